Context: an optimization exercise on an open-source flow, tuned for small area, a short achievable clock period and few clock cycles per item. The choices shown serve that exercise and are no tape-out recipe. At most, simulation tests tie the RTL to the original design; equivalence was not proved. Order is by start time. A run may have started before the one above it ended, and the first run may already hold edits. The series may have gaps, and a smaller design here may also do less where the tests do not look. No functional check of the RTL was part of runs 4 to 10.

==> design.v <==
package grid_pkg;
    localparam int GRID_COLS  = 10;
    localparam int GRID_ROWS  = 20;
    localparam int GRID_CELLS = GRID_COLS * GRID_ROWS;
    typedef logic [7:0] cell_idx_t;
    typedef logic [4:0] row_idx_t;
    typedef logic [3:0] col_idx_t;
    typedef logic [GRID_ROWS-1:0] row_mask_t;
    localparam cell_idx_t CELL_NONE = 8'd255;
endpackage
package piece_pkg;
    typedef enum logic [2:0] {
        PIECE_NONE   = 3'd0,
        PIECE_SQUARE = 3'd1,
        PIECE_BAR    = 3'd2,
        PIECE_S      = 3'd3,
        PIECE_Z      = 3'd4,
        PIECE_L      = 3'd5,
        PIECE_J      = 3'd6,
        PIECE_T      = 3'd7
    } piece_type_t;
    typedef logic [1:0] rotation_t;
    typedef logic [2:0] color_t;
endpackage
module piece_cell_decoder (
    input  piece_pkg::piece_type_t piece_type,
    input  piece_pkg::rotation_t   rotation,
    input  grid_pkg::cell_idx_t    location,
    output grid_pkg::cell_idx_t    cell_0,
    output grid_pkg::cell_idx_t    cell_1,
    output grid_pkg::cell_idx_t    cell_2,
    output grid_pkg::cell_idx_t    cell_3
);
    logic signed [5:0] off_0, off_1, off_2, off_3;
    logic              shape_ok;
    function automatic grid_pkg::cell_idx_t offset_cell(
        input logic [7:0]        loc,
        input logic signed [5:0] delta
    );
        logic signed [9:0] sum;
        sum = $signed({2'b00, loc}) + {{4{delta[5]}}, delta};
        if (sum < 0 || sum > 255) begin
            offset_cell = grid_pkg::CELL_NONE;
        end else begin
            offset_cell = sum[7:0];
        end
    endfunction
    always_comb begin
        off_0    = 6'sd0;
        off_1    = 6'sd0;
        off_2    = 6'sd0;
        off_3    = 6'sd0;
        shape_ok = 1'b1;
        case (piece_type)
            piece_pkg::PIECE_SQUARE: begin
                off_0 = 0; off_1 = 1; off_2 = -10; off_3 = -9;
            end
            piece_pkg::PIECE_BAR: begin
                if (rotation[0]) begin
                    off_0 = 10; off_1 = 0; off_2 = -10; off_3 = -20;
                end else begin
                    off_0 = 0; off_1 = -1; off_2 = 1; off_3 = 2;
                end
            end
            piece_pkg::PIECE_S: begin
                if (rotation[0]) begin
                    off_0 = 0; off_1 = -10; off_2 = -9; off_3 = -19;
                end else begin
                    off_0 = 0; off_1 = 1; off_2 = -10; off_3 = -11;
                end
            end
            piece_pkg::PIECE_Z: begin
                if (rotation[0]) begin
                    off_0 = 1; off_1 = -9; off_2 = -10; off_3 = -20;
                end else begin
                    off_0 = 0; off_1 = 1; off_2 = -9; off_3 = -8;
                end
            end
            piece_pkg::PIECE_L: begin
                case (rotation)
                    2'd0:    begin off_0 = 0; off_1 = -10; off_2 = -20; off_3 = -19; end
                    2'd1:    begin off_0 = 0; off_1 = 1;   off_2 = 2;   off_3 = -10; end
                    2'd2:    begin off_0 = 0; off_1 = 1;   off_2 = -9;  off_3 = -19; end
                    default: begin off_0 = 2; off_1 = -8;  off_2 = -9;  off_3 = -10; end
                endcase
            end
            piece_pkg::PIECE_J: begin
                case (rotation)
                    2'd0:    begin off_0 = 0;  off_1 = -10; off_2 = -20; off_3 = -21; end
                    2'd1:    begin off_0 = -1; off_1 = -11; off_2 = -10; off_3 = -9;  end
                    2'd2:    begin off_0 = 0;  off_1 = -1;  off_2 = -11; off_3 = -21; end
                    default: begin off_0 = -1; off_1 = 0;   off_2 = 1;   off_3 = -9;  end
                endcase
            end
            piece_pkg::PIECE_T: begin
                case (rotation)
                    2'd0:    begin off_0 = 0; off_1 = -1; off_2 = 1;   off_3 = -10; end
                    2'd1:    begin off_0 = 0; off_1 = 10; off_2 = -10; off_3 = -1;  end
                    2'd2:    begin off_0 = 0; off_1 = 10; off_2 = 1;   off_3 = -1;  end
                    default: begin off_0 = 0; off_1 = 10; off_2 = -10; off_3 = 1;   end
                endcase
            end
            default: begin
                shape_ok = 1'b0;
            end
        endcase
        if (shape_ok) begin
            cell_0 = offset_cell(location, off_0);
            cell_1 = offset_cell(location, off_1);
            cell_2 = offset_cell(location, off_2);
            cell_3 = offset_cell(location, off_3);
        end else begin
            cell_0 = grid_pkg::CELL_NONE;
            cell_1 = grid_pkg::CELL_NONE;
            cell_2 = grid_pkg::CELL_NONE;
            cell_3 = grid_pkg::CELL_NONE;
        end
    end
endmodule
module grid_update_fsm (
    input  logic                   clk,
    input  logic                   rst_n,
    input  logic                   place,
    input  piece_pkg::piece_type_t piece_type,
    input  piece_pkg::rotation_t   rotation,
    input  grid_pkg::cell_idx_t    location,
    input  logic                   clear,
    input  grid_pkg::row_mask_t    full_rows,
    input  grid_pkg::cell_idx_t    cell_0,
    input  grid_pkg::cell_idx_t    cell_1,
    input  grid_pkg::cell_idx_t    cell_2,
    input  grid_pkg::cell_idx_t    cell_3,
    input  piece_pkg::color_t      scan_data,
    output piece_pkg::piece_type_t held_type,
    output piece_pkg::rotation_t   held_rotation,
    output grid_pkg::cell_idx_t    held_location,
    output logic                   busy,
    output logic                   wr_en,
    output grid_pkg::cell_idx_t    wr_addr,
    output piece_pkg::color_t      wr_data,
    output grid_pkg::cell_idx_t    scan_addr
);
    typedef enum logic [1:0] {
        ST_IDLE,
        ST_WRITE_PIECE,
        ST_COMPACT,
        ST_FILL
    } grid_state_t;
    localparam grid_pkg::row_idx_t LAST_ROW = grid_pkg::GRID_ROWS - 1;
    localparam grid_pkg::row_idx_t END_ROW  = grid_pkg::GRID_ROWS;
    localparam grid_pkg::col_idx_t LAST_COL = grid_pkg::GRID_COLS - 1;
    grid_state_t         state;
    logic [1:0]          piece_step;
    grid_pkg::row_idx_t  read_row;
    grid_pkg::row_idx_t  write_row;
    grid_pkg::col_idx_t  col;
    grid_pkg::row_mask_t held_rows;
    grid_pkg::cell_idx_t cur_cell;
    logic                row_masked;
    function automatic grid_pkg::cell_idx_t cell_at(
        input grid_pkg::row_idx_t row,
        input grid_pkg::col_idx_t column
    );
        logic [7:0] idx;
        idx = row * 8'd10 + column;
        cell_at = idx;
    endfunction
    always_ff @(posedge clk) begin
        if (state == ST_IDLE && place) begin
            held_type     <= piece_type;
            held_rotation <= rotation;
            held_location <= location;
        end else if (state == ST_IDLE && clear) begin
            held_rows <= full_rows;
        end
    end
    always_ff @(posedge clk or negedge rst_n) begin
        if (!rst_n) begin
            state      <= ST_IDLE;
            piece_step <= '0;
            read_row   <= '0;
            write_row  <= '0;
            col        <= '0;
        end else begin
            case (state)
                ST_IDLE: begin
                    if (place) begin
                        state      <= ST_WRITE_PIECE;
                        piece_step <= '0;
                    end else if (clear) begin
                        state     <= ST_COMPACT;
                        read_row  <= '0;
                        write_row <= '0;
                        col       <= '0;
                    end
                end
                ST_WRITE_PIECE: begin
                    piece_step <= piece_step + 2'd1;
                    if (piece_step == 2'd3) begin
                        state <= ST_IDLE;
                    end
                end
                ST_COMPACT: begin
                    if (row_masked || col == LAST_COL) begin
                        col      <= '0;
                        read_row <= read_row + 5'd1;
                        if (!row_masked) begin
                            write_row <= write_row + 5'd1;
                        end
                        if (read_row == LAST_ROW) begin
                            state <= ST_FILL;
                        end
                    end else begin
                        col <= col + 4'd1;
                    end
                end
                ST_FILL: begin
                    if (write_row == END_ROW) begin
                        state <= ST_IDLE;
                    end else if (col == LAST_COL) begin
                        col       <= '0;
                        write_row <= write_row + 5'd1;
                    end else begin
                        col <= col + 4'd1;
                    end
                end
                default: state <= ST_IDLE;
            endcase
        end
    end
    always_comb begin
        case (piece_step)
            2'd0:    cur_cell = cell_0;
            2'd1:    cur_cell = cell_1;
            2'd2:    cur_cell = cell_2;
            default: cur_cell = cell_3;
        endcase
    end
    assign row_masked = held_rows[read_row];
    assign scan_addr  = cell_at(read_row, col);
    assign busy       = (state != ST_IDLE);
    always_comb begin
        wr_en   = 1'b0;
        wr_addr = cell_at(write_row, col);
        wr_data = '0;
        case (state)
            ST_WRITE_PIECE: begin
                wr_en   = (cur_cell < 8'd200);
                wr_addr = cur_cell;
                wr_data = held_type;
            end
            ST_COMPACT: begin
                wr_en   = !row_masked;
                wr_data = scan_data;
            end
            ST_FILL: begin
                wr_en = (write_row != END_ROW);
            end
            default: ;
        endcase
    end
endmodule
module color_grid_ram (
    input  logic                clk,
    input  logic                rst_n,
    input  logic                wr_en,
    input  grid_pkg::cell_idx_t wr_addr,
    input  piece_pkg::color_t   wr_data,
    input  grid_pkg::cell_idx_t read_addr,
    output piece_pkg::color_t   read_data,
    input  grid_pkg::cell_idx_t scan_addr,
    output piece_pkg::color_t   scan_data
);
    localparam grid_pkg::cell_idx_t CELL_END = 8'd200;
    piece_pkg::color_t              mem [grid_pkg::GRID_CELLS];
    logic [grid_pkg::GRID_CELLS-1:0] written;
    always_ff @(posedge clk) begin
        if (wr_en && wr_addr < CELL_END) begin
            mem[wr_addr] <= wr_data;
        end
    end
    always_ff @(posedge clk or negedge rst_n) begin
        if (!rst_n) begin
            written <= '0;
        end else if (wr_en && wr_addr < CELL_END) begin
            written[wr_addr] <= 1'b1;
        end
    end
    assign read_data = (read_addr < CELL_END && written[read_addr]) ? mem[read_addr] : '0;
    assign scan_data = (scan_addr < CELL_END && written[scan_addr]) ? mem[scan_addr] : '0;
endmodule
module tetris_color_grid (
    input  logic                   clk,
    input  logic                   rst_n,
    input  logic                   place,
    input  piece_pkg::piece_type_t piece_type,
    input  piece_pkg::rotation_t   rotation,
    input  grid_pkg::cell_idx_t    location,
    input  logic                   clear,
    input  grid_pkg::row_mask_t    full_rows,
    output logic                   busy,
    input  grid_pkg::cell_idx_t    read_addr,
    output piece_pkg::color_t      read_data
);
    piece_pkg::piece_type_t held_type;
    piece_pkg::rotation_t   held_rotation;
    grid_pkg::cell_idx_t    held_location;
    grid_pkg::cell_idx_t    cell_0;
    grid_pkg::cell_idx_t    cell_1;
    grid_pkg::cell_idx_t    cell_2;
    grid_pkg::cell_idx_t    cell_3;
    logic                   wr_en;
    grid_pkg::cell_idx_t    wr_addr;
    piece_pkg::color_t      wr_data;
    grid_pkg::cell_idx_t    scan_addr;
    piece_pkg::color_t      scan_data;
    piece_cell_decoder decode_i (
        .piece_type (held_type),
        .rotation   (held_rotation),
        .location   (held_location),
        .cell_0     (cell_0),
        .cell_1     (cell_1),
        .cell_2     (cell_2),
        .cell_3     (cell_3)
    );
    grid_update_fsm execute_i (
        .clk           (clk),
        .rst_n         (rst_n),
        .place         (place),
        .piece_type    (piece_type),
        .rotation      (rotation),
        .location      (location),
        .clear         (clear),
        .full_rows     (full_rows),
        .cell_0        (cell_0),
        .cell_1        (cell_1),
        .cell_2        (cell_2),
        .cell_3        (cell_3),
        .scan_data     (scan_data),
        .held_type     (held_type),
        .held_rotation (held_rotation),
        .held_location (held_location),
        .busy          (busy),
        .wr_en         (wr_en),
        .wr_addr       (wr_addr),
        .wr_data       (wr_data),
        .scan_addr     (scan_addr)
    );
    color_grid_ram result_i (
        .clk       (clk),
        .rst_n     (rst_n),
        .wr_en     (wr_en),
        .wr_addr   (wr_addr),
        .wr_data   (wr_data),
        .read_addr (read_addr),
        .read_data (read_data),
        .scan_addr (scan_addr),
        .scan_data (scan_data)
    );
endmodule
==> run.sh <==
#!/bin/bash
# synth_recipe.tcl (not shown) runs the flow's synth.tcl, then flattens the netlist and writes it again
# the make line also repeats each setting of config.mk as NAME=value (left out here)
make -C /OpenROAD-flow-scripts/flow DESIGN_CONFIG=/design/flow/config.mk WORK_HOME=/design/flow/orfs CLKGATE_MAP_FILE= SYNTH_SCRIPT=/design/flow/synth_recipe.tcl finish
==> config.mk <==
export PLATFORM = sky130hd
export DESIGN_NAME = tetris_color_grid
export DESIGN_NICKNAME = tetris_color_grid
export VERILOG_FILES = /design/flow/design.v
export SDC_FILE = /design/flow/constraint.sdc
export NUM_CORES = 4
export LEC_CHECK = 0
export CAP_MARGIN = 20
export CORE_MARGIN = 2
export CORE_UTILIZATION = 40
export SLEW_MARGIN = 20
==> constraint.sdc <==
create_clock -name core_clock -period 7.0 [get_ports {clk}]
set_input_delay 1.4000 -clock core_clock [delete_from_list [all_inputs] [get_ports {clk}]]
set_output_delay 1.4000 -clock core_clock [all_outputs]
set_load 0.01 [all_outputs]
==> key figures, run 1 <==
Timing
  • F_max: 148 MHz
  • Fin. Hold Viols: 0
  • Setup tns final: 0 ns
  • RSZ-0062 raised after global routing: no
  • Final setup margin: approximately 0.24 ns
  • Setup-failing EPs final: 0
  • Pins over their slew limit: 0
  • Worst slew pin tran: 1.10 ns
  • Max_slew headroom: 26.5%
  • Post-route minimum period: 6.76 ns
  • Fin crit share: 96.5%
  • Worst Skew: 0.0487 ns

Global route
  • Global route total overflow: 0
  • Vias in the first global route: about 30k
  • Largest net degree at the start of global routing: 201
  • GRT Util Overall: 22.2%
  • Initial antenna violation count: 1
  • First-pass GRT wire length: 194000 µm

Clock network
  • Post-CTS Setup Bufs: 0
  • Clock latency (worst-skew pair): slightly below 0.7 ns
  • Number of CTS-inserted buffers: 91
  • Clock buffer depth: 3
  • Clk slew on worst S/H paths: 0.06 ns
  • H-tree depth: 3
  • Post-cts hold buffer count: 0
  • Root Driver: clkbuf_16
  • CTS tree: done
  • CTS resizes: 0
  • CTS Sinks: around 850

Job
  • Maxcap violations: 0

Floorplan
  • Die Y: 340 µm
  • I/O pin total: between 40 and 50
  • Core footprint: 0.112 mm²
  • Initial Util: 40.2%
  • Die area: 0.116 mm²
  • Core Rows: 123
  • Die width: 340 µm

Routing
  • DR WL/cell: 28.9 µm
  • DR iter-0 viols: 3274
  • Via Count: 28.6k
  • Post-route ant nets: 0
  • Post-DR vias/cell: 6.41
  • Drt total wl: around 130000 µm
  • Residual DRC: 0
  • Drt first pass iters: 8

Outcome
  • Status: no timing/DRC/antenna violations

Layout
  • Diode count: 0
  • Nets: ~3.0k
  • Area grow syn2layout: 12.7%
  • Final instance area: slightly above 0.05 mm²
  • Fillers: 9667
  • Area of the multi-input gates: 0.0197 mm²
  • FF+latch area: roughly 0.024 mm²
  • Share of cells above drive strength 1: between 20 and 30%

Logic synthesis
  • Share of the yosys chip area belonging to registers: 54.1%
  • Post-synth EDFFs: 633
  • Yosys warns: 3
  • Synth async-reset ratio: 25.6%
  • Mapped Area: ~0.045 mm²
  • Post-Syn Instances: 2851
  • Syn Area/Cell: 15.9 µm²
  • Post-synth top flop: edfxtp_1
  • Synthesized flop and latch total: between 800 and 900
  • Yosys cell types: 93

Place
  • Gpl congestion: 0.918
  • Setup WS pre-CTS: 0.413 ns
  • DP Area: between 0.04 and 0.05 mm²
  • Dpl hpwl: 84100 µm
  • PortBufs: 48

Worst setup path
  • Reg-to-reg critical path startpoint: execute_i.held_rotation[0]$_DFFE_PP_
  • Crit-path max FO: 15
  • CP Capture Type: flip-flop
  • Reg2reg setup slack: approximately 0.24 ns
  • Required @ worst endpoint: roughly 7.6 ns
  • Reg2Reg Depth: 24
  • Worst EP arrival: 7.37 ns
  • R2R Path End: result_i.written[137]$_DFFE_PN0P_
  • Last element of the critical path: result_i.written[137]$_DFFE_PN0P_
  • Kind of critical path: flip-flop to flip-flop
  • Critical path origin: execute_i.held_rotation[0]$_DFFE_PP_
  • Setup crit start kind: flip-flop

Hold path
  • Hold Path Class: flip-flop to flip-flop
[cells in the final DEF, fill, tap and decap left out, types with 35 or more instances in the layout]
cell type,count
edfxtp_1,633
mux4_2,507
nor2_1,275
dfrtp_1,217
nand2_1,103
buf_4,92
clkbuf_16,91
ha_1,76
a21o_1,70
o21bai_1,67
a21oi_1,60
o21ai_0,60
a31o_2,55
inv_1,44
clkdlybuf4s50_1,44
mux2i_1,35
[cells by family (layout without fill, tap and decap cells)]
kind of cell               Yosys count  count (layout)  share of synthesized area, %
xor gates and xnor gates            35              35                         0.678
DFF                                851             851                          54.1
adders and majority gates           85              85                          2.49
buffers and inverters              270             378                          2.49
muxes                              553             553                          26.3
AOI/OAI and AO/OA                  485             485                          7.93
and+or+nand+nor                    572             572                          5.97
[cell usage after synthesis, types with 5 or more instances]
cell / n / area, µm²
a2111oi_0: 5 / 43.8
a211oi_1: 25 / 188
a21o_1: 70 / 526
a21oi_1: 60 / 300
a22oi_1: 9 / 67.6
a31o_1: 21 / 184
a31o_2: 55 / 482
a31oi_1: 11 / 68.8
a41o_1: 11 / 110
and2_1: 21 / 131
and3_1: 12 / 75.1
buf_1: 59 / 221
buf_2: 28 / 140
buf_6: 9 / 101
clkbuf_1: 122 / 458
dfrtp_1: 218 / 5460
edfxtp_1: 633 / 19000
fa_1: 8 / 160
ha_1: 77 / 963
inv_1: 44 / 165
mux2_2: 11 / 124
mux2i_1: 35 / 350
mux4_2: 507 / 11400
nand2_1: 103 / 387
nand2b_1: 16 / 100
nand3_1: 27 / 135
nand3b_1: 6 / 45.0
nand4_1: 5 / 31.3
nor2_1: 275 / 1030
nor2b_1: 37 / 231
nor3_1: 19 / 95.1
nor3b_1: 8 / 60.1
o211ai_1: 5 / 37.5
o21a_1: 10 / 75.1
o21ai_0: 60 / 300
o21bai_1: 67 / 503
o22ai_1: 5 / 31.3
o31a_1: 6 / 52.6
o31ai_1: 10 / 75.1
or2_2: 5 / 31.3
or3_1: 6 / 37.5
xnor2_1: 23 / 201
xor2_1: 12 / 105
[registers in the layout (all words and copies together) (netlist names)]
signal,flops
result_i.mem,600
result_i.written,200
execute_i.held_rows,20
execute_i.held_location,8
execute_i.read_row,5
execute_i.write_row,5
execute_i.col,4
execute_i.held_type,3
execute_i.held_rotation,2
execute_i.piece_step,2
execute_i.state,2
[routing by layer]
layer	part of all wire, %	track usage (%)	vias to the layer above
li1	-	-	11688
met1	39	29.8	15136
met2	49	36.9	1478
met3	7.9	3.64	267
met4	3.5	7.98	0
met5	0	0	-
[how the worst min path moves through the flow]
stage                                                 start                           endpoint  slack, ns  cells after the start
after floorplan           result_i.written[150]$_DFFE_PN0P_  result_i.written[150]$_DFFE_PN0P_       0.44                      1
after global placement     result_i.written[63]$_DFFE_PN0P_   result_i.written[63]$_DFFE_PN0P_       0.45                      1
after detailed placement   result_i.written[50]$_DFFE_PN0P_   result_i.written[50]$_DFFE_PN0P_       0.46                      1
after CTS                  result_i.written[50]$_DFFE_PN0P_   result_i.written[50]$_DFFE_PN0P_       0.47                      1
after global routing       result_i.written[47]$_DFFE_PN0P_   result_i.written[47]$_DFFE_PN0P_       0.50                      1
final                      result_i.written[50]$_DFFE_PN0P_   result_i.written[50]$_DFFE_PN0P_       0.47                      1
[stage by stage]
step / hold slack (ns) / util (%) / instances
final: 0.472 / 45.3 / 4459
after global routing: 0.496 / 45.3 / 4459
after CTS: 0.475 / 45.3 / 4458
after detailed placement: 0.462 / 42.6 / 4292
after global placement: 0.451 / 42.6 / 4292
after floorplan: 0.439 / - / 2851
[critical path, stage by stage (launching register included)]
cell and delay [ns]:
edfxtp_1 0.60, inv_1 0.24, ha_1 0.32, nor2_1 0.10, or2_2 0.29, a31oi_1 0.16, o21a_1 0.18, inv_1 0.07
fa_1 0.39, nor2b_1 0.16, o31ai_1 0.12, a31oi_1 0.24, a2111oi_0 0.10, a31oi_1 0.67, o31ai_1 0.23, a221oi_2 0.35
buf_4 0.21, inv_2 0.07, ha_1 0.22, inv_1 0.16, xnor2_1 0.17, buf_4 0.28, and3_1 0.63, and2_1 0.50
a31o_1 0.22
[final cells by class]
type / count / share of cell area [%]
clock buffer: 106 / 4.66
inverter: 50 / 0.371
timing repair buffer: 162 / 3.19
tap: 1500 / 3.69
sequential: 851 / 48.1
clock inverter: 60 / 1.29
multi-input combinational: 1730 / 38.7
Testbench counts, summed over its fixed seeds: cycles 48,397, commands 960.
Power of run 1 is not shown: the default activity estimate is doubtful for this run.
==> run 2, diff against run 1 <==
==> design.v (replaced) <==
package grid_pkg;
    localparam int GRID_COLS  = 10;
    localparam int GRID_ROWS  = 20;
    localparam int GRID_CELLS = GRID_COLS * GRID_ROWS;
    typedef logic [7:0] cell_idx_t;
    typedef logic [4:0] row_idx_t;
    typedef logic [3:0] col_idx_t;
    typedef logic [GRID_ROWS-1:0] row_mask_t;
    localparam cell_idx_t CELL_NONE = 8'd255;
endpackage
package piece_pkg;
    typedef enum logic [2:0] {
        PIECE_NONE   = 3'd0,
        PIECE_SQUARE = 3'd1,
        PIECE_BAR    = 3'd2,
        PIECE_S      = 3'd3,
        PIECE_Z      = 3'd4,
        PIECE_L      = 3'd5,
        PIECE_J      = 3'd6,
        PIECE_T      = 3'd7
    } piece_type_t;
    typedef logic [1:0] rotation_t;
    typedef logic [2:0] color_t;
endpackage
module piece_cell_decoder (
    input  piece_pkg::piece_type_t piece_type,
    input  piece_pkg::rotation_t   rotation,
    input  grid_pkg::cell_idx_t    location,
    output grid_pkg::cell_idx_t    cell_0,
    output grid_pkg::cell_idx_t    cell_1,
    output grid_pkg::cell_idx_t    cell_2,
    output grid_pkg::cell_idx_t    cell_3
);
    logic signed [5:0] off_0, off_1, off_2, off_3;
    logic              shape_ok;
    function automatic grid_pkg::cell_idx_t offset_cell(
        input logic [7:0]        loc,
        input logic signed [5:0] delta
    );
        logic signed [9:0] sum;
        sum = $signed({2'b00, loc}) + {{4{delta[5]}}, delta};
        if (sum < 0 || sum > 255) begin
            offset_cell = grid_pkg::CELL_NONE;
        end else begin
            offset_cell = sum[7:0];
        end
    endfunction
    always_comb begin
        off_0    = 6'sd0;
        off_1    = 6'sd0;
        off_2    = 6'sd0;
        off_3    = 6'sd0;
        shape_ok = 1'b1;
        case (piece_type)
            piece_pkg::PIECE_SQUARE: begin
                off_0 = 0; off_1 = 1; off_2 = -10; off_3 = -9;
            end
            piece_pkg::PIECE_BAR: begin
                if (rotation[0]) begin
                    off_0 = 10; off_1 = 0; off_2 = -10; off_3 = -20;
                end else begin
                    off_0 = 0; off_1 = -1; off_2 = 1; off_3 = 2;
                end
            end
            piece_pkg::PIECE_S: begin
                if (rotation[0]) begin
                    off_0 = 0; off_1 = -10; off_2 = -9; off_3 = -19;
                end else begin
                    off_0 = 0; off_1 = 1; off_2 = -10; off_3 = -11;
                end
            end
            piece_pkg::PIECE_Z: begin
                if (rotation[0]) begin
                    off_0 = 1; off_1 = -9; off_2 = -10; off_3 = -20;
                end else begin
                    off_0 = 0; off_1 = 1; off_2 = -9; off_3 = -8;
                end
            end
            piece_pkg::PIECE_L: begin
                case (rotation)
                    2'd0:    begin off_0 = 0; off_1 = -10; off_2 = -20; off_3 = -19; end
                    2'd1:    begin off_0 = 0; off_1 = 1;   off_2 = 2;   off_3 = -10; end
                    2'd2:    begin off_0 = 0; off_1 = 1;   off_2 = -9;  off_3 = -19; end
                    default: begin off_0 = 2; off_1 = -8;  off_2 = -9;  off_3 = -10; end
                endcase
            end
            piece_pkg::PIECE_J: begin
                case (rotation)
                    2'd0:    begin off_0 = 0;  off_1 = -10; off_2 = -20; off_3 = -21; end
                    2'd1:    begin off_0 = -1; off_1 = -11; off_2 = -10; off_3 = -9;  end
                    2'd2:    begin off_0 = 0;  off_1 = -1;  off_2 = -11; off_3 = -21; end
                    default: begin off_0 = -1; off_1 = 0;   off_2 = 1;   off_3 = -9;  end
                endcase
            end
            piece_pkg::PIECE_T: begin
                case (rotation)
                    2'd0:    begin off_0 = 0; off_1 = -1; off_2 = 1;   off_3 = -10; end
                    2'd1:    begin off_0 = 0; off_1 = 10; off_2 = -10; off_3 = -1;  end
                    2'd2:    begin off_0 = 0; off_1 = 10; off_2 = 1;   off_3 = -1;  end
                    default: begin off_0 = 0; off_1 = 10; off_2 = -10; off_3 = 1;   end
                endcase
            end
            default: begin
                shape_ok = 1'b0;
            end
        endcase
        if (shape_ok) begin
            cell_0 = offset_cell(location, off_0);
            cell_1 = offset_cell(location, off_1);
            cell_2 = offset_cell(location, off_2);
            cell_3 = offset_cell(location, off_3);
        end else begin
            cell_0 = grid_pkg::CELL_NONE;
            cell_1 = grid_pkg::CELL_NONE;
            cell_2 = grid_pkg::CELL_NONE;
            cell_3 = grid_pkg::CELL_NONE;
        end
    end
endmodule
module grid_update_fsm (
    input  logic                clk,
    input  logic                rst_n,
    input  logic                place,
    input  logic                clear,
    input  grid_pkg::row_mask_t full_rows,
    output logic                busy,
    output logic                init,
    output logic                do_place,
    output grid_pkg::row_mask_t shift_row
);
    localparam int R = grid_pkg::GRID_ROWS;
    grid_pkg::row_mask_t pend;       
    grid_pkg::row_mask_t cur;        
    logic [R:0]          above;      
    assign busy     = init | (|pend);
    assign do_place = !busy && place;
    assign cur      = busy ? pend : ((!place && clear) ? full_rows : '0);
    always_comb begin
        above[R] = 1'b0;
        for (int r = R - 1; r >= 0; r--) begin
            above[r] = above[r+1] | cur[r];
        end
        for (int r = 0; r < R; r++) begin
            shift_row[r] = above[0] & !above[r+1];
        end
    end
    always_ff @(posedge clk or negedge rst_n) begin
        if (!rst_n) begin
            init <= 1'b1;
            pend <= '0;
        end else begin
            init <= 1'b0;
            pend <= cur & above[R:1];
        end
    end
endmodule
module color_grid_ram (
    input  logic                clk,
    input  grid_pkg::row_mask_t shift_row,
    input  logic [grid_pkg::GRID_CELLS-1:0] hit,
    input  piece_pkg::color_t   wr_data,
    input  grid_pkg::cell_idx_t read_addr,
    output piece_pkg::color_t   read_data
);
    localparam int N = grid_pkg::GRID_CELLS;
    localparam int C = grid_pkg::GRID_COLS;
    piece_pkg::color_t mem [N];
    always_ff @(posedge clk) begin
        for (int i = 0; i < N; i++) begin
            if (shift_row[i / C]) begin
                mem[i] <= (i + C < N) ? mem[(i + C) % N] : 3'd0;
            end else if (hit[i]) begin
                mem[i] <= wr_data;
            end
        end
    end
    always_comb begin
        read_data = '0;
        for (int i = 0; i < N; i++) begin
            if (read_addr == i) read_data = mem[i];
        end
    end
endmodule
module tetris_color_grid (
    input  logic                   clk,
    input  logic                   rst_n,
    input  logic                   place,
    input  piece_pkg::piece_type_t piece_type,
    input  piece_pkg::rotation_t   rotation,
    input  grid_pkg::cell_idx_t    location,
    input  logic                   clear,
    input  grid_pkg::row_mask_t    full_rows,
    output logic                   busy,
    input  grid_pkg::cell_idx_t    read_addr,
    output piece_pkg::color_t      read_data
);
    localparam int N = grid_pkg::GRID_CELLS;
    logic                   init;
    logic                   do_place;
    grid_pkg::row_mask_t    shift_row;
    grid_pkg::cell_idx_t    pc [4];
    logic [15:0]            hi [4];
    logic [15:0]            lo [4];
    logic [N-1:0]           hit;
    piece_pkg::color_t      wr_data;
    piece_cell_decoder decode_i (
        .piece_type (piece_type),
        .rotation   (rotation),
        .location   (location),
        .cell_0     (pc[0]),
        .cell_1     (pc[1]),
        .cell_2     (pc[2]),
        .cell_3     (pc[3])
    );
    grid_update_fsm execute_i (
        .clk       (clk),
        .rst_n     (rst_n),
        .place     (place),
        .clear     (clear),
        .full_rows (full_rows),
        .busy      (busy),
        .init      (init),
        .do_place  (do_place),
        .shift_row (shift_row)
    );
    always_comb begin
        for (int k = 0; k < 4; k++) begin
            hi[k] = '0;
            lo[k] = '0;
            hi[k][pc[k][7:4]] = do_place;
            lo[k][pc[k][3:0]] = 1'b1;
        end
        for (int i = 0; i < N; i++) begin
            hit[i] = init;
            for (int k = 0; k < 4; k++) begin
                hit[i] = hit[i] | (hi[k][i / 16] & lo[k][i % 16]);
            end
        end
    end
    assign wr_data = init ? 3'd0 : piece_type;
    color_grid_ram result_i (
        .clk       (clk),
        .shift_row (shift_row),
        .hit       (hit),
        .wr_data   (wr_data),
        .read_addr (read_addr),
        .read_data (read_data)
    );
endmodule
==> key figures, run 2 <==
Place
  • PortBufs: 48 (unchanged)
  • Gpl congestion: 1.05 (was 0.918)
  • Dpl hpwl: 182000 µm (was 84100 µm)

Logic synthesis
  • Compound-cell area share of the yosys netlist: 31.0% (was 7.93%)
  • Post-synth EDFFs: 570 (was 633)
  • Yosys warns: 11 (was 3)
  • Syn Area/Cell: 9.48 µm² (was 15.9 µm²)
  • Synth async-reset ratio: 3.23% (was 25.6%)
  • Mux share of post-synthesis cell area: 2.90% (was 26.3%)
  • Post-Syn Instances: 4345 (was 2851)
  • Share of the yosys chip area belonging to registers: 44.2% (was 54.1%)
  • Synthesized flop and latch total: 620 (was 851)
  • Xor/xnor share of the synthesized area: 0.659% (was 0.678%)
  • Yosys cell types: 114 (was 93)
  • Mapped Area: 0.0412 mm² (was 0.0452 mm²)
  • Post-synth top flop: edfxtp_1 (unchanged)
  • Simple-gate portion of the synthesized area: 14.5% (was 5.97%)
  • Main combinational cell family by area after synthesis: compound AO/OA/AOI/OAI gates (was multiplexers)
  • Dominant cells by area after synthesis: edfxtp_1 42%, a21o_1 6.2%, nand2_1 4.1% (was edfxtp_1 42%, mux4_2 25%, dfrtp_1 12%)
  • Most frequent cells after synthesis: 570 x edfxtp_1, 445 x nand2_1, 343 x a21o_1 (was 633 x edfxtp_1, 507 x mux4_2, 275 x nor2_1)
  • Post-synthesis adder-cell area fraction: 1.71% (was 2.49%)
  • Synth area leader: edfxtp_1 (unchanged)
  • Yosys top cell area share: 41.5% (was 42.1%)
  • Most frequent cell after synthesis: edfxtp_1 (unchanged)

Timing
  • Fin. Hold Viols: 0 (unchanged)
  • F_max: 143 MHz (was 148 MHz)
  • Setup tns final: -0.00913 ns (was 0 ns)
  • Setup-failing EPs final: 1 (was 0)
  • Max_slew headroom: 19.6% (was 26.5%)
  • Post-route minimum period: 7.01 ns (was 6.76 ns)
  • Pins over their slew limit: 0 (unchanged)
  • RSZ-0062 raised after global routing: no (unchanged)
  • Final setup margin: -0.00913 ns (was 0.242 ns)
  • Worst Skew: 0.0311 ns (was 0.0487 ns)
  • Fin crit share: 100% (was 96.5%)
  • Worst slew pin tran: 1.21 ns (was 1.10 ns)

Clock network
  • Clock buffer depth: 3 (unchanged)
  • Clk slew on worst S/H paths: 0.06 ns (about the same)
  • CTS Sinks: 620 (was 851)
  • Number of CTS-inserted buffers: 74 (was 91)
  • Post-CTS Setup Bufs: 0 (unchanged)
  • CTS tree: done (unchanged)
  • Post-cts hold buffer count: 0 (unchanged)
  • H-tree depth: 3 (unchanged)
  • Root Driver: clkbuf_16 (unchanged)
  • Clock latency (worst-skew pair): 0.69 ns (about the same)

Worst setup path
  • Required @ worst endpoint: 5.60 ns (was 7.61 ns)
  • Worst EP arrival: 5.61 ns (was 7.37 ns)
  • Kind of critical path: input port to primary output (was flip-flop to flip-flop)
  • CP Capture Type: primary output (was flip-flop)
  • Setup crit start kind: input port (was flip-flop)
  • Crit-path max FO: 13 (was 15)

Layout
  • Top Registers: result_i.mem: 600 flops, execute_i.pend: 19 flops, execute_i.init: 1 flops (was result_i.mem: 600 flops, result_i.written: 200 flops, execute_i.held_rows: 20 flops)
  • Share of cells above drive strength 1: 21.2% (was 29.9%)
  • Commonest non-fill, non-tap cells in the layout: 570 x edfxtp_1, 495 x buf_4, 443 x nand2_1, 343 x a21o_1, 324 x nor2_1 (was 633 x edfxtp_1, 507 x mux4_2, 275 x nor2_1, 217 x dfrtp_1, 103 x nand2_1)
  • Max reg flops: 600 (unchanged)
  • Nets: 4776 (was 3016)
  • Most common cell after layout, fill and taps aside: edfxtp_1 (unchanged)
  • Fillers: 9602 (was 9667)
  • Area grow syn2layout: 22.7% (was 12.7%)
  • Most flops, register: result_i.mem (unchanged)

Routing
  • DR iter-0 viols: 8452 (was 3274)
  • DR WL/cell: 38.4 µm (was 28.9 µm)
  • Via Count: 43.2k (was 28.6k)
  • Drt total wl: 235000 µm (was 129000 µm)
  • Residual DRC: 0 (unchanged)
  • Post-route ant nets: 0 (unchanged)
  • Drt first pass iters: 8 (unchanged)
  • Post-DR vias/cell: 7.06 (was 6.41)

Outcome
  • Failing Checks: setup timing
  • Status: failed layout checks (was no timing/DRC/antenna violations)

Hold path
  • Hold Path Class: flip-flop to flip-flop (unchanged)

Global route
  • Largest net degree at the start of global routing: 134 (was 201)
  • GRT Util Overall: 43.0% (was 22.2%)
  • Vias in the first global route: 39.7k (was 29.6k)
  • Initial antenna violation count: 10 (was 1)
  • Global route total overflow: 0 (unchanged)
  • First-pass GRT wire length: 321000 µm (was 194000 µm)

Floorplan
  • Die Y: 325 µm (was 340 µm)
  • Core Rows: 117 (was 123)
  • I/O pin total: 49 (unchanged)
  • Die width: 325 µm (was 340 µm)
  • Initial Util: 40.4% (was 40.2%)
  • Core footprint: 0.102 mm² (was 0.112 mm²)
  • Die area: 0.106 mm² (was 0.116 mm²)

Job
  • Maxcap violations: 0 (unchanged)
-- run 2: changes by cell type in the layout (fill, tap and decap cells not counted), moves of 74 or more --
cell	previous run	this run
a21o_1	70	343
a21oi_1	60	265
a221oi_1	3	155
a22oi_1	9	109
a31o_2	55	129
buf_12	21	106
buf_4	92	495
dfrtp_1	217	19
inv_1	44	120
mux4_2	507	10
nand2_1	103	443
o211ai_1	5	102
o21ai_0	60	236
-- run 2: cell families (layout without fill, tap and decap cells) --
| group | count (synthesis) | in the layout |
|---|---|---|
| buffers and inverters | 515 | 908 |
| XOR/XNOR | 31 | 31 |
| AND/OR/NAND/NOR | 1241 | 1241 |
| other | 1 | 8 |
| flip-flops | 620 | 620 |
| AO/OA/AOI/OAI | 1780 | 1780 |
| adder cells (fa/ha/maj) | 54 | 54 |
| multiplexers | 103 | 103 |
-- run 2: through the flow --
step	hold slack [ns]	worst slack [ns]	cell area, µm²	util [%]	instances
6_report	0.491	-0.00913	50600	49.6	6113
3_5_place_dp	0.481	-0.143	47900	47.0	5969
5_1_grt	0.513	0.00530	50500	49.5	6106
3_3_place_gp	0.473	-0.152	47900	47.0	5969
2_1_floorplan	0.454	0.326	41200	-	4345
4_1_cts	0.490	0.0471	50500	49.5	6106
-- run 2: final cells by class --
type / count / area [µm²] / area share [%]
clock buffers: 89 / 1970 / 3.90
clock inverters: 48 / 607 / 1.20
diodes: 7 / 17.5 / 0.0346
multi-input cells: 3210 / 21300 / 42.1
flip-flops and latches: 620 / 18200 / 36.0
repair buffers: 648 / 6310 / 12.5
inverters: 123 / 462 / 0.913
well taps: 1368 / 1710 / 3.39
-- run 2: metal layers --
metal / vias to the layer above / track usage (%) / routed length, µm
met1: 21094 / 55.5 / 86900
met2: 3688 / 61.8 / 96300
met5: - / 0.861 / 200
met3: 835 / 15.0 / 33500
li1: 17554 / - / -
met4: 12 / 25.9 / 17800
-- run 2: critical path: stages --
cell             delay [ns]
buf_2                  0.19
buf_4                  0.24
or2_2                  0.41
buf_4                  0.22
nor2_1                 0.72
a22o_1                 0.31
nor3_1                 0.07
o31ai_1                0.27
a21oi_1                0.12
o21bai_1               0.17
a32oi_1                0.34
nand4b_1               0.15
buf_4                  0.18
a21oi_1                0.19
clkdlybuf4s50_1        0.59
-- run 2: worst paths after layout --
check,startpoint,slack (ns),end,cells past startpoint
worst max-delay path,read_addr[3],-0.009,read_data[2],15
worst min-delay path,result_i.mem[190][0]$_SDFFE_PN0P_,0.49,result_i.mem[190][0]$_SDFFE_PN0P_,2
worst max register to register,execute_i.init$_DFF_PN1_,1.86,result_i.mem[113][2]$_DFFE_PP_,13
worst min register to register,result_i.mem[190][0]$_SDFFE_PN0P_,0.49,result_i.mem[190][0]$_SDFFE_PN0P_,2
max in group asynchronous,rst_n,5.14,execute_i.pend[16]$_DFF_PN0_,1
min in group asynchronous,rst_n,1.26,execute_i.pend[11]$_DFF_PN0_,1
-- run 2: what timing repair did --
item	CTS	global route
gates resized for setup	1	9
cloned	0	0
setup endpoints to repair	1	5
Testbench counts for the RTL of run 2, summed over its fixed seeds: cycles 1,195, commands 960.
Power of run 2 is not shown: the default activity estimate is doubtful for this run.
==> run 3, diff against run 2 <==
--- a/design.v
+++ b/design.v
@@ -26,24 +26,18 @@
     input  piece_pkg::piece_type_t piece_type,
     input  piece_pkg::rotation_t   rotation,
     input  grid_pkg::cell_idx_t    location,
-    output grid_pkg::cell_idx_t    cell_0,
-    output grid_pkg::cell_idx_t    cell_1,
-    output grid_pkg::cell_idx_t    cell_2,
-    output grid_pkg::cell_idx_t    cell_3
+    output logic                   shape_ok,
+    output logic [8:0]             cell_0,
+    output logic [8:0]             cell_1,
+    output logic [8:0]             cell_2,
+    output logic [8:0]             cell_3
 );
     logic signed [5:0] off_0, off_1, off_2, off_3;
-    logic              shape_ok;
-    function automatic grid_pkg::cell_idx_t offset_cell(
+    function automatic logic [8:0] offset_cell(
         input logic [7:0]        loc,
         input logic signed [5:0] delta
     );
-        logic signed [9:0] sum;
-        sum = $signed({2'b00, loc}) + {{4{delta[5]}}, delta};
-        if (sum < 0 || sum > 255) begin
-            offset_cell = grid_pkg::CELL_NONE;
-        end else begin
-            offset_cell = sum[7:0];
-        end
+        offset_cell = {1'b0, loc} + {{3{delta[5]}}, delta};
     endfunction
     always_comb begin
         off_0    = 6'sd0;
@@ -104,17 +98,10 @@
                 shape_ok = 1'b0;
             end
         endcase
-        if (shape_ok) begin
-            cell_0 = offset_cell(location, off_0);
-            cell_1 = offset_cell(location, off_1);
-            cell_2 = offset_cell(location, off_2);
-            cell_3 = offset_cell(location, off_3);
-        end else begin
-            cell_0 = grid_pkg::CELL_NONE;
-            cell_1 = grid_pkg::CELL_NONE;
-            cell_2 = grid_pkg::CELL_NONE;
-            cell_3 = grid_pkg::CELL_NONE;
-        end
+        cell_0 = offset_cell(location, off_0);
+        cell_1 = offset_cell(location, off_1);
+        cell_2 = offset_cell(location, off_2);
+        cell_3 = offset_cell(location, off_3);
     end
 endmodule
 module grid_update_fsm (
@@ -126,22 +113,30 @@
     output logic                busy,
     output logic                init,
     output logic                do_place,
-    output grid_pkg::row_mask_t shift_row
+    output grid_pkg::row_mask_t shift_1,
+    output grid_pkg::row_mask_t shift_2
 );
     localparam int R = grid_pkg::GRID_ROWS;
     grid_pkg::row_mask_t pend;       
     grid_pkg::row_mask_t cur;        
-    logic [R:0]          above;      
+    logic [R+1:0]        one_up;     
+    logic [R+1:0]        two_up;     
     assign busy     = init | (|pend);
     assign do_place = !busy && place;
     assign cur      = busy ? pend : ((!place && clear) ? full_rows : '0);
     always_comb begin
-        above[R] = 1'b0;
+        one_up[R+1] = 1'b0;
+        two_up[R+1] = 1'b0;
+        one_up[R]   = 1'b0;
+        two_up[R]   = 1'b0;
         for (int r = R - 1; r >= 0; r--) begin
-            above[r] = above[r+1] | cur[r];
+            one_up[r] = one_up[r+1] | cur[r];
+            two_up[r] = two_up[r+1] | (one_up[r+1] & cur[r]);
         end
         for (int r = 0; r < R; r++) begin
-            shift_row[r] = above[0] & !above[r+1];
+            shift_2[r] = two_up[0] & !one_up[r+2];
+            shift_1[r] = two_up[0] ? (!two_up[r+1] & one_up[r+2])
+                                   : (one_up[0] & !one_up[r+1]);
         end
     end
     always_ff @(posedge clk or negedge rst_n) begin
@@ -150,13 +145,14 @@
             pend <= '0;
         end else begin
             init <= 1'b0;
-            pend <= cur & above[R:1];
+            pend <= cur & two_up[R:1];
         end
     end
 endmodule
 module color_grid_ram (
     input  logic                clk,
-    input  grid_pkg::row_mask_t shift_row,
+    input  grid_pkg::row_mask_t shift_1,
+    input  grid_pkg::row_mask_t shift_2,
     input  logic [grid_pkg::GRID_CELLS-1:0] hit,
     input  piece_pkg::color_t   wr_data,
     input  grid_pkg::cell_idx_t read_addr,
@@ -165,19 +161,33 @@
     localparam int N = grid_pkg::GRID_CELLS;
     localparam int C = grid_pkg::GRID_COLS;
     piece_pkg::color_t mem [N];
+    piece_pkg::color_t fill [grid_pkg::GRID_ROWS];
+    always_comb begin
+        for (int r = 0; r < grid_pkg::GRID_ROWS; r++) begin
+            fill[r] = wr_data & {3{!(shift_1[r] | shift_2[r])}};
+        end
+    end
     always_ff @(posedge clk) begin
         for (int i = 0; i < N; i++) begin
-            if (shift_row[i / C]) begin
-                mem[i] <= (i + C < N) ? mem[(i + C) % N] : 3'd0;
-            end else if (hit[i]) begin
-                mem[i] <= wr_data;
-            end
-        end
-    end
-    always_comb begin
+            if (shift_1[i / C] | shift_2[i / C] | hit[i]) begin
+                mem[i] <= ({3{shift_1[i / C]}} & ((i + C < N) ? mem[(i + C) % N] : 3'd0))
+                        | ({3{shift_2[i / C]}} & ((i + 2 * C < N) ? mem[(i + 2 * C) % N] : 3'd0))
+                        | fill[i / C];
+            end
+        end
+    end
+    localparam int NB = (N + 15) / 16;
+    piece_pkg::color_t blk [NB];
+    always_comb begin
+        for (int b = 0; b < NB; b++) begin
+            blk[b] = '0;
+            for (int j = 0; j < 16; j++) begin
+                if (b * 16 + j < N && read_addr[3:0] == j) blk[b] = mem[(b * 16 + j) % N];
+            end
+        end
         read_data = '0;
-        for (int i = 0; i < N; i++) begin
-            if (read_addr == i) read_data = mem[i];
+        for (int b = 0; b < NB; b++) begin
+            if (read_addr[7:4] == b) read_data = blk[b];
         end
     end
 endmodule
@@ -197,8 +207,10 @@
     localparam int N = grid_pkg::GRID_CELLS;
     logic                   init;
     logic                   do_place;
-    grid_pkg::row_mask_t    shift_row;
-    grid_pkg::cell_idx_t    pc [4];
+    grid_pkg::row_mask_t    shift_1;
+    grid_pkg::row_mask_t    shift_2;
+    logic [8:0]             pc [4];
+    logic                   shape_ok;
     logic [15:0]            hi [4];
     logic [15:0]            lo [4];
     logic [N-1:0]           hit;
@@ -207,6 +219,7 @@
         .piece_type (piece_type),
         .rotation   (rotation),
         .location   (location),
+        .shape_ok   (shape_ok),
         .cell_0     (pc[0]),
         .cell_1     (pc[1]),
         .cell_2     (pc[2]),
@@ -221,13 +234,14 @@
         .busy      (busy),
         .init      (init),
         .do_place  (do_place),
-        .shift_row (shift_row)
+        .shift_1   (shift_1),
+        .shift_2   (shift_2)
     );
     always_comb begin
         for (int k = 0; k < 4; k++) begin
             hi[k] = '0;
             lo[k] = '0;
-            hi[k][pc[k][7:4]] = do_place;
+            hi[k][pc[k][7:4]] = do_place & shape_ok & !pc[k][8];
             lo[k][pc[k][3:0]] = 1'b1;
         end
         for (int i = 0; i < N; i++) begin
@@ -240,7 +254,8 @@
     assign wr_data = init ? 3'd0 : piece_type;
     color_grid_ram result_i (
         .clk       (clk),
-        .shift_row (shift_row),
+        .shift_1   (shift_1),
+        .shift_2   (shift_2),
         .hit       (hit),
         .wr_data   (wr_data),
         .read_addr (read_addr),
--- a/config.mk
+++ b/config.mk
@@ -5,7 +5,9 @@
 export SDC_FILE = /design/flow/constraint.sdc
 export NUM_CORES = 4
 export LEC_CHECK = 0
+export ABC_CLOCK_PERIOD_IN_PS = 4500
 export CAP_MARGIN = 20
 export CORE_MARGIN = 2
-export CORE_UTILIZATION = 40
+export CORE_UTILIZATION = 55
+export SETUP_SLACK_MARGIN = 2.5
 export SLEW_MARGIN = 20
==> key figures, run 3 <==
Floorplan
  • Die Y: 275 µm (was 325 µm)
  • I/O pin total: 49 (unchanged)
  • Core Rows: 99 (was 117)
  • Die width: 275 µm (was 325 µm)
  • Initial Util: 55.6% (was 40.4%)

Clock network
  • Post-cts hold buffer count: 0 (unchanged)
  • Root Driver: clkbuf_16 (unchanged)
  • Clock buffer depth: 3 (unchanged)
  • Number of CTS-inserted buffers: 67 (was 74)
  • CTS Sinks: 619 (was 620)
  • H-tree depth: 3 (unchanged)

Logic synthesis
  • Syn Area/Cell: 10.1 µm² (was 9.48 µm²)
  • Synth async-reset ratio: 3.07% (was 3.23%)
  • Synthesized flop and latch total: 619 (was 620)
  • Most frequent cell after synthesis: edfxtp_1 (unchanged)
  • Post-synth top flop: edfxtp_1 (unchanged)
  • Synth area leader: edfxtp_1 (unchanged)
  • Share of the yosys chip area belonging to registers: 45.6% (was 44.2%)
  • Yosys cell types: 96 (was 114)
  • Dominant cells by area after synthesis: edfxtp_1 44%, a221o_1 11%, nand2_1 3.5% (was edfxtp_1 42%, a21o_1 6.2%, nand2_1 4.1%)
  • Yosys top cell area share: 44.4% (was 41.5%)
  • Yosys warns: 13 (was 11)
  • Mapped Area: 0.0405 mm² (was 0.0412 mm²)
  • Post-synth EDFFs: 600 (was 570)
  • Post-Syn Instances: 3999 (was 4345)
  • Most frequent cells after synthesis: 600 x edfxtp_1, 458 x a221o_1, 374 x nand2_1 (was 570 x edfxtp_1, 445 x nand2_1, 343 x a21o_1)

Place
  • PortBufs: 48 (unchanged)
  • Gpl congestion: 1.24 (was 1.05)
  • Dpl hpwl: 172000 µm (was 182000 µm)

Global route
  • Largest net degree at the start of global routing: 62
  • Global route total overflow: 180
  • GRT Util Overall: 78.3%

Outcome
  • Stopping stage: global routing (5_1_grt)
  • Run-stopping error: [ERROR GRT-0232] Routing congestion too high. Check the congestion heatmap in the GUI.
  • Status: did not finish (was failed layout checks)

Timing
  • Worst endpoint type: output port
  • Worst_ep grt: read_data[2]
run 3: worst max-delay path by stage:
stage	endpoint	startpoint	cells past startpoint	slack, ns
4_1_cts	read_data[2]	read_addr[0]	13	1.26
2_1_floorplan	result_i.mem[13][0]$_DFFE_PP_	rotation[0]	19	1.58
3_3_place_gp	read_data[1]	read_addr[4]	14	0.11
3_5_place_dp	read_data[0]	read_addr[1]	16	0.1
run 3: timing repair:
item | in CTS
gates resized for setup | 1131
setup buffers | 477
endpoints found under the setup margin | 1174
cloned | 67
pin swaps | 445
run 3: logic make-up after synthesis:
group / synth area share (%)
compound gates: 32.1
xor+xnor: 0.951
fa+ha+maj: 1.67
buf+inv: 3.95
flops: 45.6
mux: 2.12
other cells: 0.00925
simple gates: 13.6
run 3: layer usage:
metal	overflow	GRT usage (%)
met1	4	78.4
met5	0	43.9
met4	78	73.9
met3	3	68.2
met2	95	91.6
run 3: through the flow:
step | hold slack (ns) | worst slack (ns) | cells | area [µm²] | utilization, %
floorplan | 0.515 | 1.58 | 3999 | 43000 | -
global placement | 0.558 | 0.109 | 4937 | 44600 | 61.1
detailed placement | 0.565 | 0.0978 | 4938 | 44600 | 61.2
CTS | 0.576 | 1.26 | 5605 | 56900 | 78.0
Testbench counts for the RTL of run 3, summed over its fixed seeds: cycles 1,039, commands 960.
==> run 4, diff against run 3 <==
==> design.v (replaced) <==
package grid_pkg;
    localparam int GRID_COLS  = 10;
    localparam int GRID_ROWS  = 20;
    localparam int GRID_CELLS = GRID_COLS * GRID_ROWS;
    typedef logic [7:0] cell_idx_t;
    typedef logic [4:0] row_idx_t;
    typedef logic [3:0] col_idx_t;
    typedef logic [GRID_ROWS-1:0] row_mask_t;
    localparam cell_idx_t CELL_NONE = 8'd255;
endpackage
package piece_pkg;
    typedef enum logic [2:0] {
        PIECE_NONE   = 3'd0,
        PIECE_SQUARE = 3'd1,
        PIECE_BAR    = 3'd2,
        PIECE_S      = 3'd3,
        PIECE_Z      = 3'd4,
        PIECE_L      = 3'd5,
        PIECE_J      = 3'd6,
        PIECE_T      = 3'd7
    } piece_type_t;
    typedef logic [1:0] rotation_t;
    typedef logic [2:0] color_t;
endpackage
module piece_cell_decoder (
    input  logic                   en,
    input  piece_pkg::piece_type_t piece_type,
    input  piece_pkg::rotation_t   rotation,
    input  grid_pkg::cell_idx_t    location,
    output logic [12:0]            hi_0,
    output logic [12:0]            hi_1,
    output logic [12:0]            hi_2,
    output logic [12:0]            hi_3,
    output logic [15:0]            lo_0,
    output logic [15:0]            lo_1,
    output logic [15:0]            lo_2,
    output logic [15:0]            lo_3
);
    logic [15:0] hd;    
    logic [15:0] ld;    
    logic [3:0]  l;
    assign l = location[3:0];
    always_comb begin
        hd = '0;
        ld = '0;
        hd[location[7:4]] = 1'b1;
        ld[location[3:0]] = 1'b1;
    end
    logic [1:0] s0;
    logic [4:0] s1;
    logic [5:0] s2;
    logic [4:0] s3;
    always_comb begin
        s0 = '0;
        s1 = '0;
        s2 = '0;
        s3 = '0;
        case ({piece_type, rotation})
            5'd4: begin s0[1] = 1'b1; s1[4] = 1'b1; s2[1] = 1'b1; s3[2] = 1'b1; end
            5'd5: begin s0[1] = 1'b1; s1[4] = 1'b1; s2[1] = 1'b1; s3[2] = 1'b1; end
            5'd6: begin s0[1] = 1'b1; s1[4] = 1'b1; s2[1] = 1'b1; s3[2] = 1'b1; end
            5'd7: begin s0[1] = 1'b1; s1[4] = 1'b1; s2[1] = 1'b1; s3[2] = 1'b1; end
            5'd8: begin s0[1] = 1'b1; s1[3] = 1'b1; s2[4] = 1'b1; s3[4] = 1'b1; end
            5'd9: begin s0[1] = 1'b1; s1[0] = 1'b1; s2[5] = 1'b1; s3[1] = 1'b1; end
            5'd10: begin s0[1] = 1'b1; s1[3] = 1'b1; s2[4] = 1'b1; s3[4] = 1'b1; end
            5'd11: begin s0[1] = 1'b1; s1[0] = 1'b1; s2[5] = 1'b1; s3[1] = 1'b1; end
            5'd12: begin s0[1] = 1'b1; s1[1] = 1'b1; s2[4] = 1'b1; s3[1] = 1'b1; end
            5'd13: begin s0[1] = 1'b1; s1[2] = 1'b1; s2[2] = 1'b1; s3[0] = 1'b1; end
            5'd14: begin s0[1] = 1'b1; s1[1] = 1'b1; s2[4] = 1'b1; s3[1] = 1'b1; end
            5'd15: begin s0[1] = 1'b1; s1[2] = 1'b1; s2[2] = 1'b1; s3[0] = 1'b1; end
            5'd16: begin s0[1] = 1'b1; s1[4] = 1'b1; s2[3] = 1'b1; s3[2] = 1'b1; end
            5'd17: begin s0[0] = 1'b1; s1[0] = 1'b1; s2[4] = 1'b1; s3[1] = 1'b1; end
            5'd18: begin s0[1] = 1'b1; s1[4] = 1'b1; s2[3] = 1'b1; s3[2] = 1'b1; end
            5'd19: begin s0[0] = 1'b1; s1[0] = 1'b1; s2[4] = 1'b1; s3[1] = 1'b1; end
            5'd20: begin s0[1] = 1'b1; s1[0] = 1'b1; s2[1] = 1'b1; s3[0] = 1'b1; end
            5'd21: begin s0[1] = 1'b1; s1[4] = 1'b1; s2[1] = 1'b1; s3[4] = 1'b1; end
            5'd22: begin s0[1] = 1'b1; s1[4] = 1'b1; s2[2] = 1'b1; s3[0] = 1'b1; end
            5'd23: begin s0[0] = 1'b1; s1[2] = 1'b1; s2[3] = 1'b1; s3[4] = 1'b1; end
            5'd24: begin s0[1] = 1'b1; s1[0] = 1'b1; s2[0] = 1'b1; s3[1] = 1'b1; end
            5'd25: begin s0[0] = 1'b1; s1[1] = 1'b1; s2[1] = 1'b1; s3[3] = 1'b1; end
            5'd26: begin s0[1] = 1'b1; s1[1] = 1'b1; s2[0] = 1'b1; s3[3] = 1'b1; end
            5'd27: begin s0[1] = 1'b1; s1[3] = 1'b1; s2[4] = 1'b1; s3[2] = 1'b1; end
            5'd28: begin s0[1] = 1'b1; s1[3] = 1'b1; s2[4] = 1'b1; s3[1] = 1'b1; end
            5'd29: begin s0[1] = 1'b1; s1[2] = 1'b1; s2[5] = 1'b1; s3[3] = 1'b1; end
            5'd30: begin s0[1] = 1'b1; s1[4] = 1'b1; s2[5] = 1'b1; s3[3] = 1'b1; end
            5'd31: begin s0[1] = 1'b1; s1[4] = 1'b1; s2[5] = 1'b1; s3[1] = 1'b1; end
            default: ;
        endcase
    end
    logic c0_m1;
    assign c0_m1 = en & ((s0[0] & (l <= 4'd8)));
    logic c0_p0;
    assign c0_p0 = en & ((s0[0] & (l >= 4'd9)) | (s0[1] & 1'b1));
    always_comb begin
        for (int h = 0; h < 13; h++) begin
            hi_0[h] = 1'b0;
            if (h - (-1) >= 0 && h - (-1) < 16) hi_0[h] = hi_0[h] | (c0_m1 & hd[(h - (-1) + 16) % 16]);
            if (h - (0) >= 0 && h - (0) < 16) hi_0[h] = hi_0[h] | (c0_p0 & hd[(h - (0) + 16) % 16]);
        end
        for (int j = 0; j < 16; j++) begin
            lo_0[j] = 1'b0;
            lo_0[j] = lo_0[j] | (s0[0] & ld[(j - (-9) + 32) % 16]);
            lo_0[j] = lo_0[j] | (s0[1] & ld[(j - (0) + 32) % 16]);
        end
    end
    logic c1_m2;
    assign c1_m2 = en & ((s1[0] & (l <= 4'd3)));
    logic c1_m1;
    assign c1_m1 = en & ((s1[0] & (l >= 4'd4)) | (s1[1] & (l <= 4'd10)) | (s1[2] & (l <= 4'd9)) | (s1[3] & (l <= 4'd0)));
    logic c1_p0;
    assign c1_p0 = en & ((s1[1] & (l >= 4'd11)) | (s1[2] & (l >= 4'd10)) | (s1[3] & (l >= 4'd1)) | (s1[4] & (l <= 4'd14)));
    logic c1_p1;
    assign c1_p1 = en & ((s1[4] & (l >= 4'd15)));
    always_comb begin
        for (int h = 0; h < 13; h++) begin
            hi_1[h] = 1'b0;
            if (h - (-2) >= 0 && h - (-2) < 16) hi_1[h] = hi_1[h] | (c1_m2 & hd[(h - (-2) + 16) % 16]);
            if (h - (-1) >= 0 && h - (-1) < 16) hi_1[h] = hi_1[h] | (c1_m1 & hd[(h - (-1) + 16) % 16]);
            if (h - (0) >= 0 && h - (0) < 16) hi_1[h] = hi_1[h] | (c1_p0 & hd[(h - (0) + 16) % 16]);
            if (h - (1) >= 0 && h - (1) < 16) hi_1[h] = hi_1[h] | (c1_p1 & hd[(h - (1) + 16) % 16]);
        end
        for (int j = 0; j < 16; j++) begin
            lo_1[j] = 1'b0;
            lo_1[j] = lo_1[j] | (s1[0] & ld[(j - (-20) + 32) % 16]);
            lo_1[j] = lo_1[j] | (s1[1] & ld[(j - (-11) + 32) % 16]);
            lo_1[j] = lo_1[j] | (s1[2] & ld[(j - (-10) + 32) % 16]);
            lo_1[j] = lo_1[j] | (s1[3] & ld[(j - (-1) + 32) % 16]);
            lo_1[j] = lo_1[j] | (s1[4] & ld[(j - (1) + 32) % 16]);
        end
    end
    logic c2_m2;
    assign c2_m2 = en & ((s2[0] & (l <= 4'd4)));
    logic c2_m1;
    assign c2_m1 = en & ((s2[0] & (l >= 4'd5)) | (s2[1] & (l <= 4'd9)) | (s2[2] & (l <= 4'd8)) | (s2[3] & (l <= 4'd7)));
    logic c2_p0;
    assign c2_p0 = en & ((s2[1] & (l >= 4'd10)) | (s2[2] & (l >= 4'd9)) | (s2[3] & (l >= 4'd8)) | (s2[4] & (l <= 4'd14)) | (s2[5] & (l <= 4'd5)));
    logic c2_p1;
    assign c2_p1 = en & ((s2[4] & (l >= 4'd15)) | (s2[5] & (l >= 4'd6)));
    always_comb begin
        for (int h = 0; h < 13; h++) begin
            hi_2[h] = 1'b0;
            if (h - (-2) >= 0 && h - (-2) < 16) hi_2[h] = hi_2[h] | (c2_m2 & hd[(h - (-2) + 16) % 16]);
            if (h - (-1) >= 0 && h - (-1) < 16) hi_2[h] = hi_2[h] | (c2_m1 & hd[(h - (-1) + 16) % 16]);
            if (h - (0) >= 0 && h - (0) < 16) hi_2[h] = hi_2[h] | (c2_p0 & hd[(h - (0) + 16) % 16]);
            if (h - (1) >= 0 && h - (1) < 16) hi_2[h] = hi_2[h] | (c2_p1 & hd[(h - (1) + 16) % 16]);
        end
        for (int j = 0; j < 16; j++) begin
            lo_2[j] = 1'b0;
            lo_2[j] = lo_2[j] | (s2[0] & ld[(j - (-21) + 32) % 16]);
            lo_2[j] = lo_2[j] | (s2[1] & ld[(j - (-10) + 32) % 16]);
            lo_2[j] = lo_2[j] | (s2[2] & ld[(j - (-9) + 32) % 16]);
            lo_2[j] = lo_2[j] | (s2[3] & ld[(j - (-8) + 32) % 16]);
            lo_2[j] = lo_2[j] | (s2[4] & ld[(j - (1) + 32) % 16]);
            lo_2[j] = lo_2[j] | (s2[5] & ld[(j - (10) + 32) % 16]);
        end
    end
    logic c3_m2;
    assign c3_m2 = en & ((s3[0] & (l <= 4'd2)));
    logic c3_m1;
    assign c3_m1 = en & ((s3[0] & (l >= 4'd3)) | (s3[1] & (l <= 4'd9)) | (s3[2] & (l <= 4'd8)) | (s3[3] & (l <= 4'd0)));
    logic c3_p0;
    assign c3_p0 = en & ((s3[1] & (l >= 4'd10)) | (s3[2] & (l >= 4'd9)) | (s3[3] & (l >= 4'd1)) | (s3[4] & (l <= 4'd13)));
    logic c3_p1;
    assign c3_p1 = en & ((s3[4] & (l >= 4'd14)));
    always_comb begin
        for (int h = 0; h < 13; h++) begin
            hi_3[h] = 1'b0;
            if (h - (-2) >= 0 && h - (-2) < 16) hi_3[h] = hi_3[h] | (c3_m2 & hd[(h - (-2) + 16) % 16]);
            if (h - (-1) >= 0 && h - (-1) < 16) hi_3[h] = hi_3[h] | (c3_m1 & hd[(h - (-1) + 16) % 16]);
            if (h - (0) >= 0 && h - (0) < 16) hi_3[h] = hi_3[h] | (c3_p0 & hd[(h - (0) + 16) % 16]);
            if (h - (1) >= 0 && h - (1) < 16) hi_3[h] = hi_3[h] | (c3_p1 & hd[(h - (1) + 16) % 16]);
        end
        for (int j = 0; j < 16; j++) begin
            lo_3[j] = 1'b0;
            lo_3[j] = lo_3[j] | (s3[0] & ld[(j - (-19) + 32) % 16]);
            lo_3[j] = lo_3[j] | (s3[1] & ld[(j - (-10) + 32) % 16]);
            lo_3[j] = lo_3[j] | (s3[2] & ld[(j - (-9) + 32) % 16]);
            lo_3[j] = lo_3[j] | (s3[3] & ld[(j - (-1) + 32) % 16]);
            lo_3[j] = lo_3[j] | (s3[4] & ld[(j - (2) + 32) % 16]);
        end
    end
endmodule
module grid_update_fsm (
    input  logic                clk,
    input  logic                rst_n,
    input  logic                place,
    input  logic                clear,
    input  grid_pkg::row_mask_t full_rows,
    output logic                busy,
    output logic                init,
    output logic                do_place,
    output grid_pkg::row_mask_t shift_1,
    output grid_pkg::row_mask_t shift_2
);
    localparam int R = grid_pkg::GRID_ROWS;
    grid_pkg::row_mask_t pend;       
    logic                more;       
    grid_pkg::row_mask_t pend_1;     
    grid_pkg::row_mask_t pend_2;
    grid_pkg::row_mask_t cur;        
    grid_pkg::row_mask_t left;       
    grid_pkg::row_mask_t new_1;      
    grid_pkg::row_mask_t new_2;
    grid_pkg::row_mask_t nxt_1;      
    grid_pkg::row_mask_t nxt_2;
    logic                do_clear;
    function automatic logic [3*R-1:0] moves(input grid_pkg::row_mask_t m);
        logic [R+1:0]        one_up;    
        logic [R+1:0]        two_up;    
        grid_pkg::row_mask_t s1, s2, rest;
        one_up[R+1] = 1'b0;
        two_up[R+1] = 1'b0;
        one_up[R]   = 1'b0;
        two_up[R]   = 1'b0;
        for (int r = R - 1; r >= 0; r--) begin
            one_up[r] = one_up[r+1] | m[r];
            two_up[r] = two_up[r+1] | (one_up[r+1] & m[r]);
        end
        for (int r = 0; r < R; r++) begin
            s2[r]   = two_up[0] & !one_up[r+2];
            s1[r]   = two_up[0] ? (!two_up[r+1] & one_up[r+2])
                                : (one_up[0] & !one_up[r+1]);
            rest[r] = m[r] & two_up[r+1];
        end
        moves = {rest, s2, s1};
    endfunction
    assign busy     = init | more;
    assign do_place = !busy && place;
    assign do_clear = !busy && !place && clear;
    assign cur      = busy ? pend : (do_clear ? full_rows : '0);
    logic [3*R-1:0] mv_new, mv_cur, mv_nxt;
    assign mv_new = moves(full_rows);
    assign mv_cur = moves(cur);
    assign left   = mv_cur[3*R-1:2*R];
    assign mv_nxt = moves(left);
    assign new_1  = mv_new[R-1:0];
    assign new_2  = mv_new[2*R-1:R];
    assign nxt_1  = mv_nxt[R-1:0];
    assign nxt_2  = mv_nxt[2*R-1:R];
    assign shift_1 = busy ? pend_1 : (do_clear ? new_1 : '0);
    assign shift_2 = busy ? pend_2 : (do_clear ? new_2 : '0);
    always_ff @(posedge clk or negedge rst_n) begin
        if (!rst_n) begin
            init   <= 1'b1;
            pend   <= '0;
            more   <= 1'b0;
            pend_1 <= '0;
            pend_2 <= '0;
        end else begin
            init   <= 1'b0;
            pend   <= left;
            more   <= |left;
            pend_1 <= nxt_1;
            pend_2 <= nxt_2;
        end
    end
endmodule
module color_grid_ram (
    input  logic                clk,
    input  grid_pkg::row_mask_t shift_1,
    input  grid_pkg::row_mask_t shift_2,
    input  logic                init,
    input  logic [grid_pkg::GRID_CELLS-1:0] hit,
    input  piece_pkg::color_t   wr_data,
    input  grid_pkg::cell_idx_t read_addr,
    output piece_pkg::color_t   read_data
);
    localparam int N = grid_pkg::GRID_CELLS;
    localparam int C = grid_pkg::GRID_COLS;
    piece_pkg::color_t mem [N];
    piece_pkg::color_t fill [grid_pkg::GRID_ROWS];
    always_comb begin
        for (int r = 0; r < grid_pkg::GRID_ROWS; r++) begin
            fill[r] = wr_data & {3{!(shift_1[r] | shift_2[r] | init)}};
        end
    end
    always_ff @(posedge clk) begin
        for (int i = 0; i < N; i++) begin
            if (shift_1[i / C] | shift_2[i / C] | init | hit[i]) begin
                mem[i] <= ({3{shift_1[i / C]}} & ((i + C < N) ? mem[(i + C) % N] : 3'd0))
                        | ({3{shift_2[i / C]}} & ((i + 2 * C < N) ? mem[(i + 2 * C) % N] : 3'd0))
                        | fill[i / C];
            end
        end
    end
    localparam int NB = (N + 15) / 16;
    piece_pkg::color_t blk [NB];
    always_comb begin
        for (int b = 0; b < NB; b++) begin
            blk[b] = '0;
            for (int j = 0; j < 16; j++) begin
                if (b * 16 + j < N && read_addr[3:0] == j) blk[b] = mem[(b * 16 + j) % N];
            end
        end
        read_data = '0;
        for (int b = 0; b < NB; b++) begin
            if (read_addr[7:4] == b) read_data = blk[b];
        end
    end
endmodule
module tetris_color_grid (
    input  logic                   clk,
    input  logic                   rst_n,
    input  logic                   place,
    input  piece_pkg::piece_type_t piece_type,
    input  piece_pkg::rotation_t   rotation,
    input  grid_pkg::cell_idx_t    location,
    input  logic                   clear,
    input  grid_pkg::row_mask_t    full_rows,
    output logic                   busy,
    input  grid_pkg::cell_idx_t    read_addr,
    output piece_pkg::color_t      read_data
);
    localparam int N = grid_pkg::GRID_CELLS;
    logic                   init;
    logic                   do_place;
    grid_pkg::row_mask_t    shift_1;
    grid_pkg::row_mask_t    shift_2;
    logic [12:0]            hi [4];
    logic [15:0]            lo [4];
    logic [N-1:0]           hit;
    piece_pkg::color_t      wr_data;
    piece_cell_decoder decode_i (
        .en         (do_place),
        .piece_type (piece_type),
        .rotation   (rotation),
        .location   (location),
        .hi_0       (hi[0]),
        .hi_1       (hi[1]),
        .hi_2       (hi[2]),
        .hi_3       (hi[3]),
        .lo_0       (lo[0]),
        .lo_1       (lo[1]),
        .lo_2       (lo[2]),
        .lo_3       (lo[3])
    );
    grid_update_fsm execute_i (
        .clk       (clk),
        .rst_n     (rst_n),
        .place     (place),
        .clear     (clear),
        .full_rows (full_rows),
        .busy      (busy),
        .init      (init),
        .do_place  (do_place),
        .shift_1   (shift_1),
        .shift_2   (shift_2)
    );
    always_comb begin
        for (int i = 0; i < N; i++) begin
            hit[i] = 1'b0;
            for (int k = 0; k < 4; k++) begin
                hit[i] = hit[i] | (hi[k][i / 16] & lo[k][i % 16]);
            end
        end
    end
    assign wr_data = piece_type;
    color_grid_ram result_i (
        .clk       (clk),
        .shift_1   (shift_1),
        .shift_2   (shift_2),
        .init      (init),
        .hit       (hit),
        .wr_data   (wr_data),
        .read_addr (read_addr),
        .read_data (read_data)
    );
endmodule
==> config.mk (replaced) <==
export PLATFORM = sky130hd
export DESIGN_NAME = tetris_color_grid
export DESIGN_NICKNAME = tetris_color_grid
export VERILOG_FILES = /design/flow/design.v
export SDC_FILE = /design/flow/constraint.sdc
export NUM_CORES = 4
export LEC_CHECK = 0
export CAP_MARGIN = 20
export CORE_MARGIN = 2
export CORE_UTILIZATION = 40
export SETUP_SLACK_MARGIN = 0.5
export SLEW_MARGIN = 20
==> key figures, run 4 <==
Outcome
  • Status: no timing/DRC/antenna violations (was did not finish)

Logic synthesis
  • Synth area leader: edfxtp_1 (unchanged)
  • Dominant cells by area after synthesis: edfxtp_1 42%, a221o_1 11%, a22oi_1 4.5% (was edfxtp_1 44%, a221o_1 11%, nand2_1 3.5%)
  • Yosys top cell area share: 42.4% (was 44.4%)
  • Syn Area/Cell: 9.86 µm² (was 10.1 µm²)
  • Main combinational cell family by area after synthesis: compound AO/OA/AOI/OAI gates (unchanged)
  • Post-synthesis adder-cell area fraction: 0.694% (was 1.67%)
  • Yosys cell types: 104 (was 96)
  • Xor/xnor share of the synthesized area: 0.103% (was 0.951%)
  • Mapped Area: 0.0425 mm² (was 0.0405 mm²)
  • Most frequent cell after synthesis: edfxtp_1 (unchanged)
  • Synthesized flop and latch total: 655 (was 619)
  • Post-synth top flop: edfxtp_1 (unchanged)
  • Most frequent cells after synthesis: 600 x edfxtp_1, 478 x nand2_1, 456 x a221o_1 (was 600 x edfxtp_1, 458 x a221o_1, 374 x nand2_1)
  • Post-Syn Instances: 4312 (was 3999)
  • Synth async-reset ratio: 8.40% (was 3.07%)
  • Yosys warns: 9 (was 13)
  • Share of the yosys chip area belonging to registers: 45.6% (about the same)
  • Compound-cell area share of the yosys netlist: 34.9% (was 32.1%)
  • Simple-gate portion of the synthesized area: 12.7% (was 13.6%)
  • Mux share of post-synthesis cell area: 1.44% (was 2.12%)
  • Post-synth EDFFs: 600 (unchanged)

Global route
  • Initial antenna violation count: 3
  • Global route total overflow: 0
  • First-pass GRT wire length: 327000 µm
  • Largest net degree at the start of global routing: 56
  • GRT Util Overall: around 43%
  • Vias in the first global route: 40.7k

Routing
  • DR WL/cell: 41.1 µm
  • Post-route ant nets: 0
  • Via Count: 44.6k
  • DR iter-0 viols: 8888
  • Post-DR vias/cell: between 7 and 8
  • Residual DRC: 0
  • Drt first pass iters: 19
  • Drt total wl: ~240000 µm

Layout
  • Max reg flops: 600
  • Share of cells above drive strength 1: 16.0%
  • Area of the multi-input gates: 0.0219 mm²
  • Top Registers: result_i.mem: 600 flops, execute_i.pend: 18 flops, execute_i.pend_1: 18 flops
  • Area grow syn2layout: 15.3%
  • Nets: 4431
  • Final instance area: 0.0490 mm²
  • Non-Filler Instances: 5816
  • Fillers: 9980
  • Commonest non-fill, non-tap cells in the layout: 600 x edfxtp_1, 477 x nand2_1, 456 x a221o_1, 350 x buf_4, 316 x nor2_1
  • FF+latch area: 0.0194 mm²
  • Most common cell after layout, fill and taps aside: edfxtp_1
  • Most flops, register: result_i.mem

Timing
  • Fin. Hold Viols: 0
  • RSZ-0062 raised after global routing: no
  • Worst slew pin tran: 1.24 ns
  • Setup-failing EPs final: 0
  • Setup tns final: 0 ns
  • Max_slew headroom: between 15 and 20%
  • Pins over their slew limit: 0
  • Post-route minimum period: about 6.3 ns
  • F_max: around 160 MHz
  • Worst Skew: between 0.02 and 0.025 ns
  • Fin crit share: 90.3%

Clock network
  • Post-cts hold buffer count: 0 (unchanged)
  • Clock latency (worst-skew pair): about 0.66 ns
  • CTS Sinks: 655 (was 619)
  • Number of CTS-inserted buffers: 73 (was 67)
  • Root Driver: clkbuf_16 (unchanged)
  • H-tree depth: 3 (unchanged)
  • Clk slew on worst S/H paths: 0.06 ns
  • Clock buffer depth: 3 (unchanged)
  • CTS tree: done

Hold path
  • Hold Path Depth: 1
  • Hold Path Class: flip-flop to flip-flop

Worst setup path
  • Setup crit start kind: input port
  • Reg2Reg Depth: 15
  • Worst EP arrival: 4.92 ns
  • Kind of critical path: input port to primary output
  • CP Capture Type: primary output
  • Crit-path max FO: 23
  • Required @ worst endpoint: 5.60 ns

Floorplan
  • Die width: 330 µm (was 275 µm)
  • Initial Util: 40.3% (was 55.6%)
  • Die area: 0.109 mm²
  • Core Rows: 119 (was 99)
  • I/O pin total: 49 (unchanged)
  • Core footprint: 0.105 mm²
  • Die Y: 330 µm (was 275 µm)

Place
  • Gpl congestion: 1.11 (was 1.24)
  • Dpl hpwl: 183000 µm (was 172000 µm)
  • DP Area: 0.0462 mm² (was 0.0446 mm²)
  • Post-Place Cells: 5664 (was 4938)
  • PortBufs: 48 (unchanged)

Job
  • Maxcap violations: 0
[run 4: cell count changes after synthesis, moves of 31 or more]
cell / delta
a22oi_1: +132
a21oi_1: -95
a222oi_1: -97
dfrtp_1: +36
o211ai_1: -31
nand3_1: -44
nand2_1: +104
xnor2_1: -36
clkbuf_1: +95
o22ai_1: +179
a211oi_1: +145
[run 4: cells by family after synthesis]
group | count (synthesis)
flip-flops | 655
other | 1
buffers and inverters | 498
AND/OR/NAND/NOR | 1160
XOR/XNOR | 5
multiplexers | 51
adder cells (fa/ha/maj) | 25
AO/OA/AOI/OAI | 1917
[run 4: area by class of cell]
type | count | area share (%)
Multi-Input combinational cell | 3159 | 44.6
Sequential cell | 655 | 39.6
Tap cell | 1391 | 3.55
Clock inverter | 45 | 1.15
Clock buffer | 85 | 3.82
Inverter | 62 | 0.475
Antenna cell | 2 | 0.0102
Timing Repair Buffer | 417 | 6.87
[run 4: worst paths after layout]
path | slack, ns | start | end
min in group asynchronous | 0.88 | rst_n | execute_i.pend_1[2]$_DFF_PN0_
setup reg to reg | 1.96 | execute_i.init$_DFF_PN1_ | execute_i.pend_1[2]$_DFF_PN0_
hold reg to reg | 0.60 | result_i.mem[18][1]$_DFFE_PP_ | result_i.mem[8][1]$_DFFE_PP_
max in group asynchronous | 5.62 | rst_n | execute_i.pend[17]$_DFF_PN0_
setup / recovery | 0.68 | read_addr[0] | read_data[2]
hold / removal | 0.60 | result_i.mem[18][1]$_DFFE_PP_ | result_i.mem[8][1]$_DFFE_PP_
[run 4: critical path, cell delays in order]
cell,delay (ns)
buf_4,0.30
buf_4,0.20
buf_4,0.29
mux4_2,0.59
a22oi_1,0.20
o221ai_1,0.19
o221ai_1,0.13
a31oi_1,0.17
or4_1,0.51
o22ai_2,0.19
o311a_1,0.27
a311oi_4,0.16
buf_4,0.19
buf_6,0.11
[run 4: what timing repair did]
item | 4_1_cts | 5_1_grt
resized for setup | 38 | 16
pin swaps | 17 | 20
endpoints found under the setup margin | 3 | 3
setup buffers | 11 | 6
[run 4: routing by layer]
| metal | global-route usage, % | up-vias | share of wire, % |
|---|---|---|---|
| li1 | - | 17866 | - |
| met1 | 52.7 | 21588 | 35 |
| met2 | 62.8 | 4099 | 41 |
| met3 | 13.8 | 1013 | 14 |
| met4 | 30.9 | 4 | 9.6 |
| met5 | 0 | - | 0.012 |
[run 4: per-stage QoR]
step                setup WS [ns]  utilization, %  hold slack [ns]
floorplan                    1.07               -            0.545
global placement           -0.587            43.8            0.594
detailed placement         -0.593            43.9            0.579
CTS                         0.486            46.4            0.598
global route                0.568            46.5            0.633
finish                      0.677            46.5            0.599
Power of run 4 is not shown: the default activity estimate is doubtful for this run.
==> run 5, diff against run 4 <==
--- a/config.mk
+++ b/config.mk
@@ -8,5 +8,5 @@
 export CAP_MARGIN = 20
 export CORE_MARGIN = 2
 export CORE_UTILIZATION = 40
-export SETUP_SLACK_MARGIN = 0.5
+export SETUP_SLACK_MARGIN = 1.5
 export SLEW_MARGIN = 20
==> key figures, run 5 <==
Layout
  • Top Registers: result_i.mem: 600 flops, execute_i.pend: 18 flops, execute_i.pend_1: 18 flops (unchanged)
  • Non-Filler Instances: 5902 (was 5816)
  • Share of cells above drive strength 1: 19.1% (was 16.0%)
  • Area of the multi-input gates: 0.0225 mm² (was 0.0219 mm²)
  • Commonest non-fill, non-tap cells in the layout: 600 x edfxtp_1, 462 x nand2_1, 454 x a221o_1, 396 x buf_4, 311 x nor2_1 (was 600 x edfxtp_1, 477 x nand2_1, 456 x a221o_1, 350 x buf_4, 316 x nor2_1)
  • Fillers: 9731 (was 9980)
  • FF+latch area: 0.0194 mm² (unchanged)
  • Nets: 4510 (was 4431)
  • Most flops, register: result_i.mem (unchanged)
  • Area grow syn2layout: 19.0% (was 15.3%)
  • Core Util, Final: 48.0% (was 46.5%)
  • Most common cell after layout, fill and taps aside: edfxtp_1 (unchanged)
  • Max reg flops: 600 (unchanged)

Worst setup path
  • Crit-path max FO: 6 (was 23)
  • Last element of the critical path: read_data[1] (was read_data[2])
  • Kind of critical path: input port to primary output (unchanged)
  • CP Capture Type: primary output (unchanged)
  • Largest stage delay on the critical path: 0.62 ns (was 0.59 ns)
  • Slowest CP cell: or4_4 (was mux4_2)
  • Reg2Reg Depth: 15 (unchanged)
  • Setup crit start kind: input port (unchanged)
  • Critical path origin: read_addr[2] (was read_addr[0])
  • R2R Path End: execute_i.pend_1[7]$_DFF_PN0_ (was execute_i.pend_1[2]$_DFF_PN0_)
  • Worst EP arrival: 4.61 ns (was 4.92 ns)
  • Reg2reg setup slack: 2.11 ns (was 1.96 ns)
  • Reg-to-reg critical path startpoint: execute_i.more$_DFF_PN0_ (was execute_i.init$_DFF_PN1_)
  • CP Depth: 18 (was 14)
  • Required @ worst endpoint: 5.60 ns (about the same)
  • Worst path bufs/invs: 6 (was 5)
  • Cell Chain, Critical Path: buf_8, buf_12, nand2b_4, buf_8, nor2_4, a222oi_1, nand3_1, a21oi_1, o32ai_1, o21ai_2, buf_4, o2111ai_4, o221a_4, nor4_4, buf_4, a21oi_2, or4_4, buf_6 (was buf_4, buf_4, buf_4, mux4_2, a22oi_1, o221ai_1, o221ai_1, a31oi_1, or4_1, o22ai_2, o311a_1, a311oi_4, buf_4, buf_6)
  • Worst path top cell family by delay: compound AO/OA/AOI/OAI gates (unchanged)

Logic synthesis
  • Post-synth top flop: edfxtp_1 (unchanged)
  • Yosys warns: 9 (unchanged)
  • Share of the yosys chip area belonging to registers: 45.6% (unchanged)
  • Most frequent cells after synthesis: 600 x edfxtp_1, 478 x nand2_1, 456 x a221o_1 (unchanged)
  • Synth async-reset ratio: 8.40% (unchanged)
  • Post-Syn Instances: 4312 (unchanged)
  • Yosys cell types: 104 (unchanged)
  • Synthesized flop and latch total: 655 (unchanged)
  • Mapped Area: 0.0425 mm² (unchanged)
  • Synth area leader: edfxtp_1 (unchanged)
  • Dominant cells by area after synthesis: edfxtp_1 42%, a221o_1 11%, a22oi_1 4.5% (unchanged)
  • Yosys top cell area share: 42.4% (unchanged)
  • Post-synth EDFFs: 600 (unchanged)
  • Most frequent cell after synthesis: edfxtp_1 (unchanged)
  • Syn Area/Cell: 9.86 µm² (unchanged)

Routing
  • Drt total wl: 252000 µm (was 239000 µm)
  • DR iter-0 viols: 8134 (was 8888)
  • Residual DRC: 0 (unchanged)
  • Post-route ant nets: 0 (unchanged)
  • Post-DR vias/cell: 7.66 (about the same)
  • DR WL/cell: 42.6 µm (was 41.1 µm)
  • Drt first pass iters: 10 (was 19)
  • Via Count: 45.2k (was 44.6k)

Floorplan
  • Die width: 330 µm (unchanged)
  • Core footprint: 0.105 mm² (unchanged)
  • Core Rows: 119 (unchanged)
  • Initial Util: 40.3% (unchanged)
  • Die area: 0.109 mm² (unchanged)
  • I/O pin total: 49 (unchanged)
  • Die Y: 330 µm (unchanged)

Job
  • Maxcap violations: 0 (unchanged)

Clock network
  • Clock buffer depth: 3 (unchanged)
  • CTS Sinks: 655 (unchanged)
  • Post-cts hold buffer count: 0 (unchanged)
  • Number of CTS-inserted buffers: 76 (was 73)
  • CTS tree: done (unchanged)
  • Clock latency (worst-skew pair): 0.68 ns (was 0.66 ns)
  • Clk slew on worst S/H paths: 0.06 ns (about the same)
  • H-tree depth: 3 (unchanged)
  • Root Driver: clkbuf_16 (unchanged)

Place
  • Setup WS pre-CTS: -0.338 ns (was -0.593 ns)
  • Dpl hpwl: 193000 µm (was 183000 µm)
  • Post-Place Cells: 5704 (was 5664)
  • PortBufs: 48 (unchanged)
  • Gpl congestion: 1.07 (was 1.11)

Hold path
  • Hold_sp: result_i.mem[16][0]$_DFFE_PP_ (was result_i.mem[18][1]$_DFFE_PP_)
  • Hold Path Class: flip-flop to flip-flop (unchanged)

Global route
  • Vias in the first global route: 41.1k (was 40.7k)
  • First-pass GRT wire length: 343000 µm (was 327000 µm)
  • Initial antenna violation count: 8 (was 3)
  • Largest net degree at the start of global routing: 56 (unchanged)
  • GRT Util Overall: 45.2% (was 42.7%)
  • Global route total overflow: 0 (unchanged)

Timing
  • Fin. Hold Viols: 0 (unchanged)
  • Max_slew headroom: 21.3% (was 16.8%)
  • Setup tns final: 0 ns (unchanged)
  • Worst Skew: 0.0362 ns (was 0.0245 ns)
  • Pins over their slew limit: 0 (unchanged)
  • Post-route minimum period: 6.01 ns (was 6.32 ns)
  • Final setup margin: 0.986 ns (was 0.677 ns)
  • F_max: 166 MHz (was 158 MHz)
  • Worst slew pin tran: 1.18 ns (was 1.24 ns)
  • RSZ-0062 raised after global routing: yes (was no)
  • Fin crit share: 85.9% (was 90.3%)
  • Setup-failing EPs final: 0 (unchanged)

Outcome
  • Status: no timing/DRC/antenna violations (unchanged)
-- run 5: cell families after synthesis --
logic type	after synthesis	share of synthesized area (%)
simple gates	1160	12.7
xor+xnor	5	0.103
fa+ha+maj	25	0.695
other cells	1	0.00882
mux	51	1.44
buf+inv	498	4.52
flops	655	45.6
compound gates	1917	34.9
-- run 5: metal layers --
| metal | up-vias | wire length [µm] | share of wire [%] | global-route usage [%] |
|---|---|---|---|---|
| li1 | 18081 | - | - | - |
| met1 | 22100 | 88600 | 35 | 55.3 |
| met2 | 3975 | 105000 | 42 | 66.5 |
| met3 | 1025 | 32000 | 13 | 13.6 |
| met4 | 8 | 25600 | 10 | 34.9 |
| met5 | - | 175 | 0.070 | 0.130 |
-- run 5: per-stage QoR --
step / hold slack, ns / instance area, µm²
6_report: 0.588 / 50600
5_1_grt: 0.616 / 50600
4_1_cts: 0.584 / 49800
3_5_place_dp: 0.571 / 46600
3_3_place_gp: 0.571 / 46500
2_1_floorplan: 0.545 / 42500
-- run 5: repair_timing --
item	4_1_cts	5_1_grt
cloned	2	1
endpoints found under the setup margin	117	710
setup buffers	17	33
pin swaps	40	44
resized for setup	133	100
-- run 5: cell type report --
type                       instances  share of cell area [%]
multi-input combinational       3160                    44.4
clock inverter                    42                   0.922
sequential                       655                    38.3
tap                             1391                    3.44
inverter                          62                   0.460
clock buffer                      96                    4.05
antenna                            4                  0.0198
timing repair buffer             492                    8.35
-- run 5: worst min path at each step --
| stage | to | depth (start not counted) | slack, ns |
|---|---|---|---|
| 2_1_floorplan | result_i.mem[182][2]$_DFFE_PP_ | 1 | 0.54 |
| 3_3_place_gp | result_i.mem[6][0]$_DFFE_PP_ | 1 | 0.57 |
| 3_5_place_dp | result_i.mem[6][0]$_DFFE_PP_ | 1 | 0.57 |
| 4_1_cts | result_i.mem[6][0]$_DFFE_PP_ | 1 | 0.58 |
| 5_1_grt | result_i.mem[6][0]$_DFFE_PP_ | 1 | 0.62 |
| 6_report | result_i.mem[6][0]$_DFFE_PP_ | 1 | 0.59 |
Power of run 5 is not shown: the default activity estimate is doubtful for this run.
==> run 6, diff against run 5 <==
--- a/design.v
+++ b/design.v
@@ -195,14 +195,8 @@
     localparam int R = grid_pkg::GRID_ROWS;
     grid_pkg::row_mask_t pend;       
     logic                more;       
-    grid_pkg::row_mask_t pend_1;     
-    grid_pkg::row_mask_t pend_2;
     grid_pkg::row_mask_t cur;        
     grid_pkg::row_mask_t left;       
-    grid_pkg::row_mask_t new_1;      
-    grid_pkg::row_mask_t new_2;
-    grid_pkg::row_mask_t nxt_1;      
-    grid_pkg::row_mask_t nxt_2;
     logic                do_clear;
     function automatic logic [3*R-1:0] moves(input grid_pkg::row_mask_t m);
         logic [R+1:0]        one_up;    
@@ -228,30 +222,20 @@
     assign do_place = !busy && place;
     assign do_clear = !busy && !place && clear;
     assign cur      = busy ? pend : (do_clear ? full_rows : '0);
-    logic [3*R-1:0] mv_new, mv_cur, mv_nxt;
-    assign mv_new = moves(full_rows);
-    assign mv_cur = moves(cur);
-    assign left   = mv_cur[3*R-1:2*R];
-    assign mv_nxt = moves(left);
-    assign new_1  = mv_new[R-1:0];
-    assign new_2  = mv_new[2*R-1:R];
-    assign nxt_1  = mv_nxt[R-1:0];
-    assign nxt_2  = mv_nxt[2*R-1:R];
-    assign shift_1 = busy ? pend_1 : (do_clear ? new_1 : '0);
-    assign shift_2 = busy ? pend_2 : (do_clear ? new_2 : '0);
+    logic [3*R-1:0] mv;
+    assign mv      = moves(cur);
+    assign shift_1 = mv[R-1:0];
+    assign shift_2 = mv[2*R-1:R];
+    assign left    = mv[3*R-1:2*R];
     always_ff @(posedge clk or negedge rst_n) begin
         if (!rst_n) begin
             init   <= 1'b1;
             pend   <= '0;
             more   <= 1'b0;
-            pend_1 <= '0;
-            pend_2 <= '0;
         end else begin
             init   <= 1'b0;
             pend   <= left;
             more   <= |left;
-            pend_1 <= nxt_1;
-            pend_2 <= nxt_2;
         end
     end
 endmodule
--- a/config.mk
+++ b/config.mk
@@ -8,5 +8,6 @@
 export CAP_MARGIN = 20
 export CORE_MARGIN = 2
 export CORE_UTILIZATION = 40
-export SETUP_SLACK_MARGIN = 1.5
+export SETUP_SLACK_MARGIN = 1.0
 export SLEW_MARGIN = 20
+export SYNTH_HIERARCHICAL = 1
==> key figures, run 6 <==
Global route
  • Largest net degree at the start of global routing: 48 (was 56)
  • Met1 Use GR: 49.3% (was 55.3%)
  • Gr busiest metal: met2 (unchanged)
  • Vias in the first global route: 38.0k (was 41.1k)
  • Met3 Usage GRT: 13.7% (was 13.6%)
  • First-pass GRT wire length: 305000 µm (was 343000 µm)
  • Initial antenna violation count: 20 (was 8)
  • GRT met2 Usage: 54.6% (was 66.5%)
  • GRT Util Overall: 38.1% (was 45.2%)
  • Global route total overflow: 0 (unchanged)

Clock network
  • H-tree depth: 3 (unchanged)
  • Root Driver: clkbuf_16 (unchanged)
  • Clock latency (worst-skew pair): 0.68 ns (about the same)
  • Number of CTS-inserted buffers: 72 (was 76)
  • CTS tree: done (unchanged)
  • Post-cts hold buffer count: 0 (unchanged)
  • Clock buffer depth: 3 (unchanged)
  • CTS Sinks: 620 (was 655)
  • Clk slew on worst S/H paths: 0.06 ns (about the same)

Logic synthesis
  • Synthesized flop and latch total: 620 (was 655)
  • Post-Syn Instances: 4140 (was 4312)
  • Most frequent cells after synthesis: 600 x edfxtp_1, 573 x a221o_1, 431 x a22oi_1 (was 600 x edfxtp_1, 478 x nand2_1, 456 x a221o_1)
  • Yosys warns: 15 (was 9)
  • Synth async-reset ratio: 3.23% (was 8.40%)
  • Synth area leader: edfxtp_1 (unchanged)
  • Most frequent cell after synthesis: edfxtp_1 (unchanged)
  • Dominant cells by area after synthesis: edfxtp_1 41%, a221o_1 13%, a22oi_1 7.4% (was edfxtp_1 42%, a221o_1 11%, a22oi_1 4.5%)
  • Post-synth EDFFs: 600 (unchanged)
  • Yosys cell types: 109 (was 104)
  • Syn Area/Cell: 10.5 µm² (was 9.86 µm²)
  • Yosys top cell area share: 41.4% (was 42.4%)
  • Mapped Area: 0.0435 mm² (was 0.0425 mm²)
  • Post-synth top flop: edfxtp_1 (unchanged)
  • Share of the yosys chip area belonging to registers: 42.5% (was 45.6%)

Timing
  • Max_slew headroom: 26.3% (was 21.3%)
  • Pins over their slew limit: 0 (unchanged)
  • Setup tns final: 0 ns (unchanged)
  • Setup-failing EPs final: 0 (unchanged)
  • RSZ-0062 raised after global routing: yes (unchanged)
  • F_max: 164 MHz (was 166 MHz)
  • Fin. Hold Viols: 0 (unchanged)
  • Post-route minimum period: 6.10 ns (was 6.01 ns)
  • Worst Skew: 0.0445 ns (was 0.0362 ns)
  • Worst slew pin tran: 1.11 ns (was 1.18 ns)
  • Fin crit share: 87.2% (was 85.9%)

Job
  • Maxcap violations: 0 (unchanged)

Place
  • Gpl congestion: 1.11 (was 1.07)
  • PortBufs: 48 (unchanged)
  • Dpl hpwl: 164000 µm (was 193000 µm)

Worst setup path
  • Slowest CP cell: o41ai_4 (was or4_4)
  • Crit-path max FO: 36 (was 6)
  • Worst EP arrival: 4.70 ns (was 4.61 ns)
  • Setup crit start kind: input port (unchanged)
  • Cell Chain, Critical Path: buf_6, and2_0, buf_4, o221ai_1, o21a_1, a21oi_1, a21oi_1, o41ai_4, buf_4, clkdlybuf4s50_1 (was buf_8, buf_12, nand2b_4, buf_8, nor2_4, a222oi_1, nand3_1, a21oi_1, o32ai_1, o21ai_2, buf_4, o2111ai_4, o221a_4, nor4_4, buf_4, a21oi_2, or4_4, buf_6)
  • Worst path bufs/invs: 4 (was 6)
  • Worst path top cell family by delay: buffers and inverters (was compound AO/OA/AOI/OAI gates)
  • Required @ worst endpoint: 5.60 ns (about the same)
  • Largest stage delay on the critical path: 0.55 ns (was 0.62 ns)
  • CP Capture Type: primary output (unchanged)
  • Kind of critical path: input port to primary output (unchanged)

Hold path
  • Hold Path Class: flip-flop to flip-flop (unchanged)

Routing
  • Post-DR vias/cell: 7.74 (was 7.66)
  • Via Count: 42.0k (was 45.2k)
  • Drt first pass iters: 12 (was 10)
  • DR WL/cell: 40.8 µm (was 42.6 µm)
  • Drt total wl: 221000 µm (was 252000 µm)
  • Residual DRC: 0 (unchanged)
  • DR iter-0 viols: 9594 (was 8134)
  • Post-route ant nets: 0 (unchanged)

Layout
  • Commonest non-fill, non-tap cells in the layout: 600 x edfxtp_1, 573 x a221o_1, 431 x a22oi_1, 345 x nand2_1, 223 x buf_4 (was 600 x edfxtp_1, 462 x nand2_1, 454 x a221o_1, 396 x buf_4, 311 x nor2_1)
  • Top Registers: result_i.mem: 600 flops, execute_i.pend: 18 flops (was result_i.mem: 600 flops, execute_i.pend: 18 flops, execute_i.pend_1: 18 flops)
  • Nets: 4009 (was 4510)
  • Core Util, Final: 43.9% (was 48.0%)
  • Area grow syn2layout: 9.19% (was 19.0%)
  • Most flops, register: result_i.mem (unchanged)
  • Most common cell after layout, fill and taps aside: edfxtp_1 (unchanged)
  • Fillers: 10.2k (was 9731)
  • Max reg flops: 600 (unchanged)
  • Share of cells above drive strength 1: 13.8% (was 19.1%)

Floorplan
  • Die width: 334 µm (was 330 µm)
  • Die area: 0.111 mm² (was 0.109 mm²)
  • Core Rows: 121 (was 119)
  • Initial Util: 40.2% (was 40.3%)
  • I/O pin total: 49 (unchanged)
  • Core footprint: 0.108 mm² (was 0.105 mm²)
  • Die Y: 334 µm (was 330 µm)

Outcome
  • Status: no timing/DRC/antenna violations (unchanged)
run 6: changes by cell type in the layout (fill, tap and decap cells not counted), moves of 35 or more:
cell	delta
nand2_1	-117
dfrtp_1	-35
and2_1	+42
a22oi_1	+185
o211ai_1	-55
buf_4	-173
o22ai_1	-114
inv_1	-39
nor2_1	-197
a221o_1	+119
nand2b_1	+196
mux4_2	+36
a211oi_1	-137
a21oi_1	-52
run 6: cells by family after synthesis:
group,synth area share (%)
DFF,42.5
and+or+nand+nor,12.1
muxes,4.46
other,0.00861
buffers and inverters,7.45
adders and majority gates,0.638
xor gates and xnor gates,0.121
AOI/OAI and AO/OA,32.7
run 6: through the flow:
step	setup slack [ns]	area, µm²	hold slack, ns	std cells
2_1_floorplan	2.22	43500	0.541	4140
3_3_place_gp	0.198	44700	0.555	5274
3_5_place_dp	0.211	44700	0.558	5274
4_1_cts	1.01	47300	0.572	5410
5_1_grt	0.903	47500	0.595	5417
6_report	0.896	47500	0.576	5427
run 6: layout make-up:
cell class / instances / area [µm²] / share of cell area [%]
antenna: 12 / 30.0 / 0.0632
clock buffer: 83 / 1890 / 3.97
inverter: 27 / 108 / 0.226
clock inverter: 47 / 483 / 1.02
tap: 1414 / 1770 / 3.72
sequential: 620 / 18500 / 39.0
multi-input combinational: 2933 / 22200 / 46.6
timing repair buffer: 291 / 2580 / 5.44
run 6: worst reg2reg max path, cell delays in order (launching register included):
cell,delay (ns)
dfrtp_1,0.63
nor2_4,0.12
inv_2,0.47
a21oi_1,0.19
o21ai_1,0.60
nand3_1,0.14
buf_4,0.21
a221oi_1,0.33
nand4_1,0.33
nor2b_2,0.23
buf_4,0.37
or3_1,0.19
a21oi_2,0.14
nor3_1,0.66
and2_1,0.53
a221o_1,0.22
run 6: Yosys stat by module (local to each module, per instance):
module              times used  flip-flops and latches
tetris_color_grid            1                       0
color_grid_ram               1                     600
piece_cell_decoder           1                       0
grid_update_fsm              1                      20
run 6: metal layers:
| layer | wire length [µm] | share of wire [%] | up-vias |
|---|---|---|---|
| met5 | 251 | 0.11 | - |
| met4 | 17000 | 7.7 | 26 |
| met3 | 31800 | 14 | 884 |
| met2 | 90900 | 41 | 3887 |
| met1 | 81600 | 37 | 20566 |
| li1 | - | - | 16619 |
run 6: repair_timing:
action,in CTS,in global routing
pin swaps,2,3
setup buffers,4,1
gates resized for setup,46,13
setup endpoints to repair,3,3
cloned,2,3
run 6: worst paths after layout:
| path | startpoint | slack, ns | cells past startpoint | end |
|---|---|---|---|---|
| max | read_addr[3] | 0.90 | 10 | read_data[0] |
| min | result_i.mem[12][1]$_DFFE_PP_ | 0.58 | 1 | result_i.mem[2][1]$_DFFE_PP_ |
| max reg2reg | execute_i.more$_DFF_PN0_ | 1.50 | 15 | result_i.mem[51][2]$_DFFE_PP_ |
| min reg2reg | result_i.mem[12][1]$_DFFE_PP_ | 0.58 | 1 | result_i.mem[2][1]$_DFFE_PP_ |
| max in group asynchronous | rst_n | 5.17 | 1 | execute_i.pend[1]$_DFF_PN0_ |
| min in group asynchronous | rst_n | 1.26 | 1 | execute_i.pend[2]$_DFF_PN0_ |
Power of run 6 is not shown: the default activity estimate is doubtful for this run.
==> run 7, diff against run 6 <==
--- a/config.mk
+++ b/config.mk
@@ -8,6 +8,6 @@
 export CAP_MARGIN = 20
 export CORE_MARGIN = 2
 export CORE_UTILIZATION = 40
-export SETUP_SLACK_MARGIN = 1.0
+export SETUP_SLACK_MARGIN = 2.5
 export SLEW_MARGIN = 20
 export SYNTH_HIERARCHICAL = 1
==> key figures, run 7 <==
Outcome
  • Status: no timing/DRC/antenna violations (unchanged)

Timing
  • Max_slew headroom: 32.2% (was 26.3%)
  • Final setup margin: 1.56 ns (was 0.896 ns)
  • RSZ-0062 raised after global routing: yes (unchanged)
  • Worst slew pin tran: 1.02 ns (was 1.11 ns)
  • Fin crit share: 77.8% (was 87.2%)
  • Fin. Hold Viols: 0 (unchanged)
  • Pins over their slew limit: 0 (unchanged)
  • Setup-failing EPs final: 0 (unchanged)
  • Post-route minimum period: 5.44 ns (was 6.10 ns)
  • F_max: 184 MHz (was 164 MHz)
  • Setup tns final: 0 ns (unchanged)
  • Worst Skew: 0.0596 ns (was 0.0445 ns)

Logic synthesis
  • Syn Area/Cell: 10.5 µm² (unchanged)
  • Synthesized flop and latch total: 620 (unchanged)
  • Yosys warns: 15 (unchanged)
  • Mapped Area: 0.0435 mm² (unchanged)
  • Post-Syn Instances: 4140 (unchanged)
  • Dominant cells by area after synthesis: edfxtp_1 41%, a221o_1 13%, a22oi_1 7.4% (unchanged)
  • Synth area leader: edfxtp_1 (unchanged)
  • Most frequent cell after synthesis: edfxtp_1 (unchanged)
  • Yosys top cell area share: 41.4% (unchanged)
  • Post-synth top flop: edfxtp_1 (unchanged)
  • Share of the yosys chip area belonging to registers: 42.5% (unchanged)
  • Post-synth EDFFs: 600 (unchanged)
  • Yosys cell types: 109 (unchanged)
  • Most frequent cells after synthesis: 600 x edfxtp_1, 573 x a221o_1, 431 x a22oi_1 (unchanged)
  • Synth async-reset ratio: 3.23% (unchanged)

Floorplan
  • Core Rows: 121 (unchanged)
  • Die area: 0.111 mm² (unchanged)
  • Die Y: 334 µm (unchanged)
  • Die width: 334 µm (unchanged)
  • I/O pin total: 49 (unchanged)
  • Initial Util: 40.2% (unchanged)
  • Core footprint: 0.108 mm² (unchanged)

Clock network
  • CTS tree: done (unchanged)
  • Clock latency (worst-skew pair): 0.70 ns (was 0.68 ns)
  • CTS Sinks: 620 (unchanged)
  • H-tree depth: 3 (unchanged)
  • Root Driver: clkbuf_16 (unchanged)
  • Clk slew on worst S/H paths: 0.06 ns (about the same)
  • Number of CTS-inserted buffers: 70 (was 72)
  • Clock buffer depth: 3 (unchanged)

Place
  • PortBufs: 48 (unchanged)
  • Post-Place Cells: 5268 (was 5274)
  • Setup WS pre-CTS: 0.487 ns (was 0.211 ns)
  • Gpl congestion: 1.07 (was 1.11)
  • Dpl hpwl: 166000 µm (was 164000 µm)

Worst setup path
  • Setup crit start kind: input port (unchanged)
  • Reg2Reg Depth: 20 (was 15)
  • Crit-path max FO: 20 (was 36)
  • Reg-to-reg critical path startpoint: execute_i.init$_DFF_PN1_ (was execute_i.more$_DFF_PN0_)
  • Worst EP arrival: 4.04 ns (was 4.70 ns)
  • Last element of the critical path: read_data[1] (was read_data[0])
  • CP Capture Type: primary output (unchanged)
  • Kind of critical path: input port to primary output (unchanged)
  • Reg2reg setup slack: 2.54 ns (was 1.50 ns)
  • Required @ worst endpoint: 5.60 ns (about the same)
  • R2R Path End: result_i.mem[57][0]$_DFFE_PP_ (was result_i.mem[51][2]$_DFFE_PP_)
  • Critical path origin: read_addr[3] (unchanged)

Routing
  • DR iter-0 viols: 8756 (was 9594)
  • Drt total wl: 233000 µm (was 221000 µm)
  • Post-DR vias/cell: 7.85 (was 7.74)
  • Drt first pass iters: 14 (was 12)
  • Residual DRC: 0 (unchanged)
  • DR WL/cell: 41.8 µm (was 40.8 µm)
  • Post-route ant nets: 0 (unchanged)
  • Via Count: 43.8k (was 42.0k)

Global route
  • Initial antenna violation count: 14 (was 20)
  • Largest net degree at the start of global routing: 35 (was 48)
  • Vias in the first global route: 39.5k (was 38.0k)
  • GRT Util Overall: 39.6% (was 38.1%)
  • Global route total overflow: 0 (unchanged)
  • First-pass GRT wire length: 316000 µm (was 305000 µm)

Layout
  • Most common cell after layout, fill and taps aside: edfxtp_1 (unchanged)
  • Most flops, register: result_i.mem (unchanged)
  • Nets: 4168 (was 4009)
  • FF+latch area: 0.0185 mm² (about the same)
  • Top Registers: result_i.mem: 600 flops, execute_i.pend: 18 flops (unchanged)
  • Area grow syn2layout: 18.1% (was 9.19%)
  • Area of the multi-input gates: 0.0241 mm² (was 0.0222 mm²)
  • Max reg flops: 600 (unchanged)
  • Share of cells above drive strength 1: 25.8% (was 13.8%)
  • Non-Filler Instances: 5582 (was 5427)
  • Commonest non-fill, non-tap cells in the layout: 600 x edfxtp_1, 556 x a221o_1, 418 x a22oi_1, 316 x nand2_1, 296 x buf_4 (was 600 x edfxtp_1, 573 x a221o_1, 431 x a22oi_1, 345 x nand2_1, 223 x buf_4)
  • Fillers: 9864 (was 10.2k)

Hold path
  • Hold Path Class: flip-flop to flip-flop (unchanged)

Job
  • Maxcap violations: 0 (unchanged)
==> run 7: cell count changes in the layout (fill, tap and decap cells not counted), moves of 17 or more <==
cell,previous run,this run
nand2_2,1,25
a221o_1,573,556
or3_4,2,19
nand2_1,345,316
and2_1,88,32
buf_6,7,29
a211o_1,24,5
nand2b_1,222,144
and2_4,0,51
buf_12,6,28
buf_4,223,296
nand2b_2,1,69
or3_1,25,7
clkdlybuf4s50_1,39,16
==> run 7: per-module statistics from Yosys (local to each module, per instance) <==
module              cell area, µm²  times used
color_grid_ram               32500           1
tetris_color_grid             5090           1
piece_cell_decoder            3860           1
grid_update_fsm               2090           1
==> run 7: worst min-delay path by stage <==
stage               cells after the start                             end  slack (ns)                      startpoint
CTS                                     1    result_i.mem[0][0]$_DFFE_PP_        0.58   result_i.mem[10][0]$_DFFE_PP_
detailed placement                      1    result_i.mem[0][0]$_DFFE_PP_        0.57   result_i.mem[10][0]$_DFFE_PP_
finish                                  1    result_i.mem[0][0]$_DFFE_PP_        0.59   result_i.mem[10][0]$_DFFE_PP_
global route                            1  result_i.mem[187][1]$_DFFE_PP_        0.61  result_i.mem[197][1]$_DFFE_PP_
floorplan                               1  result_i.mem[187][1]$_DFFE_PP_        0.54  result_i.mem[197][1]$_DFFE_PP_
global placement                        1    result_i.mem[0][0]$_DFFE_PP_        0.56   result_i.mem[10][0]$_DFFE_PP_
==> run 7: metrics by stage <==
stage               hold slack, ns  area (µm²)  util [%]
floorplan                    0.541       43700         -
global placement             0.561       44700      41.2
finish                       0.591       51400      47.4
detailed placement           0.567       44700      41.2
CTS                          0.581       50100      46.2
global route                 0.608       51400      47.4
==> run 7: critical path, cell delays in order <==
cell and delay, ns:
buf_6 0.16, buf_4 0.24, nor2b_2 0.16, buf_6 0.15
nand2_1 0.16, a21o_1 0.28, a31o_2 0.24, a221oi_1 0.31
nor3_2 0.08, buf_4 0.17, o211ai_1 0.39, buf_2 0.26
==> run 7: kinds of logic (layout without fill, tap and decap cells) <==
family                     after synthesis  in the layout  share of synthesized area [%]
AOI/OAI and AO/OA                     1749           1750                           32.7
xor gates and xnor gates                 6              6                          0.121
adders and majority gates               23             23                          0.638
buffers and inverters                  587            594                           7.45
DFF                                    620            620                           42.5
muxes                                  136            136                           4.46
other                                    1             10                        0.00861
and+or+nand+nor                       1018           1029                           12.1
==> run 7: cell type report <==
cell class,instances,share of cell area (%)
repair inverters,1,0.0146
repair buffers,439,8.84
clock buffers,87,3.53
diodes,9,0.0438
multi-input cells,2945,46.9
clock inverters,40,0.937
flip-flops and latches,620,36.0
well taps,1414,3.44
inverters,27,0.239
==> run 7: layer usage <==
layer  wire [µm]  part of all wire, %  vias up  global-route usage, %
li1            -                    -    16990                      -
met3       34000                   15     1077                   13.5
met1       83300                   36    21333                   50.6
met5          53                0.023        -                      0
met2       96500                   41     4384                   57.9
met4       19500                  8.4        8                   23.6
==> run 7: repair_timing <==
action                     4_1_cts  5_1_grt
pin swaps                       72       63
setup endpoints to repair     1204     1198
resized for setup              509      214
setup buffers                   99       38
cloned                          24       17
hold buffers                     0        0
Power of run 7 is not shown: the default activity estimate is doubtful for this run.
==> run 8, diff against run 7 <==
--- a/design.v
+++ b/design.v
@@ -252,18 +252,12 @@
     localparam int N = grid_pkg::GRID_CELLS;
     localparam int C = grid_pkg::GRID_COLS;
     piece_pkg::color_t mem [N];
-    piece_pkg::color_t fill [grid_pkg::GRID_ROWS];
-    always_comb begin
-        for (int r = 0; r < grid_pkg::GRID_ROWS; r++) begin
-            fill[r] = wr_data & {3{!(shift_1[r] | shift_2[r] | init)}};
-        end
-    end
     always_ff @(posedge clk) begin
         for (int i = 0; i < N; i++) begin
             if (shift_1[i / C] | shift_2[i / C] | init | hit[i]) begin
                 mem[i] <= ({3{shift_1[i / C]}} & ((i + C < N) ? mem[(i + C) % N] : 3'd0))
                         | ({3{shift_2[i / C]}} & ((i + 2 * C < N) ? mem[(i + 2 * C) % N] : 3'd0))
-                        | fill[i / C];
+                        | wr_data;
             end
         end
     end
@@ -338,7 +332,7 @@
             end
         end
     end
-    assign wr_data = piece_type;
+    assign wr_data = do_place ? piece_type : 3'd0;
     color_grid_ram result_i (
         .clk       (clk),
         .shift_1   (shift_1),
==> key figures, run 8 <==
Worst setup path
  • Setup crit start kind: input port (unchanged)
  • Cell Chain, Critical Path: buf_16, buf_16, buf_4, o21ai_0, a21oi_1, nor3_1, o22ai_1, a21oi_2, o41a_1, buf_2 (was buf_6, buf_4, nor2b_2, buf_6, nand2_1, a21o_1, a31o_2, a221oi_1, nor3_2, buf_4, o211ai_1, buf_2)
  • CP Capture Type: primary output (unchanged)
  • Worst path top cell family by delay: compound AO/OA/AOI/OAI gates (unchanged)
  • Crit-path max FO: 28 (was 20)
  • Worst EP arrival: 4.18 ns (was 4.04 ns)
  • Largest stage delay on the critical path: 0.61 ns (was 0.39 ns)
  • Critical path's most frequent cell: buf_16
  • Kind of critical path: input port to primary output (unchanged)
  • Worst path bufs/invs: 4 (was 5)
  • Slowest CP cell: o21ai_0 (was o211ai_1)
  • Required @ worst endpoint: 5.60 ns (about the same)

Global route
  • Gr busiest metal: met2 (unchanged)
  • Global route total overflow: 0 (unchanged)
  • Vias in the first global route: 39.0k (was 39.5k)
  • Initial antenna violation count: 19 (was 14)
  • Largest net degree at the start of global routing: 80 (was 35)
  • GRT met2 Usage: 54.3% (was 57.9%)
  • GRT Util Overall: 38.8% (was 39.6%)
  • Met3 Usage GRT: 12.8% (was 13.5%)
  • Met1 Use GR: 50.2% (was 50.6%)
  • First-pass GRT wire length: 303000 µm (was 316000 µm)

Routing
  • DR WL/cell: 39.9 µm (was 41.8 µm)
  • DR iter-0 viols: 7776 (was 8756)
  • Drt total wl: 220000 µm (was 233000 µm)
  • Via Count: 42.8k (was 43.8k)
  • Post-DR vias/cell: 7.76 (was 7.85)
  • Drt first pass iters: 9 (was 14)
  • Residual DRC: 0 (unchanged)
  • Post-route ant nets: 0 (unchanged)

Floorplan
  • Die Y: 331 µm (was 334 µm)
  • Core Rows: 119 (was 121)
  • Die area: 0.110 mm² (was 0.111 mm²)
  • I/O pin total: 49 (unchanged)
  • Core footprint: 0.106 mm² (was 0.108 mm²)
  • Initial Util: 40.5% (was 40.2%)
  • Die width: 331 µm (was 334 µm)

Timing
  • Setup-failing EPs final: 0 (unchanged)
  • Worst Skew: 0.0340 ns (was 0.0596 ns)
  • RSZ-0062 raised after global routing: yes (unchanged)
  • Setup tns final: 0 ns (unchanged)
  • Fin crit share: 79.8% (was 77.8%)
  • Worst slew pin tran: 1.25 ns (was 1.02 ns)
  • Pins over their slew limit: 0 (unchanged)
  • Fin. Hold Viols: 0 (unchanged)
  • Post-route minimum period: 5.58 ns (was 5.44 ns)
  • Max_slew headroom: 16.9% (was 32.2%)
  • F_max: 179 MHz (was 184 MHz)

Clock network
  • Number of CTS-inserted buffers: 71 (was 70)
  • Root Driver: clkbuf_16 (unchanged)
  • Post-cts hold buffer count: 0 (unchanged)
  • CTS Sinks: 620 (unchanged)
  • Clock latency (worst-skew pair): 0.63 ns (was 0.70 ns)
  • Clock buffer depth: 3 (unchanged)
  • Clk slew on worst S/H paths: 0.06 ns (about the same)
  • H-tree depth: 3 (unchanged)
  • CTS tree: done (unchanged)

Layout
  • Share of cells above drive strength 1: 24.3% (was 25.8%)
  • Most common cell after layout, fill and taps aside: edfxtp_1 (unchanged)
  • Commonest non-fill, non-tap cells in the layout: 600 x edfxtp_1, 552 x a221o_1, 409 x a22oi_1, 287 x nand2_1, 283 x buf_4 (was 600 x edfxtp_1, 556 x a221o_1, 418 x a22oi_1, 316 x nand2_1, 296 x buf_4)
  • Max reg flops: 600 (unchanged)
  • Most flops, register: result_i.mem (unchanged)
  • Nets: 4122 (was 4168)
  • Top Registers: result_i.mem: 600 flops, execute_i.pend: 18 flops (unchanged)
  • Area grow syn2layout: 18.5% (was 18.1%)

Logic synthesis
  • Share of the yosys chip area belonging to registers: 43.3% (was 42.5%)
  • Syn Area/Cell: 10.5 µm² (about the same)
  • Mapped Area: 0.0428 mm² (was 0.0435 mm²)
  • Yosys cell types: 105 (was 109)
  • Post-synth top flop: edfxtp_1 (unchanged)
  • Synth area leader: edfxtp_1 (unchanged)
  • Post-Syn Instances: 4088 (was 4140)
  • Synthesized flop and latch total: 620 (unchanged)
  • Most frequent cell after synthesis: edfxtp_1 (unchanged)
  • Yosys warns: 14 (was 15)
  • Synth async-reset ratio: 3.23% (unchanged)
  • Yosys top cell area share: 42.1% (was 41.4%)
  • Post-synth EDFFs: 600 (unchanged)
  • Most frequent cells after synthesis: 600 x edfxtp_1, 577 x a221o_1, 424 x a22oi_1 (was 600 x edfxtp_1, 573 x a221o_1, 431 x a22oi_1)
  • Dominant cells by area after synthesis: edfxtp_1 42%, a221o_1 14%, a22oi_1 7.4% (was edfxtp_1 41%, a221o_1 13%, a22oi_1 7.4%)

Job
  • Maxcap violations: 0 (unchanged)

Outcome
  • Status: no timing/DRC/antenna violations (unchanged)

Place
  • Gpl congestion: 1.09 (was 1.07)
  • PortBufs: 48 (unchanged)
  • Dpl hpwl: 153000 µm (was 166000 µm)

Hold path
  • Hold Path Class: flip-flop to flip-flop (unchanged)
-- run 8: cell count changes after synthesis, sizes merged, moves of 8 or more --
| cell | change |
|---|---|
| a21oi | +19 |
| a22oi | -8 |
| a2bb2oi | -10 |
| and2 | -60 |
| clkbuf | -20 |
| mux2i | +8 |
| mux4 | -9 |
| nand3 | +11 |
| nor2 | +23 |
| nor2b | -11 |
| nor3 | +19 |
| o21ai | +19 |
| o22ai | +8 |
-- run 8: logic make-up after synthesis --
family                   after synthesis  share of synthesized area, %
AND/OR/NAND/NOR                      983                          11.5
AO/OA/AOI/OAI                       1756                          33.1
other                                  1                       0.00877
adder cells (fa/ha/maj)               23                         0.649
flip-flops                           620                          43.3
XOR/XNOR                               6                         0.123
multiplexers                         133                          4.20
buffers and inverters                566                          7.18
-- run 8: metal layers --
layer | vias to the layer above | share of wire (%)
li1 | 16841 | -
met1 | 20969 | 36
met2 | 4010 | 40
met3 | 978 | 14
met4 | 10 | 9.1
met5 | - | 0.040
-- run 8: layout make-up --
type | instances | area (µm²)
inverters | 25 | 106
flip-flops and latches | 620 | 18500
diodes | 15 | 37.5
clock inverters | 42 | 357
clock buffers | 83 | 1840
multi-input cells | 2908 | 23500
repair buffers | 432 | 4550
fillers | 9655 | 55000
well taps | 1391 | 1740
-- run 8: what timing repair did --
| action | CTS | global route |
|---|---|---|
| pin swaps | 63 | 42 |
| cloned | 25 | 2 |
| setup buffers | 86 | 37 |
| endpoints found under the setup margin | 1174 | 1105 |
| gates resized for setup | 465 | 162 |
-- run 8: per-stage QoR --
step	cell area [µm²]	hold slack, ns	setup slack, ns	utilization (%)	instances
2_1_floorplan	43000	0.541	2.27	-	4088
3_3_place_gp	44400	0.561	0.284	42.0	5226
3_5_place_dp	44400	0.572	0.293	42.0	5226
4_1_cts	49700	0.585	1.51	47.0	5462
5_1_grt	50700	0.606	1.44	47.9	5503
6_report	50700	0.582	1.42	48.0	5516
-- run 8: final timing paths --
path / cells past startpoint / start / end / slack (ns)
min: 1 / result_i.mem[195][0]$_DFFE_PP_ / result_i.mem[185][0]$_DFFE_PP_ / 0.58
max in group asynchronous: 1 / rst_n / execute_i.more$_DFF_PN0_ / 5.02
min in group asynchronous: 1 / rst_n / execute_i.pend[16]$_DFF_PN0_ / 1.31
max reg2reg: 19 / execute_i.init$_DFF_PN1_ / result_i.mem[83][1]$_DFFE_PP_ / 2.62
min reg2reg: 1 / result_i.mem[195][0]$_DFFE_PP_ / result_i.mem[185][0]$_DFFE_PP_ / 0.58
max: 10 / read_addr[0] / read_data[2] / 1.42
-- run 8: per-module statistics from Yosys (local to each module, per instance) --
module              times used  cells inside  flops+latches  cell area [µm²]
color_grid_ram               1          2457            600            31700
tetris_color_grid            1           767              0             5100
grid_update_fsm              1           277             20             2090
piece_cell_decoder           1           587              0             3850
-- run 8: worst reg2reg max path, cell delays in order (launching register included) --
cell	delay, ns
dfstp_4	0.73
nor2_4	0.09
inv_4	0.15
buf_12	0.21
a21oi_2	0.12
or3_4	0.40
and2_4	0.18
a221oi_2	0.29
nand4_1	0.18
buf_4	0.17
buf_4	0.13
a211oi_2	0.22
buf_6	0.15
buf_8	0.14
nand2_2	0.09
a21oi_4	0.27
nor3_4	0.08
buf_12	0.16
buf_4	0.18
nand2b_4	0.16
Power of run 8 is not shown: the default activity estimate is doubtful for this run.
==> run 9, diff against run 8 <==
--- a/design.v
+++ b/design.v
@@ -261,18 +261,38 @@
             end
         end
     end
+    logic [N-1:0] plane [3];
+    always_comb begin
+        for (int i = 0; i < N; i++) begin
+            for (int k = 0; k < 3; k++) plane[k][i] = mem[i][k];
+        end
+    end
+    for (genvar k = 0; k < 3; k++) begin : g_rd
+        grid_read_bit read_i (
+            .cells     (plane[k]),
+            .read_addr (read_addr),
+            .read_bit  (read_data[k])
+        );
+    end
+endmodule
+module grid_read_bit (
+    input  logic [grid_pkg::GRID_CELLS-1:0] cells,
+    input  grid_pkg::cell_idx_t             read_addr,
+    output logic                            read_bit
+);
+    localparam int N  = grid_pkg::GRID_CELLS;
     localparam int NB = (N + 15) / 16;
-    piece_pkg::color_t blk [NB];
+    logic [NB-1:0] blk;
     always_comb begin
         for (int b = 0; b < NB; b++) begin
-            blk[b] = '0;
+            blk[b] = 1'b0;
             for (int j = 0; j < 16; j++) begin
-                if (b * 16 + j < N && read_addr[3:0] == j) blk[b] = mem[(b * 16 + j) % N];
+                if (b * 16 + j < N && read_addr[3:0] == j) blk[b] = cells[(b * 16 + j) % N];
             end
         end
-        read_data = '0;
+        read_bit = 1'b0;
         for (int b = 0; b < NB; b++) begin
-            if (read_addr[7:4] == b) read_data = blk[b];
+            if (read_addr[7:4] == b) read_bit = blk[b];
         end
     end
 endmodule
==> key figures, run 9 <==
Logic synthesis
  • Post-Syn Instances: 4398 (was 4088)
  • Most frequent cell after synthesis: edfxtp_1 (unchanged)
  • Synthesized flop and latch total: 620 (unchanged)
  • Yosys cell types: 103 (was 105)
  • Yosys top cell area share: 40.4% (was 42.1%)
  • Post-synth top flop: edfxtp_1 (unchanged)
  • Syn Area/Cell: 10.1 µm² (was 10.5 µm²)
  • Synth area leader: edfxtp_1 (unchanged)
  • Yosys warns: 17 (was 14)
  • Dominant cells by area after synthesis: edfxtp_1 40%, a221o_1 13%, a22oi_1 7.4% (was edfxtp_1 42%, a221o_1 14%, a22oi_1 7.4%)
  • Post-synth EDFFs: 600 (unchanged)
  • Most frequent cells after synthesis: 600 x edfxtp_1, 575 x a221o_1, 438 x a22oi_1 (was 600 x edfxtp_1, 577 x a221o_1, 424 x a22oi_1)
  • Mapped Area: 0.0446 mm² (was 0.0428 mm²)
  • Synth async-reset ratio: 3.23% (unchanged)
  • Share of the yosys chip area belonging to registers: 41.6% (was 43.3%)

Global route
  • Global route total overflow: 0 (unchanged)
  • First-pass GRT wire length: 364000 µm (was 303000 µm)
  • GRT Util Overall: 45.5% (was 38.8%)
  • Initial antenna violation count: 29 (was 19)
  • Vias in the first global route: 43.9k (was 39.0k)
  • Largest net degree at the start of global routing: 91 (was 80)

Floorplan
  • I/O pin total: 49 (unchanged)
  • Die Y: 338 µm (was 331 µm)
  • Die area: 0.114 mm² (was 0.110 mm²)
  • Core footprint: 0.111 mm² (was 0.106 mm²)
  • Die width: 338 µm (was 331 µm)
  • Initial Util: 40.3% (was 40.5%)
  • Core Rows: 122 (was 119)

Timing
  • Final setup margin: 1.66 ns (was 1.42 ns)
  • Worst slew pin tran: 1.05 ns (was 1.25 ns)
  • F_max: 187 MHz (was 179 MHz)
  • Setup-failing EPs final: 0 (unchanged)
  • Fin. Hold Viols: 0 (unchanged)
  • RSZ-0062 raised after global routing: yes (unchanged)
  • Worst Skew: 0.0411 ns (was 0.0340 ns)
  • Fin crit share: 76.2% (was 79.8%)
  • Post-route minimum period: 5.34 ns (was 5.58 ns)
  • Setup tns final: 0 ns (unchanged)
  • Max_slew headroom: 29.1% (was 16.9%)
  • Pins over their slew limit: 0 (unchanged)

Routing
  • Via Count: 48.7k (was 42.8k)
  • DR top layer: met5 (unchanged)
  • Drt total wl: 269000 µm (was 220000 µm)
  • Post-route ant nets: 0 (unchanged)
  • DR WL met3: 46700 µm (was 31200 µm)
  • DR iter-0 viols: 10.8k (was 7776)
  • Residual DRC: 0 (unchanged)
  • DR WL/cell: 45.5 µm (was 39.9 µm)
  • Met2 WL: 104000 µm (was 88800 µm)
  • Post-DR vias/cell: 8.22 (was 7.76)
  • Met1 wire length: 91300 µm (was 80100 µm)
  • Drt first pass iters: 9 (unchanged)

Layout
  • Fillers: 10.1k (was 9655)
  • Most flops, register: result_i.mem (unchanged)
  • Area grow syn2layout: 20.8% (was 18.5%)
  • Share of cells above drive strength 1: 27.6% (was 24.3%)
  • Max reg flops: 600 (unchanged)
  • Most common cell after layout, fill and taps aside: edfxtp_1 (unchanged)
  • Commonest non-fill, non-tap cells in the layout: 600 x edfxtp_1, 549 x a221o_1, 424 x a22oi_1, 314 x nand2_1, 314 x buf_4 (was 600 x edfxtp_1, 552 x a221o_1, 409 x a22oi_1, 287 x nand2_1, 283 x buf_4)
  • Final instance area: 0.0538 mm² (was 0.0507 mm²)
  • Top Registers: result_i.mem: 600 flops, execute_i.pend: 18 flops (unchanged)
  • Nets: 4433 (was 4122)

Worst setup path
  • Reg-to-reg critical path startpoint: execute_i.init$_DFF_PN1_ (unchanged)
  • Crit-path max FO: 20 (was 28)
  • Kind of critical path: input port to primary output (unchanged)
  • Setup crit start kind: input port (unchanged)
  • Required @ worst endpoint: 5.60 ns (about the same)
  • Reg2reg setup slack: 2.49 ns (was 2.62 ns)
  • Worst EP arrival: 3.94 ns (was 4.18 ns)
  • CP Capture Type: primary output (unchanged)
  • Critical path origin: read_addr[2] (was read_addr[0])

Clock network
  • Clk slew on worst S/H paths: 0.05 ns (was 0.06 ns)
  • CTS Sinks: 620 (unchanged)
  • Root Driver: clkbuf_16 (unchanged)
  • Post-cts hold buffer count: 0 (unchanged)
  • Clock latency (worst-skew pair): 0.68 ns (was 0.63 ns)
  • CTS tree: done (unchanged)
  • Number of CTS-inserted buffers: 74 (was 71)
  • H-tree depth: 3 (unchanged)
  • Clock buffer depth: 3 (unchanged)

Place
  • Setup WS pre-CTS: 0.302 ns (was 0.293 ns)
  • PortBufs: 48 (unchanged)
  • DP Area: 0.0463 mm² (was 0.0444 mm²)
  • Dpl hpwl: 186000 µm (was 153000 µm)
  • Gpl congestion: 1.09 (about the same)

Job
  • Maxcap violations: 0 (unchanged)

Hold path
  • Hold_sp: result_i.mem[14][1]$_DFFE_PP_ (was result_i.mem[195][0]$_DFFE_PP_)
  • Hold Path Class: flip-flop to flip-flop (unchanged)

Outcome
  • Status: no timing/DRC/antenna violations (unchanged)
-- run 9: cell types whose count changed in the layout (fill, tap and decap cells not counted), sizes merged, moves of 28 or more --
cell    change
buf        +68
nand2      +28
or4       +199
a21oi      +42
nand3      +33
nand2b    -188
-- run 9: final timing paths --
path	endpoint	depth (start not counted)
worst max-delay path	read_data[0]	10
min in group asynchronous	execute_i.pend[14]$_DFF_PN0_	1
worst min register to register	result_i.mem[4][1]$_DFFE_PP_	1
worst max register to register	result_i.mem[147][1]$_DFFE_PP_	15
max in group asynchronous	execute_i.more$_DFF_PN0_	1
worst min-delay path	result_i.mem[4][1]$_DFFE_PP_	1
-- run 9: kinds of logic after synthesis --
logic type	share of synthesized area [%]
other	0.00842
buffers and inverters	8.11
muxes	2.66
DFF	41.6
AOI/OAI and AO/OA	34.1
xor gates and xnor gates	0.118
adders and majority gates	0.623
and+or+nand+nor	12.8
-- run 9: area by class of cell --
cell class / instances / area (µm²) / share of cell area (%)
sequential: 620 / 18500 / 34.4
antenna: 10 / 25.0 / 0.0465
timing repair inverter: 1 / 6.26 / 0.0116
timing repair buffer: 507 / 5580 / 10.4
multi-input combinational: 3129 / 25300 / 47.0
clock inverter: 44 / 437 / 0.811
tap: 1488 / 1860 / 3.46
clock buffer: 90 / 1940 / 3.61
inverter: 36 / 174 / 0.323
-- run 9: per-module statistics from Yosys, one instance, submodules excluded --
module / flops+latches / copies in the design / cell area, µm² / cells
grid_read_bit: 0 / 3 / 2470 / 388
color_grid_ram: 600 / 1 / 26100 / 1603
piece_cell_decoder: 0 / 1 / 3850 / 587
grid_update_fsm: 20 / 1 / 2090 / 277
tetris_color_grid: 0 / 1 / 5100 / 767
-- run 9: timing repair --
action,CTS,global route
pin swaps,113,66
setup buffers,132,36
resized for setup,552,192
endpoints found under the setup margin,1174,1140
cloned,38,7
-- run 9: through the flow --
stage | utilization (%) | cells | hold slack, ns
3_3_place_gp | 41.8 | 5564 | 0.549
3_5_place_dp | 41.9 | 5568 | 0.563
6_report | 48.7 | 5925 | 0.588
4_1_cts | 47.7 | 5872 | 0.577
5_1_grt | 48.7 | 5916 | 0.600
2_1_floorplan | - | 4398 | 0.540
-- run 9: critical path, stage by stage --
cell,delay [ns]
bufbuf_16,0.30
nor3_2,0.48
a22oi_1,0.18
o21ai_0,0.38
o211ai_1,0.14
a21oi_1,0.19
o21a_1,0.20
a2111oi_4,0.08
a41oi_4,0.39
buf_6,0.17
-- run 9: metal layers --
layer,track usage (%),vias to the layer above
li1,-,18324
met1,55.6,23587
met2,62.7,5281
met3,21.4,1513
met4,32.1,22
met5,0,-
Power of run 9 is not shown: the default activity estimate is doubtful for this run.
==> run 10, diff against run 9 <==
==> design.v (replaced) <==
package grid_pkg;
    localparam int GRID_COLS  = 10;
    localparam int GRID_ROWS  = 20;
    localparam int GRID_CELLS = GRID_COLS * GRID_ROWS;
    typedef logic [7:0] cell_idx_t;
    typedef logic [4:0] row_idx_t;
    typedef logic [3:0] col_idx_t;
    typedef logic [GRID_ROWS-1:0] row_mask_t;
    localparam cell_idx_t CELL_NONE = 8'd255;
endpackage
package piece_pkg;
    typedef enum logic [2:0] {
        PIECE_NONE   = 3'd0,
        PIECE_SQUARE = 3'd1,
        PIECE_BAR    = 3'd2,
        PIECE_S      = 3'd3,
        PIECE_Z      = 3'd4,
        PIECE_L      = 3'd5,
        PIECE_J      = 3'd6,
        PIECE_T      = 3'd7
    } piece_type_t;
    typedef logic [1:0] rotation_t;
    typedef logic [2:0] color_t;
endpackage
module piece_cell_decoder (
    input  logic                   en,
    input  piece_pkg::piece_type_t piece_type,
    input  piece_pkg::rotation_t   rotation,
    input  grid_pkg::cell_idx_t    location,
    output logic [20:0]            row,
    output logic [95:0]            col
);
    logic [7:0] hd;    
    logic [31:0] ld;    
    always_comb begin
        hd = '0;
        ld = '0;
        hd[location[7:5]] = 1'b1;
        ld[location[4:0]] = 1'b1;
    end
    logic o_m21, o_m20, o_m19, o_m11, o_m10, o_m9, o_m8, o_m1, o_p0, o_p1, o_p2, o_p10;
    always_comb begin
        o_m21 = 1'b0;
        o_m20 = 1'b0;
        o_m19 = 1'b0;
        o_m11 = 1'b0;
        o_m10 = 1'b0;
        o_m9 = 1'b0;
        o_m8 = 1'b0;
        o_m1 = 1'b0;
        o_p0 = 1'b0;
        o_p1 = 1'b0;
        o_p2 = 1'b0;
        o_p10 = 1'b0;
        case ({piece_type, rotation})
            5'd4: begin o_m10 = 1'b1; o_m9 = 1'b1; o_p0 = 1'b1; o_p1 = 1'b1; end
            5'd5: begin o_m10 = 1'b1; o_m9 = 1'b1; o_p0 = 1'b1; o_p1 = 1'b1; end
            5'd6: begin o_m10 = 1'b1; o_m9 = 1'b1; o_p0 = 1'b1; o_p1 = 1'b1; end
            5'd7: begin o_m10 = 1'b1; o_m9 = 1'b1; o_p0 = 1'b1; o_p1 = 1'b1; end
            5'd8: begin o_m1 = 1'b1; o_p0 = 1'b1; o_p1 = 1'b1; o_p2 = 1'b1; end
            5'd9: begin o_m20 = 1'b1; o_m10 = 1'b1; o_p0 = 1'b1; o_p10 = 1'b1; end
            5'd10: begin o_m1 = 1'b1; o_p0 = 1'b1; o_p1 = 1'b1; o_p2 = 1'b1; end
            5'd11: begin o_m20 = 1'b1; o_m10 = 1'b1; o_p0 = 1'b1; o_p10 = 1'b1; end
            5'd12: begin o_m11 = 1'b1; o_m10 = 1'b1; o_p0 = 1'b1; o_p1 = 1'b1; end
            5'd13: begin o_m19 = 1'b1; o_m10 = 1'b1; o_m9 = 1'b1; o_p0 = 1'b1; end
            5'd14: begin o_m11 = 1'b1; o_m10 = 1'b1; o_p0 = 1'b1; o_p1 = 1'b1; end
            5'd15: begin o_m19 = 1'b1; o_m10 = 1'b1; o_m9 = 1'b1; o_p0 = 1'b1; end
            5'd16: begin o_m9 = 1'b1; o_m8 = 1'b1; o_p0 = 1'b1; o_p1 = 1'b1; end
            5'd17: begin o_m20 = 1'b1; o_m10 = 1'b1; o_m9 = 1'b1; o_p1 = 1'b1; end
            5'd18: begin o_m9 = 1'b1; o_m8 = 1'b1; o_p0 = 1'b1; o_p1 = 1'b1; end
            5'd19: begin o_m20 = 1'b1; o_m10 = 1'b1; o_m9 = 1'b1; o_p1 = 1'b1; end
            5'd20: begin o_m20 = 1'b1; o_m19 = 1'b1; o_m10 = 1'b1; o_p0 = 1'b1; end
            5'd21: begin o_m10 = 1'b1; o_p0 = 1'b1; o_p1 = 1'b1; o_p2 = 1'b1; end
            5'd22: begin o_m19 = 1'b1; o_m9 = 1'b1; o_p0 = 1'b1; o_p1 = 1'b1; end
            5'd23: begin o_m10 = 1'b1; o_m9 = 1'b1; o_m8 = 1'b1; o_p2 = 1'b1; end
            5'd24: begin o_m21 = 1'b1; o_m20 = 1'b1; o_m10 = 1'b1; o_p0 = 1'b1; end
            5'd25: begin o_m11 = 1'b1; o_m10 = 1'b1; o_m9 = 1'b1; o_m1 = 1'b1; end
            5'd26: begin o_m21 = 1'b1; o_m11 = 1'b1; o_m1 = 1'b1; o_p0 = 1'b1; end
            5'd27: begin o_m9 = 1'b1; o_m1 = 1'b1; o_p0 = 1'b1; o_p1 = 1'b1; end
            5'd28: begin o_m10 = 1'b1; o_m1 = 1'b1; o_p0 = 1'b1; o_p1 = 1'b1; end
            5'd29: begin o_m10 = 1'b1; o_m1 = 1'b1; o_p0 = 1'b1; o_p10 = 1'b1; end
            5'd30: begin o_m1 = 1'b1; o_p0 = 1'b1; o_p1 = 1'b1; o_p10 = 1'b1; end
            5'd31: begin o_m10 = 1'b1; o_p0 = 1'b1; o_p1 = 1'b1; o_p10 = 1'b1; end
            default: ;
        endcase
    end
    assign row[0] = 1'b0;
    assign row[1] = en & hd[0];
    assign row[2] = en & hd[1];
    assign row[3] = en & hd[2];
    assign row[4] = en & hd[3];
    assign row[5] = en & hd[4];
    assign row[6] = en & hd[5];
    assign col[0] = (o_p1 & ld[31]) | (o_p2 & ld[30]) | (o_p10 & ld[22]);
    assign col[1] = (o_p2 & ld[31]) | (o_p10 & ld[23]);
    assign col[2] = (o_p10 & ld[24]);
    assign col[3] = (o_p10 & ld[25]);
    assign col[4] = (o_p10 & ld[26]);
    assign col[5] = (o_p10 & ld[27]);
    assign col[6] = (o_p10 & ld[28]);
    assign col[7] = (o_p10 & ld[29]);
    assign col[8] = (o_p10 & ld[30]);
    assign col[9] = (o_p10 & ld[31]);
    assign col[10] = 1'b0;
    assign col[11] = 1'b0;
    assign col[12] = 1'b0;
    assign col[13] = 1'b0;
    assign col[14] = 1'b0;
    assign col[15] = 1'b0;
    assign col[16] = 1'b0;
    assign col[17] = 1'b0;
    assign col[18] = 1'b0;
    assign col[19] = 1'b0;
    assign col[20] = 1'b0;
    assign col[21] = 1'b0;
    assign col[22] = 1'b0;
    assign col[23] = 1'b0;
    assign col[24] = 1'b0;
    assign col[25] = 1'b0;
    assign col[26] = 1'b0;
    assign col[27] = 1'b0;
    assign col[28] = 1'b0;
    assign col[29] = 1'b0;
    assign col[30] = 1'b0;
    assign col[31] = 1'b0;
    assign row[7] = en & hd[0];
    assign row[8] = en & hd[1];
    assign row[9] = en & hd[2];
    assign row[10] = en & hd[3];
    assign row[11] = en & hd[4];
    assign row[12] = en & hd[5];
    assign row[13] = en & hd[6];
    assign col[32] = (o_m21 & ld[21]) | (o_m20 & ld[20]) | (o_m19 & ld[19]) | (o_m11 & ld[11]) | (o_m10 & ld[10]) | (o_m9 & ld[9]) | (o_m8 & ld[8]) | (o_m1 & ld[1]) | (o_p0 & ld[0]);
    assign col[33] = (o_m21 & ld[22]) | (o_m20 & ld[21]) | (o_m19 & ld[20]) | (o_m11 & ld[12]) | (o_m10 & ld[11]) | (o_m9 & ld[10]) | (o_m8 & ld[9]) | (o_m1 & ld[2]) | (o_p0 & ld[1]) | (o_p1 & ld[0]);
    assign col[34] = (o_m21 & ld[23]) | (o_m20 & ld[22]) | (o_m19 & ld[21]) | (o_m11 & ld[13]) | (o_m10 & ld[12]) | (o_m9 & ld[11]) | (o_m8 & ld[10]) | (o_m1 & ld[3]) | (o_p0 & ld[2]) | (o_p1 & ld[1]) | (o_p2 & ld[0]);
    assign col[35] = (o_m21 & ld[24]) | (o_m20 & ld[23]) | (o_m19 & ld[22]) | (o_m11 & ld[14]) | (o_m10 & ld[13]) | (o_m9 & ld[12]) | (o_m8 & ld[11]) | (o_m1 & ld[4]) | (o_p0 & ld[3]) | (o_p1 & ld[2]) | (o_p2 & ld[1]);
    assign col[36] = (o_m21 & ld[25]) | (o_m20 & ld[24]) | (o_m19 & ld[23]) | (o_m11 & ld[15]) | (o_m10 & ld[14]) | (o_m9 & ld[13]) | (o_m8 & ld[12]) | (o_m1 & ld[5]) | (o_p0 & ld[4]) | (o_p1 & ld[3]) | (o_p2 & ld[2]);
    assign col[37] = (o_m21 & ld[26]) | (o_m20 & ld[25]) | (o_m19 & ld[24]) | (o_m11 & ld[16]) | (o_m10 & ld[15]) | (o_m9 & ld[14]) | (o_m8 & ld[13]) | (o_m1 & ld[6]) | (o_p0 & ld[5]) | (o_p1 & ld[4]) | (o_p2 & ld[3]);
    assign col[38] = (o_m21 & ld[27]) | (o_m20 & ld[26]) | (o_m19 & ld[25]) | (o_m11 & ld[17]) | (o_m10 & ld[16]) | (o_m9 & ld[15]) | (o_m8 & ld[14]) | (o_m1 & ld[7]) | (o_p0 & ld[6]) | (o_p1 & ld[5]) | (o_p2 & ld[4]);
    assign col[39] = (o_m21 & ld[28]) | (o_m20 & ld[27]) | (o_m19 & ld[26]) | (o_m11 & ld[18]) | (o_m10 & ld[17]) | (o_m9 & ld[16]) | (o_m8 & ld[15]) | (o_m1 & ld[8]) | (o_p0 & ld[7]) | (o_p1 & ld[6]) | (o_p2 & ld[5]);
    assign col[40] = (o_m21 & ld[29]) | (o_m20 & ld[28]) | (o_m19 & ld[27]) | (o_m11 & ld[19]) | (o_m10 & ld[18]) | (o_m9 & ld[17]) | (o_m8 & ld[16]) | (o_m1 & ld[9]) | (o_p0 & ld[8]) | (o_p1 & ld[7]) | (o_p2 & ld[6]);
    assign col[41] = (o_m21 & ld[30]) | (o_m20 & ld[29]) | (o_m19 & ld[28]) | (o_m11 & ld[20]) | (o_m10 & ld[19]) | (o_m9 & ld[18]) | (o_m8 & ld[17]) | (o_m1 & ld[10]) | (o_p0 & ld[9]) | (o_p1 & ld[8]) | (o_p2 & ld[7]);
    assign col[42] = (o_m21 & ld[31]) | (o_m20 & ld[30]) | (o_m19 & ld[29]) | (o_m11 & ld[21]) | (o_m10 & ld[20]) | (o_m9 & ld[19]) | (o_m8 & ld[18]) | (o_m1 & ld[11]) | (o_p0 & ld[10]) | (o_p1 & ld[9]) | (o_p2 & ld[8]) | (o_p10 & ld[0]);
    assign col[43] = (o_m20 & ld[31]) | (o_m19 & ld[30]) | (o_m11 & ld[22]) | (o_m10 & ld[21]) | (o_m9 & ld[20]) | (o_m8 & ld[19]) | (o_m1 & ld[12]) | (o_p0 & ld[11]) | (o_p1 & ld[10]) | (o_p2 & ld[9]) | (o_p10 & ld[1]);
    assign col[44] = (o_m19 & ld[31]) | (o_m11 & ld[23]) | (o_m10 & ld[22]) | (o_m9 & ld[21]) | (o_m8 & ld[20]) | (o_m1 & ld[13]) | (o_p0 & ld[12]) | (o_p1 & ld[11]) | (o_p2 & ld[10]) | (o_p10 & ld[2]);
    assign col[45] = (o_m11 & ld[24]) | (o_m10 & ld[23]) | (o_m9 & ld[22]) | (o_m8 & ld[21]) | (o_m1 & ld[14]) | (o_p0 & ld[13]) | (o_p1 & ld[12]) | (o_p2 & ld[11]) | (o_p10 & ld[3]);
    assign col[46] = (o_m11 & ld[25]) | (o_m10 & ld[24]) | (o_m9 & ld[23]) | (o_m8 & ld[22]) | (o_m1 & ld[15]) | (o_p0 & ld[14]) | (o_p1 & ld[13]) | (o_p2 & ld[12]) | (o_p10 & ld[4]);
    assign col[47] = (o_m11 & ld[26]) | (o_m10 & ld[25]) | (o_m9 & ld[24]) | (o_m8 & ld[23]) | (o_m1 & ld[16]) | (o_p0 & ld[15]) | (o_p1 & ld[14]) | (o_p2 & ld[13]) | (o_p10 & ld[5]);
    assign col[48] = (o_m11 & ld[27]) | (o_m10 & ld[26]) | (o_m9 & ld[25]) | (o_m8 & ld[24]) | (o_m1 & ld[17]) | (o_p0 & ld[16]) | (o_p1 & ld[15]) | (o_p2 & ld[14]) | (o_p10 & ld[6]);
    assign col[49] = (o_m11 & ld[28]) | (o_m10 & ld[27]) | (o_m9 & ld[26]) | (o_m8 & ld[25]) | (o_m1 & ld[18]) | (o_p0 & ld[17]) | (o_p1 & ld[16]) | (o_p2 & ld[15]) | (o_p10 & ld[7]);
    assign col[50] = (o_m11 & ld[29]) | (o_m10 & ld[28]) | (o_m9 & ld[27]) | (o_m8 & ld[26]) | (o_m1 & ld[19]) | (o_p0 & ld[18]) | (o_p1 & ld[17]) | (o_p2 & ld[16]) | (o_p10 & ld[8]);
    assign col[51] = (o_m11 & ld[30]) | (o_m10 & ld[29]) | (o_m9 & ld[28]) | (o_m8 & ld[27]) | (o_m1 & ld[20]) | (o_p0 & ld[19]) | (o_p1 & ld[18]) | (o_p2 & ld[17]) | (o_p10 & ld[9]);
    assign col[52] = (o_m11 & ld[31]) | (o_m10 & ld[30]) | (o_m9 & ld[29]) | (o_m8 & ld[28]) | (o_m1 & ld[21]) | (o_p0 & ld[20]) | (o_p1 & ld[19]) | (o_p2 & ld[18]) | (o_p10 & ld[10]);
    assign col[53] = (o_m10 & ld[31]) | (o_m9 & ld[30]) | (o_m8 & ld[29]) | (o_m1 & ld[22]) | (o_p0 & ld[21]) | (o_p1 & ld[20]) | (o_p2 & ld[19]) | (o_p10 & ld[11]);
    assign col[54] = (o_m9 & ld[31]) | (o_m8 & ld[30]) | (o_m1 & ld[23]) | (o_p0 & ld[22]) | (o_p1 & ld[21]) | (o_p2 & ld[20]) | (o_p10 & ld[12]);
    assign col[55] = (o_m8 & ld[31]) | (o_m1 & ld[24]) | (o_p0 & ld[23]) | (o_p1 & ld[22]) | (o_p2 & ld[21]) | (o_p10 & ld[13]);
    assign col[56] = (o_m1 & ld[25]) | (o_p0 & ld[24]) | (o_p1 & ld[23]) | (o_p2 & ld[22]) | (o_p10 & ld[14]);
    assign col[57] = (o_m1 & ld[26]) | (o_p0 & ld[25]) | (o_p1 & ld[24]) | (o_p2 & ld[23]) | (o_p10 & ld[15]);
    assign col[58] = (o_m1 & ld[27]) | (o_p0 & ld[26]) | (o_p1 & ld[25]) | (o_p2 & ld[24]) | (o_p10 & ld[16]);
    assign col[59] = (o_m1 & ld[28]) | (o_p0 & ld[27]) | (o_p1 & ld[26]) | (o_p2 & ld[25]) | (o_p10 & ld[17]);
    assign col[60] = (o_m1 & ld[29]) | (o_p0 & ld[28]) | (o_p1 & ld[27]) | (o_p2 & ld[26]) | (o_p10 & ld[18]);
    assign col[61] = (o_m1 & ld[30]) | (o_p0 & ld[29]) | (o_p1 & ld[28]) | (o_p2 & ld[27]) | (o_p10 & ld[19]);
    assign col[62] = (o_m1 & ld[31]) | (o_p0 & ld[30]) | (o_p1 & ld[29]) | (o_p2 & ld[28]) | (o_p10 & ld[20]);
    assign col[63] = (o_p0 & ld[31]) | (o_p1 & ld[30]) | (o_p2 & ld[29]) | (o_p10 & ld[21]);
    assign row[14] = en & hd[1];
    assign row[15] = en & hd[2];
    assign row[16] = en & hd[3];
    assign row[17] = en & hd[4];
    assign row[18] = en & hd[5];
    assign row[19] = en & hd[6];
    assign row[20] = en & hd[7];
    assign col[64] = 1'b0;
    assign col[65] = 1'b0;
    assign col[66] = 1'b0;
    assign col[67] = 1'b0;
    assign col[68] = 1'b0;
    assign col[69] = 1'b0;
    assign col[70] = 1'b0;
    assign col[71] = 1'b0;
    assign col[72] = 1'b0;
    assign col[73] = 1'b0;
    assign col[74] = 1'b0;
    assign col[75] = (o_m21 & ld[0]);
    assign col[76] = (o_m21 & ld[1]) | (o_m20 & ld[0]);
    assign col[77] = (o_m21 & ld[2]) | (o_m20 & ld[1]) | (o_m19 & ld[0]);
    assign col[78] = (o_m21 & ld[3]) | (o_m20 & ld[2]) | (o_m19 & ld[1]);
    assign col[79] = (o_m21 & ld[4]) | (o_m20 & ld[3]) | (o_m19 & ld[2]);
    assign col[80] = (o_m21 & ld[5]) | (o_m20 & ld[4]) | (o_m19 & ld[3]);
    assign col[81] = (o_m21 & ld[6]) | (o_m20 & ld[5]) | (o_m19 & ld[4]);
    assign col[82] = (o_m21 & ld[7]) | (o_m20 & ld[6]) | (o_m19 & ld[5]);
    assign col[83] = (o_m21 & ld[8]) | (o_m20 & ld[7]) | (o_m19 & ld[6]);
    assign col[84] = (o_m21 & ld[9]) | (o_m20 & ld[8]) | (o_m19 & ld[7]);
    assign col[85] = (o_m21 & ld[10]) | (o_m20 & ld[9]) | (o_m19 & ld[8]) | (o_m11 & ld[0]);
    assign col[86] = (o_m21 & ld[11]) | (o_m20 & ld[10]) | (o_m19 & ld[9]) | (o_m11 & ld[1]) | (o_m10 & ld[0]);
    assign col[87] = (o_m21 & ld[12]) | (o_m20 & ld[11]) | (o_m19 & ld[10]) | (o_m11 & ld[2]) | (o_m10 & ld[1]) | (o_m9 & ld[0]);
    assign col[88] = (o_m21 & ld[13]) | (o_m20 & ld[12]) | (o_m19 & ld[11]) | (o_m11 & ld[3]) | (o_m10 & ld[2]) | (o_m9 & ld[1]) | (o_m8 & ld[0]);
    assign col[89] = (o_m21 & ld[14]) | (o_m20 & ld[13]) | (o_m19 & ld[12]) | (o_m11 & ld[4]) | (o_m10 & ld[3]) | (o_m9 & ld[2]) | (o_m8 & ld[1]);
    assign col[90] = (o_m21 & ld[15]) | (o_m20 & ld[14]) | (o_m19 & ld[13]) | (o_m11 & ld[5]) | (o_m10 & ld[4]) | (o_m9 & ld[3]) | (o_m8 & ld[2]);
    assign col[91] = (o_m21 & ld[16]) | (o_m20 & ld[15]) | (o_m19 & ld[14]) | (o_m11 & ld[6]) | (o_m10 & ld[5]) | (o_m9 & ld[4]) | (o_m8 & ld[3]);
    assign col[92] = (o_m21 & ld[17]) | (o_m20 & ld[16]) | (o_m19 & ld[15]) | (o_m11 & ld[7]) | (o_m10 & ld[6]) | (o_m9 & ld[5]) | (o_m8 & ld[4]);
    assign col[93] = (o_m21 & ld[18]) | (o_m20 & ld[17]) | (o_m19 & ld[16]) | (o_m11 & ld[8]) | (o_m10 & ld[7]) | (o_m9 & ld[6]) | (o_m8 & ld[5]);
    assign col[94] = (o_m21 & ld[19]) | (o_m20 & ld[18]) | (o_m19 & ld[17]) | (o_m11 & ld[9]) | (o_m10 & ld[8]) | (o_m9 & ld[7]) | (o_m8 & ld[6]);
    assign col[95] = (o_m21 & ld[20]) | (o_m20 & ld[19]) | (o_m19 & ld[18]) | (o_m11 & ld[10]) | (o_m10 & ld[9]) | (o_m9 & ld[8]) | (o_m8 & ld[7]) | (o_m1 & ld[0]);
endmodule
module grid_update_fsm (
    input  logic                clk,
    input  logic                rst_n,
    input  logic                place,
    input  logic                clear,
    input  grid_pkg::row_mask_t full_rows,
    output logic                busy,
    output logic                init,
    output logic                do_place,
    output grid_pkg::row_mask_t shift_1,
    output grid_pkg::row_mask_t shift_2
);
    localparam int R = grid_pkg::GRID_ROWS;
    grid_pkg::row_mask_t pend;       
    logic                more;       
    grid_pkg::row_mask_t cur;        
    grid_pkg::row_mask_t left;       
    logic                do_clear;
    function automatic logic [3*R-1:0] moves(input grid_pkg::row_mask_t m);
        logic [R+1:0]        one_up;    
        logic [R+1:0]        two_up;    
        grid_pkg::row_mask_t s1, s2, rest;
        one_up[R+1] = 1'b0;
        two_up[R+1] = 1'b0;
        one_up[R]   = 1'b0;
        two_up[R]   = 1'b0;
        for (int r = R - 1; r >= 0; r--) begin
            one_up[r] = one_up[r+1] | m[r];
            two_up[r] = two_up[r+1] | (one_up[r+1] & m[r]);
        end
        for (int r = 0; r < R; r++) begin
            s2[r]   = two_up[0] & !one_up[r+2];
            s1[r]   = two_up[0] ? (!two_up[r+1] & one_up[r+2])
                                : (one_up[0] & !one_up[r+1]);
            rest[r] = m[r] & two_up[r+1];
        end
        moves = {rest, s2, s1};
    endfunction
    assign busy     = init | more;
    assign do_place = !busy && place;
    assign do_clear = !busy && !place && clear;
    assign cur      = busy ? pend : (do_clear ? full_rows : '0);
    logic [3*R-1:0] mv;
    assign mv      = moves(cur);
    assign shift_1 = mv[R-1:0];
    assign shift_2 = mv[2*R-1:R];
    assign left    = mv[3*R-1:2*R];
    always_ff @(posedge clk or negedge rst_n) begin
        if (!rst_n) begin
            init   <= 1'b1;
            pend   <= '0;
            more   <= 1'b0;
        end else begin
            init   <= 1'b0;
            pend   <= left;
            more   <= |left;
        end
    end
endmodule
module color_grid_ram (
    input  logic                clk,
    input  grid_pkg::row_mask_t shift_1,
    input  grid_pkg::row_mask_t shift_2,
    input  logic                init,
    input  logic [grid_pkg::GRID_CELLS-1:0] hit,
    input  piece_pkg::color_t   wr_data,
    input  grid_pkg::cell_idx_t read_addr,
    output piece_pkg::color_t   read_data
);
    localparam int N = grid_pkg::GRID_CELLS;
    localparam int C = grid_pkg::GRID_COLS;
    piece_pkg::color_t mem [N];
    always_ff @(posedge clk) begin
        for (int i = 0; i < N; i++) begin
            if (shift_1[i / C] | shift_2[i / C] | init | hit[i]) begin
                mem[i] <= ({3{shift_1[i / C]}} & ((i + C < N) ? mem[(i + C) % N] : 3'd0))
                        | ({3{shift_2[i / C]}} & ((i + 2 * C < N) ? mem[(i + 2 * C) % N] : 3'd0))
                        | wr_data;
            end
        end
    end
    localparam int NB = (N + 15) / 16;
    piece_pkg::color_t blk [NB];
    always_comb begin
        for (int b = 0; b < NB; b++) begin
            blk[b] = '0;
            for (int j = 0; j < 16; j++) begin
                if (b * 16 + j < N && read_addr[3:0] == j) blk[b] = mem[(b * 16 + j) % N];
            end
        end
        read_data = '0;
        for (int b = 0; b < NB; b++) begin
            if (read_addr[7:4] == b) read_data = blk[b];
        end
    end
endmodule
module tetris_color_grid (
    input  logic                   clk,
    input  logic                   rst_n,
    input  logic                   place,
    input  piece_pkg::piece_type_t piece_type,
    input  piece_pkg::rotation_t   rotation,
    input  grid_pkg::cell_idx_t    location,
    input  logic                   clear,
    input  grid_pkg::row_mask_t    full_rows,
    output logic                   busy,
    input  grid_pkg::cell_idx_t    read_addr,
    output piece_pkg::color_t      read_data
);
    localparam int N = grid_pkg::GRID_CELLS;
    logic                   init;
    logic                   do_place;
    grid_pkg::row_mask_t    shift_1;
    grid_pkg::row_mask_t    shift_2;
    localparam int W  = 32;
    localparam int NH = (N + W - 1) / W;
    localparam int ND = 3;
    logic [ND*NH-1:0]       row;
    logic [ND*W-1:0]        col;
    logic [N-1:0]           hit;
    piece_pkg::color_t      wr_data;
    piece_cell_decoder decode_i (
        .en         (do_place),
        .piece_type (piece_type),
        .rotation   (rotation),
        .location   (location),
        .row        (row),
        .col        (col)
    );
    grid_update_fsm execute_i (
        .clk       (clk),
        .rst_n     (rst_n),
        .place     (place),
        .clear     (clear),
        .full_rows (full_rows),
        .busy      (busy),
        .init      (init),
        .do_place  (do_place),
        .shift_1   (shift_1),
        .shift_2   (shift_2)
    );
    always_comb begin
        for (int i = 0; i < N; i++) begin
            hit[i] = 1'b0;
            for (int k = 0; k < ND; k++) begin
                hit[i] = hit[i] | (row[k * NH + i / W] & col[k * W + i % W]);
            end
        end
    end
    assign wr_data = do_place ? piece_type : 3'd0;
    color_grid_ram result_i (
        .clk       (clk),
        .shift_1   (shift_1),
        .shift_2   (shift_2),
        .init      (init),
        .hit       (hit),
        .wr_data   (wr_data),
        .read_addr (read_addr),
        .read_data (read_data)
    );
endmodule
==> key figures, run 10 <==
Clock network
  • Root Driver: clkbuf_16 (unchanged)
  • Clk slew on worst S/H paths: 0.06 ns (was 0.05 ns)
  • Clock latency (worst-skew pair): 0.67 ns (was 0.68 ns)
  • Clock buffer depth: 3 (unchanged)
  • CTS tree: done (unchanged)
  • Number of CTS-inserted buffers: 71 (was 74)
  • H-tree depth: 3 (unchanged)
  • CTS Sinks: 620 (unchanged)

Hold path
  • Hold Path Depth: 1 (unchanged)
  • Hold Path Class: flip-flop to flip-flop (unchanged)

Global route
  • Vias in the first global route: 36.8k (was 43.9k)
  • Largest net degree at the start of global routing: 103 (was 91)
  • First-pass GRT wire length: 293000 µm (was 364000 µm)
  • Global route total overflow: 0 (unchanged)
  • GRT Util Overall: 39.9% (was 45.5%)
  • Initial antenna violation count: 18 (was 29)

Routing
  • Post-DR vias/cell: 7.55 (was 8.22)
  • Via Count: 39.9k (was 48.7k)
  • DR WL/cell: 40.5 µm (was 45.5 µm)
  • Residual DRC: 0 (unchanged)
  • Post-route ant nets: 0 (unchanged)
  • Drt total wl: 214000 µm (was 269000 µm)
  • Drt first pass iters: 27 (was 9)
  • DR iter-0 viols: 9001 (was 10.8k)

Logic synthesis
  • Synth async-reset ratio: 3.23% (unchanged)
  • Mapped Area: 0.0407 mm² (was 0.0446 mm²)
  • Dominant cells by area after synthesis: edfxtp_1 44%, a221o_1 14%, a222oi_1 5.1% (was edfxtp_1 40%, a221o_1 13%, a22oi_1 7.4%)
  • Most frequent cells after synthesis: 600 x edfxtp_1, 550 x a221o_1, 237 x clkbuf_1 (was 600 x edfxtp_1, 575 x a221o_1, 438 x a22oi_1)
  • Syn Area/Cell: 10.7 µm² (was 10.1 µm²)
  • Most frequent cell after synthesis: edfxtp_1 (unchanged)
  • Share of the yosys chip area belonging to registers: 45.5% (was 41.6%)
  • Post-synth top flop: edfxtp_1 (unchanged)
  • Yosys top cell area share: 44.3% (was 40.4%)
  • Yosys cell types: 108 (was 103)
  • Post-synth EDFFs: 600 (unchanged)
  • Synth area leader: edfxtp_1 (unchanged)
  • Post-Syn Instances: 3795 (was 4398)
  • Yosys warns: 12 (was 17)
  • Synthesized flop and latch total: 620 (unchanged)

Timing
  • Setup tns final: 0 ns (unchanged)
  • Fin crit share: 79.3% (was 76.2%)
  • Fin. Hold Viols: 0 (unchanged)
  • F_max: 180 MHz (was 187 MHz)
  • Max_slew headroom: 14.9% (was 29.1%)
  • Worst slew pin tran: 1.27 ns (was 1.05 ns)
  • Setup-failing EPs final: 0 (unchanged)
  • Pins over their slew limit: 0 (unchanged)
  • Worst Skew: 0.0282 ns (was 0.0411 ns)
  • RSZ-0062 raised after global routing: yes (unchanged)
  • Post-route minimum period: 5.55 ns (was 5.34 ns)

Layout
  • Most common cell after layout, fill and taps aside: edfxtp_1 (unchanged)
  • Share of cells above drive strength 1: 23.0% (was 27.6%)
  • Top Registers: result_i.mem: 600 flops, execute_i.pend: 18 flops (unchanged)
  • Area grow syn2layout: 19.4% (was 20.8%)
  • Nets: 3924 (was 4433)
  • Max reg flops: 600 (unchanged)
  • Fillers: 9313 (was 10.1k)
  • Most flops, register: result_i.mem (unchanged)
  • Commonest non-fill, non-tap cells in the layout: 600 x edfxtp_1, 549 x a221o_1, 280 x buf_4, 209 x a222oi_1, 209 x inv_1 (was 600 x edfxtp_1, 549 x a221o_1, 424 x a22oi_1, 314 x nand2_1, 314 x buf_4)

Worst setup path
  • Reg-to-reg critical path startpoint: execute_i.more$_DFF_PN0_ (was execute_i.init$_DFF_PN1_)
  • Slowest CP cell: mux4_2 (was nor3_2)
  • CP Capture Type: primary output (unchanged)
  • Cell Chain, Critical Path: buf_16, buf_16, buf_6, mux4_2, mux4_2, a21oi_2, o311ai_2, or4_4, buf_6 (was bufbuf_16, nor3_2, a22oi_1, o21ai_0, o211ai_1, a21oi_1, o21a_1, a2111oi_4, a41oi_4, buf_6)
  • R2R Path End: result_i.mem[68][2]$_DFFE_PP_ (was result_i.mem[147][1]$_DFFE_PP_)
  • Worst EP arrival: 4.15 ns (was 3.94 ns)
  • Critical path origin: read_addr[0] (was read_addr[2])
  • Crit-path max FO: 13 (was 20)
  • Reg2reg setup slack: 2.63 ns (was 2.49 ns)
  • Largest stage delay on the critical path: 0.54 ns (was 0.48 ns)
  • Reg2Reg Depth: 17 (was 15)
  • Required @ worst endpoint: 5.60 ns (about the same)
  • Setup crit start kind: input port (unchanged)
  • Kind of critical path: input port to primary output (unchanged)
  • Last element of the critical path: read_data[1] (was read_data[0])

Place
  • Gpl congestion: 1.10 (was 1.09)
  • PortBufs: 48 (unchanged)
  • Dpl hpwl: 154000 µm (was 186000 µm)

Floorplan
  • Core Rows: 116 (was 122)
  • I/O pin total: 49 (unchanged)
  • Die area: 0.104 mm² (was 0.114 mm²)
  • Core footprint: 0.100 mm² (was 0.111 mm²)
  • Die Y: 323 µm (was 338 µm)
  • Die width: 323 µm (was 338 µm)
  • Initial Util: 40.5% (was 40.3%)

Job
  • Maxcap violations: 0 (unchanged)

Outcome
  • Status: no timing/DRC/antenna violations (unchanged)
==> run 10: modules after synthesis, one instance, submodules excluded <==
module | cells | flip-flops and latches | area [µm²] | times used
color_grid_ram | 2457 | 600 | 31700 | 1
piece_cell_decoder | 601 | 0 | 3700 | 1
tetris_color_grid | 460 | 0 | 3150 | 1
grid_update_fsm | 277 | 20 | 2090 | 1
==> run 10: per-layer routing <==
metal | global-route usage, % | vias to the layer above | part of all wire, % | wire (µm)
li1 | - | 15824 | - | -
met1 | 48.7 | 19705 | 35 | 75400
met2 | 58.5 | 3463 | 42 | 89800
met3 | 12.5 | 935 | 13 | 27200
met4 | 31.2 | 12 | 10 | 21800
met5 | 0.880 | - | 0.071 | 152
==> run 10: worst min path at each step <==
stage	start	to	slack (ns)
after floorplan	result_i.mem[194][0]$_DFFE_PP_	result_i.mem[184][0]$_DFFE_PP_	0.54
after global placement	result_i.mem[194][1]$_DFFE_PP_	result_i.mem[184][1]$_DFFE_PP_	0.57
after detailed placement	result_i.mem[195][0]$_DFFE_PP_	result_i.mem[185][0]$_DFFE_PP_	0.57
after CTS	result_i.mem[15][0]$_DFFE_PP_	result_i.mem[5][0]$_DFFE_PP_	0.58
after global routing	result_i.mem[199][1]$_DFFE_PP_	result_i.mem[189][1]$_DFFE_PP_	0.61
final	result_i.mem[199][1]$_DFFE_PP_	result_i.mem[189][1]$_DFFE_PP_	0.59
==> run 10: final cells by class <==
cell class	count	area (µm²)	area share (%)
multi-input combinational	2530	21100	43.4
antenna	6	15.0	0.0309
timing repair buffer	422	4220	8.68
clock buffer	89	1870	3.84
inverter	222	851	1.75
sequential	620	18500	38.1
tap	1357	1700	3.49
clock inverter	41	317	0.652
==> run 10: cell families (layout without fill, tap and decap cells) <==
group / Yosys count / count (layout) / synth area share (%)
xor gates and xnor gates: 9 / 9 / 0.194
DFF: 620 / 620 / 45.5
other: 2 / 41 / 0.0185
adders and majority gates: 16 / 16 / 0.468
buffers and inverters: 679 / 774 / 7.66
and+or+nand+nor: 837 / 838 / 10.7
muxes: 133 / 133 / 4.42
AOI/OAI and AO/OA: 1499 / 1499 / 31.0
==> run 10: stage by stage <==
stage | worst slack [ns] | utilization [%] | cell area, µm² | std cells | hold slack, ns
finish | 1.45 | 48.4 | 48600 | 5287 | 0.586
global route | 1.48 | 48.4 | 48600 | 5282 | 0.607
CTS | 1.53 | 47.1 | 47300 | 5227 | 0.575
detailed placement | 0.396 | 42.7 | 42900 | 4992 | 0.569
global placement | 0.311 | 42.7 | 42900 | 4992 | 0.571
floorplan | 2.27 | - | 41100 | 3828 | 0.541
==> run 10: what timing repair did <==
item	CTS	global route
resized for setup	290	190
setup endpoints to repair	1173	969
gates cloned	12	7
pin swaps	75	78
hold buffers	0	0
setup buffers	93	47
==> run 10: critical path: cells and delay by family <==
kind,cells,cell delay (ns)
buffers and inverters,4,0.67
muxes,2,1.06
AOI/OAI and AO/OA,2,0.50
and+or+nand+nor,1,0.50
Power of run 10 is not shown: the default activity estimate is doubtful for this run.
==> run 11, diff against run 10 <==
--- a/design.v
+++ b/design.v
@@ -266,13 +266,26 @@
     input  grid_pkg::row_mask_t shift_1,
     input  grid_pkg::row_mask_t shift_2,
     input  logic                init,
-    input  logic [grid_pkg::GRID_CELLS-1:0] hit,
+    input  logic [3*7-1:0]      row,         
+    input  logic [3*32-1:0]     col,         
     input  piece_pkg::color_t   wr_data,
     input  grid_pkg::cell_idx_t read_addr,
     output piece_pkg::color_t   read_data
 );
     localparam int N = grid_pkg::GRID_CELLS;
     localparam int C = grid_pkg::GRID_COLS;
+    localparam int W  = 32;
+    localparam int NH = (N + W - 1) / W;
+    localparam int ND = 3;
+    logic [N-1:0] hit;
+    always_comb begin
+        for (int i = 0; i < N; i++) begin
+            hit[i] = 1'b0;
+            for (int k = 0; k < ND; k++) begin
+                hit[i] = hit[i] | (row[k * NH + i / W] & col[k * W + i % W]);
+            end
+        end
+    end
     piece_pkg::color_t mem [N];
     always_ff @(posedge clk) begin
         for (int i = 0; i < N; i++) begin
@@ -283,19 +296,24 @@
             end
         end
     end
-    localparam int NB = (N + 15) / 16;
-    piece_pkg::color_t blk [NB];
+    piece_pkg::color_t rt [256];
+    piece_pkg::color_t l1 [128];
+    piece_pkg::color_t l2 [64];
+    piece_pkg::color_t l3 [32];
+    piece_pkg::color_t l4 [16];
+    piece_pkg::color_t l5 [8];
+    piece_pkg::color_t l6 [4];
+    piece_pkg::color_t l7 [2];
     always_comb begin
-        for (int b = 0; b < NB; b++) begin
-            blk[b] = '0;
-            for (int j = 0; j < 16; j++) begin
-                if (b * 16 + j < N && read_addr[3:0] == j) blk[b] = mem[(b * 16 + j) % N];
-            end
-        end
-        read_data = '0;
-        for (int b = 0; b < NB; b++) begin
-            if (read_addr[7:4] == b) read_data = blk[b];
-        end
+        for (int i = 0; i < 256; i++) rt[i] = (i < N) ? mem[i % N] : 3'd0;
+        for (int i = 0; i < 128; i++) l1[i] = read_addr[0] ? rt[2*i+1] : rt[2*i];
+        for (int i = 0; i < 64; i++)  l2[i] = read_addr[1] ? l1[2*i+1] : l1[2*i];
+        for (int i = 0; i < 32; i++)  l3[i] = read_addr[2] ? l2[2*i+1] : l2[2*i];
+        for (int i = 0; i < 16; i++)  l4[i] = read_addr[3] ? l3[2*i+1] : l3[2*i];
+        for (int i = 0; i < 8; i++)   l5[i] = read_addr[4] ? l4[2*i+1] : l4[2*i];
+        for (int i = 0; i < 4; i++)   l6[i] = read_addr[5] ? l5[2*i+1] : l5[2*i];
+        for (int i = 0; i < 2; i++)   l7[i] = read_addr[6] ? l6[2*i+1] : l6[2*i];
+        read_data = read_addr[7] ? l7[1] : l7[0];
     end
 endmodule
 module tetris_color_grid (
@@ -321,7 +339,6 @@
     localparam int ND = 3;
     logic [ND*NH-1:0]       row;
     logic [ND*W-1:0]        col;
-    logic [N-1:0]           hit;
     piece_pkg::color_t      wr_data;
     piece_cell_decoder decode_i (
         .en         (do_place),
@@ -343,21 +360,14 @@
         .shift_1   (shift_1),
         .shift_2   (shift_2)
     );
-    always_comb begin
-        for (int i = 0; i < N; i++) begin
-            hit[i] = 1'b0;
-            for (int k = 0; k < ND; k++) begin
-                hit[i] = hit[i] | (row[k * NH + i / W] & col[k * W + i % W]);
-            end
-        end
-    end
     assign wr_data = do_place ? piece_type : 3'd0;
     color_grid_ram result_i (
         .clk       (clk),
         .shift_1   (shift_1),
         .shift_2   (shift_2),
         .init      (init),
-        .hit       (hit),
+        .row       (row),
+        .col       (col),
         .wr_data   (wr_data),
         .read_addr (read_addr),
         .read_data (read_data)
==> flow/run.sh (new file) <==
#!/bin/bash
set -euo pipefail
export BUFFER_PORTS_ARGS="-buffer_cell sky130_fd_sc_hd__buf_4"
echo 'export DONT_USE_CELLS += sky130_fd_sc_hd__a222oi_1' >> config.mk
bash standard.sh > standard.log 2>&1
==> standard.sh (new file) <==
#!/bin/bash
# synth_recipe.tcl (not shown) runs the flow's synth.tcl, then flattens the netlist and writes it again
# the make line also repeats each setting of config.mk as NAME=value (left out here)
make -C /OpenROAD-flow-scripts/flow DESIGN_CONFIG=/design/flow/config.mk WORK_HOME=/design/flow/orfs CLKGATE_MAP_FILE= SYNTH_SCRIPT=/design/flow/synth_recipe.tcl "${@:-finish}"
--- a/config.mk
+++ b/config.mk
@@ -6,8 +6,13 @@
 export NUM_CORES = 4
 export LEC_CHECK = 0
 export CAP_MARGIN = 20
+export CELL_PAD_IN_SITES_DETAIL_PLACEMENT = 1
 export CORE_MARGIN = 2
 export CORE_UTILIZATION = 40
-export SETUP_SLACK_MARGIN = 2.5
+export CTS_CLUSTER_DIAMETER = 80
+export CTS_CLUSTER_SIZE = 24
+export PLACE_DENSITY = 0.5
+export SETUP_SLACK_MARGIN = 1.8
 export SLEW_MARGIN = 20
 export SYNTH_HIERARCHICAL = 1
+export DONT_USE_CELLS += sky130_fd_sc_hd__a222oi_1
removed: run.sh
==> key figures, run 11 <==
Hold path
  • Hold Path Depth: 1 (unchanged)
  • Hold_sp: result_i.mem[194][1]$_DFFE_PP_ (was result_i.mem[199][1]$_DFFE_PP_)
  • Worst Hold Path EP: result_i.mem[184][1]$_DFFE_PP_ (was result_i.mem[189][1]$_DFFE_PP_)
  • Hold Path Class: flip-flop to flip-flop (unchanged)

Worst setup path
  • Worst EP arrival: 3.90 ns (was 4.15 ns)
  • Largest stage delay on the critical path: 0.43 ns (was 0.54 ns)
  • Critical path's most frequent cell: buf_4
  • Slowest CP cell: a221oi_1 (was mux4_2)
  • Cell Chain, Critical Path: buf_12, nor2b_1, buf_4, a221oi_1, a32oi_1, a41oi_1, buf_4, o221ai_2, a32oi_2, buf_4 (was buf_16, buf_16, buf_6, mux4_2, mux4_2, a21oi_2, o311ai_2, or4_4, buf_6)
  • Setup crit start kind: input port (unchanged)
  • Reg2reg setup slack: 1.99 ns (was 2.63 ns)
  • R2R Path End: result_i.mem[64][1]$_DFFE_PP_ (was result_i.mem[68][2]$_DFFE_PP_)
  • Required @ worst endpoint: 5.60 ns (about the same)
  • Kind of critical path: input port to primary output (unchanged)
  • Crit-path max FO: 38 (was 13)
  • CP Capture Type: primary output (unchanged)
  • Reg-to-reg critical path startpoint: execute_i.init$_DFF_PN1_ (was execute_i.more$_DFF_PN0_)
  • Reg2Reg Depth: 14 (was 17)

Logic synthesis
  • Dominant cells by area after synthesis: edfxtp_1 46%, a221o_1 14%, mux4_2 8.4% (was edfxtp_1 44%, a221o_1 14%, a222oi_1 5.1%)
  • Synth area leader: edfxtp_1 (unchanged)
  • Share of the yosys chip area belonging to registers: 47.7% (was 45.5%)
  • Post-synth EDFFs: 600 (unchanged)
  • Yosys top cell area share: 46.4% (was 44.3%)
  • Yosys warns: 18 (was 12)
  • Post-Syn Instances: 3324 (was 3795)
  • Most frequent cells after synthesis: 600 x edfxtp_1, 541 x a221o_1, 324 x nand2_1 (was 600 x edfxtp_1, 550 x a221o_1, 237 x clkbuf_1)
  • Yosys cell types: 102 (was 108)
  • Most frequent cell after synthesis: edfxtp_1 (unchanged)
  • Synthesized flop and latch total: 620 (unchanged)
  • Syn Area/Cell: 11.7 µm² (was 10.7 µm²)
  • Synth async-reset ratio: 3.23% (unchanged)
  • Post-synth top flop: edfxtp_1 (unchanged)
  • Mapped Area: 0.0388 mm² (was 0.0407 mm²)

Job
  • Maxcap violations: 0 (unchanged)

Layout
  • Nets: 3262 (was 3924)
  • Area grow syn2layout: 8.92% (was 19.4%)
  • Share of cells above drive strength 1: 17.6% (was 23.0%)
  • Max reg flops: 600 (unchanged)
  • Fillers: 10.2k (was 9313)
  • Most flops, register: result_i.mem (unchanged)
  • Top Registers: result_i.mem: 600 flops, execute_i.pend: 18 flops (unchanged)
  • Most common cell after layout, fill and taps aside: edfxtp_1 (unchanged)
  • Commonest non-fill, non-tap cells in the layout: 600 x edfxtp_1, 541 x a221o_1, 323 x nand2_1, 253 x a22oi_1, 238 x nand3_1 (was 600 x edfxtp_1, 549 x a221o_1, 280 x buf_4, 209 x a222oi_1, 209 x inv_1)

Global route
  • Vias in the first global route: 34.1k (was 36.8k)
  • Initial antenna violation count: 5 (was 18)
  • Global route total overflow: 0 (unchanged)
  • Largest net degree at the start of global routing: 160 (was 103)
  • First-pass GRT wire length: 273000 µm (was 293000 µm)
  • GRT Util Overall: 38.8% (was 39.9%)

Clock network
  • Number of CTS-inserted buffers: 38 (was 71)
  • CTS tree: done (unchanged)
  • Root Driver: clkbuf_16 (unchanged)
  • CTS Sinks: 620 (unchanged)
  • Clock buffer depth: 3 (unchanged)
  • Post-cts hold buffer count: 0 (unchanged)
  • H-tree depth: 2 (was 3)
  • Clock latency (worst-skew pair): 0.65 ns (was 0.67 ns)
  • Clk slew on worst S/H paths: 0.10 ns (was 0.06 ns)

Timing
  • Worst slew pin tran: 1.45 ns (was 1.27 ns)
  • Setup tns final: 0 ns (unchanged)
  • Fin. Hold Viols: 0 (unchanged)
  • Max_slew headroom: 3.39% (was 14.9%)
  • F_max: 189 MHz (was 180 MHz)
  • Fin crit share: 75.7% (was 79.3%)
  • Worst Skew: 0.0437 ns (was 0.0282 ns)
  • Setup-failing EPs final: 0 (unchanged)
  • Pins over their slew limit: 0 (unchanged)
  • Post-route minimum period: 5.30 ns (was 5.55 ns)
  • RSZ-0062 raised after global routing: yes (unchanged)

Floorplan
  • Initial Util: 40.3% (was 40.5%)
  • Core Rows: 114 (was 116)
  • Die Y: 316 µm (was 323 µm)
  • Core footprint: 0.0964 mm² (was 0.100 mm²)
  • Die width: 316 µm (was 323 µm)
  • Die area: 0.0996 mm² (was 0.104 mm²)
  • I/O pin total: 49 (unchanged)

Place
  • PortBufs: 48 (unchanged)
  • Gpl congestion: 1.03 (was 1.10)
  • Dpl hpwl: 143000 µm (was 154000 µm)

Routing
  • DR iter-0 viols: 6114 (was 9001)
  • Via Count: 35.3k (was 39.9k)
  • Post-DR vias/cell: 7.83 (was 7.55)
  • Post-route ant nets: 0 (unchanged)
  • DR WL/cell: 43.9 µm (was 40.5 µm)
  • Drt first pass iters: 9 (was 27)
  • Drt total wl: 198000 µm (was 214000 µm)
  • Residual DRC: 0 (unchanged)

Outcome
  • Status: no timing/DRC/antenna violations (unchanged)
==> run 11: cell count changes in the layout (fill, tap and decap cells not counted), moves of 35 or more <==
cell / change
nand2b_1: -143
mux4_2: +111
nand2_1: +170
nand2b_4: -39
o21ai_0: -87
a22oi_1: +212
nor2_1: -46
clkbuf_16: -35
a222oi_1: -209
nand3_1: +192
buf_4: -85
a21oi_1: -94
inv_1: -195
==> run 11: final cells by class <==
cell class                 instances  area (µm²)  area share, %
tap                             1276        1600           3.78
clock buffer                      41         983           2.33
clock inverter                    24         259          0.612
timing repair buffer             218        1930           4.56
multi-input combinational       2309       18900           44.7
inverter                          18        75.1          0.178
antenna                            3        7.51         0.0178
sequential                       620       18500           43.8
==> run 11: kinds of logic after synthesis <==
family	count (synthesis)	share of synthesized area (%)
xor gates and xnor gates	9	0.222
adders and majority gates	16	0.490
muxes	190	9.60
AOI/OAI and AO/OA	1177	25.9
DFF	620	47.7
other	2	0.0193
buffers and inverters	428	5.27
and+or+nand+nor	882	10.8
==> run 11: how the worst max path moves through the flow <==
stage	endpoint	slack (ns)	cells after the start	start
after global placement	result_i.mem[117][0]$_DFFE_PP_	0.51	14	place
final	read_data[0]	1.70	10	read_addr[2]
after floorplan	result_i.mem[170][0]$_DFFE_PP_	2.27	13	clear
after CTS	read_data[0]	1.53	10	read_addr[2]
after detailed placement	result_i.mem[30][0]$_DFFE_PP_	0.90	14	place
after global routing	read_data[0]	1.73	10	read_addr[2]
==> run 11: Yosys stat by module, one instance, submodules excluded <==
module	copies in the design	cell area, µm²
color_grid_ram	1	33000
grid_update_fsm	1	2090
tetris_color_grid	1	18.8
piece_cell_decoder	1	3730
==> run 11: worst max-delay path, delay by kind of cell <==
kind / cells / cell delay, ns
AO/OA/AOI/OAI: 5 / 1.47
buffers and inverters: 4 / 0.87
AND/OR/NAND/NOR: 1 / 0.08
==> run 11: metrics by stage <==
step	setup WS [ns]	cells	area (µm²)	hold slack, ns	util, %
detailed placement	0.904	4426	40500	0.576	42.0
global route	1.73	4507	42300	0.613	43.9
finish	1.70	4509	42300	0.588	43.9
CTS	1.53	4494	41900	0.597	43.4
global placement	0.510	4422	40400	0.565	41.9
floorplan	2.27	3357	39000	0.541	-
==> run 11: timing repair <==
| action | 4_1_cts | 5_1_grt |
|---|---|---|
| endpoints found under the setup margin | 76 | 285 |
| setup buffers | 0 | 9 |
| pin swaps | 1 | 4 |
| gates resized for setup | 20 | 47 |
| cloned | 3 | 2 |
==> run 11: routing by layer <==
layer | vias up | track usage, % | part of all wire [%]
met1 | 18247 | 48.6 | 37
li1 | 13715 | - | -
met5 | - | 0.142 | 0.019
met4 | 6 | 21.8 | 7.1
met2 | 2674 | 59.8 | 44
met3 | 646 | 11.9 | 12
Testbench counts for the RTL of run 11, summed over its fixed seeds: cycles 1,039, commands 960.
Power of run 11 is not shown: the default activity estimate is doubtful for this run.
==> run 12, diff against run 11 <==
--- a/config.mk
+++ b/config.mk
@@ -6,12 +6,11 @@
 export NUM_CORES = 4
 export LEC_CHECK = 0
 export CAP_MARGIN = 20
-export CELL_PAD_IN_SITES_DETAIL_PLACEMENT = 1
 export CORE_MARGIN = 2
-export CORE_UTILIZATION = 40
+export CORE_UTILIZATION = 55
 export CTS_CLUSTER_DIAMETER = 80
 export CTS_CLUSTER_SIZE = 24
-export PLACE_DENSITY = 0.5
+export PLACE_DENSITY = 0.65
 export SETUP_SLACK_MARGIN = 1.8
 export SLEW_MARGIN = 20
 export SYNTH_HIERARCHICAL = 1
==> key figures, run 12 <==
Outcome
  • Status: no timing/DRC/antenna violations (unchanged)

Hold path
  • Hold Path Depth: 1 (unchanged)
  • Hold_sp: result_i.mem[18][0]$_DFFE_PP_ (was result_i.mem[194][1]$_DFFE_PP_)
  • Worst Hold Path EP: result_i.mem[8][0]$_DFFE_PP_ (was result_i.mem[184][1]$_DFFE_PP_)
  • Hold Path Class: flip-flop to flip-flop (unchanged)

Global route
  • Global route total overflow: 0 (unchanged)
  • Initial antenna violation count: 21 (was 5)
  • First-pass GRT wire length: 265000 µm (was 273000 µm)
  • Largest net degree at the start of global routing: 150 (was 160)
  • GRT Util Overall: 51.5% (was 38.8%)
  • Vias in the first global route: 34.0k (was 34.1k)

Layout
  • Most common cell after layout, fill and taps aside: edfxtp_1 (unchanged)
  • Final instance area: 0.0418 mm² (was 0.0423 mm²)
  • Max reg flops: 600 (unchanged)
  • Top Registers: result_i.mem: 600 flops, execute_i.pend: 18 flops (unchanged)
  • Share of cells above drive strength 1: 17.0% (was 17.6%)
  • Nets: 3243 (was 3262)
  • Most flops, register: result_i.mem (unchanged)
  • Fillers: 5748 (was 10.2k)
  • Area grow syn2layout: 7.54% (was 8.92%)
  • Commonest non-fill, non-tap cells in the layout: 600 x edfxtp_1, 541 x a221o_1, 322 x nand2_1, 252 x nand3_1, 249 x a22oi_1 (was 600 x edfxtp_1, 541 x a221o_1, 323 x nand2_1, 253 x a22oi_1, 238 x nand3_1)

Routing
  • Residual DRC: 0 (unchanged)
  • Via Count: 36.9k (was 35.3k)
  • Post-route ant nets: 0 (unchanged)
  • Post-DR vias/cell: 8.88 (was 7.83)
  • DR iter-0 viols: 8888 (was 6114)
  • Drt first pass iters: 14 (was 9)
  • Drt total wl: 192000 µm (was 198000 µm)
  • DR WL/cell: 46.2 µm (was 43.9 µm)

Logic synthesis
  • Share of the yosys chip area belonging to registers: 47.7% (unchanged)
  • Dominant cells by area after synthesis: edfxtp_1 46%, a221o_1 14%, mux4_2 8.4% (unchanged)
  • Post-synth EDFFs: 600 (unchanged)
  • Compound-cell area share of the yosys netlist: 25.9% (unchanged)
  • Yosys warns: 18 (unchanged)
  • Mux share of post-synthesis cell area: 9.60% (unchanged)
  • Post-synthesis adder-cell area fraction: 0.490% (unchanged)
  • Mapped Area: 0.0388 mm² (unchanged)
  • Synth async-reset ratio: 3.23% (unchanged)
  • Simple-gate portion of the synthesized area: 10.8% (unchanged)
  • Synthesized flop and latch total: 620 (unchanged)
  • Post-Syn Instances: 3324 (unchanged)
  • Post-synth top flop: edfxtp_1 (unchanged)
  • Yosys top cell area share: 46.4% (unchanged)
  • Xor/xnor share of the synthesized area: 0.222% (unchanged)
  • Syn Area/Cell: 11.7 µm² (unchanged)
  • Main combinational cell family by area after synthesis: compound AO/OA/AOI/OAI gates (unchanged)
  • Yosys cell types: 102 (unchanged)
  • Most frequent cells after synthesis: 600 x edfxtp_1, 541 x a221o_1, 324 x nand2_1 (unchanged)
  • Most frequent cell after synthesis: edfxtp_1 (unchanged)
  • Synth area leader: edfxtp_1 (unchanged)

Floorplan
  • Die Y: 270 µm (was 316 µm)
  • Initial Util: 55.5% (was 40.3%)
  • Die area: 0.0727 mm² (was 0.0996 mm²)
  • Core footprint: 0.0699 mm² (was 0.0964 mm²)
  • Die width: 270 µm (was 316 µm)
  • I/O pin total: 49 (unchanged)
  • Core Rows: 97 (was 114)

Timing
  • Fin. Hold Viols: 0 (unchanged)
  • F_max: 187 MHz (was 189 MHz)
  • RSZ-0062 raised after global routing: yes (unchanged)
  • Max_slew headroom: 15.9% (was 3.39%)
  • Pins over their slew limit: 0 (unchanged)
  • Setup-failing EPs final: 0 (unchanged)
  • Post-route minimum period: 5.36 ns (was 5.30 ns)
  • Worst slew pin tran: 1.26 ns (was 1.45 ns)
  • Fin crit share: 76.5% (was 75.7%)
  • Worst Skew: 0.0360 ns (was 0.0437 ns)

Clock network
  • Post-cts hold buffer count: 0 (unchanged)
  • Clock latency (worst-skew pair): 0.63 ns (was 0.65 ns)
  • Clk slew on worst S/H paths: 0.10 ns (about the same)
  • H-tree depth: 2 (unchanged)
  • CTS Sinks: 620 (unchanged)
  • Root Driver: clkbuf_16 (unchanged)
  • CTS tree: done (unchanged)
  • Number of CTS-inserted buffers: 35 (was 38)
  • Clock buffer depth: 3 (unchanged)

Worst setup path
  • Critical path origin: read_addr[2] (unchanged)
  • Reg2Reg Depth: 15 (was 14)
  • Setup crit start kind: input port (unchanged)
  • Reg2reg setup slack: 2.04 ns (was 1.99 ns)
  • Worst EP arrival: 3.96 ns (was 3.90 ns)
  • Kind of critical path: input port to primary output (unchanged)
  • R2R Path End: result_i.mem[21][2]$_DFFE_PP_ (was result_i.mem[64][1]$_DFFE_PP_)
  • CP Capture Type: primary output (unchanged)
  • Reg-to-reg critical path startpoint: execute_i.init$_DFF_PN1_ (unchanged)
  • Required @ worst endpoint: 5.60 ns (about the same)
  • Crit-path max FO: 44 (was 38)

Job
  • Maxcap violations: 0 (unchanged)

Place
  • PortBufs: 48 (unchanged)
  • Dpl hpwl: 134000 µm (was 143000 µm)
  • DP Area: 0.0401 mm² (was 0.0405 mm²)
  • Gpl congestion: 1.11 (was 1.03)
==> run 12: cell counts after synthesis <==
No cell type changed its count.
==> run 12: per-stage QoR <==
| step | hold slack [ns] | utilization, % | std cells | setup TNS (ns) | worst slack (ns) |
|---|---|---|---|---|---|
| global route | 0.621 | 59.7 | 4151 | 0 | 1.72 |
| global placement | 0.557 | 57.0 | 4061 | -2.43 | -0.189 |
| finish | 0.599 | 59.7 | 4161 | 0 | 1.64 |
| floorplan | 0.541 | - | 3357 | 0 | 2.27 |
| detailed placement | 0.566 | 57.3 | 4074 | 0 | 0.563 |
| CTS | 0.594 | 59.4 | 4142 | 0 | 1.79 |
==> run 12: kinds of logic (layout without fill, tap and decap cells) <==
family	count (synthesis)	in the layout
simple gates	882	882
xor+xnor	9	9
other cells	2	49
fa+ha+maj	16	16
compound gates	1177	1177
flops	620	620
buf+inv	428	278
mux	190	190
==> run 12: final cells by class <==
| class | instances | area [µm²] | area share, % |
|---|---|---|---|
| flip-flops and latches | 620 | 18500 | 44.4 |
| inverters | 18 | 75.1 | 0.180 |
| diodes | 14 | 35.0 | 0.0839 |
| clock inverters | 16 | 178 | 0.426 |
| well taps | 940 | 1180 | 2.82 |
| multi-input cells | 2309 | 19000 | 45.6 |
| repair buffers | 202 | 1830 | 4.37 |
| clock buffers | 42 | 923 | 2.21 |
==> run 12: Yosys stat by module, one instance, submodules excluded <==
module	cells inside	copies in the design	flip-flops and latches	cell area, µm²
grid_update_fsm	277	1	20	2090
tetris_color_grid	3	1	0	18.8
color_grid_ram	2437	1	600	33000
piece_cell_decoder	607	1	0	3730
==> run 12: routing by layer <==
layer | vias to the layer above | wire length [µm] | global-route usage, %
met5 | - | 496 | 4.08
met4 | 22 | 17700 | 33.6
met3 | 1137 | 33600 | 25.1
met2 | 4053 | 79500 | 74.3
met1 | 18017 | 61100 | 60.9
li1 | 13702 | - | -
==> run 12: critical path, stage by stage <==
cell and delay, ns:
buf_12 0.26, inv_4 0.25, buf_4 0.31, nor3_2 0.39
a22oi_1 0.11, a41oi_1 0.28, o221ai_1 0.35, a32oi_2 0.32
buf_4 0.18
==> run 12: how the worst max path moves through the flow <==
| stage | end | cells after the start |
|---|---|---|
| 3_5_place_dp | read_data[0] | 9 |
| 2_1_floorplan | result_i.mem[170][0]$_DFFE_PP_ | 13 |
| 5_1_grt | read_data[0] | 9 |
| 3_3_place_gp | result_i.mem[86][2]$_DFFE_PP_ | 14 |
| 6_report | read_data[0] | 9 |
| 4_1_cts | read_data[0] | 9 |
==> run 12: what timing repair did <==
| item | in CTS | in global routing |
|---|---|---|
| pin swaps | 3 | 3 |
| endpoints found under the setup margin | 1113 | 348 |
| resized for setup | 39 | 29 |
| gates cloned | 3 | 0 |
| setup buffers | 7 | 2 |
Power of run 12 is not shown: the default activity estimate is doubtful for this run.
==> run 13, diff against run 12 <==
--- a/config.mk
+++ b/config.mk
@@ -7,11 +7,11 @@
 export LEC_CHECK = 0
 export CAP_MARGIN = 20
 export CORE_MARGIN = 2
-export CORE_UTILIZATION = 55
+export CORE_UTILIZATION = 65
 export CTS_CLUSTER_DIAMETER = 80
 export CTS_CLUSTER_SIZE = 24
-export PLACE_DENSITY = 0.65
-export SETUP_SLACK_MARGIN = 1.8
+export PLACE_DENSITY = 0.75
+export SETUP_SLACK_MARGIN = 2.2
 export SLEW_MARGIN = 20
 export SYNTH_HIERARCHICAL = 1
 export DONT_USE_CELLS += sky130_fd_sc_hd__a222oi_1
==> key figures, run 13 <==
Outcome
  • Status: no timing/DRC/antenna violations (unchanged)

Timing
  • Post-route minimum period: 5.14 ns (was 5.36 ns)
  • Max_slew headroom: 5.10% (was 15.9%)
  • Fin. Hold Viols: 0 (unchanged)
  • RSZ-0062 raised after global routing: yes (unchanged)
  • Worst slew pin tran: 1.42 ns (was 1.26 ns)
  • F_max: 195 MHz (was 187 MHz)
  • Pins over their slew limit: 0 (unchanged)
  • Fin crit share: 73.4% (was 76.5%)
  • Worst Skew: 0.0313 ns (was 0.0360 ns)
  • Setup tns final: 0 ns (unchanged)
  • Setup-failing EPs final: 0 (unchanged)

Place
  • Gpl congestion: 1.15 (was 1.11)
  • Dpl hpwl: 123000 µm (was 134000 µm)
  • PortBufs: 48 (unchanged)

Clock network
  • Root Driver: clkbuf_16 (unchanged)
  • Clock latency (worst-skew pair): 0.61 ns (was 0.63 ns)
  • H-tree depth: 2 (unchanged)
  • CTS Sinks: 620 (unchanged)
  • Clock buffer depth: 3 (unchanged)
  • Clk slew on worst S/H paths: 0.09 ns (was 0.10 ns)
  • Post-cts hold buffer count: 0 (unchanged)
  • CTS tree: done (unchanged)
  • Number of CTS-inserted buffers: 34 (was 35)

Layout
  • Top Registers: result_i.mem: 600 flops, execute_i.pend: 18 flops (unchanged)
  • Most common cell after layout, fill and taps aside: edfxtp_1 (unchanged)
  • Area grow syn2layout: 10.4% (was 7.54%)
  • Nets: 3268 (was 3243)
  • Most flops, register: result_i.mem (unchanged)
  • Commonest non-fill, non-tap cells in the layout: 600 x edfxtp_1, 541 x a221o_1, 320 x nand2_1, 244 x a22oi_1, 182 x nand3_1 (was 600 x edfxtp_1, 541 x a221o_1, 322 x nand2_1, 252 x nand3_1, 249 x a22oi_1)
  • Max reg flops: 600 (unchanged)
  • Share of cells above drive strength 1: 20.7% (was 17.0%)
  • Fillers: 3912 (was 5748)

Routing
  • Post-DR vias/cell: 9.51 (was 8.88)
  • DR iter-0 viols: 10.5k (was 8888)
  • Post-route ant nets: 0 (unchanged)
  • Via Count: 38.1k (was 36.9k)
  • DR WL/cell: 46.0 µm (was 46.2 µm)
  • Drt first pass iters: 35 (was 14)
  • Residual DRC: 0 (unchanged)
  • Drt total wl: 185000 µm (was 192000 µm)

Worst setup path
  • Worst path top cell family by delay: compound AO/OA/AOI/OAI gates (unchanged)
  • Largest stage delay on the critical path: 1.10 ns (was 0.39 ns)
  • Required @ worst endpoint: 7.30 ns (was 5.60 ns)
  • CP Capture Type: flip-flop (was primary output)
  • Slowest CP cell: a22oi_2 (was nor3_2)
  • Crit-path max FO: 12 (was 44)
  • Setup crit start kind: input port (unchanged)
  • Worst EP arrival: 5.44 ns (was 3.96 ns)
  • Cell Chain, Critical Path: buf_4, inv_1, ha_2, xnor2_2, nor2_1, nand2_1, o22ai_1, a21oi_1, o2111ai_1, a22oi_2, nand3_1 (was buf_12, inv_4, buf_4, nor3_2, a22oi_1, a41oi_1, o221ai_1, a32oi_2, buf_4)
  • Kind of critical path: input port to flip-flop (was input port to primary output)
  • Worst path bufs/invs: 2 (was 4)

Floorplan
  • Initial Util: 65.8% (was 55.5%)
  • Core footprint: 0.0590 mm² (was 0.0699 mm²)
  • Die Y: 248 µm (was 270 µm)
  • Core Rows: 89 (was 97)
  • Die width: 248 µm (was 270 µm)
  • Die area: 0.0617 mm² (was 0.0727 mm²)
  • I/O pin total: 49 (unchanged)

Logic synthesis
  • Yosys cell types: 102 (unchanged)
  • Most frequent cell after synthesis: edfxtp_1 (unchanged)
  • Synth area leader: edfxtp_1 (unchanged)
  • Mapped Area: 0.0388 mm² (unchanged)
  • Most frequent cells after synthesis: 600 x edfxtp_1, 541 x a221o_1, 324 x nand2_1 (unchanged)
  • Syn Area/Cell: 11.7 µm² (unchanged)
  • Yosys warns: 18 (unchanged)
  • Post-synth top flop: edfxtp_1 (unchanged)
  • Share of the yosys chip area belonging to registers: 47.7% (unchanged)
  • Yosys top cell area share: 46.4% (unchanged)
  • Dominant cells by area after synthesis: edfxtp_1 46%, a221o_1 14%, mux4_2 8.4% (unchanged)
  • Synth async-reset ratio: 3.23% (unchanged)
  • Synthesized flop and latch total: 620 (unchanged)
  • Post-synth EDFFs: 600 (unchanged)
  • Post-Syn Instances: 3324 (unchanged)

Job
  • Maxcap violations: 0 (unchanged)

Global route
  • Initial antenna violation count: 12 (was 21)
  • GRT Util Overall: 57.2% (was 51.5%)
  • First-pass GRT wire length: 255000 µm (was 265000 µm)
  • Global route total overflow: 0 (unchanged)
  • Largest net degree at the start of global routing: 138 (was 150)
  • Vias in the first global route: 34.8k (was 34.0k)

Hold path
  • Hold Path Class: flip-flop to flip-flop (unchanged)
==> run 13: cell counts after synthesis <==
No cell type changed its count.
==> run 13: worst reg2reg max path, delay by kind of cell (launching register included) <==
kind / cells / cell delay [ns]
buffers and inverters: 3 / 0.78
and+or+nand+nor: 6 / 1.72
DFF: 1 / 0.87
AOI/OAI and AO/OA: 4 / 0.99
==> run 13: layout make-up <==
cell class,instances,area [µm²],share of cell area [%]
well taps,773,967,2.26
inverters,18,80.1,0.187
flip-flops and latches,620,18500,43.2
clock inverters,8,104,0.242
multi-input cells,2309,19800,46.2
clock buffers,41,898,2.10
repair buffers,228,2440,5.70
diodes,11,27.5,0.0642
==> run 13: kinds of logic after synthesis <==
kind of cell    share of synthesized area (%)
simple gates                             10.8
xor+xnor                                0.222
fa+ha+maj                               0.490
mux                                      9.60
other cells                            0.0193
compound gates                           25.9
buf+inv                                  5.27
flops                                    47.7
==> run 13: final timing paths <==
kind	startpoint	to	slack, ns	cells after the start
max	location[1]	result_i.mem[110][2]$_DFFE_PP_	1.86	11
min	result_i.mem[195][1]$_DFFE_PP_	result_i.mem[185][1]$_DFFE_PP_	0.59	1
max reg2reg	execute_i.init$_DFF_PN1_	result_i.mem[21][1]$_DFFE_PP_	2.28	13
min reg2reg	result_i.mem[195][1]$_DFFE_PP_	result_i.mem[185][1]$_DFFE_PP_	0.59	1
max in group asynchronous	rst_n	execute_i.init$_DFF_PN1_	6.06	1
min in group asynchronous	rst_n	execute_i.pend[14]$_DFF_PN0_	0.67	1
==> run 13: routing by layer <==
metal | track usage, % | vias up | share of wire [%]
met4 | 45.7 | 19 | 13
li1 | - | 13753 | -
met5 | 4.94 | - | 0.25
met2 | 79.4 | 4973 | 39
met1 | 65.6 | 17739 | 29
met3 | 30.0 | 1651 | 19
==> run 13: per-stage QoR <==
step	setup WS [ns]	std cells	util (%)	area [µm²]	hold slack [ns]
3_5_place_dp	0.594	3891	67.1	39600	0.572
3_3_place_gp	0.556	3880	66.9	39500	0.562
6_report	1.86	4008	72.6	42900	0.588
4_1_cts	2.07	3966	70.4	41500	0.584
2_1_floorplan	2.27	3357	-	39000	0.541
5_1_grt	1.98	3999	72.6	42800	0.601
==> run 13: Yosys stat by module (local to each module, per instance) <==
module | flops+latches | cells inside | times used | cell area (µm²)
grid_update_fsm | 20 | 277 | 1 | 2090
piece_cell_decoder | 0 | 607 | 1 | 3730
tetris_color_grid | 0 | 3 | 1 | 18.8
color_grid_ram | 600 | 2437 | 1 | 33000
==> run 13: timing repair <==
action | 4_1_cts | 5_1_grt
setup buffers | 15 | 22
resized for setup | 104 | 179
endpoints found under the setup margin | 1113 | 618
pin swaps | 9 | 19
cloned | 11 | 7
Power of run 13 is not shown: the default activity estimate is doubtful for this run.
==> run 14, diff against run 13 <==
--- a/config.mk
+++ b/config.mk
@@ -6,12 +6,13 @@
 export NUM_CORES = 4
 export LEC_CHECK = 0
 export CAP_MARGIN = 20
+export CELL_PAD_IN_SITES_DETAIL_PLACEMENT = 1
 export CORE_MARGIN = 2
-export CORE_UTILIZATION = 65
+export CORE_UTILIZATION = 40
 export CTS_CLUSTER_DIAMETER = 80
 export CTS_CLUSTER_SIZE = 24
-export PLACE_DENSITY = 0.75
-export SETUP_SLACK_MARGIN = 2.2
+export PLACE_DENSITY = 0.5
+export SETUP_SLACK_MARGIN = 1.8
 export SLEW_MARGIN = 20
-export SYNTH_HIERARCHICAL = 1
+export SYNTH_HIERARCHICAL = 0
 export DONT_USE_CELLS += sky130_fd_sc_hd__a222oi_1
==> key figures, run 14 <==
Clock network
  • Clock latency (worst-skew pair): 0.66 ns (was 0.61 ns)
  • Post-cts hold buffer count: 0 (unchanged)
  • CTS tree: done (unchanged)
  • Clk slew on worst S/H paths: 0.09 ns (about the same)
  • Clock buffer depth: 3 (unchanged)
  • Root Driver: clkbuf_16 (unchanged)
  • Number of CTS-inserted buffers: 39 (was 34)
  • H-tree depth: 2 (unchanged)
  • CTS Sinks: 620 (unchanged)

Logic synthesis
  • Synth area leader: edfxtp_1 (unchanged)
  • Synth async-reset ratio: 3.23% (unchanged)
  • Post-synth top flop: edfxtp_1 (unchanged)
  • Yosys top cell area share: 49.8% (was 46.4%)
  • Mapped Area: 0.0362 mm² (was 0.0388 mm²)
  • Yosys warns: 12 (was 18)
  • Yosys cell types: 82 (was 102)
  • Syn Area/Cell: 13.3 µm² (was 11.7 µm²)
  • Most frequent cell after synthesis: edfxtp_1 (unchanged)
  • Post-synth EDFFs: 600 (unchanged)
  • Most frequent cells after synthesis: 600 x edfxtp_1, 541 x a221o_1, 275 x clkbuf_1 (was 600 x edfxtp_1, 541 x a221o_1, 324 x nand2_1)
  • Post-Syn Instances: 2731 (was 3324)
  • Share of the yosys chip area belonging to registers: 51.2% (was 47.7%)
  • Synthesized flop and latch total: 620 (unchanged)
  • Dominant cells by area after synthesis: edfxtp_1 50%, a221o_1 15%, mux4_2 11% (was edfxtp_1 46%, a221o_1 14%, mux4_2 8.4%)

Worst setup path
  • Critical path's most frequent cell: mux4_2
  • Setup crit start kind: input port (unchanged)
  • Worst EP arrival: 3.89 ns (was 5.44 ns)
  • Required @ worst endpoint: 5.60 ns (was 7.30 ns)
  • Worst path bufs/invs: 3 (was 2)
  • Kind of critical path: input port to primary output (was input port to flip-flop)
  • CP Capture Type: primary output (was flip-flop)
  • Reg-to-reg critical path startpoint: execute_i.init$_DFF_PN1_ (unchanged)
  • Critical path origin: read_addr[0] (was location[1])
  • Cell Chain, Critical Path: buf_16, buf_6, mux4_2, mux4_2, mux4_2, a21oi_2, o221ai_2, buf_4 (was buf_4, inv_1, ha_2, xnor2_2, nor2_1, nand2_1, o22ai_1, a21oi_1, o2111ai_1, a22oi_2, nand3_1)
  • Crit-path max FO: 7 (was 12)
  • Worst path top cell family by delay: multiplexers (was compound AO/OA/AOI/OAI gates)
  • Largest stage delay on the critical path: 0.60 ns (was 1.10 ns)
  • Slowest CP cell: mux4_2 (was a22oi_2)

Timing
  • Post-route minimum period: 5.29 ns (was 5.14 ns)
  • F_max: 189 MHz (was 195 MHz)
  • RSZ-0062 raised after global routing: yes (unchanged)
  • Worst slew pin tran: 1.30 ns (was 1.42 ns)
  • Setup-failing EPs final: 0 (unchanged)
  • Fin crit share: 75.5% (was 73.4%)
  • Fin. Hold Viols: 0 (unchanged)
  • Max_slew headroom: 12.9% (was 5.10%)
  • Setup tns final: 0 ns (unchanged)
  • Worst Skew: 0.0607 ns (was 0.0313 ns)
  • Pins over their slew limit: 0 (unchanged)

Floorplan
  • Core footprint: 0.0899 mm² (was 0.0590 mm²)
  • I/O pin total: 49 (unchanged)
  • Die Y: 305 µm (was 248 µm)
  • Initial Util: 40.3% (was 65.8%)
  • Die area: 0.0929 mm² (was 0.0617 mm²)
  • Die width: 305 µm (was 248 µm)
  • Core Rows: 110 (was 89)

Global route
  • Vias in the first global route: 30.4k (was 34.8k)
  • Global route total overflow: 0 (unchanged)
  • Initial antenna violation count: 9 (was 12)
  • Largest net degree at the start of global routing: 148 (was 138)
  • First-pass GRT wire length: 239000 µm (was 255000 µm)
  • GRT Util Overall: 35.7% (was 57.2%)

Place
  • PortBufs: 48 (unchanged)
  • DP Area: 0.0382 mm² (was 0.0396 mm²)
  • Gpl congestion: 0.967 (was 1.15)
  • Dpl hpwl: 118000 µm (was 123000 µm)

Hold path
  • Hold Path Class: flip-flop to flip-flop (unchanged)
  • Hold_sp: result_i.mem[190][1]$_DFFE_PP_ (was result_i.mem[195][1]$_DFFE_PP_)

Layout
  • Final instance area: 0.0404 mm² (was 0.0429 mm²)
  • Most common cell after layout, fill and taps aside: edfxtp_1 (unchanged)
  • Area grow syn2layout: 11.7% (was 10.4%)
  • Commonest non-fill, non-tap cells in the layout: 600 x edfxtp_1, 541 x a221o_1, 184 x buf_4, 182 x o221ai_1, 174 x mux4_2 (was 600 x edfxtp_1, 541 x a221o_1, 320 x nand2_1, 244 x a22oi_1, 182 x nand3_1)
  • Top Registers: result_i.mem: 600 flops, execute_i.pend: 18 flops (unchanged)
  • Share of cells above drive strength 1: 22.4% (was 20.7%)
  • Nets: 2684 (was 3268)
  • Most flops, register: result_i.mem (unchanged)
  • Max reg flops: 600 (unchanged)
  • Fillers: 8971 (was 3912)

Job
  • Maxcap violations: 0 (unchanged)

Routing
  • Drt total wl: 172000 µm (was 185000 µm)
  • DR iter-0 viols: 5251 (was 10.5k)
  • Residual DRC: 0 (unchanged)
  • Drt first pass iters: 8 (was 35)
  • Via Count: 31.5k (was 38.1k)
  • Post-DR vias/cell: 8.21 (was 9.51)
  • DR WL/cell: 44.7 µm (was 46.0 µm)
  • Post-route ant nets: 0 (unchanged)

Outcome
  • Status: no timing/DRC/antenna violations (unchanged)
-- run 14: changes by cell type after synthesis, sizes merged, moves of 20 or more --
cell / previous run / this run
o22ai: 66 / 176
nand3: 259 / 23
buf: 157 / 91
nand2: 326 / 74
or4: 5 / 25
clkbuf: 253 / 275
o221ai: 12 / 190
mux4: 145 / 174
a22oi: 259 / 14
-- run 14: timing repair --
action / CTS / global route
gates cloned: 6 / 3
resized for setup: 34 / 26
hold endpoints to repair: 0 / 0
pin swaps: 3 / 11
setup endpoints to repair: 294 / 222
setup buffers: 12 / 14
-- run 14: cells by family after synthesis --
family                     Yosys count  share of synthesized area (%)
AOI/OAI and AO/OA                 1130                           26.7
DFF                                620                           51.2
buffers and inverters              380                           4.17
and+or+nand+nor                    369                           5.42
muxes                              208                           11.8
adders and majority gates           18                          0.581
xor gates and xnor gates             5                          0.121
other                                1                         0.0104
-- run 14: path summary, 6_finish.rpt --
kind | slack (ns) | cells past startpoint | end
setup / recovery | 1.71 | 8 | read_data[1]
hold / removal | 0.59 | 1 | result_i.mem[180][1]$_DFFE_PP_
setup reg to reg | 1.89 | 11 | result_i.mem[75][0]$_DFFE_PP_
hold reg to reg | 0.59 | 1 | result_i.mem[180][1]$_DFFE_PP_
max in group asynchronous | 6.04 | 1 | execute_i.init$_DFF_PN1_
min in group asynchronous | 0.63 | 1 | execute_i.pend[2]$_DFF_PN0_
-- run 14: layout make-up --
cell class	instances	area, µm²	share of cell area [%]
inverter	14	52.6	0.130
sequential	620	18500	45.8
antenna	7	17.5	0.0433
clock buffer	41	983	2.43
tap	1176	1470	3.64
timing repair buffer	221	2140	5.29
multi-input combinational	1731	16800	41.6
clock inverter	26	404	1.00
-- run 14: per-stage QoR --
stage | worst slack (ns) | hold WS, ns | std cells | util [%]
after CTS | 1.72 | 0.591 | 3808 | 44.6
after detailed placement | 0.901 | 0.569 | 3723 | 42.5
after floorplan | 1.81 | 0.541 | 2731 | -
after global placement | 0.980 | 0.559 | 3720 | 42.5
final | 1.71 | 0.589 | 3836 | 45.0
after global routing | 1.71 | 0.615 | 3829 | 44.9
-- run 14: layer usage --
metal | wire length (µm) | global-route usage, % | up-vias
met4 | 10900 | 18.5 | 8
met5 | 199 | 0 | -
li1 | - | - | 11985
met3 | 21200 | 10.2 | 545
met2 | 77300 | 55.6 | 2554
met1 | 62100 | 45.3 | 16384
Power of run 14 is not shown: the default activity estimate is doubtful for this run.
==> run 15, diff against run 14 <==
--- a/config.mk
+++ b/config.mk
@@ -6,12 +6,11 @@
 export NUM_CORES = 4
 export LEC_CHECK = 0
 export CAP_MARGIN = 20
-export CELL_PAD_IN_SITES_DETAIL_PLACEMENT = 1
 export CORE_MARGIN = 2
-export CORE_UTILIZATION = 40
+export CORE_UTILIZATION = 65
 export CTS_CLUSTER_DIAMETER = 80
 export CTS_CLUSTER_SIZE = 24
-export PLACE_DENSITY = 0.5
+export PLACE_DENSITY = 0.75
 export SETUP_SLACK_MARGIN = 1.8
 export SLEW_MARGIN = 20
 export SYNTH_HIERARCHICAL = 0
==> key figures, run 15 <==
Outcome
  • Status: no timing/DRC/antenna violations (unchanged)

Routing
  • DR iter-0 viols: 7669 (was 5251)
  • Drt first pass iters: 15 (was 8)
  • Drt total wl: 153000 µm (was 172000 µm)
  • Via Count: 32.5k (was 31.5k)
  • Residual DRC: 0 (unchanged)
  • Post-DR vias/cell: 9.57 (was 8.21)
  • DR WL/cell: 45.1 µm (was 44.7 µm)
  • Post-route ant nets: 0 (unchanged)

Floorplan
  • Core footprint: 0.0551 mm² (was 0.0899 mm²)
  • Die area: 0.0576 mm² (was 0.0929 mm²)
  • I/O pin total: 49 (unchanged)
  • Die width: 240 µm (was 305 µm)
  • Die Y: 240 µm (was 305 µm)
  • Initial Util: 65.7% (was 40.3%)
  • Core Rows: 86 (was 110)

Worst setup path
  • Worst EP arrival: 3.92 ns (was 3.89 ns)
  • Setup crit start kind: input port (unchanged)
  • Crit-path max FO: 13 (was 7)
  • Kind of critical path: input port to primary output (unchanged)
  • Required @ worst endpoint: 5.60 ns (about the same)
  • CP Capture Type: primary output (unchanged)
  • Reg2Reg Depth: 11 (unchanged)

Global route
  • Vias in the first global route: 29.7k (was 30.4k)
  • Global route total overflow: 0 (unchanged)
  • First-pass GRT wire length: 214000 µm (was 239000 µm)
  • GRT Util Overall: 52.6% (was 35.7%)
  • Initial antenna violation count: 14 (was 9)
  • Largest net degree at the start of global routing: 200 (was 148)

Hold path
  • Hold Path Class: flip-flop to flip-flop (unchanged)
  • Hold Path Depth: 1 (unchanged)

Timing
  • RSZ-0062 raised after global routing: yes (unchanged)
  • F_max: 188 MHz (was 189 MHz)
  • Worst slew pin tran: 1.30 ns (about the same)
  • Max_slew headroom: 13.2% (was 12.9%)
  • Fin. Hold Viols: 0 (unchanged)
  • Setup tns final: 0 ns (unchanged)
  • Pins over their slew limit: 0 (unchanged)
  • Worst Skew: 0.0367 ns (was 0.0607 ns)
  • Fin crit share: 76.0% (was 75.5%)
  • WHS: 0.580 ns (was 0.589 ns)
  • Post-route minimum period: 5.32 ns (was 5.29 ns)
  • Setup-failing EPs final: 0 (unchanged)

Layout
  • Top Registers: result_i.mem: 600 flops, execute_i.pend: 18 flops (unchanged)
  • Non-Filler Instances: 3397 (was 3836)
  • Area grow syn2layout: 9.15% (was 11.7%)
  • Fillers: 3697 (was 8971)
  • Most flops, register: result_i.mem (unchanged)
  • Max reg flops: 600 (unchanged)
  • Commonest non-fill, non-tap cells in the layout: 600 x edfxtp_1, 541 x a221o_1, 185 x o221ai_1, 174 x mux4_2 (was 600 x edfxtp_1, 541 x a221o_1, 184 x buf_4, 182 x o221ai_1, 174 x mux4_2)
  • Nets: 2669 (was 2684)
  • Share of cells above drive strength 1: 22.1% (was 22.4%)
  • Most common cell after layout, fill and taps aside: edfxtp_1 (unchanged)

Place
  • Dpl hpwl: 101000 µm (was 118000 µm)
  • Post-Place Cells: 3296 (was 3723)
  • Gpl congestion: 1.03 (was 0.967)
  • PortBufs: 48 (unchanged)

Logic synthesis
  • Most frequent cells after synthesis: 600 x edfxtp_1, 541 x a221o_1, 275 x clkbuf_1 (unchanged)
  • Mapped Area: 0.0362 mm² (unchanged)
  • Synth async-reset ratio: 3.23% (unchanged)
  • Most frequent cell after synthesis: edfxtp_1 (unchanged)
  • Yosys warns: 12 (unchanged)
  • Post-Syn Instances: 2731 (unchanged)
  • Dominant cells by area after synthesis: edfxtp_1 50%, a221o_1 15%, mux4_2 11% (unchanged)
  • Synthesized flop and latch total: 620 (unchanged)
  • Synth area leader: edfxtp_1 (unchanged)
  • Yosys cell types: 82 (unchanged)
  • Syn Area/Cell: 13.3 µm² (unchanged)
  • Share of the yosys chip area belonging to registers: 51.2% (unchanged)
  • Post-synth EDFFs: 600 (unchanged)
  • Post-synth top flop: edfxtp_1 (unchanged)
  • Yosys top cell area share: 49.8% (unchanged)

Clock network
  • Root Driver: clkbuf_16 (unchanged)
  • Post-cts hold buffer count: 0 (unchanged)
  • Clk slew on worst S/H paths: 0.09 ns (about the same)
  • CTS Sinks: 620 (unchanged)
  • H-tree depth: 2 (unchanged)
  • Clock buffer depth: 3 (unchanged)
  • CTS tree: done (unchanged)
  • Number of CTS-inserted buffers: 34 (was 39)
  • Clock latency (worst-skew pair): 0.64 ns (was 0.66 ns)

Job
  • Maxcap violations: 0 (unchanged)
[run 15: cell counts after synthesis]
Identical to the previous run, type by type.
[run 15: stage by stage]
stage	setup WS, ns	area, µm²	util [%]
global route	1.72	39500	71.6
CTS	1.62	39200	71.1
finish	1.68	39500	71.7
detailed placement	0.947	37600	68.3
global placement	1.02	37600	68.3
floorplan	1.81	36200	-
[run 15: worst paths after layout]
check,startpoint,endpoint,slack [ns]
max in group asynchronous,rst_n,execute_i.init$_DFF_PN1_,6.05
setup / recovery,read_addr[0],read_data[2],1.68
min in group asynchronous,rst_n,execute_i.pend[0]$_DFF_PN0_,0.65
setup reg to reg,execute_i.init$_DFF_PN1_,result_i.mem[19][2]$_DFFE_PP_,1.87
hold / removal,result_i.mem[192][2]$_DFFE_PP_,result_i.mem[182][2]$_DFFE_PP_,0.58
hold reg to reg,result_i.mem[192][2]$_DFFE_PP_,result_i.mem[182][2]$_DFFE_PP_,0.58
[run 15: layer usage]
layer  up-vias  track usage [%]  routed length (µm)
li1      11946                -                   -
met1     15523             62.3               45700
met2      3821             73.9               62300
met3      1214             26.4               28200
met4        18             37.8               16700
met5         -             1.30                 215
[run 15: worst max-delay path, cell delays in order]
cell       delay, ns
bufbuf_16       0.32
mux4_2          0.57
mux4_2          0.53
mux4_2          0.52
a21oi_2         0.19
o221ai_2        0.17
buf_4           0.19
[run 15: cells by family after synthesis]
| logic type | Yosys count | synth area share (%) |
|---|---|---|
| xor+xnor | 5 | 0.121 |
| compound gates | 1130 | 26.7 |
| simple gates | 369 | 5.42 |
| flops | 620 | 51.2 |
| buf+inv | 380 | 4.17 |
| fa+ha+maj | 18 | 0.581 |
| mux | 208 | 11.8 |
| other cells | 1 | 0.0104 |
[run 15: area by class of cell]
class | count | area [µm²] | area share (%)
well taps | 748 | 936 | 2.37
clock inverters | 10 | 128 | 0.323
repair buffers | 210 | 2030 | 5.14
diodes | 22 | 55.1 | 0.139
multi-input cells | 1732 | 16900 | 42.7
inverters | 14 | 52.6 | 0.133
clock buffers | 41 | 898 | 2.27
flip-flops and latches | 620 | 18500 | 46.9
[run 15: what timing repair did]
item                                    in CTS  in global routing
pin swaps                                    7                 11
setup buffers                               11                  8
endpoints found under the setup margin     564                489
resized for setup                           49                 22
gates cloned                                 6                  1
Power of run 15 is not shown: the default activity estimate is doubtful for this run.

==> separate check: timing with driven ports <==
Ports are ideal in the flow. The routed layouts listed here were re-timed in OpenROAD.
Step 1 assumes that a clkbuf_16 drives the clock port and a buf_2 every other input.
Step 2 also shifts input and output timing later by t, the mid clock arrival at the registers, as if the neighbouring blocks saw the same clock.
a / b / c = ideal / step 1 / step 2; a / b = the first two.
run | t, ns | setup slack, ns | worst data-port slew with drivers (ns)
run 1 | 0.736 | 0.242 / 0.242 / 0.242 | 0.06
run 2 | 0.745 | -0.009 / -0.028 / -0.322 | 0.06
run 4 | 0.736 | 0.677 / 0.651 / 0.251 | 0.10
run 5 | 0.740 | 0.986 / 0.823 / 0.781 | 0.22
run 6 | 0.726 | 0.896 / 0.745 / 0.616 | 0.25
run 7 | 0.738 | 1.556 / 1.227 / 1.227 | 0.42
run 8 | 0.678 | 1.416 / 1.068 / 1.068 | 0.41
run 9 | 0.734 | 1.663 / 1.333 / 1.333 | 0.47
run 10 | 0.732 | 1.447 / 1.241 / 1.241 | 0.26
run 11 | 0.702 | 1.700 / 1.357 / 1.252 | 0.38
run 12 | 0.680 | 1.642 / 1.410 / 1.104 | 0.35
run 13 | 0.663 | 1.864 / 1.335 / 1.238 | 0.67
run 14 | 0.698 | 1.714 / 1.307 / 1.150 | 0.47
run 15 | 0.677 | 1.678 / 1.390 / 1.280 | 0.28
For run 13, which loses most, drivers alone change the setup slack by -0.529 ns; drivers and shift together by -0.626 ns.
